From an optimization exercise on the open Yosys and OpenROAD flow, aimed at small area and a short achievable clock period; shortcuts taken in it are not production practice.
Where RTL was checked, it was by simulation tests only, not by an equivalence proof against the original.
Order is by start time. A run may have started before the one above it ended, and the first run may already hold edits.
Not every run is shown, and edits may drop behaviour that the tests do not exercise.
Function not checked in runs 2, 4 and 6: the RTL went through the layout flow alone.

## design/flow/constraint.sdc

```tcl
create_clock -name core_clock -period 6.0 [get_ports {Hclk}]
set_input_delay 1.2000 -clock core_clock [delete_from_list [all_inputs] [get_ports {Hclk}]]
set_output_delay 1.2000 -clock core_clock [all_outputs]
set_load 0.01 [all_outputs]
```

## design/flow/design.v

```verilog
package ahb_pkg;
    localparam logic [1:0] HTRANS_IDLE   = 2'b00;
    localparam logic [1:0] HTRANS_BUSY   = 2'b01;
    localparam logic [1:0] HTRANS_NONSEQ = 2'b10;
    localparam logic [1:0] HTRANS_SEQ    = 2'b11;
    localparam logic HRESP_OKAY  = 1'b0;
    localparam logic HRESP_ERROR = 1'b1;
    localparam logic [2:0] HSIZE_BYTE = 3'b000;
    localparam logic [2:0] HSIZE_HALF = 3'b001;
    localparam logic [2:0] HSIZE_WORD = 3'b010;
endpackage
module ahb_slave_ram #(
    parameter int ADDR_W = 6
) (
    input  logic              clk_i,
    input  logic [3:0]        we_i,      
    input  logic [ADDR_W-1:0] addr_i,
    input  logic [31:0]       wdata_i,
    output logic [31:0]       rdata_o    
);
    logic [31:0] mem_q [2**ADDR_W];
    always_ff @(posedge clk_i) begin
        for (int b = 0; b < 4; b++) begin
            if (we_i[b]) begin
                mem_q[addr_i][8*b +: 8] <= wdata_i[8*b +: 8];
            end
        end
    end
    always_ff @(posedge clk_i) begin
        rdata_o <= mem_q[addr_i];
    end
endmodule
import ahb_pkg::*;
module ahb_slave_mem #(
    parameter int ADDR_W      = 6,
    parameter int WAIT_STATES = 1
) (
    input  logic        Hclk,
    input  logic        Hresetn,
    input  logic        Hsel,
    input  logic [31:0] Haddr,
    input  logic        Hwrite,
    input  logic [2:0]  Hsize,
    input  logic [1:0]  Htrans,
    input  logic        Hready,
    input  logic [31:0] Hwdata,
    output logic        Hready_out,
    output logic        Hresp,
    output logic [31:0] Hrdata
);
    logic              first_q;
    logic              err_q;
    logic [3:0]        lwe_q;
    logic [ADDR_W-1:0] addr_q;      
    logic [3:0]        wbe_q;       
    logic       accept;
    logic       legal;
    logic [3:0] be;
    assign accept = Hsel & Hready & Htrans[1] & ~first_q;
    assign legal = ((Haddr >> (ADDR_W + 2)) == 32'd0)
                 && (Hsize <= HSIZE_WORD)
                 && !((Hsize == HSIZE_HALF) && Haddr[0])
                 && !((Hsize == HSIZE_WORD) && (Haddr[1:0] != 2'b00));
    assign be[0] = Hsize[1] | (Hsize[0] & ~Haddr[1]) | (Haddr[1:0] == 2'd0);
    assign be[1] = Hsize[1] | (Hsize[0] & ~Haddr[1]) | (Haddr[1:0] == 2'd1);
    assign be[2] = Hsize[1] | (Hsize[0] &  Haddr[1]) | (Haddr[1:0] == 2'd2);
    assign be[3] = Hsize[1] | (Hsize[0] &  Haddr[1]) | (Haddr[1:0] == 2'd3);
    always_ff @(posedge Hclk or negedge Hresetn) begin
        if (!Hresetn) begin
            first_q <= 1'b0;
            err_q   <= 1'b0;
            lwe_q   <= 4'd0;
        end else begin
            first_q <= accept;
            err_q   <= (accept & ~legal) | (first_q & err_q);
            lwe_q   <= (first_q & ~err_q) ? wbe_q : 4'd0;
        end
    end
    always_ff @(posedge Hclk) begin
        if (!first_q) begin
            addr_q <= Haddr[ADDR_W+1:2];
            wbe_q  <= Hwrite ? be : 4'd0;
        end
    end
    assign Hready_out = ~first_q;
    assign Hresp      = err_q;
    ahb_slave_ram #(.ADDR_W(ADDR_W)) u_ram (
        .clk_i   (Hclk),
        .we_i    (lwe_q),
        .addr_i  (addr_q),
        .wdata_i (Hwdata),
        .rdata_o (Hrdata)
    );
endmodule
```

## design/flow/config.mk

```make
export PLATFORM = sky130hd
export DESIGN_NAME = ahb_slave_mem
export DESIGN_NICKNAME = ahb_slave_mem
export VERILOG_FILES = /design/flow/design.v
export SDC_FILE = /design/flow/constraint.sdc
export NUM_CORES = 4
export LEC_CHECK = 0
export CAP_MARGIN = 20
export CORE_MARGIN = 2
export CORE_UTILIZATION = 40
export SETUP_SLACK_MARGIN = 0.2
export SLEW_MARGIN = 20
```

## design/flow/run.sh

```bash
#!/bin/bash
# synth_recipe.tcl (not shown) runs the flow's synth.tcl, then flattens the netlist and writes it again
# the make line also repeats each setting of config.mk as NAME=value (left out here)
make -C /OpenROAD-flow-scripts/flow DESIGN_CONFIG=/design/flow/config.mk WORK_HOME=/design/flow/orfs CLKGATE_MAP_FILE= SYNTH_SCRIPT=/design/flow/synth_recipe.tcl finish
```

==> results.tsv, run 1 <==
stage	metric	value	unit
clock_tree	# resized after CTS	0	
timing	Setup-failing EPs final	0	
routing	total number of vias	47770	
timing	Tmin final	4.317	ns
critical_path	crit-path leading delay family	compound AO/OA/AOI/OAI gates	
critical_path	CP peak stage delay	0.91	ns
critical_path	worst setup path class	flip-flop to flip-flop	
clock_tree	Clock Path Buffers	3	
die	Die W	450.5	um
final_layout	# fillers	16780	
critical_path	CP required	6.67	ns
global_route	vias in the first global route	45090	
yosys	simple-gate share of the synthesized area	3.385	%
die	# IOs	108	
die	CORE AREA	197600	um^2
placed_design	DP Wirelength	145400	um
timing	part of the cycle the worst path needs	71.96	%
min_path	hold crit path type	flip-flop to flip-flop	
yosys	top_reg_cell synth	edfxtp_1	
die	Starting Density	40.35	%
final_layout	share of cells above drive strength 1	12.58	%
clock_tree	Clk Latency, worst-skew pair	0.83	ns
placed_design	Placed Area	83740	um^2
yosys	post-synthesis xor/xnor area fraction	0	%
yosys	Synth cell types	64	
flow_run	max cap viols	0	
critical_path	CP max FO	8	
clock_tree	Num CTS Buffers	207	
clock_tree	htree depth	4	
yosys	Ys Warns	2	
final_layout	final core utilization	45.70	%
final_layout	area growth from synthesis to layout	13.27	%
routing	TritonRoute pass-1 iters	8	
critical_path	CP max-delay cell	a2111oi_0	
clock_tree	CTS sink count	2096	
final_layout	cell area after layout	90320	um^2
die	Site Rows	163	
critical_path	CP startpoint kind	flip-flop	
timing	Sum Neg Setup Slack	0	ns
die	Die H	450.5	um
yosys	number of synthesized flops with an enable pin	2058	
yosys	sequential share of the synthesized area	78.50	%
critical_path	cells along the critical path	buf_4, nor3_4, buf_4, nand2_1, buf_4, o22ai_1, a2111oi_0, o21ai_0, a2111o_1	
clock_tree	Root Driver	clkbuf_16	
yosys	Synth area leader	edfxtp_1	
critical_path	Buf/Inv on CP	3	
clock_tree	Worst-path clk slew	0.06	ns
placed_design	GP Congestion	0.8347	
yosys	asr flop ratio synth	0.2863	%
yosys	share of the synthesized area in the top cell type	77.51	%
timing	worst relative slew slack	18.71	%
yosys	Compound-Gate Fraction of Synth Area	12.94	%
yosys	Mean Syn Cell Area	17.06	um^2
yosys	number of synthesized register bits	2096	
critical_path	crit-path most repeated cell	buf_4	
global_route	initial antenna violation count	17	
timing	Max Slew Vio Count	0	
final_layout	Multi-input gate area	15530	um^2
timing	Slew @ Worst Pin	1.219	ns
yosys	Synthesized Nets	4749	
global_route	total track usage	23.92	%
routing	DR WL/cell	32.93	um
yosys	largest family of logic cells by synthesized area	compound AO/OA/AOI/OAI gates	
yosys	post-synthesis mux area share	2.991	%
die	die area	202900	um^2
yosys	Adder-Cell Fraction of Synth Area	0	%
placed_design	Buffers on Ports	106	
routing	Iter 0 DRT Violations	7554	
timing	unrepaired setup endpoints after global routing	no	
clock_tree	# Post-CTS Setup Buffers	0	
global_route	first-pass GRT wire length	348700	um
final_layout	Sequential cell area	62590	um^2
timing	maximum clock rate	231.6	MHz
yosys	Synth area leaders	edfxtp_1 (78%), a22oi_1 (4.2%), a221oi_1 (3.6%)	
final_layout	final net count	4841	
global_route	remaining global-route overflow	0	
yosys	Post-Syn Instances	4675	
global_route	pin count of the biggest net entering global routing	122	
routing	WL final	249600	um
outcome	status	finished clean	
timing	final hold viol count	0	
routing	Routed Antenna Nets	0	
critical_path	Critical Path Sink Type	flip-flop	
clock_tree	Post-CTS Hold Buffers	0	
critical_path	Arrival @ worst endpoint	4.98	ns
routing	DRC	0	
routing	post-DR vias/cell	6.302	
timing	skew final	0.03733	ns
yosys	Post-Syn Area	79730	um^2
clock_tree	TritonCTS clock tree	built	
[cells in the final DEF (no fill, tap or decap), types with 11 or more instances in the layout]
| master | n |
|---|---|
| a2111oi_0 | 18 |
| a211oi_1 | 33 |
| a21oi_1 | 159 |
| a221o_1 | 13 |
| a221oi_1 | 325 |
| a22o_1 | 32 |
| a22oi_1 | 443 |
| a31oi_1 | 18 |
| and3_1 | 12 |
| buf_12 | 22 |
| buf_2 | 27 |
| buf_4 | 132 |
| bufinv_16 | 12 |
| clkbuf_1 | 46 |
| clkbuf_16 | 214 |
| clkbuf_8 | 16 |
| clkdlybuf4s50_1 | 74 |
| clkinv_1 | 46 |
| clkinv_2 | 30 |
| dfxtp_1 | 32 |
| edfxtp_1 | 2058 |
| mux2_2 | 64 |
| mux2i_1 | 71 |
| mux4_2 | 41 |
| nand2_1 | 129 |
| nand3_1 | 11 |
| nor2_1 | 349 |
| nor3_1 | 16 |
| nor4_1 | 13 |
| o211ai_1 | 21 |
| o21ai_0 | 124 |
| o221ai_1 | 37 |
| o22ai_1 | 106 |
| or3_1 | 12 |
[sequential cells by signal, summed over array words and instances, names as in the netlist]
name	cells
addr_q	6
lwe_q	4
first_q	1
err_q	1
wbe_q	4
u_ram.mem_q	2048
u_ram.rdata_o	32
[synth_stat cells (19+ instances only)]
| library cell | n |
|---|---|
| a22o_1 | 32 |
| o21ai_0 | 124 |
| mux2_2 | 64 |
| buf_4 | 20 |
| a21oi_1 | 159 |
| dfxtp_1 | 32 |
| buf_1 | 53 |
| a2111oi_0 | 19 |
| edfxtp_1 | 2058 |
| clkbuf_1 | 146 |
| nand2_1 | 134 |
| o221ai_1 | 37 |
| o22ai_1 | 106 |
| buf_2 | 142 |
| a211oi_1 | 33 |
| nor2_1 | 354 |
| mux4_2 | 41 |
| a221oi_1 | 325 |
| o211ai_1 | 21 |
| mux2i_1 | 71 |
| a22oi_1 | 443 |
[layout make-up]
cell class	count	share of cell area, %
Timing Repair Buffer	255	2.555
Clock inverter	102	0.8935
Multi-Input combinational cell	2203	17.20
Sequential cell	2096	69.30
Inverter	4	0.02217
Antenna cell	3	0.008312
Clock buffer	276	6.364
Tap cell	2640	3.657
[cell families (layout without fill, tap and decap cells)]
group	count (synthesis)	after routing
multiplexers	178	178
flip-flops	2096	2096
AND/OR/NAND/NOR	623	623
AO/OA/AOI/OAI	1402	1402
other	0	3
buffers and inverters	376	637
[per-layer routing]
layer	up-vias	global-route usage (%)	share of wire, %
met5	-	0	0.033
met4	14	8.672	3.7
met3	477	5.336	11
met2	3018	36.86	46
met1	24660	33.32	39
li1	19590	-	-
[final timing paths]
check,start,endpoint,cells past startpoint,slack [ns]
min in group asynchronous,Hresetn,lwe_q[2]$_DFF_PN0_,1,0.61
min reg2reg,wbe_q[1]$_SDFFCE_PN0N_,lwe_q[1]$_DFF_PN0_,1,0.46
max in group asynchronous,Hresetn,lwe_q[0]$_DFF_PN0_,1,5.17
min,wbe_q[1]$_SDFFCE_PN0N_,lwe_q[1]$_DFF_PN0_,1,0.46
max,addr_q[3]$_DFFE_PN_,u_ram.rdata_o[26]$_DFF_P_,9,1.68
max reg2reg,addr_q[3]$_DFFE_PN_,u_ram.rdata_o[26]$_DFF_P_,9,1.68
[metrics by stage]
step | worst slack [ns] | hold slack, ns | instances
after CTS | 1.929 | 0.4612 | 7576
after global placement | 1.801 | 0.4395 | 7198
final | 1.683 | 0.4571 | 7579
after floorplan | 3.432 | 0.4271 | 4675
after detailed placement | 1.944 | 0.4427 | 7198
after global routing | 1.708 | 0.4760 | 7576
[worst register-to-register path, stage by stage, from the launching register on]
cell,delay (ns)
edfxtp_1,0.68
buf_4,0.36
nor3_4,0.20
buf_4,0.28
nand2_1,0.70
buf_4,0.31
o22ai_1,0.09
a2111oi_0,0.91
o21ai_0,0.20
a2111o_1,0.44
Power of run 1 is not shown: the default activity estimate is doubtful for this run.
==> run 2: changes to the inputs <==
--- a/design/flow/design.v
+++ b/design/flow/design.v
@@ -19,14 +19,30 @@
     output logic [31:0]       rdata_o    
 );
-    logic [31:0] mem_q [2**ADDR_W];
+    localparam int WORDS = 2**ADDR_W;
+    logic [31:0]      mem_q [WORDS];
+    logic [WORDS-1:0] sel;
+    logic [31:0]      rdata_d;
+    always_comb begin
+        for (int w = 0; w < WORDS; w++) begin
+            sel[w] = (addr_i == ADDR_W'(w));
+        end
+    end
     always_ff @(posedge clk_i) begin
-        for (int b = 0; b < 4; b++) begin
-            if (we_i[b]) begin
-                mem_q[addr_i][8*b +: 8] <= wdata_i[8*b +: 8];
+        for (int w = 0; w < WORDS; w++) begin
+            for (int b = 0; b < 4; b++) begin
+                if (sel[w] && we_i[b]) begin
+                    mem_q[w][8*b +: 8] <= wdata_i[8*b +: 8];
+                end
             end
         end
     end
+    always_comb begin
+        rdata_d = 32'd0;
+        for (int w = 0; w < WORDS; w++) begin
+            rdata_d = rdata_d | (mem_q[w] & {32{sel[w]}});
+        end
+    end
     always_ff @(posedge clk_i) begin
-        rdata_o <= mem_q[addr_i];
+        rdata_o <= rdata_d;
     end
 endmodule
@@ -49,5 +65,5 @@
     output logic [31:0] Hrdata
 );
-    logic              first_q;
+    logic              rdy_q;
     logic              err_q;
     logic [3:0]        lwe_q;
@@ -57,5 +73,5 @@
     logic       legal;
     logic [3:0] be;
-    assign accept = Hsel & Hready & Htrans[1] & ~first_q;
+    assign accept = Hsel & Hready & Htrans[1] & rdy_q;
     assign legal = ((Haddr >> (ADDR_W + 2)) == 32'd0)
                  && (Hsize <= HSIZE_WORD)
@@ -68,20 +84,20 @@
     always_ff @(posedge Hclk or negedge Hresetn) begin
         if (!Hresetn) begin
-            first_q <= 1'b0;
-            err_q   <= 1'b0;
-            lwe_q   <= 4'd0;
+            rdy_q <= 1'b1;
+            err_q <= 1'b0;
+            lwe_q <= 4'd0;
         end else begin
-            first_q <= accept;
-            err_q   <= (accept & ~legal) | (first_q & err_q);
-            lwe_q   <= (first_q & ~err_q) ? wbe_q : 4'd0;
+            rdy_q <= ~accept;
+            err_q <= (accept & ~legal) | (~rdy_q & err_q);
+            lwe_q <= (~rdy_q & ~err_q) ? wbe_q : 4'd0;
         end
     end
     always_ff @(posedge Hclk) begin
-        if (!first_q) begin
+        if (rdy_q) begin
             addr_q <= Haddr[ADDR_W+1:2];
             wbe_q  <= Hwrite ? be : 4'd0;
         end
     end
-    assign Hready_out = ~first_q;
+    assign Hready_out = rdy_q;
     assign Hresp      = err_q;
     ahb_slave_ram #(.ADDR_W(ADDR_W)) u_ram (
==> design/flow/flow/run.sh (new file) <==
#!/bin/bash
# Layout flow: the standard synthesis, then its logic between the registers
# replaced by a hand-mapped netlist (same registers: names and cell types),
# then the standard ORFS flow from floorplan to finish, with plain buffers
# (not delay cells) on the ports.
set -euo pipefail
R=orfs/results/sky130hd/ahb_slave_mem/base

bash standard.sh synth > synth_standard.log 2>&1
python3 flow/gen_netlist.py $R/1_2_yosys.v > mapped.v 2> gen_netlist.log
cp $R/1_2_yosys.v yosys_standard.v
cp mapped.v $R/1_2_yosys.v
touch $R/1_2_yosys.v $R/1_2_yosys.sdc
rm -f $R/1_synth.odb $R/1_synth.sdc
bash standard.sh "BUFFER_PORTS_ARGS=-buffer_cell sky130_fd_sc_hd__buf_2" finish > flow_finish.log 2>&1
==> design/flow/flow/gen_netlist.py (new file) <==
#!/usr/bin/env python3
"""Hand-mapped gate netlist for ahb_slave_mem.

Reads the standard synthesis netlist (argv[1]) only for its flip-flops: every
register keeps its instance name and cell type, and only the logic between
the registers is rebuilt here:
  * 3-to-8 predecoders and a NOR2 per word give one-hot word selects,
  * a NOR3 per word and lane gives the write enables,
  * per data bit an AO222/AO22-NAND4-NOR3-NAND2 tree reads the selected word,
  * a handful of gates for accept, legality, lane enables and the FSM.
Writes the netlist to stdout.
"""
import re
import sys

P = 'sky130_fd_sc_hd__'
src = open(sys.argv[1]).read()

flops = {}
for cell, inst, pins in re.findall(
        r'(' + P + r'(?:edfxtp|dfxtp|dfrtp|dfstp|dfrbp|dfsbp|dfxbp)_\d)\s+(\S+)\s*\((.*?)\);', src, re.S):
    base = inst.lstrip('\\').split('$')[0]
    q = re.search(r'\.Q\((.*?)\)\s*(?:,|$)', pins.strip(), re.S).group(1).strip()
    if q.startswith('\\'):
        q += ' '
    flops[base] = (cell, inst, q)

out = []
wires = set()
n_gate = [0]


def w(name):
    wires.add(name)
    return name


def g(cell, **pins):
    n_gate[0] += 1
    conn = ', '.join('.%s(%s)' % (k, v) for k, v in pins.items())
    out.append('  %s%s g%d (%s);' % (P, cell, n_gate[0], conn))


def qn(base):
    """The standard netlist's name for the net a register drives."""
    q = flops[base][2]
    if not q.split('[')[0] in PORTNAMES:
        wires.add(q)
    return q


def ff(base, **pins):
    cell, inst, q = flops.pop(base)
    assert pins['Q'] == q, (base, pins['Q'], q)
    conn = ', '.join('.%s(%s)' % (k, v) for k, v in pins.items())
    out.append('  %s %s (%s);' % (cell, inst, conn))


PORTNAMES = {'Hclk', 'Hresetn', 'Hsel', 'Haddr', 'Hwrite', 'Hsize', 'Htrans', 'Hready',
             'Hwdata', 'Hready_out', 'Hresp', 'Hrdata'}
RDY, ERR = qn('rdy_q'), qn('err_q')

# ---- accept, legality, FSM -------------------------------------------------
g('nand4_1', A='Hsel', B='Hready', C='Htrans[1]', D=RDY, Y=w('acc_n'))
g('inv_1', A='acc_n', Y=w('acc'))
for k in range(6):
    a = ['Haddr[%d]' % (8 + 4 * k + j) for j in range(4)]
    g('nor4_1', A=a[0], B=a[1], C=a[2], D=a[3], Y=w('hz%d' % k))
g('nand3_1', A='hz0', B='hz1', C='hz2', Y=w('hnz0'))
g('nand3_1', A='hz3', B='hz4', C='hz5', Y=w('hnz1'))
g('or3_1', A='Hsize[0]', B='Haddr[1]', C='Haddr[0]', X=w('so1'))
g('and3b_1', A_N='Hsize[1]', B='Hsize[0]', C='Haddr[0]', X=w('so3'))
g('a21o_1', A1='Hsize[1]', A2='so1', B1='so3', X=w('sbad'))
g('or4_1', A='hnz0', B='hnz1', C='sbad', D='Hsize[2]', X=w('illegal'))
g('nor2b_1', A=RDY, B_N=ERR, Y=w('err_hold'))
g('a21o_1', A1='acc', A2='illegal', B1='err_hold', X=w('err_d'))
ff('rdy_q', CLK='Hclk', D='acc_n', SET_B='Hresetn', Q=RDY)
ff('err_q', CLK='Hclk', D='err_d', RESET_B='Hresetn', Q=ERR)

# ---- lane enables of the captured transfer ---------------------------------
g('inv_1', A='Haddr[0]', Y=w('ha0_n'))
g('inv_1', A='Haddr[1]', Y=w('ha1_n'))
for b in range(4):
    m = 'Haddr[1]' if b >> 1 else 'ha1_n'
    n = 'Haddr[0]' if b & 1 else 'ha0_n'
    g('or2_1', A='Hsize[0]', B=n, X=w('bt%d' % b))
    g('a21o_1', A1=m, A2='bt%d' % b, B1='Hsize[1]', X=w('be%d' % b))
    g('and2_1', A='Hwrite', B='be%d' % b, X=w('wbe_d%d' % b))
    wbe = qn('wbe_q[%d]' % b)
    ff('wbe_q[%d]' % b, CLK='Hclk', D='wbe_d%d' % b, DE=RDY, Q=wbe)
    g('nor3b_1', A=RDY, B=ERR, C_N=wbe, Y=w('lwe_d%d' % b))
    lwe = qn('lwe_q[%d]' % b)
    ff('lwe_q[%d]' % b, CLK='Hclk', D='lwe_d%d' % b, RESET_B='Hresetn', Q=lwe)
    g('inv_1', A=lwe, Y=w('lwe_n%d' % b))

# ---- word address and decoders ---------------------------------------------
A = [qn('addr_q[%d]' % k) for k in range(6)]
for k in range(6):
    ff('addr_q[%d]' % k, CLK='Hclk', D='Haddr[%d]' % (k + 2), DE=RDY, Q=A[k])
    g('inv_2', A=A[k], Y=w('a_n%d' % k))
for half, base in (('lo', 0), ('hi', 3)):
    for j in range(8):
        lit = [A[base + t] if (j >> t) & 1 else 'a_n%d' % (base + t) for t in range(3)]
        g('nand3_2', A=lit[0], B=lit[1], C=lit[2], Y=w('%s_n%d' % (half, j)))

M = {(wd, i): qn('u_ram.mem_q[%d][%d]' % (wd, i)) for wd in range(64) for i in range(32)}
for wd in range(64):
    g('nor2_2', A='lo_n%d' % (wd % 8), B='hi_n%d' % (wd // 8), Y=w('s%d' % wd))
    for b in range(4):
        g('nor3_1', A='lo_n%d' % (wd % 8), B='hi_n%d' % (wd // 8), C='lwe_n%d' % b,
          Y=w('we%d_%d' % (wd, b)))
        for i in range(8 * b, 8 * b + 8):
            ff('u_ram.mem_q[%d][%d]' % (wd, i), CLK='Hclk', D='Hwdata[%d]' % i,
               DE='we%d_%d' % (wd, b), Q=M[wd, i])

# ---- read tree -------------------------------------------------------------
for i in range(32):
    gs = []
    for t in range(20):
        w0, w1, w2 = 3 * t, 3 * t + 1, 3 * t + 2
        y = w('g%d_%d' % (i, t))
        g('a222oi_1', A1='s%d' % w0, A2=M[w0, i], B1='s%d' % w1, B2=M[w1, i],
          C1='s%d' % w2, C2=M[w2, i], Y=y)
        gs.append(y)
    for t, (w0, w1) in enumerate(((60, 61), (62, 63))):
        y = w('g%d_%d' % (i, 20 + t))
        g('a22oi_1', A1='s%d' % w0, A2=M[w0, i], B1='s%d' % w1, B2=M[w1, i], Y=y)
        gs.append(y)
    ps = []
    for t in range(4):
        y = w('p%d_%d' % (i, t))
        g('nand4_1', A=gs[4 * t], B=gs[4 * t + 1], C=gs[4 * t + 2], D=gs[4 * t + 3], Y=y)
        ps.append(y)
    for t in range(2):
        y = w('p%d_%d' % (i, 4 + t))
        g('nand3_1', A=gs[16 + 3 * t], B=gs[17 + 3 * t], C=gs[18 + 3 * t], Y=y)
        ps.append(y)
    g('nor3_1', A=ps[0], B=ps[1], C=ps[2], Y=w('q%d_0' % i))
    g('nor3_1', A=ps[3], B=ps[4], C=ps[5], Y=w('q%d_1' % i))
    g('nand2_1', A='q%d_0' % i, B='q%d_1' % i, Y=w('rd%d' % i))
    ff('u_ram.rdata_o[%d]' % i, CLK='Hclk', D='rd%d' % i, Q=qn('u_ram.rdata_o[%d]' % i))

if flops:
    sys.exit('flip-flops of the standard synthesis left unmapped: %s' % sorted(flops)[:10])

PORTS = [('input', 'Hclk', 0), ('input', 'Hresetn', 0), ('input', 'Hsel', 0),
         ('input', 'Haddr', 32), ('input', 'Hwrite', 0), ('input', 'Hsize', 3),
         ('input', 'Htrans', 2), ('input', 'Hready', 0), ('input', 'Hwdata', 32),
         ('output', 'Hready_out', 0), ('output', 'Hresp', 0), ('output', 'Hrdata', 32)]
print('module ahb_slave_mem(%s);' % ', '.join(p[1] for p in PORTS))
for d, n, width in PORTS:
    print('  %s %s%s;' % (d, '[%d:0] ' % (width - 1) if width else '', n))
for x in sorted(wires):
    print('  wire %s;' % x)
print('\n'.join(out))
print('endmodule')
==> design/flow/standard.sh (new file) <==
#!/bin/bash
# synth_recipe.tcl (not shown) runs the flow's synth.tcl, then flattens the netlist and writes it again
# the make line also repeats each setting of config.mk as NAME=value (left out here)
make -C /OpenROAD-flow-scripts/flow DESIGN_CONFIG=/design/flow/config.mk WORK_HOME=/design/flow/orfs CLKGATE_MAP_FILE= SYNTH_SCRIPT=/design/flow/synth_recipe.tcl "${@:-finish}"
--- a/design/flow/config.mk
+++ b/design/flow/config.mk
@@ -9,4 +9,7 @@
 export CORE_MARGIN = 2
 export CORE_UTILIZATION = 40
-export SETUP_SLACK_MARGIN = 0.2
+export CTS_BUF_LIST = sky130_fd_sc_hd__clkbuf_8 sky130_fd_sc_hd__clkbuf_16
+export CTS_CLUSTER_DIAMETER = 100
+export CTS_CLUSTER_SIZE = 30
+export SETUP_SLACK_MARGIN = 3.4
 export SLEW_MARGIN = 20
removed: design/flow/run.sh
==> run 2 against run 1 <==
  * Still clean on timing, DRC and antenna
  * Critical path depth increased by 1
  * Worst setup slack improved by 1.5 ns
  * Hold slack got worse by 0.18 ns
  * Routed wire length decreased by 10%
==> results.tsv, run 2 <==
stage	metric	value	unit	change
critical_path	Register-to-Register Path Depth	10		+1
yosys	Mean Syn Cell Area	21.09	um^2	+24%
clock_tree	htree depth	3		-1
critical_path	Arrival @ worst endpoint	3.39	ns	-1.59 ns
clock_tree	Worst-path clk slew	0.11	ns	+0.05 ns
final_layout	area growth from synthesis to layout	19.26	%	
timing	unrepaired setup endpoints after global routing	yes		
final_layout	commonest non-fill, non-tap cell in the layout	edfxtp_1		
timing	Slew @ Worst Pin	1.239	ns	+0.01967 ns
placed_design	DP Wirelength	130300	um	-10%
clock_tree	CTS sink count	2096		unchanged
timing	Sum Neg Setup Slack	0	ns	unchanged
timing	part of the cycle the worst path needs	46.72	%	-25 points
critical_path	worst setup path class	flip-flop to flip-flop		
flow_run	max cap viols	0		unchanged
placed_design	GP Congestion	0.8237		-1.3%
yosys	Post-Syn Area	73140	um^2	-8.3%
die	Starting Density	40.38	%	about the same
timing	skew final	0.02611	ns	-0.01122 ns
timing	final hold viol count	0		unchanged
clock_tree	Clk Latency, worst-skew pair	0.74	ns	-0.09 ns
global_route	pin count of the biggest net entering global routing	65		-47%
routing	DR WL/cell	33.55	um	+1.9%
critical_path	R2R setup slack	3.20	ns	+1.51 ns
critical_path	CP startpoint kind	flip-flop		
clock_tree	Root Driver	clkbuf_16		
routing	DRC	0		unchanged
final_layout	biggest regs	u_ram.mem_q (2048), u_ram.rdata_o (32), addr_q (6)		
placed_design	Placed Area	79670	um^2	-4.9%
yosys	Ys Warns	3		+1
routing	Routed Antenna Nets	0		unchanged
timing	maximum clock rate	356.7	MHz	+54%
global_route	vias in the first global route	41310		-8.4%
final_layout	share of cells above drive strength 1	25.24	%	+13 points
min_path	hold crit path type	input pin to asynchronous set/reset pin		
die	# IOs	108		unchanged
timing	Tmin final	2.803	ns	-1.514 ns
timing	worst hold margin	0.2763	ns	-0.1808 ns
yosys	Post-Syn Instances	3468		-26%
global_route	first-pass GRT wire length	309000	um	-11%
critical_path	CP max FO	17		+9
critical_path	CP required	6.59	ns	-0.08 ns
final_layout	Final Non-Filler Cells	6686		-12%
timing	Max Slew Vio Count	0		unchanged
critical_path	CP max-delay cell	a222oi_1		
routing	TritonRoute pass-1 iters	11		+3
global_route	total track usage	23.38	%	-0.54 points
routing	WL final	224300	um	-10%
final_layout	most frequent cells in the layout	edfxtp_1 (2058), a222oi_1 (640), buf_4 (390), nor3_1 (133), nand4_1 (129)		
die	Die W	431.6	um	-4.2%
global_route	initial antenna violation count	12		-5
die	Die H	431.6	um	-4.2%
clock_tree	TritonCTS clock tree	built		
die	die area	186300	um^2	-8.2%
timing	Setup-failing EPs final	0		unchanged
timing	worst relative slew slack	17.39	%	-1.3 points
clock_tree	Num CTS Buffers	79		-62%
yosys	Synthesized Nets	3542		-25%
critical_path	Critical Path Sink Type	flip-flop		
outcome	status	finished clean		
routing	Iter 0 DRT Violations	8963		+19%
routing	total number of vias	43140		-9.7%
clock_tree	Clock Path Buffers	3		unchanged
global_route	remaining global-route overflow	0		unchanged
final_layout	final net count	4319		-11%
placed_design	Buffers on Ports	106		unchanged
final_layout	Most flops, register	u_ram.mem_q		
final_layout	cell area after layout	87220	um^2	-3.4%
critical_path	CP peak stage delay	0.54	ns	-0.37 ns
placed_design	Placed Instances	6199		-14%
critical_path	cells along the critical path	buf_6, inv_12, nand3_4, buf_12, nor2_4, buf_8, a222oi_1, nand4_1, nor3_4, nand2_2		
final_layout	Largest register FFs	2048		unchanged
die	Site Rows	156		-4.3%
routing	post-DR vias/cell	6.453		+2.4%
die	CORE AREA	181100	um^2	-8.3%
run 2: final cells by class:
| type | instances | area, um^2 |
|---|---|---|
| clock inverters | 61 | 229.0 |
| multi-input cells | 1376 | 12500 |
| flip-flops and latches | 2096 | 62610 |
| inverters | 13 | 81.33 |
| well taps | 2370 | 2965 |
| clock buffers | 82 | 2052 |
| fillers | 14720 | 93910 |
| repair buffers | 679 | 6765 |
| diodes | 9 | 22.52 |
run 2: metrics by stage:
stage | utilization (%) | setup slack [ns]
after floorplan | - | 3.537
after global placement | 43.48 | 2.178
after detailed placement | 43.98 | 2.070
after CTS | 47.65 | 3.231
after global routing | 48.14 | 3.170
final | 48.16 | 3.197
run 2: critical path: cells and delay by family, from the launching register on:
family | cells | cell delay [ns]
AND/OR/NAND/NOR | 5 | 1.04
buffers and inverters | 4 | 0.58
AO/OA/AOI/OAI | 1 | 0.54
flip-flops | 1 | 0.47
run 2: timing repair:
| item | in CTS | in global routing |
|---|---|---|
| setup endpoints to repair | 1650 | 418 |
| hold buffers | 0 | 0 |
| setup buffers | 255 | 51 |
| gates cloned | 27 | 1 |
| gates resized for setup | 310 | 66 |
| pin swaps | 265 | 114 |
run 2: layer usage:
| layer | global-route usage, % | routed length (um) |
|---|---|---|
| met1 | 31.23 | 82880 |
| met2 | 37.20 | 105700 |
| met3 | 4.978 | 24960 |
| met4 | 9.750 | 10400 |
| met5 | 0.7286 | 413 |
run 2: worst paths after layout:
path / startpoint / to
setup / recovery: addr_q[1]$_DFFE_PP_ / u_ram.rdata_o[3]$_DFF_P_
hold / removal: Hresetn / err_q$_DFF_PN0_
setup reg to reg: addr_q[1]$_DFFE_PP_ / u_ram.rdata_o[3]$_DFF_P_
hold reg to reg: err_q$_DFF_PN0_ / lwe_q[2]$_DFF_PN0_
max in group asynchronous: Hresetn / rdy_q$_DFF_PN1_
min in group core_clock: err_q$_DFF_PN0_ / lwe_q[2]$_DFF_PN0_
Power of run 2 is not shown: the default activity estimate is doubtful for this run.
==> run 3: changes to the inputs <==
--- a/design/flow/design.v
+++ b/design/flow/design.v
@@ -13,11 +13,13 @@
     parameter int ADDR_W = 6
 ) (
-    input  logic              clk_i,
-    input  logic [3:0]        we_i,      
-    input  logic [ADDR_W-1:0] addr_i,
-    input  logic [31:0]       wdata_i,
-    output logic [31:0]       rdata_o    
+    input  logic                  clk_i,
+    input  logic [3:0]            we_i,      
+    input  logic [2**(ADDR_W/2)-1:0]          lo_i,      
+    input  logic [2**(ADDR_W-ADDR_W/2)-1:0]   hi_i,      
+    input  logic [31:0]           wdata_i,
+    output logic [31:0]           rdata_o    
 );
     localparam int WORDS = 2**ADDR_W;
+    localparam int LO_W  = ADDR_W / 2;
     logic [31:0]      mem_q [WORDS];
     logic [WORDS-1:0] sel;
@@ -25,5 +27,5 @@
     always_comb begin
         for (int w = 0; w < WORDS; w++) begin
-            sel[w] = (addr_i == ADDR_W'(w));
+            sel[w] = lo_i[w % (2**LO_W)] & hi_i[w / (2**LO_W)];
         end
     end
@@ -65,13 +67,16 @@
     output logic [31:0] Hrdata
 );
-    logic              rdy_q;
-    logic              err_q;
-    logic [3:0]        lwe_q;
-    logic [ADDR_W-1:0] addr_q;      
-    logic [3:0]        wbe_q;       
+    localparam int LO_W = ADDR_W / 2;
+    localparam int HI_W = ADDR_W - LO_W;
+    logic            busy_q;
+    logic            err_q;
+    logic [3:0]      lwe_q;
+    logic [2**LO_W-1:0] lo_q;      
+    logic [2**HI_W-1:0] hi_q;      
+    logic [3:0]      wbe_q;        
     logic       accept;
     logic       legal;
     logic [3:0] be;
-    assign accept = Hsel & Hready & Htrans[1] & rdy_q;
+    assign accept = Hsel & Hready & Htrans[1] & ~busy_q;
     assign legal = ((Haddr >> (ADDR_W + 2)) == 32'd0)
                  && (Hsize <= HSIZE_WORD)
@@ -84,25 +89,27 @@
     always_ff @(posedge Hclk or negedge Hresetn) begin
         if (!Hresetn) begin
-            rdy_q <= 1'b1;
-            err_q <= 1'b0;
-            lwe_q <= 4'd0;
+            busy_q <= 1'b0;
+            err_q  <= 1'b0;
+            lwe_q  <= 4'd0;
         end else begin
-            rdy_q <= ~accept;
-            err_q <= (accept & ~legal) | (~rdy_q & err_q);
-            lwe_q <= (~rdy_q & ~err_q) ? wbe_q : 4'd0;
+            busy_q <= accept;
+            err_q  <= (accept & ~legal) | (busy_q & err_q);
+            lwe_q  <= (busy_q & ~err_q) ? wbe_q : 4'd0;
         end
     end
     always_ff @(posedge Hclk) begin
-        if (rdy_q) begin
-            addr_q <= Haddr[ADDR_W+1:2];
-            wbe_q  <= Hwrite ? be : 4'd0;
+        if (!busy_q) begin
+            lo_q  <= (2**LO_W)'(1) << Haddr[2 +: LO_W];
+            hi_q  <= (2**HI_W)'(1) << Haddr[2 + LO_W +: HI_W];
+            wbe_q <= Hwrite ? be : 4'd0;
         end
     end
-    assign Hready_out = rdy_q;
+    assign Hready_out = ~busy_q;
     assign Hresp      = err_q;
     ahb_slave_ram #(.ADDR_W(ADDR_W)) u_ram (
         .clk_i   (Hclk),
         .we_i    (lwe_q),
-        .addr_i  (addr_q),
+        .lo_i    (lo_q),
+        .hi_i    (hi_q),
         .wdata_i (Hwdata),
         .rdata_o (Hrdata)
--- a/design/flow/flow/gen_netlist.py
+++ b/design/flow/flow/gen_netlist.py
@@ -5,6 +5,7 @@
 register keeps its instance name and cell type, and only the logic between
 the registers is rebuilt here:
-  * 3-to-8 predecoders and a NOR2 per word give one-hot word selects,
-  * a NOR3 per word and lane gives the write enables,
+  * the one-hot halves of the word address come from registers; a NAND2 and
+    an inverter per word give the word selects,
+  * a NOR2 per word and lane gives the write enables,
   * per data bit an AO222/AO22-NAND4-NOR3-NAND2 tree reads the selected word,
   * a handful of gates for accept, legality, lane enables and the FSM.
@@ -59,9 +60,10 @@
 PORTNAMES = {'Hclk', 'Hresetn', 'Hsel', 'Haddr', 'Hwrite', 'Hsize', 'Htrans', 'Hready',
              'Hwdata', 'Hready_out', 'Hresp', 'Hrdata'}
-RDY, ERR = qn('rdy_q'), qn('err_q')
+BUSY, ERR = qn('busy_q'), qn('err_q')
+RDY = 'Hready_out'
 
 # ---- accept, legality, FSM -------------------------------------------------
-g('nand4_1', A='Hsel', B='Hready', C='Htrans[1]', D=RDY, Y=w('acc_n'))
-g('inv_1', A='acc_n', Y=w('acc'))
+g('inv_2', A=BUSY, Y=RDY)
+g('and4b_1', A_N=BUSY, B='Hsel', C='Hready', D='Htrans[1]', X=w('acc'))
 for k in range(6):
     a = ['Haddr[%d]' % (8 + 4 * k + j) for j in range(4)]
@@ -73,7 +75,7 @@
 g('a21o_1', A1='Hsize[1]', A2='so1', B1='so3', X=w('sbad'))
 g('or4_1', A='hnz0', B='hnz1', C='sbad', D='Hsize[2]', X=w('illegal'))
-g('nor2b_1', A=RDY, B_N=ERR, Y=w('err_hold'))
+g('and2_1', A=BUSY, B=ERR, X=w('err_hold'))
 g('a21o_1', A1='acc', A2='illegal', B1='err_hold', X=w('err_d'))
-ff('rdy_q', CLK='Hclk', D='acc_n', SET_B='Hresetn', Q=RDY)
+ff('busy_q', CLK='Hclk', D='acc', RESET_B='Hresetn', Q=BUSY)
 ff('err_q', CLK='Hclk', D='err_d', RESET_B='Hresetn', Q=ERR)
 
@@ -81,4 +83,5 @@
 g('inv_1', A='Haddr[0]', Y=w('ha0_n'))
 g('inv_1', A='Haddr[1]', Y=w('ha1_n'))
+LWE_N = []
 for b in range(4):
     m = 'Haddr[1]' if b >> 1 else 'ha1_n'
@@ -89,25 +92,29 @@
     wbe = qn('wbe_q[%d]' % b)
     ff('wbe_q[%d]' % b, CLK='Hclk', D='wbe_d%d' % b, DE=RDY, Q=wbe)
-    g('nor3b_1', A=RDY, B=ERR, C_N=wbe, Y=w('lwe_d%d' % b))
+    g('and3b_1', A_N=ERR, B=BUSY, C=wbe, X=w('lwe_d%d' % b))
     lwe = qn('lwe_q[%d]' % b)
     ff('lwe_q[%d]' % b, CLK='Hclk', D='lwe_d%d' % b, RESET_B='Hresetn', Q=lwe)
-    g('inv_1', A=lwe, Y=w('lwe_n%d' % b))
+    g('inv_4', A=lwe, Y=w('lwe_n%d' % b))
+    LWE_N.append('lwe_n%d' % b)
 
-# ---- word address and decoders ---------------------------------------------
-A = [qn('addr_q[%d]' % k) for k in range(6)]
-for k in range(6):
-    ff('addr_q[%d]' % k, CLK='Hclk', D='Haddr[%d]' % (k + 2), DE=RDY, Q=A[k])
-    g('inv_2', A=A[k], Y=w('a_n%d' % k))
-for half, base in (('lo', 0), ('hi', 3)):
+# ---- one-hot word address --------------------------------------------------
+for k in range(2, 8):
+    g('inv_1', A='Haddr[%d]' % k, Y=w('han%d' % k))
+ONEHOT = {}
+for half, base in (('lo', 2), ('hi', 5)):
     for j in range(8):
-        lit = [A[base + t] if (j >> t) & 1 else 'a_n%d' % (base + t) for t in range(3)]
-        g('nand3_2', A=lit[0], B=lit[1], C=lit[2], Y=w('%s_n%d' % (half, j)))
+        # NOR of the literals that are 0 exactly when Haddr[base+2:base] == j
+        lit = ['han%d' % (base + t) if (j >> t) & 1 else 'Haddr[%d]' % (base + t) for t in range(3)]
+        g('nor3_1', A=lit[0], B=lit[1], C=lit[2], Y=w('%s_d%d' % (half, j)))
+        q = qn('%s_q[%d]' % (half, j))
+        ff('%s_q[%d]' % (half, j), CLK='Hclk', D='%s_d%d' % (half, j), DE=RDY, Q=q)
+        ONEHOT[half, j] = q
 
 M = {(wd, i): qn('u_ram.mem_q[%d][%d]' % (wd, i)) for wd in range(64) for i in range(32)}
 for wd in range(64):
-    g('nor2_2', A='lo_n%d' % (wd % 8), B='hi_n%d' % (wd // 8), Y=w('s%d' % wd))
+    g('nand2_1', A=ONEHOT['lo', wd % 8], B=ONEHOT['hi', wd // 8], Y=w('s_n%d' % wd))
+    g('inv_4', A='s_n%d' % wd, Y=w('s%d' % wd))
     for b in range(4):
-        g('nor3_1', A='lo_n%d' % (wd % 8), B='hi_n%d' % (wd // 8), C='lwe_n%d' % b,
-          Y=w('we%d_%d' % (wd, b)))
+        g('nor2_1', A='s_n%d' % wd, B=LWE_N[b], Y=w('we%d_%d' % (wd, b)))
         for i in range(8 * b, 8 * b + 8):
             ff('u_ram.mem_q[%d][%d]' % (wd, i), CLK='Hclk', D='Hwdata[%d]' % i,
--- a/design/flow/config.mk
+++ b/design/flow/config.mk
@@ -8,8 +8,8 @@
 export CAP_MARGIN = 20
 export CORE_MARGIN = 2
-export CORE_UTILIZATION = 40
+export CORE_UTILIZATION = 55
 export CTS_BUF_LIST = sky130_fd_sc_hd__clkbuf_8 sky130_fd_sc_hd__clkbuf_16
 export CTS_CLUSTER_DIAMETER = 100
 export CTS_CLUSTER_SIZE = 30
-export SETUP_SLACK_MARGIN = 3.4
+export SETUP_SLACK_MARGIN = 3.5
 export SLEW_MARGIN = 20
==> run 3 against run 2 <==
  * Sequential cell count is 10 higher
  * Cell count is 16% lower
  * Hold slack worse by 0.027 ns
  * Fmax is 4.3% higher
  * Register-to-register slack better by 0.12 ns
  * Critical path depth is 2 lower
  * Synthesized area is 0.22% higher
  * Largest cell class unchanged
==> results.tsv, run 3 <==
stage	metric	value	unit	change
timing	final hold viol count	0		unchanged
final_layout	Most flops, register	u_ram.mem_q		
final_layout	biggest regs	u_ram.mem_q (2048), u_ram.rdata_o (32)		
die	Die H	369.1	um	-14%
final_layout	share of cells above drive strength 1	12.46	%	-13 points
die	CORE AREA	131800	um^2	-27%
clock_tree	htree depth	3		unchanged
final_layout	# fillers	9262		-37%
clock_tree	Clock Path Buffers	3		unchanged
yosys	Mean Syn Cell Area	20.69	um^2	-1.9%
clock_tree	Worst-path clk slew	0.11	ns	about the same
final_layout	Multi-input gate area	10930	um^2	-13%
critical_path	worst setup path class	flip-flop to flip-flop		
global_route	initial antenna violation count	10		-2
placed_design	DP Worst Slack	2.374	ns	+0.3039 ns
clock_tree	Post-CTS Hold Buffers	0		unchanged
yosys	Synthesized Nets	3616		+2.1%
global_route	total track usage	29.32	%	+5.9 points
placed_design	Buffers on Ports	106		unchanged
die	Die W	369.1	um	-14%
timing	Tmin final	2.688	ns	-0.1151 ns
min_path	hold crit path type	input pin to asynchronous set/reset pin		
clock_tree	Clk Latency, worst-skew pair	0.75	ns	about the same
routing	DRC	0		unchanged
global_route	remaining global-route overflow	0		unchanged
flow_run	max cap viols	0		unchanged
die	Starting Density	55.61	%	+15 points
critical_path	Critical Path Sink Type	flip-flop		
critical_path	CP max FO	16		-1
timing	Sum Neg Setup Slack	0	ns	unchanged
final_layout	area growth from synthesis to layout	9.974	%	
die	# IOs	108		unchanged
timing	part of the cycle the worst path needs	44.80	%	-1.9 points
clock_tree	Num CTS Buffers	80		+1.3%
clock_tree	TritonCTS clock tree	built		
timing	skew final	0.04086	ns	+0.01475 ns
clock_tree	CTS sink count	2106		+0.48%
timing	worst relative slew slack	34.68	%	+17 points
routing	Iter 0 DRT Violations	8717		-2.7%
routing	total number of vias	40290		-6.6%
yosys	Post-Syn Instances	3542		+2.1%
routing	WL final	202800	um	-9.6%
die	Site Rows	133		-15%
routing	Routed Antenna Nets	0		unchanged
global_route	first-pass GRT wire length	280600	um	-9.2%
yosys	Ys Warns	3		unchanged
die	die area	136200	um^2	-27%
critical_path	CP required	6.60	ns	about the same
final_layout	Largest register FFs	2048		unchanged
placed_design	Placed Area	76350	um^2	-4.2%
routing	TritonRoute pass-1 iters	11		unchanged
critical_path	CP startpoint kind	flip-flop		
timing	maximum clock rate	372.0	MHz	+4.3%
timing	Setup-failing EPs final	0		unchanged
timing	Slew @ Worst Pin	0.9763	ns	-0.2628 ns
critical_path	Arrival @ worst endpoint	3.29	ns	-0.10 ns
routing	post-DR vias/cell	7.137		+11%
global_route	pin count of the biggest net entering global routing	65		unchanged
clock_tree	Root Driver	clkbuf_16		
placed_design	DP Wirelength	120900	um	-7.2%
global_route	vias in the first global route	38670		-6.4%
routing	DR WL/cell	35.93	um	+7.1%
final_layout	Sequential cell area	62920	um^2	+0.50%
timing	Max Slew Vio Count	0		unchanged
timing	final setup margin	3.312	ns	+0.1151 ns
yosys	Post-Syn Area	73300	um^2	+0.22%
final_layout	cell area after layout	80610	um^2	-7.6%
final_layout	most frequent cells in the layout	edfxtp_1 (2068), a222oi_1 (640), nor2_1 (256), nand4_1 (128), buf_2 (101)		
timing	unrepaired setup endpoints after global routing	yes		
placed_design	GP Congestion	0.8374		+1.7%
final_layout	commonest non-fill, non-tap cell in the layout	edfxtp_1		
timing	worst hold margin	0.2495	ns	-0.02679 ns
final_layout	final net count	3897		-9.8%
outcome	status	finished clean		
==> run 3: cell type report <==
cell class	instances	share of cell area [%]
repair buffers	193	1.801
multi-input cells	1359	13.56
flip-flops and latches	2106	78.05
inverters	77	0.8708
clock inverters	59	0.3104
repair inverters	6	0.06519
diodes	6	0.01863
clock buffers	84	2.594
well taps	1755	2.724
==> run 3: worst max-delay path, cell delays in order, from the launching register on <==
cell and delay (ns):
edfxtp_1 0.40, buf_4 0.19, nand2_2 0.11, buf_12 0.17, inv_16 0.06, a222oi_1 0.58, nand4_1 0.38, nor3_4 0.47
nand2_2 0.14
==> run 3: what timing repair did <==
action | CTS | global route
pin swaps | 88 | 101
gates cloned | 4 | 2
setup buffers | 34 | 9
gates resized for setup | 287 | 79
endpoints found under the hold margin | 0 | 0
endpoints found under the setup margin | 45 | 33
==> run 3: through the flow <==
stage                     std cells  util, %
after detailed placement       5447    57.93
final                          5645    61.16
after CTS                      5628    60.80
after global placement         5447    57.93
after global routing           5642    61.15
after floorplan                3542        -
==> run 3: routing by layer <==
metal | up-vias | track usage (%) | part of all wire [%]
li1 | 16500 | - | -
met1 | 20850 | 41.30 | 37
met2 | 2647 | 46.78 | 48
met3 | 277 | 6.066 | 12
met4 | 10 | 8.783 | 3.0
met5 | - | 0 | 0.032
==> run 3: worst paths after layout <==
check | slack [ns] | cells after the start | endpoint | startpoint
worst max-delay path | 3.31 | 8 | u_ram.rdata_o[7]$_DFF_P_ | lo_q[6]$_SDFFCE_PN0N_
worst min-delay path | 0.25 | 1 | err_q$_DFF_PN0_ | Hresetn
worst max register to register | 3.31 | 8 | u_ram.rdata_o[7]$_DFF_P_ | lo_q[6]$_SDFFCE_PN0N_
worst min register to register | 0.51 | 1 | lwe_q[3]$_DFF_PN0_ | wbe_q[3]$_SDFFCE_PN0N_
max in group asynchronous | 5.60 | 1 | busy_q$_DFF_PN0_ | Hresetn
min in group core_clock | 0.51 | 1 | lwe_q[3]$_DFF_PN0_ | wbe_q[3]$_SDFFCE_PN0N_
Power of run 3 is not shown: the default activity estimate is doubtful for this run.
==> run 4: changes to the inputs <==
==> design/flow/design.v (replaced) <==
package ahb_pkg;
    localparam logic [1:0] HTRANS_IDLE   = 2'b00;
    localparam logic [1:0] HTRANS_BUSY   = 2'b01;
    localparam logic [1:0] HTRANS_NONSEQ = 2'b10;
    localparam logic [1:0] HTRANS_SEQ    = 2'b11;
    localparam logic HRESP_OKAY  = 1'b0;
    localparam logic HRESP_ERROR = 1'b1;
    localparam logic [2:0] HSIZE_BYTE = 3'b000;
    localparam logic [2:0] HSIZE_HALF = 3'b001;
    localparam logic [2:0] HSIZE_WORD = 3'b010;
endpackage
module ahb_slave_ram #(
    parameter int ADDR_W = 6
) (
    input  logic                clk_i,
    input  logic [3:0]          we_i,      
    input  logic [2**(ADDR_W/2)-1:0]        tlo_i,     
    input  logic [2**(ADDR_W-ADDR_W/2)-1:0] thi_i,     
    input  logic [31:0]         wdata_i,
    output logic [31:0]         rdata_o    
);
    localparam int SLOTS = 2**ADDR_W;
    localparam int LO_N  = 2**(ADDR_W/2);
    logic [32*SLOTS-1:0] ring_q;
    logic [32*SLOTS-1:0] ring_d;
    logic [SLOTS-1:0]    tgt;       
    logic [SLOTS-1:0]    sel;       
    logic [31:0]         rdata_d;
    function automatic logic slot_inv(input int p);
        slot_inv = ((p >> 1) & 1) == 1;
    endfunction
    always_comb begin
        for (int p = 0; p < SLOTS; p++) begin
            tgt[p] = tlo_i[p % LO_N] & thi_i[p / LO_N];
        end
        for (int p = 0; p < SLOTS; p++) begin
            sel[p] = tgt[(p + 1) % SLOTS];
        end
    end
    always_comb begin
        for (int p = 0; p < SLOTS; p++) begin
            for (int i = 0; i < 32; i++) begin
                if ((p % 2 == 0) && tgt[p] && we_i[i / 8]) begin
                    ring_d[32*p + i] = wdata_i[i] ^ slot_inv(p);
                end else if (p % 2 == 0) begin
                    ring_d[32*p + i] = ~ring_q[32*((p + SLOTS - 1) % SLOTS) + i];
                end else begin
                    ring_d[32*p + i] = ring_q[32*(p - 1) + i];
                end
            end
        end
    end
    always_ff @(posedge clk_i) begin
        ring_q <= ring_d;
    end
    always_comb begin
        rdata_d = 32'd0;
        for (int p = 0; p < SLOTS; p++) begin
            rdata_d = rdata_d | ((ring_q[32*p +: 32] ^ {32{slot_inv(p)}}) & {32{sel[p]}});
        end
    end
    always_ff @(posedge clk_i) begin
        rdata_o <= rdata_d;
    end
endmodule
import ahb_pkg::*;
module ahb_slave_mem #(
    parameter int ADDR_W      = 6,
    parameter int WAIT_STATES = 1
) (
    input  logic        Hclk,
    input  logic        Hresetn,
    input  logic        Hsel,
    input  logic [31:0] Haddr,
    input  logic        Hwrite,
    input  logic [2:0]  Hsize,
    input  logic [1:0]  Htrans,
    input  logic        Hready,
    input  logic [31:0] Hwdata,
    output logic        Hready_out,
    output logic        Hresp,
    output logic [31:0] Hrdata
);
    localparam int LO_W = ADDR_W / 2;
    localparam int HI_W = ADDR_W - LO_W;
    logic              busy_q;
    logic              err_q;
    logic [3:0]        wrw_q;
    logic [3:0]        wrr_q;
    logic [ADDR_W-1:0] slot_q;
    logic [2**LO_W-1:0] tlo_q;
    logic [2**HI_W-1:0] thi_q;
    logic              accept;
    logic              legal;
    logic [3:0]        be;
    logic [ADDR_W-1:0] slot_a;
    assign accept = Hsel & Hready & Htrans[1] & ~busy_q;
    assign legal = ((Haddr >> (ADDR_W + 2)) == 32'd0)
                 && (Hsize <= HSIZE_WORD)
                 && !((Hsize == HSIZE_HALF) && Haddr[0])
                 && !((Hsize == HSIZE_WORD) && (Haddr[1:0] != 2'b00));
    assign be[0] = Hsize[1] | (Hsize[0] & ~Haddr[1]) | (Haddr[1:0] == 2'd0);
    assign be[1] = Hsize[1] | (Hsize[0] & ~Haddr[1]) | (Haddr[1:0] == 2'd1);
    assign be[2] = Hsize[1] | (Hsize[0] &  Haddr[1]) | (Haddr[1:0] == 2'd2);
    assign be[3] = Hsize[1] | (Hsize[0] &  Haddr[1]) | (Haddr[1:0] == 2'd3);
    always_ff @(posedge Hclk or negedge Hresetn) begin
        if (!Hresetn) begin
            busy_q <= 1'b0;
            err_q  <= 1'b0;
            wrw_q  <= 4'd0;
            wrr_q  <= 4'd0;
        end else begin
            busy_q <= accept;
            err_q  <= (accept & ~legal) | (busy_q & err_q);
            wrw_q  <= (accept & legal & Hwrite) ? be : 4'd0;
            wrr_q  <= wrw_q;
        end
    end
    always_ff @(posedge Hclk) begin
        slot_q <= slot_q + 1'b1;
    end
    assign slot_a = Haddr[2 +: ADDR_W] + slot_q;
    always_ff @(posedge Hclk) begin
        if (!busy_q) begin
            tlo_q <= (2**LO_W)'(1) << slot_a[0 +: LO_W];
            thi_q <= (2**HI_W)'(1) << slot_a[LO_W +: HI_W];
        end else begin
            tlo_q <= {tlo_q[2**LO_W-2:0], tlo_q[2**LO_W-1]};
            thi_q <= tlo_q[2**LO_W-1] ? {thi_q[2**HI_W-2:0], thi_q[2**HI_W-1]} : thi_q;
        end
    end
    assign Hready_out = ~busy_q;
    assign Hresp      = err_q;
    ahb_slave_ram #(.ADDR_W(ADDR_W)) u_ram (
        .clk_i   (Hclk),
        .we_i    (wrw_q | wrr_q),
        .tlo_i   (tlo_q),
        .thi_i   (thi_q),
        .wdata_i (Hwdata),
        .rdata_o (Hrdata)
    );
endmodule
--- a/design/flow/flow/run.sh
+++ b/design/flow/flow/run.sh
@@ -1,5 +1,5 @@
 #!/bin/bash
 # Layout flow: the standard synthesis, then its logic between the registers
-# replaced by a hand-mapped netlist (same registers: names and cell types),
+# replaced by a hand-mapped netlist (flow/gen_netlist.py; same registers: names and cell types),
 # then the standard ORFS flow from floorplan to finish, with plain buffers
 # (not delay cells) on the ports.
==> design/flow/flow/gen_netlist.py (replaced) <==
#!/usr/bin/env python3
"""Hand-mapped gate netlist for ahb_slave_mem (rotating-ring storage).

Reads the standard synthesis netlist (argv[1]) only for its flip-flops: every
register keeps its instance name, cell type and output net, and only the
logic between the registers is rebuilt here:
  * odd ring slots take the previous slot's word directly; even slots have a
    write port, an AOI22 per bit (write data or previous slot, inverted: the
    slot pairs alternate between true and inverted words),
  * a NAND2 per slot of the one-hot halves of the tracked slot gives the
    (active-low) slot select, shared by the read tree and the write enables,
  * per data bit two AOI222/AOI22-NAND-NOR3 trees read the selected slot, one
    over the true and one over the inverted slots, and an A2BB2O picks one,
  * a few gates for accept, legality, lane enables, the turn counter and the
    slot of an accepted address (a 6-bit add with a carry-select high half).
Writes the netlist to stdout.
"""
import re
import sys

P = 'sky130_fd_sc_hd__'
src = open(sys.argv[1]).read()

flops = {}
for cell, inst, pins in re.findall(
        r'(' + P + r'(?:edfxtp|dfxtp|dfrtp|dfstp|dfrbp|dfsbp|dfxbp)_\d)\s+(\S+)\s*\((.*?)\);', src, re.S):
    base = inst.lstrip('\\').split('$')[0]
    q = re.search(r'\.Q\((.*?)\)\s*(?:,|$)', pins.strip(), re.S).group(1).strip()
    if q.startswith('\\'):
        q += ' '
    flops[base] = (cell, inst, q)

PORTNAMES = {'Hclk', 'Hresetn', 'Hsel', 'Haddr', 'Hwrite', 'Hsize', 'Htrans', 'Hready',
             'Hwdata', 'Hready_out', 'Hresp', 'Hrdata'}
out = []
wires = set()
n_gate = [0]


def w(name):
    wires.add(name)
    return name


def g(cell, **pins):
    n_gate[0] += 1
    conn = ', '.join('.%s(%s)' % (k, v) for k, v in pins.items())
    out.append('  %s%s g%d (%s);' % (P, cell, n_gate[0], conn))


def qn(base):
    """The standard netlist's name for the net a register drives."""
    q = flops[base][2]
    if q.split('[')[0] not in PORTNAMES:
        wires.add(q)
    return q


def ff(base, **pins):
    cell, inst, q = flops.pop(base)
    assert pins['Q'] == q, (base, pins['Q'], q)
    if cell.startswith(P + 'edfxtp'):
        assert 'DE' in pins, base
    else:
        assert 'DE' not in pins, base
    conn = ', '.join('.%s(%s)' % (k, v) for k, v in pins.items())
    out.append('  %s %s (%s);' % (cell, inst, conn))


BUSY, ERR = qn('busy_q'), qn('err_q')
RDY = 'Hready_out'

# ---- accept, legality, FSM -------------------------------------------------
g('inv_2', A=BUSY, Y=RDY)
g('and4b_1', A_N=BUSY, B='Hsel', C='Hready', D='Htrans[1]', X=w('acc'))
for k in range(6):
    a = ['Haddr[%d]' % (8 + 4 * k + j) for j in range(4)]
    g('nor4_1', A=a[0], B=a[1], C=a[2], D=a[3], Y=w('hz%d' % k))
g('nand3_1', A='hz0', B='hz1', C='hz2', Y=w('hnz0'))
g('nand3_1', A='hz3', B='hz4', C='hz5', Y=w('hnz1'))
g('or3_1', A='Hsize[0]', B='Haddr[1]', C='Haddr[0]', X=w('so1'))
g('and3b_1', A_N='Hsize[1]', B='Hsize[0]', C='Haddr[0]', X=w('so3'))
g('a21o_1', A1='Hsize[1]', A2='so1', B1='so3', X=w('sbad'))
g('nor4_1', A='hnz0', B='hnz1', C='sbad', D='Hsize[2]', Y=w('legal'))
g('and2_1', A=BUSY, B=ERR, X=w('err_hold'))
g('nand2_1', A='acc', B='legal', Y=w('acc_ok_n'))
g('a21oi_1', A1='acc', A2='acc_ok_n', B1='err_hold', Y=w('err_d_n'))
g('inv_1', A='err_d_n', Y=w('err_d'))
g('and3_1', A='acc', B='legal', C='Hwrite', X=w('wr_acc'))
ff('busy_q', CLK='Hclk', D='acc', RESET_B='Hresetn', Q=BUSY)
ff('err_q', CLK='Hclk', D='err_d', RESET_B='Hresetn', Q=ERR)

# ---- lanes of an accepted legal write --------------------------------------
g('inv_1', A='Haddr[0]', Y=w('ha0_n'))
g('inv_1', A='Haddr[1]', Y=w('ha1_n'))
ACT, ACT_N = [], []
for b in range(4):
    m = 'Haddr[1]' if b >> 1 else 'ha1_n'
    n = 'Haddr[0]' if b & 1 else 'ha0_n'
    g('or2_1', A='Hsize[0]', B=n, X=w('bt%d' % b))
    g('a21o_1', A1=m, A2='bt%d' % b, B1='Hsize[1]', X=w('be%d' % b))
    g('and2_1', A='wr_acc', B='be%d' % b, X=w('wrw_d%d' % b))
    wrw = qn('wrw_q[%d]' % b)
    ff('wrw_q[%d]' % b, CLK='Hclk', D='wrw_d%d' % b, RESET_B='Hresetn', Q=wrw)
    wrr = qn('wrr_q[%d]' % b)
    ff('wrr_q[%d]' % b, CLK='Hclk', D=wrw, RESET_B='Hresetn', Q=wrr)
    g('or2_4', A=wrw, B=wrr, X=w('act%d' % b))
    g('nor2_4', A=wrw, B=wrr, Y=w('act_n%d' % b))
    ACT.append('act%d' % b)
    ACT_N.append('act_n%d' % b)

# ---- turn counter ------------------------------------------------------------
S = [qn('slot_q[%d]' % k) for k in range(6)]
g('inv_1', A=S[0], Y=w('cnt_d0'))
carry = S[0]
for k in range(1, 6):
    g('xor2_1', A=S[k], B=carry, X=w('cnt_d%d' % k))
    if k < 5:
        g('and2_1', A=S[k], B=carry, X=w('cnt_c%d' % k))
        carry = 'cnt_c%d' % k
for k in range(6):
    ff('slot_q[%d]' % k, CLK='Hclk', D='cnt_d%d' % k, Q=S[k])


# ---- slot of the accepted address: Haddr[7:2] + slot_q ----------------------
def add3(x, y, tag, cout):
    """3-bit sum x + y (mod 8); returns the sum bits, and the carry out if asked."""
    g('xor2_1', A=x[0], B=y[0], X=w('%s_s0' % tag))
    g('and2_1', A=x[0], B=y[0], X=w('%s_c0' % tag))
    g('xor2_1', A=x[1], B=y[1], X=w('%s_p1' % tag))
    g('xor2_1', A='%s_p1' % tag, B='%s_c0' % tag, X=w('%s_s1' % tag))
    g('maj3_1', A=x[1], B=y[1], C='%s_c0' % tag, X=w('%s_c1' % tag))
    g('xor2_1', A=x[2], B=y[2], X=w('%s_p2' % tag))
    g('xor2_1', A='%s_p2' % tag, B='%s_c1' % tag, X=w('%s_s2' % tag))
    if cout:
        g('maj3_1', A=x[2], B=y[2], C='%s_c1' % tag, X=w('%s_co' % tag))
    return ['%s_s%d' % (tag, t) for t in range(3)]


def onehot3(bits, tag):
    for t in range(3):
        g('inv_1', A=bits[t], Y=w('%s_n%d' % (tag, t)))
    res = []
    for j in range(8):
        lit = ['%s_n%d' % (tag, t) if (j >> t) & 1 else bits[t] for t in range(3)]
        g('nor3_1', A=lit[0], B=lit[1], C=lit[2], Y=w('%s_d%d' % (tag, j)))
        res.append('%s_d%d' % (tag, j))
    return res


lo_sum = add3(['Haddr[2]', 'Haddr[3]', 'Haddr[4]'], S[0:3], 'alo', True)
hi_sum = add3(['Haddr[5]', 'Haddr[6]', 'Haddr[7]'], S[3:6], 'ahi', False)
LO_D = onehot3(lo_sum, 'lo')
HI0 = onehot3(hi_sum, 'hi')

TLO = [qn('tlo_q[%d]' % j) for j in range(8)]
THI = [qn('thi_q[%d]' % j) for j in range(8)]
for j in range(8):
    # high half of the slot: one more when the low half carried
    g('mux2_1', A0=HI0[j], A1=HI0[(j - 1) % 8], S='alo_co', X=w('hi_a%d' % j))
    # tracked slot: the accepted address's slot, or one on in the wait cycle
    g('mux2_1', A0=LO_D[j], A1=TLO[(j - 1) % 8], S=BUSY, X=w('tlo_d%d' % j))
    g('mux2_1', A0='hi_a%d' % j, A1=THI[(j - 1) % 8], S=BUSY, X=w('thi_d%d' % j))
g('nand2b_1', A_N=TLO[7], B=BUSY, Y=w('thi_en'))
for j in range(8):
    ff('tlo_q[%d]' % j, CLK='Hclk', D='tlo_d%d' % j, Q=TLO[j])
    ff('thi_q[%d]' % j, CLK='Hclk', D='thi_d%d' % j, DE='thi_en', Q=THI[j])

# ---- slot selects, write ports, ring ----------------------------------------
# t_n[q]: slot q is entered at the next edge; the word to read sits in q-1.
for q in range(64):
    g('nand2_1', A=TLO[q % 8], B=THI[q // 8], Y=w('t_n%d' % q))
    g('inv_4', A='t_n%d' % q, Y=w('t%d' % q))
SEL = ['t%d' % ((p + 1) % 64) for p in range(64)]

R = {(p, i): qn('u_ram.ring_q[%d]' % (32 * p + i)) for p in range(64) for i in range(32)}


def slot_inv(p):
    return (p >> 1) & 1


for i in range(32):
    g('inv_2', A='Hwdata[%d]' % i, Y=w('wd_n%d' % i))
for p in range(64):
    prev = (p - 1) % 64
    if p % 2 == 0:
        for b in range(4):
            g('nor2_1', A='t_n%d' % p, B=ACT_N[b], Y=w('we%d_%d' % (p, b)))
            g('nand2_1', A='t%d' % p, B=ACT[b], Y=w('we_n%d_%d' % (p, b)))
        for i in range(32):
            b = i // 8
            x = 'Hwdata[%d]' % i if slot_inv(p) else 'wd_n%d' % i
            g('a22oi_1', A1='we%d_%d' % (p, b), A2=x, B1='we_n%d_%d' % (p, b),
              B2=R[prev, i], Y=w('rd_%d_%d' % (p, i)))
            ff('u_ram.ring_q[%d]' % (32 * p + i), CLK='Hclk', D='rd_%d_%d' % (p, i), Q=R[p, i])
    else:
        for i in range(32):
            ff('u_ram.ring_q[%d]' % (32 * p + i), CLK='Hclk', D=R[prev, i], Q=R[p, i])

# ---- read tree -------------------------------------------------------------
# The selected slot is an inverted one when bit 1 of (tracked slot - 1) is set.
g('or4_4', A=TLO[0], B=TLO[3], C=TLO[4], D=TLO[7], X=w('sel_inv'))
HALF = {pol: [p for p in range(64) if slot_inv(p) == pol] for pol in (0, 1)}
for i in range(32):
    ors = []
    for pol in (0, 1):
        sl = HALF[pol]
        gs = []
        for t in range(10):
            w0, w1, w2 = sl[3 * t], sl[3 * t + 1], sl[3 * t + 2]
            y = w('g%d_%d_%d' % (i, pol, t))
            g('a222oi_1', A1=SEL[w0], A2=R[w0, i], B1=SEL[w1], B2=R[w1, i],
              C1=SEL[w2], C2=R[w2, i], Y=y)
            gs.append(y)
        w0, w1 = sl[30], sl[31]
        y = w('g%d_%d_10' % (i, pol))
        g('a22oi_1', A1=SEL[w0], A2=R[w0, i], B1=SEL[w1], B2=R[w1, i], Y=y)
        gs.append(y)
        ps = []
        for t in range(2):
            y = w('p%d_%d_%d' % (i, pol, t))
            g('nand4_1', A=gs[4 * t], B=gs[4 * t + 1], C=gs[4 * t + 2], D=gs[4 * t + 3], Y=y)
            ps.append(y)
        y = w('p%d_%d_2' % (i, pol))
        g('nand3_1', A=gs[8], B=gs[9], C=gs[10], Y=y)
        ps.append(y)
        y = w('o%d_%d' % (i, pol))
        g('nor3_1', A=ps[0], B=ps[1], C=ps[2], Y=y)
        ors.append(y)
    # true half: ~o0 when the slot is a true one; inverted half: o1 (= ~(~word))
    g('a2bb2o_1', A1_N='sel_inv', A2_N=ors[0], B1='sel_inv', B2=ors[1], X=w('rdd%d' % i))
    ff('u_ram.rdata_o[%d]' % i, CLK='Hclk', D='rdd%d' % i, Q=qn('u_ram.rdata_o[%d]' % i))

if flops:
    sys.exit('flip-flops of the standard synthesis left unmapped: %s' % sorted(flops)[:10])

PORTS = [('input', 'Hclk', 0), ('input', 'Hresetn', 0), ('input', 'Hsel', 0),
         ('input', 'Haddr', 32), ('input', 'Hwrite', 0), ('input', 'Hsize', 3),
         ('input', 'Htrans', 2), ('input', 'Hready', 0), ('input', 'Hwdata', 32),
         ('output', 'Hready_out', 0), ('output', 'Hresp', 0), ('output', 'Hrdata', 32)]
print('module ahb_slave_mem(%s);' % ', '.join(p[1] for p in PORTS))
for d, n, width in PORTS:
    print('  %s %s%s;' % (d, '[%d:0] ' % (width - 1) if width else '', n))
for x in sorted(wires):
    print('  wire %s;' % x)
print('\n'.join(out))
print('endmodule')
==> run 4 against run 3 <==
  * Sequential share of layout area decreased by 16 points
  * Non-clock buffer count down 20
  * Register-to-register slack worse by 0.02 ns
  * Global-route usage grew 12 points
  * Critical path depth grew 1
  * Fmax fell by 0.73%
  * Design area down 16%
  * Utilization increased by 0.15 points
  * Routed wire length is 22% higher
  * Critical path type unchanged
  * Largest cell class unchanged
==> results.tsv, run 4 <==
stage	metric	value	unit	change
clock_tree	Worst-path clk slew	0.12	ns	about the same
timing	Sum Neg Setup Slack	0	ns	unchanged
min_path	WHS Endpoint	u_ram.ring_q[1722]$_DFF_P_		
critical_path	R2R setup slack	3.29	ns	-0.02 ns
die	Site Rows	122		-8.3%
timing	Tmin final	2.708	ns	+0.01977 ns
routing	Metal-1 WL	93930	um	+25%
timing	worst relative slew slack	33.51	%	-1.2 points
die	die area	114200	um^2	-16%
final_layout	commonest non-fill, non-tap cell in the layout	dfxtp_1		
timing	final hold viol count	0		unchanged
routing	Routed Antenna Nets	0		unchanged
routing	total number of vias	48670		+21%
routing	post-DR vias/cell	7.568		+6.0%
yosys	Post-Syn Area	61340	um^2	-16%
timing	Setup-failing EPs final	0		unchanged
global_route	initial antenna violation count	8		-2
critical_path	CP startpoint kind	flip-flop		
timing	Slew @ Worst Pin	0.9973	ns	+0.02108 ns
critical_path	Reg-to-Reg End	u_ram.rdata_o[25]$_DFF_P_		
clock_tree	htree depth	3		unchanged
global_route	first-pass GRT wire length	332300	um	+18%
timing	maximum clock rate	369.3	MHz	-0.73%
final_layout	share of cells above drive strength 1	9.844	%	-2.6 points
min_path	hold crit path type	flip-flop to flip-flop		
clock_tree	TritonCTS clock tree	built		
routing	TritonRoute pass-1 iters	13		+2
timing	skew final	0.02561	ns	-0.01525 ns
yosys	Mean Syn Cell Area	13.17	um^2	-36%
routing	DRC	0		unchanged
placed_design	DP Wirelength	144800	um	+20%
critical_path	Arrival @ worst endpoint	3.37	ns	+0.08 ns
clock_tree	Root Driver	clkbuf_16		
critical_path	CP required	6.66	ns	+0.06 ns
final_layout	# fillers	9023		-2.6%
clock_tree	Num CTS Buffers	80		unchanged
critical_path	worst setup path class	flip-flop to flip-flop		
global_route	pin count of the biggest net entering global routing	65		unchanged
global_route	total track usage	40.99	%	+12 points
routing	WL final	248000	um	+22%
die	CORE AREA	110700	um^2	-16%
yosys	Ys Warns	2		-1
clock_tree	Clk Latency, worst-skew pair	0.73	ns	-0.02 ns
die	Die W	338.0	um	-8.4%
die	Die H	338.0	um	-8.4%
routing	DR WL/cell	38.56	um	+7.3%
global_route	remaining global-route overflow	0		unchanged
critical_path	Worst R2R Start	thi_q[2]$_DFFE_PP_		
critical_path	Register-to-Register Path Depth	9		+1
final_layout	Most flops, register	u_ram.ring_q		
critical_path	CP max FO	8		-8
flow_run	max cap viols	0		unchanged
timing	part of the cycle the worst path needs	45.13	%	+0.33 points
routing	Iter 0 DRT Violations	11010		+26%
min_path	Hold Path Stages	0		
critical_path	Critical Path Sink Type	flip-flop		
global_route	vias in the first global route	45750		+18%
final_layout	most frequent cells in the layout	dfxtp_1 (2087), a22oi_1 (1088), a222oi_1 (640), nand2_1 (151)		
die	# IOs	108		unchanged
final_layout	Largest register FFs	2048		unchanged
final_layout	final net count	4998		+28%
final_layout	area growth from synthesis to layout	10.60	%	
timing	Max Slew Vio Count	0		unchanged
routing	routed length on met2	107600	um	+11%
timing	unrepaired setup endpoints after global routing	yes		
clock_tree	CTS sink count	2112		+0.28%
min_path	Worst Hold Launch	u_ram.ring_q[1690]$_DFF_P_		
placed_design	GP Congestion	0.9173		+9.5%
yosys	Post-Syn Instances	4658		+32%
routing	Highest Signal Layer	met5		
clock_tree	Clock Path Buffers	3		unchanged
timing	worst hold margin	0.3347	ns	+0.08516 ns
placed_design	Buffers on Ports	106		unchanged
yosys	Synthesized Nets	4732		+31%
routing	Met3 Wirelength	31530	um	+29%
die	Starting Density	55.43	%	-0.18 points
final_layout	biggest regs	u_ram.ring_q (2048), u_ram.rdata_o (32)		
outcome	status	finished clean		
[run 4: repair_timing]
item                                    in CTS  in global routing
hold buffers                                 0                  0
setup buffers                               29                 36
pin swaps                                   70                114
hold endpoints to repair                     0                  0
gates cloned                                 4                  7
gates resized for setup                    158                162
endpoints found under the setup margin     471                 34
[run 4: worst max-delay path by stage]
stage,end,start,cells past startpoint
2_1_floorplan,thi_q[0]$_DFFE_PP_,Haddr[2],5
3_3_place_gp,u_ram.rdata_o[9]$_DFF_P_,thi_q[2]$_DFFE_PP_,6
3_5_place_dp,u_ram.rdata_o[9]$_DFF_P_,thi_q[2]$_DFFE_PP_,6
4_1_cts,Hready_out,busy_q$_DFF_PN0_,2
5_1_grt,Hready_out,busy_q$_DFF_PN0_,2
6_report,u_ram.rdata_o[25]$_DFF_P_,thi_q[2]$_DFFE_PP_,9
[run 4: final cells by class]
class	count	area, um^2	area share (%)
antenna	6	15.01	0.02213
clock buffer	85	2127	3.135
clock inverter	10	63.81	0.09405
inverter	107	922.1	1.359
multi-input combinational	2439	19100	28.15
sequential	2112	42420	62.53
tap	1488	1862	2.744
timing repair buffer	173	1221	1.800
timing repair inverter	11	111.4	0.1641
[run 4: worst max-delay path, stage by stage, from the launching register on]
cell	delay (ns)
edfxtp_1	0.41
buf_6	0.18
buf_8	0.15
nand2_8	0.11
clkinv_16	0.11
buf_16	0.20
a222oi_1	0.65
nand4_1	0.37
nor3_1	0.25
a2bb2o_2	0.20
[run 4: layer usage]
metal	GRT usage, %	up-vias
met5	0	-
met4	20.59	10
met3	10.31	662
met2	61.89	3678
met1	54.76	24410
li1	-	19910
[run 4: per-stage QoR]
| step | setup slack (ns) | std cells | util [%] | area (um^2) |
|---|---|---|---|---|
| after floorplan | 3.130 | 4658 | - | 61360 |
| after detailed placement | 2.670 | 6254 | 57.62 | 63760 |
| after CTS | 3.347 | 6382 | 60.34 | 66780 |
| after global placement | 2.720 | 6254 | 57.62 | 63760 |
| final | 3.292 | 6431 | 61.31 | 67850 |
| after global routing | 3.328 | 6425 | 61.29 | 67830 |
Power of run 4 is not shown: the default activity estimate is doubtful for this run.
==> run 5: changes to the inputs <==
--- a/design/flow/design.v
+++ b/design/flow/design.v
@@ -27,7 +27,4 @@
     logic [SLOTS-1:0]    sel;       
     logic [31:0]         rdata_d;
-    function automatic logic slot_inv(input int p);
-        slot_inv = ((p >> 1) & 1) == 1;
-    endfunction
     always_comb begin
         for (int p = 0; p < SLOTS; p++) begin
@@ -42,9 +39,7 @@
             for (int i = 0; i < 32; i++) begin
                 if ((p % 2 == 0) && tgt[p] && we_i[i / 8]) begin
-                    ring_d[32*p + i] = wdata_i[i] ^ slot_inv(p);
-                end else if (p % 2 == 0) begin
-                    ring_d[32*p + i] = ~ring_q[32*((p + SLOTS - 1) % SLOTS) + i];
+                    ring_d[32*p + i] = wdata_i[i];
                 end else begin
-                    ring_d[32*p + i] = ring_q[32*(p - 1) + i];
+                    ring_d[32*p + i] = ring_q[32*((p + SLOTS - 1) % SLOTS) + i];
                 end
             end
@@ -57,5 +52,5 @@
         rdata_d = 32'd0;
         for (int p = 0; p < SLOTS; p++) begin
-            rdata_d = rdata_d | ((ring_q[32*p +: 32] ^ {32{slot_inv(p)}}) & {32{sel[p]}});
+            rdata_d = rdata_d | (ring_q[32*p +: 32] & {32{sel[p]}});
         end
     end
--- a/design/flow/flow/gen_netlist.py
+++ b/design/flow/flow/gen_netlist.py
@@ -6,10 +6,8 @@
 logic between the registers is rebuilt here:
   * odd ring slots take the previous slot's word directly; even slots have a
-    write port, an AOI22 per bit (write data or previous slot, inverted: the
-    slot pairs alternate between true and inverted words),
+    write port, an AO22 per bit (write data or previous slot),
   * a NAND2 per slot of the one-hot halves of the tracked slot gives the
     (active-low) slot select, shared by the read tree and the write enables,
-  * per data bit two AOI222/AOI22-NAND-NOR3 trees read the selected slot, one
-    over the true and one over the inverted slots, and an A2BB2O picks one,
+  * per data bit an AO222/AO22-NAND4-NOR2-NAND3 tree reads the selected slot,
   * a few gates for accept, legality, lane enables, the turn counter and the
     slot of an accepted address (a 6-bit add with a carry-select high half).
@@ -175,12 +173,4 @@
 
 R = {(p, i): qn('u_ram.ring_q[%d]' % (32 * p + i)) for p in range(64) for i in range(32)}
-
-
-def slot_inv(p):
-    return (p >> 1) & 1
-
-
-for i in range(32):
-    g('inv_2', A='Hwdata[%d]' % i, Y=w('wd_n%d' % i))
 for p in range(64):
     prev = (p - 1) % 64
@@ -191,7 +181,6 @@
         for i in range(32):
             b = i // 8
-            x = 'Hwdata[%d]' % i if slot_inv(p) else 'wd_n%d' % i
-            g('a22oi_1', A1='we%d_%d' % (p, b), A2=x, B1='we_n%d_%d' % (p, b),
-              B2=R[prev, i], Y=w('rd_%d_%d' % (p, i)))
+            g('a22o_1', A1='we%d_%d' % (p, b), A2='Hwdata[%d]' % i, B1='we_n%d_%d' % (p, b),
+              B2=R[prev, i], X=w('rd_%d_%d' % (p, i)))
             ff('u_ram.ring_q[%d]' % (32 * p + i), CLK='Hclk', D='rd_%d_%d' % (p, i), Q=R[p, i])
     else:
@@ -200,35 +189,28 @@
 
 # ---- read tree -------------------------------------------------------------
-# The selected slot is an inverted one when bit 1 of (tracked slot - 1) is set.
-g('or4_4', A=TLO[0], B=TLO[3], C=TLO[4], D=TLO[7], X=w('sel_inv'))
-HALF = {pol: [p for p in range(64) if slot_inv(p) == pol] for pol in (0, 1)}
 for i in range(32):
-    ors = []
-    for pol in (0, 1):
-        sl = HALF[pol]
-        gs = []
-        for t in range(10):
-            w0, w1, w2 = sl[3 * t], sl[3 * t + 1], sl[3 * t + 2]
-            y = w('g%d_%d_%d' % (i, pol, t))
-            g('a222oi_1', A1=SEL[w0], A2=R[w0, i], B1=SEL[w1], B2=R[w1, i],
-              C1=SEL[w2], C2=R[w2, i], Y=y)
-            gs.append(y)
-        w0, w1 = sl[30], sl[31]
-        y = w('g%d_%d_10' % (i, pol))
+    gs = []
+    for t in range(20):
+        w0, w1, w2 = 3 * t, 3 * t + 1, 3 * t + 2
+        y = w('g%d_%d' % (i, t))
+        g('a222oi_1', A1=SEL[w0], A2=R[w0, i], B1=SEL[w1], B2=R[w1, i],
+          C1=SEL[w2], C2=R[w2, i], Y=y)
+        gs.append(y)
+    for t, (w0, w1) in enumerate(((60, 61), (62, 63))):
+        y = w('g%d_%d' % (i, 20 + t))
         g('a22oi_1', A1=SEL[w0], A2=R[w0, i], B1=SEL[w1], B2=R[w1, i], Y=y)
         gs.append(y)
-        ps = []
-        for t in range(2):
-            y = w('p%d_%d_%d' % (i, pol, t))
-            g('nand4_1', A=gs[4 * t], B=gs[4 * t + 1], C=gs[4 * t + 2], D=gs[4 * t + 3], Y=y)
-            ps.append(y)
-        y = w('p%d_%d_2' % (i, pol))
-        g('nand3_1', A=gs[8], B=gs[9], C=gs[10], Y=y)
+    ps = []
+    for t in range(4):
+        y = w('p%d_%d' % (i, t))
+        g('nand4_1', A=gs[4 * t], B=gs[4 * t + 1], C=gs[4 * t + 2], D=gs[4 * t + 3], Y=y)
         ps.append(y)
-        y = w('o%d_%d' % (i, pol))
-        g('nor3_1', A=ps[0], B=ps[1], C=ps[2], Y=y)
-        ors.append(y)
-    # true half: ~o0 when the slot is a true one; inverted half: o1 (= ~(~word))
-    g('a2bb2o_1', A1_N='sel_inv', A2_N=ors[0], B1='sel_inv', B2=ors[1], X=w('rdd%d' % i))
+    for t in range(2):
+        y = w('p%d_%d' % (i, 4 + t))
+        g('nand3_1', A=gs[16 + 3 * t], B=gs[17 + 3 * t], C=gs[18 + 3 * t], Y=y)
+        ps.append(y)
+    for t in range(3):
+        g('nor2_1', A=ps[2 * t], B=ps[2 * t + 1], Y=w('q%d_%d' % (i, t)))
+    g('nand3_1', A='q%d_0' % i, B='q%d_1' % i, C='q%d_2' % i, Y=w('rdd%d' % i))
     ff('u_ram.rdata_o[%d]' % i, CLK='Hclk', D='rdd%d' % i, Q=qn('u_ram.rdata_o[%d]' % i))
 
==> run 5 against run 4 <==
  * Worst setup slack improved by 0.15 ns
  * Non-clock buffer count decreased by 29
  * Still clean
  * Sequential cell count unchanged
  * Critical path depth decreased by 7
  * Sequential share of layout area about the same
  * Highest routed layer unchanged
==> results.tsv, run 5 <==
stage	metric	value	unit	change
final_layout	Largest register FFs	2048		unchanged
timing	Max Slew Vio Count	0		unchanged
routing	total number of vias	46210		-5.1%
final_layout	Multi-input gate area	19930	um^2	+4.3%
clock_tree	CTS sink count	2112		unchanged
final_layout	commonest non-fill, non-tap cell in the layout	dfxtp_1		
global_route	vias in the first global route	44620		-2.5%
yosys	Synthesized Nets	4731		-0.021%
routing	Iter 0 DRT Violations	8174		-26%
die	Die H	340.8	um	+0.83%
die	Site Rows	123		+0.82%
routing	DR WL/cell	32.86	um	-15%
timing	Setup-failing EPs final	0		unchanged
global_route	first-pass GRT wire length	302000	um	-9.1%
min_path	hold crit path type	flip-flop to flip-flop		
outcome	status	finished clean		
final_layout	area growth from synthesis to layout	8.750	%	
timing	final hold viol count	0		unchanged
final_layout	Sequential cell area	42430	um^2	about the same
final_layout	final net count	4960		-0.76%
die	Starting Density	55.44	%	about the same
placed_design	Placed Area	64810	um^2	+1.6%
yosys	Post-Syn Area	62370	um^2	+1.7%
min_path	Worst Hold Launch	u_ram.ring_q[1601]$_DFF_P_		
yosys	Ys Warns	2		unchanged
clock_tree	TritonCTS clock tree	built		
placed_design	DP Wirelength	123200	um	-15%
final_layout	biggest regs	u_ram.ring_q (2048), u_ram.rdata_o (32)		
timing	unrepaired setup endpoints after global routing	yes		
critical_path	CP max FO	2		-6
routing	Routed Antenna Nets	0		unchanged
critical_path	Buf/Inv on CP	2		-2
critical_path	crit-path leading delay family	flip-flops		
routing	TritonRoute pass-1 iters	14		+1
timing	Slew @ Worst Pin	1.014	ns	+0.01616 ns
critical_path	Arrival @ worst endpoint	1.36	ns	-2.01 ns
clock_tree	Clock Path Buffers	3		unchanged
clock_tree	Num CTS Buffers	80		unchanged
critical_path	CP required	4.80	ns	-1.86 ns
critical_path	cells along the critical path	inv_2, buf_6		
final_layout	cell area after layout	67830	um^2	about the same
global_route	initial antenna violation count	12		+4
routing	DRC	0		unchanged
critical_path	Critical Path Sink Type	output port		
routing	post-DR vias/cell	7.218		-4.6%
flow_run	max cap viols	0		unchanged
critical_path	Register-to-Register Path Depth	7		-2
critical_path	worst setup path class	flip-flop to output port		
final_layout	most frequent cells in the layout	dfxtp_1 (2087), a22o_1 (1024), a222oi_1 (640), nor2_1 (194), nand2_1 (159)		
global_route	remaining global-route overflow	0		unchanged
clock_tree	Worst-path clk slew	0.11	ns	about the same
timing	part of the cycle the worst path needs	42.65	%	-2.5 points
yosys	Mean Syn Cell Area	13.39	um^2	+1.7%
min_path	WHS Endpoint	u_ram.ring_q[1633]$_DFF_P_		
final_layout	final core utilization	60.30	%	-1.0 points
routing	WL final	210400	um	-15%
die	Die W	340.8	um	+0.83%
min_path	Hold Path Stages	0		unchanged
final_layout	# fillers	9074		+0.57%
die	# IOs	108		unchanged
critical_path	Worst R2R Start	thi_q[3]$_DFFE_PP_		
critical_path	CP peak stage delay	0.50	ns	-0.15 ns
placed_design	Buffers on Ports	106		unchanged
placed_design	GP Congestion	0.8381		-8.6%
die	CORE AREA	112500	um^2	+1.7%
timing	Tmin final	2.559	ns	-0.1489 ns
clock_tree	Clk Latency, worst-skew pair	0.72	ns	about the same
timing	maximum clock rate	390.8	MHz	+5.8%
final_layout	share of cells above drive strength 1	7.942	%	-1.9 points
clock_tree	htree depth	3		unchanged
timing	Sum Neg Setup Slack	0	ns	unchanged
global_route	total track usage	34.72	%	-6.3 points
critical_path	R2R setup slack	3.45	ns	+0.16 ns
die	die area	116100	um^2	+1.7%
timing	skew final	0.02010	ns	-0.005511 ns
global_route	pin count of the biggest net entering global routing	37		-43%
clock_tree	Root Driver	clkbuf_16		
critical_path	CP max-delay cell	dfrtp_4		
critical_path	CP startpoint kind	flip-flop		
timing	worst relative slew slack	32.27	%	-1.2 points
yosys	Post-Syn Instances	4657		-0.021%
final_layout	Most flops, register	u_ram.ring_q		
critical_path	Reg-to-Reg End	u_ram.rdata_o[7]$_DFF_P_		
==> run 5: per-stage QoR <==
stage	worst slack [ns]	std cells	hold slack (ns)
4_1_cts	3.406	6392	0.3376
6_report	3.441	6402	0.3383
3_5_place_dp	2.765	6265	0.3346
2_1_floorplan	3.130	4657	0.3305
3_3_place_gp	2.763	6265	0.3319
5_1_grt	3.388	6398	0.3458
==> run 5: layout make-up <==
cell class	instances	area share, %
sequential	2112	62.55
multi-input combinational	2470	29.38
clock buffer	85	3.136
tap	1500	2.767
timing repair buffer	144	1.217
inverter	75	0.8116
clock inverter	9	0.08854
timing repair inverter	3	0.03874
antenna	4	0.01476
==> run 5: layer usage <==
layer,routed length [um],global-route usage [%],vias to the layer above,share of wire (%)
li1,-,-,19740,-
met5,143,0.6944,-,0.068
met2,92880,52.84,2546,44
met3,21130,9.013,362,10
met1,87340,47.09,23550,42
met4,8897,14.20,10,4.2
==> run 5: worst max path at each step <==
stage	from	to	slack [ns]	depth (start not counted)
2_1_floorplan	Haddr[2]	thi_q[0]$_DFFE_PP_	3.13	5
3_3_place_gp	thi_q[5]$_DFFE_PP_	u_ram.rdata_o[12]$_DFF_P_	2.76	6
3_5_place_dp	thi_q[5]$_DFFE_PP_	u_ram.rdata_o[12]$_DFF_P_	2.76	6
4_1_cts	busy_q$_DFF_PN0_	Hready_out	3.41	2
5_1_grt	busy_q$_DFF_PN0_	Hready_out	3.39	2
6_report	busy_q$_DFF_PN0_	Hready_out	3.44	2
==> run 5: what timing repair did <==
| item | CTS | global route |
|---|---|---|
| setup buffers | 33 | 3 |
| gates cloned | 0 | 3 |
| pin swaps | 20 | 33 |
| hold buffers | 0 | 0 |
| endpoints found under the setup margin | 815 | 90 |
| gates resized for setup | 97 | 69 |
Power of run 5 is not shown: the default activity estimate is doubtful for this run.
==> run 6: changes to the inputs <==
--- a/design/flow/design.v
+++ b/design/flow/design.v
@@ -27,4 +27,7 @@
     logic [SLOTS-1:0]    sel;       
     logic [31:0]         rdata_d;
+    function automatic logic slot_inv(input int p);
+        slot_inv = ((p >> 1) & 1) == 1;
+    endfunction
     always_comb begin
         for (int p = 0; p < SLOTS; p++) begin
@@ -39,7 +42,9 @@
             for (int i = 0; i < 32; i++) begin
                 if ((p % 2 == 0) && tgt[p] && we_i[i / 8]) begin
-                    ring_d[32*p + i] = wdata_i[i];
+                    ring_d[32*p + i] = wdata_i[i] ^ slot_inv(p);
+                end else if (p % 2 == 0) begin
+                    ring_d[32*p + i] = ~ring_q[32*((p + SLOTS - 1) % SLOTS) + i];
                 end else begin
-                    ring_d[32*p + i] = ring_q[32*((p + SLOTS - 1) % SLOTS) + i];
+                    ring_d[32*p + i] = ring_q[32*(p - 1) + i];
                 end
             end
@@ -52,5 +57,5 @@
         rdata_d = 32'd0;
         for (int p = 0; p < SLOTS; p++) begin
-            rdata_d = rdata_d | (ring_q[32*p +: 32] & {32{sel[p]}});
+            rdata_d = rdata_d | ((ring_q[32*p +: 32] ^ {32{slot_inv(p)}}) & {32{sel[p]}});
         end
     end
@@ -80,4 +85,5 @@
     localparam int HI_W = ADDR_W - LO_W;
     logic              busy_q;
+    logic              busyo_q;     
     logic              err_q;
     logic [3:0]        wrw_q;
@@ -99,4 +105,11 @@
     assign be[2] = Hsize[1] | (Hsize[0] &  Haddr[1]) | (Haddr[1:0] == 2'd2);
     assign be[3] = Hsize[1] | (Hsize[0] &  Haddr[1]) | (Haddr[1:0] == 2'd3);
+    always_ff @(posedge Hclk or negedge Hresetn) begin
+        if (!Hresetn) begin
+            busyo_q <= 1'b0;
+        end else begin
+            busyo_q <= Hsel & Hready & Htrans[1] & ~busyo_q;
+        end
+    end
     always_ff @(posedge Hclk or negedge Hresetn) begin
         if (!Hresetn) begin
@@ -125,5 +138,5 @@
         end
     end
-    assign Hready_out = ~busy_q;
+    assign Hready_out = ~busyo_q;
     assign Hresp      = err_q;
     ahb_slave_ram #(.ADDR_W(ADDR_W)) u_ram (
--- a/design/flow/flow/gen_netlist.py
+++ b/design/flow/flow/gen_netlist.py
@@ -6,8 +6,10 @@
 logic between the registers is rebuilt here:
   * odd ring slots take the previous slot's word directly; even slots have a
-    write port, an AO22 per bit (write data or previous slot),
+    write port, an AOI22 per bit (write data or previous slot, inverted: the
+    slot pairs alternate between true and inverted words),
   * a NAND2 per slot of the one-hot halves of the tracked slot gives the
     (active-low) slot select, shared by the read tree and the write enables,
-  * per data bit an AO222/AO22-NAND4-NOR2-NAND3 tree reads the selected slot,
+  * per data bit two AOI222/AOI22-NAND-NOR3 trees read the selected slot, one
+    over the true and one over the inverted slots, and an A2BB2O picks one,
   * a few gates for accept, legality, lane enables, the turn counter and the
     slot of an accepted address (a 6-bit add with a carry-select high half).
@@ -70,5 +72,9 @@
 
 # ---- accept, legality, FSM -------------------------------------------------
-g('inv_2', A=BUSY, Y=RDY)
+# busyo_q is a copy of busy_q that only drives Hready_out (and its own next state)
+BUSYO = qn('busyo_q')
+g('inv_2', A=BUSYO, Y=RDY)
+g('and4b_1', A_N=BUSYO, B='Hsel', C='Hready', D='Htrans[1]', X=w('acco'))
+ff('busyo_q', CLK='Hclk', D='acco', RESET_B='Hresetn', Q=BUSYO)
 g('and4b_1', A_N=BUSY, B='Hsel', C='Hready', D='Htrans[1]', X=w('acc'))
 for k in range(6):
@@ -173,14 +179,25 @@
 
 R = {(p, i): qn('u_ram.ring_q[%d]' % (32 * p + i)) for p in range(64) for i in range(32)}
+
+
+def slot_inv(p):
+    return (p >> 1) & 1
+
+
+for i in range(32):
+    g('inv_2', A='Hwdata[%d]' % i, Y=w('wd_n%d' % i))
 for p in range(64):
     prev = (p - 1) % 64
     if p % 2 == 0:
+        # the write side has its own inverter, off the heavily loaded read select
+        g('inv_1', A='t_n%d' % p, Y=w('tw%d' % p))
         for b in range(4):
             g('nor2_1', A='t_n%d' % p, B=ACT_N[b], Y=w('we%d_%d' % (p, b)))
-            g('nand2_1', A='t%d' % p, B=ACT[b], Y=w('we_n%d_%d' % (p, b)))
+            g('nand2_1', A='tw%d' % p, B=ACT[b], Y=w('we_n%d_%d' % (p, b)))
         for i in range(32):
             b = i // 8
-            g('a22o_1', A1='we%d_%d' % (p, b), A2='Hwdata[%d]' % i, B1='we_n%d_%d' % (p, b),
-              B2=R[prev, i], X=w('rd_%d_%d' % (p, i)))
+            x = 'Hwdata[%d]' % i if slot_inv(p) else 'wd_n%d' % i
+            g('a22oi_1', A1='we%d_%d' % (p, b), A2=x, B1='we_n%d_%d' % (p, b),
+              B2=R[prev, i], Y=w('rd_%d_%d' % (p, i)))
             ff('u_ram.ring_q[%d]' % (32 * p + i), CLK='Hclk', D='rd_%d_%d' % (p, i), Q=R[p, i])
     else:
@@ -189,28 +206,35 @@
 
 # ---- read tree -------------------------------------------------------------
+# The selected slot is an inverted one when bit 1 of (tracked slot - 1) is set.
+g('or4_4', A=TLO[0], B=TLO[3], C=TLO[4], D=TLO[7], X=w('sel_inv'))
+HALF = {pol: [p for p in range(64) if slot_inv(p) == pol] for pol in (0, 1)}
 for i in range(32):
-    gs = []
-    for t in range(20):
-        w0, w1, w2 = 3 * t, 3 * t + 1, 3 * t + 2
-        y = w('g%d_%d' % (i, t))
-        g('a222oi_1', A1=SEL[w0], A2=R[w0, i], B1=SEL[w1], B2=R[w1, i],
-          C1=SEL[w2], C2=R[w2, i], Y=y)
-        gs.append(y)
-    for t, (w0, w1) in enumerate(((60, 61), (62, 63))):
-        y = w('g%d_%d' % (i, 20 + t))
+    ors = []
+    for pol in (0, 1):
+        sl = HALF[pol]
+        gs = []
+        for t in range(10):
+            w0, w1, w2 = sl[3 * t], sl[3 * t + 1], sl[3 * t + 2]
+            y = w('g%d_%d_%d' % (i, pol, t))
+            g('a222oi_1', A1=SEL[w0], A2=R[w0, i], B1=SEL[w1], B2=R[w1, i],
+              C1=SEL[w2], C2=R[w2, i], Y=y)
+            gs.append(y)
+        w0, w1 = sl[30], sl[31]
+        y = w('g%d_%d_10' % (i, pol))
         g('a22oi_1', A1=SEL[w0], A2=R[w0, i], B1=SEL[w1], B2=R[w1, i], Y=y)
         gs.append(y)
-    ps = []
-    for t in range(4):
-        y = w('p%d_%d' % (i, t))
-        g('nand4_1', A=gs[4 * t], B=gs[4 * t + 1], C=gs[4 * t + 2], D=gs[4 * t + 3], Y=y)
+        ps = []
+        for t in range(2):
+            y = w('p%d_%d_%d' % (i, pol, t))
+            g('nand4_1', A=gs[4 * t], B=gs[4 * t + 1], C=gs[4 * t + 2], D=gs[4 * t + 3], Y=y)
+            ps.append(y)
+        y = w('p%d_%d_2' % (i, pol))
+        g('nand3_1', A=gs[8], B=gs[9], C=gs[10], Y=y)
         ps.append(y)
-    for t in range(2):
-        y = w('p%d_%d' % (i, 4 + t))
-        g('nand3_1', A=gs[16 + 3 * t], B=gs[17 + 3 * t], C=gs[18 + 3 * t], Y=y)
-        ps.append(y)
-    for t in range(3):
-        g('nor2_1', A=ps[2 * t], B=ps[2 * t + 1], Y=w('q%d_%d' % (i, t)))
-    g('nand3_1', A='q%d_0' % i, B='q%d_1' % i, C='q%d_2' % i, Y=w('rdd%d' % i))
+        y = w('o%d_%d' % (i, pol))
+        g('nor3_1', A=ps[0], B=ps[1], C=ps[2], Y=y)
+        ors.append(y)
+    # true half: ~o0 when the slot is a true one; inverted half: o1 (= ~(~word))
+    g('a2bb2o_1', A1_N='sel_inv', A2_N=ors[0], B1='sel_inv', B2=ors[1], X=w('rdd%d' % i))
     ff('u_ram.rdata_o[%d]' % i, CLK='Hclk', D='rdd%d' % i, Q=qn('u_ram.rdata_o[%d]' % i))
 
==> run 6 against run 5 <==
  * Still clean on timing, DRC and antenna
  * Sequential cell count up 1
  * Synthesized area down 1.4%
  * Routed wire length is 23% higher
  * Cell count grew 0.36%
  * Non-clock buffer count decreased by 9
  * First-iteration DRC count increased by 40%
  * Synthesized cell count up 0.75%
  * Critical path type is now flip-flop to flip-flop
  * Largest cell class unchanged
==> results.tsv, run 6 <==
stage	metric	value	unit	change
outcome	status	finished clean		
placed_design	Placed Instances	6288		+0.37%
timing	final hold viol count	0		unchanged
global_route	remaining global-route overflow	0		unchanged
global_route	initial antenna violation count	12		unchanged
routing	post-DR vias/cell	7.705		+6.8%
critical_path	cells along the critical path	nand2_1, buf_4, inv_1, nand2_1, a22oi_1		
timing	maximum clock rate	366.4	MHz	-6.2%
placed_design	DP Wirelength	153300	um	+24%
final_layout	area growth from synthesis to layout	9.035	%	
die	Die W	338.4	um	-0.70%
final_layout	biggest regs	u_ram.ring_q (2048), u_ram.rdata_o (32)		
timing	worst relative slew slack	15.65	%	-17 points
flow_run	max cap viols	0		unchanged
yosys	Post-Syn Area	61500	um^2	-1.4%
die	# IOs	108		unchanged
routing	DR WL/cell	40.13	um	+22%
yosys	Post-Syn Instances	4692		+0.75%
critical_path	Critical Path Sink Type	flip-flop		
final_layout	# fillers	9272		+2.2%
routing	WL final	257800	um	+23%
routing	DRC	0		unchanged
final_layout	cell area after layout	67060	um^2	-1.1%
yosys	Mean Syn Cell Area	13.11	um^2	-2.1%
critical_path	worst setup path class	flip-flop to flip-flop		
routing	Routed Antenna Nets	0		unchanged
clock_tree	Root Driver	clkbuf_16		
final_layout	Final Non-Filler Cells	6425		+0.36%
die	Die H	338.4	um	-0.70%
placed_design	Placed Area	63920	um^2	-1.4%
final_layout	most frequent cells in the layout	dfxtp_1 (2085), a22oi_1 (1088), a222oi_1 (640), nand2_1 (157)		
die	CORE AREA	110800	um^2	-1.5%
yosys	Ys Warns	2		unchanged
critical_path	R2R setup slack	3.27	ns	-0.18 ns
global_route	first-pass GRT wire length	350500	um	+16%
timing	part of the cycle the worst path needs	45.49	%	+2.8 points
critical_path	CP peak stage delay	0.76	ns	+0.26 ns
timing	Max Slew Vio Count	0		unchanged
clock_tree	CTS sink count	2113		+0.047%
clock_tree	Clock Path Buffers	3		unchanged
die	die area	114500	um^2	-1.4%
final_layout	Largest register FFs	2048		unchanged
timing	Setup-failing EPs final	0		unchanged
routing	Iter 0 DRT Violations	11430		+40%
critical_path	Buf/Inv on CP	2		unchanged
die	Site Rows	122		-0.81%
critical_path	crit-path most repeated cell	nand2_1		
clock_tree	Post-CTS Hold Buffers	0		unchanged
yosys	Synthesized Nets	4766		+0.74%
timing	Sum Neg Setup Slack	0	ns	unchanged
routing	TritonRoute pass-1 iters	14		unchanged
critical_path	CP required	6.65	ns	+1.85 ns
final_layout	Most flops, register	u_ram.ring_q		
final_layout	share of cells above drive strength 1	8.188	%	+0.25 points
critical_path	CP startpoint kind	flip-flop		
timing	unrepaired setup endpoints after global routing	yes		
clock_tree	htree depth	3		unchanged
clock_tree	Worst-path clk slew	0.11	ns	about the same
die	Starting Density	55.49	%	about the same
critical_path	crit-path leading delay family	simple AND/OR/NAND/NOR gates		
timing	Slew @ Worst Pin	1.261	ns	+0.2470 ns
clock_tree	Num CTS Buffers	80		unchanged
timing	final setup margin	3.271	ns	-0.1702 ns
placed_design	Buffers on Ports	106		unchanged
critical_path	Arrival @ worst endpoint	3.38	ns	+2.02 ns
global_route	vias in the first global route	46440		+4.1%
timing	Tmin final	2.729	ns	+0.1702 ns
clock_tree	Clk Latency, worst-skew pair	0.74	ns	+0.02 ns
critical_path	CP max-delay cell	dfxtp_2		
global_route	total track usage	43.01	%	+8.3 points
global_route	pin count of the biggest net entering global routing	65		+76%
routing	total number of vias	49510		+7.1%
min_path	hold crit path type	flip-flop to flip-flop		
placed_design	GP Congestion	0.9305		+11%
placed_design	DP Worst Slack	2.719	ns	-0.04600 ns
timing	skew final	0.03154	ns	+0.01144 ns
critical_path	CP max FO	9		+7
final_layout	commonest non-fill, non-tap cell in the layout	dfxtp_1		
final_layout	final net count	4985		+0.50%
clock_tree	TritonCTS clock tree	built		
-- run 6: final timing paths --
kind                                           start                          to  cells past startpoint
setup / recovery                    tlo_q[2]$_DFF_P_  u_ram.ring_q[1619]$_DFF_P_                      5
hold / removal             u_ram.ring_q[711]$_DFF_P_   u_ram.ring_q[743]$_DFF_P_                      0
setup reg to reg                    tlo_q[2]$_DFF_P_  u_ram.ring_q[1619]$_DFF_P_                      5
hold reg to reg            u_ram.ring_q[711]$_DFF_P_   u_ram.ring_q[743]$_DFF_P_                      0
max in group asynchronous                    Hresetn          wrw_q[3]$_DFF_PN0_                      1
min in group asynchronous                    Hresetn            busy_q$_DFF_PN0_                      1
-- run 6: layer usage --
layer | global-route usage [%] | wire [um] | up-vias
met4 | 25.02 | 15640 | 18
li1 | - | - | 19870
met3 | 14.93 | 37050 | 717
met1 | 56.57 | 95950 | 24820
met5 | 1.417 | 408 | -
met2 | 61.16 | 108800 | 4085
-- run 6: timing repair --
item	in CTS	in global routing
endpoints found under the setup margin	220	52
pin swaps	40	67
endpoints found under the hold margin	0	0
gates resized for setup	128	76
cloned	1	1
setup buffers	22	5
-- run 6: stage by stage --
stage / utilization [%] / hold slack [ns]
floorplan: - / 0.3305
global placement: 57.68 / 0.3323
global route: 60.49 / 0.3486
CTS: 60.18 / 0.3377
finish: 60.51 / 0.3351
detailed placement: 57.68 / 0.3347
-- run 6: final cells by class --
class	instances	area, um^2	area share, %
clock inverters	8	56.30	0.08397
flip-flops and latches	2113	42450	63.30
clock buffers	85	2127	3.172
repair inverters	2	17.52	0.02612
inverters	139	928.4	1.385
repair buffers	135	772.0	1.151
well taps	1488	1862	2.776
diodes	15	37.54	0.05598
multi-input cells	2440	18810	28.04
Power of run 6 is not shown: the default activity estimate is doubtful for this run.
==> run 7: changes to the inputs <==
--- a/design/flow/design.v
+++ b/design/flow/design.v
@@ -27,7 +27,4 @@
     logic [SLOTS-1:0]    sel;       
     logic [31:0]         rdata_d;
-    function automatic logic slot_inv(input int p);
-        slot_inv = ((p >> 1) & 1) == 1;
-    endfunction
     always_comb begin
         for (int p = 0; p < SLOTS; p++) begin
@@ -42,9 +39,7 @@
             for (int i = 0; i < 32; i++) begin
                 if ((p % 2 == 0) && tgt[p] && we_i[i / 8]) begin
-                    ring_d[32*p + i] = wdata_i[i] ^ slot_inv(p);
-                end else if (p % 2 == 0) begin
-                    ring_d[32*p + i] = ~ring_q[32*((p + SLOTS - 1) % SLOTS) + i];
+                    ring_d[32*p + i] = wdata_i[i];
                 end else begin
-                    ring_d[32*p + i] = ring_q[32*(p - 1) + i];
+                    ring_d[32*p + i] = ring_q[32*((p + SLOTS - 1) % SLOTS) + i];
                 end
             end
@@ -57,5 +52,5 @@
         rdata_d = 32'd0;
         for (int p = 0; p < SLOTS; p++) begin
-            rdata_d = rdata_d | ((ring_q[32*p +: 32] ^ {32{slot_inv(p)}}) & {32{sel[p]}});
+            rdata_d = rdata_d | (ring_q[32*p +: 32] & {32{sel[p]}});
         end
     end
--- a/design/flow/flow/gen_netlist.py
+++ b/design/flow/flow/gen_netlist.py
@@ -6,10 +6,8 @@
 logic between the registers is rebuilt here:
   * odd ring slots take the previous slot's word directly; even slots have a
-    write port, an AOI22 per bit (write data or previous slot, inverted: the
-    slot pairs alternate between true and inverted words),
+    write port, an AO22 per bit (write data or previous slot),
   * a NAND2 per slot of the one-hot halves of the tracked slot gives the
     (active-low) slot select, shared by the read tree and the write enables,
-  * per data bit two AOI222/AOI22-NAND-NOR3 trees read the selected slot, one
-    over the true and one over the inverted slots, and an A2BB2O picks one,
+  * per data bit an AO222/AO22-NAND4-NOR2-NAND3 tree reads the selected slot,
   * a few gates for accept, legality, lane enables, the turn counter and the
     slot of an accepted address (a 6-bit add with a carry-select high half).
@@ -179,12 +177,4 @@
 
 R = {(p, i): qn('u_ram.ring_q[%d]' % (32 * p + i)) for p in range(64) for i in range(32)}
-
-
-def slot_inv(p):
-    return (p >> 1) & 1
-
-
-for i in range(32):
-    g('inv_2', A='Hwdata[%d]' % i, Y=w('wd_n%d' % i))
 for p in range(64):
     prev = (p - 1) % 64
@@ -197,7 +187,6 @@
         for i in range(32):
             b = i // 8
-            x = 'Hwdata[%d]' % i if slot_inv(p) else 'wd_n%d' % i
-            g('a22oi_1', A1='we%d_%d' % (p, b), A2=x, B1='we_n%d_%d' % (p, b),
-              B2=R[prev, i], Y=w('rd_%d_%d' % (p, i)))
+            g('a22o_1', A1='we%d_%d' % (p, b), A2='Hwdata[%d]' % i, B1='we_n%d_%d' % (p, b),
+              B2=R[prev, i], X=w('rd_%d_%d' % (p, i)))
             ff('u_ram.ring_q[%d]' % (32 * p + i), CLK='Hclk', D='rd_%d_%d' % (p, i), Q=R[p, i])
     else:
@@ -206,35 +195,28 @@
 
 # ---- read tree -------------------------------------------------------------
-# The selected slot is an inverted one when bit 1 of (tracked slot - 1) is set.
-g('or4_4', A=TLO[0], B=TLO[3], C=TLO[4], D=TLO[7], X=w('sel_inv'))
-HALF = {pol: [p for p in range(64) if slot_inv(p) == pol] for pol in (0, 1)}
 for i in range(32):
-    ors = []
-    for pol in (0, 1):
-        sl = HALF[pol]
-        gs = []
-        for t in range(10):
-            w0, w1, w2 = sl[3 * t], sl[3 * t + 1], sl[3 * t + 2]
-            y = w('g%d_%d_%d' % (i, pol, t))
-            g('a222oi_1', A1=SEL[w0], A2=R[w0, i], B1=SEL[w1], B2=R[w1, i],
-              C1=SEL[w2], C2=R[w2, i], Y=y)
-            gs.append(y)
-        w0, w1 = sl[30], sl[31]
-        y = w('g%d_%d_10' % (i, pol))
+    gs = []
+    for t in range(20):
+        w0, w1, w2 = 3 * t, 3 * t + 1, 3 * t + 2
+        y = w('g%d_%d' % (i, t))
+        g('a222oi_1', A1=SEL[w0], A2=R[w0, i], B1=SEL[w1], B2=R[w1, i],
+          C1=SEL[w2], C2=R[w2, i], Y=y)
+        gs.append(y)
+    for t, (w0, w1) in enumerate(((60, 61), (62, 63))):
+        y = w('g%d_%d' % (i, 20 + t))
         g('a22oi_1', A1=SEL[w0], A2=R[w0, i], B1=SEL[w1], B2=R[w1, i], Y=y)
         gs.append(y)
-        ps = []
-        for t in range(2):
-            y = w('p%d_%d_%d' % (i, pol, t))
-            g('nand4_1', A=gs[4 * t], B=gs[4 * t + 1], C=gs[4 * t + 2], D=gs[4 * t + 3], Y=y)
-            ps.append(y)
-        y = w('p%d_%d_2' % (i, pol))
-        g('nand3_1', A=gs[8], B=gs[9], C=gs[10], Y=y)
+    ps = []
+    for t in range(4):
+        y = w('p%d_%d' % (i, t))
+        g('nand4_1', A=gs[4 * t], B=gs[4 * t + 1], C=gs[4 * t + 2], D=gs[4 * t + 3], Y=y)
         ps.append(y)
-        y = w('o%d_%d' % (i, pol))
-        g('nor3_1', A=ps[0], B=ps[1], C=ps[2], Y=y)
-        ors.append(y)
-    # true half: ~o0 when the slot is a true one; inverted half: o1 (= ~(~word))
-    g('a2bb2o_1', A1_N='sel_inv', A2_N=ors[0], B1='sel_inv', B2=ors[1], X=w('rdd%d' % i))
+    for t in range(2):
+        y = w('p%d_%d' % (i, 4 + t))
+        g('nand3_1', A=gs[16 + 3 * t], B=gs[17 + 3 * t], C=gs[18 + 3 * t], Y=y)
+        ps.append(y)
+    for t in range(3):
+        g('nor2_1', A=ps[2 * t], B=ps[2 * t + 1], Y=w('q%d_%d' % (i, t)))
+    g('nand3_1', A='q%d_0' % i, B='q%d_1' % i, C='q%d_2' % i, Y=w('rdd%d' % i))
     ff('u_ram.rdata_o[%d]' % i, CLK='Hclk', D='rdd%d' % i, Q=qn('u_ram.rdata_o[%d]' % i))
 
==> run 7 against run 6 <==
  * Worst setup slack better by 0.082 ns
  * Cell count grew 0.12%
  * Sequential cell count stayed put
  * First-iteration DRC count shrank 24%
  * Non-clock buffer count increased by 8
  * Synthesized area grew 1.7%
  * Routed wire length down 21%
  * Synthesized cell count about the same
  * Critical path type unchanged
  * Largest cell class unchanged
==> results.tsv, run 7 <==
stage	metric	value	unit	change
critical_path	Arrival @ worst endpoint	3.22	ns	-0.16 ns
yosys	Synthesized Nets	4765		-0.021%
timing	worst relative slew slack	24.40	%	+8.7 points
clock_tree	Clk Latency, worst-skew pair	0.71	ns	-0.03 ns
routing	DRC	0		unchanged
min_path	Hold Path Stages	0		unchanged
final_layout	area growth from synthesis to layout	8.830	%	
timing	Tmin final	2.647	ns	-0.08210 ns
critical_path	Worst path depth	8		+3
yosys	Post-Syn Instances	4691		-0.021%
critical_path	Critical Path Sink Type	flip-flop		
critical_path	Register-to-Register Path Depth	8		+3
global_route	vias in the first global route	41710		-10%
timing	Sum Neg Setup Slack	0	ns	unchanged
timing	part of the cycle the worst path needs	44.12	%	-1.4 points
critical_path	Buf/Inv on CP	3		+1
timing	Slew @ Worst Pin	1.134	ns	-0.1265 ns
die	Site Rows	123		+0.82%
global_route	first-pass GRT wire length	294300	um	-16%
final_layout	Largest register FFs	2048		unchanged
clock_tree	CTS sink count	2113		unchanged
die	Starting Density	55.51	%	about the same
clock_tree	Num CTS Buffers	80		unchanged
final_layout	Most flops, register	u_ram.ring_q		
clock_tree	Clock Path Buffers	3		unchanged
final_layout	share of cells above drive strength 1	8.217	%	+0.029 points
critical_path	crit-path leading delay family	simple AND/OR/NAND/NOR gates		
flow_run	max cap viols	0		unchanged
final_layout	# fillers	9228		-0.47%
timing	maximum clock rate	377.8	MHz	+3.1%
critical_path	cells along the critical path	buf_6, nand2_4, buf_12, inv_16, a222oi_1, nand4_1, nor2_4, nand3_2		
final_layout	Sequential cell area	42470	um^2	about the same
timing	Setup-failing EPs final	0		unchanged
final_layout	most frequent cells in the layout	dfxtp_1 (2078), a22o_1 (1024), a222oi_1 (640), nor2_1 (187), nand2_1 (166)		
critical_path	CP peak stage delay	0.64	ns	-0.12 ns
clock_tree	htree depth	3		unchanged
clock_tree	Post-CTS Hold Buffers	0		unchanged
routing	DR WL/cell	31.83	um	-21%
yosys	Mean Syn Cell Area	13.33	um^2	+1.7%
clock_tree	TritonCTS clock tree	built		
routing	Iter 0 DRT Violations	8667		-24%
clock_tree	Root Driver	clkbuf_16		
routing	TritonRoute pass-1 iters	12		-2
final_layout	commonest non-fill, non-tap cell in the layout	dfxtp_1		
die	CORE AREA	112700	um^2	+1.7%
critical_path	CP max-delay cell	a222oi_1		
critical_path	CP startpoint kind	flip-flop		
die	# IOs	108		unchanged
placed_design	Buffers on Ports	106		unchanged
routing	total number of vias	45260		-8.6%
timing	final hold viol count	0		unchanged
die	Die W	341.2	um	+0.82%
min_path	hold crit path type	flip-flop to flip-flop		
timing	Max Slew Vio Count	0		unchanged
routing	WL final	204800	um	-21%
placed_design	DP Wirelength	139500	um	-9.0%
outcome	status	finished clean		
die	die area	116400	um^2	+1.7%
routing	post-DR vias/cell	7.035		-8.7%
final_layout	final net count	4992		+0.14%
global_route	initial antenna violation count	10		-2
timing	unrepaired setup endpoints after global routing	yes		
critical_path	CP required	6.57	ns	-0.08 ns
global_route	pin count of the biggest net entering global routing	33		-49%
placed_design	GP Congestion	0.8971		-3.6%
global_route	remaining global-route overflow	0		unchanged
timing	skew final	0.02559	ns	-0.005948 ns
clock_tree	Worst-path clk slew	0.12	ns	about the same
final_layout	Multi-input gate area	19990	um^2	+6.3%
yosys	Post-Syn Area	62530	um^2	+1.7%
final_layout	biggest regs	u_ram.ring_q (2048), u_ram.rdata_o (32)		
die	Die H	341.2	um	+0.82%
yosys	Ys Warns	2		unchanged
routing	Routed Antenna Nets	0		unchanged
critical_path	CP max FO	15		+6
global_route	total track usage	34.00	%	-9.0 points
critical_path	worst setup path class	flip-flop to flip-flop		
[run 7: cell count changes in the layout (fill, tap and decap cells not counted), moves of 15 or more]
cell,change
inv_8,-17
inv_2,-32
nand3_1,+18
nor2_2,+15
a2bb2o_1,-27
nor2_1,+59
nor2_4,+22
a22o_1,+1024
a22oi_1,-1024
nor3_1,-52
inv_4,+27
[run 7: per-layer routing]
layer / share of wire [%] / track usage, %
met5: 0 / 0
met4: 3.5 / 11.07
met3: 8.6 / 4.228
met2: 43 / 49.67
met1: 45 / 52.10
[run 7: repair_timing]
action                                  in CTS  in global routing
pin swaps                                   24                 41
cloned                                       2                  0
setup buffers                               21                  2
hold endpoints to repair                     0                  0
gates resized for setup                    142                 53
endpoints found under the setup margin      43                 33
[run 7: final cells by class]
type / instances / share of cell area, %
diodes: 4 / 0.01471
clock buffers: 83 / 3.052
clock inverters: 10 / 0.1011
inverters: 107 / 0.9524
multi-input cells: 2471 / 29.38
flip-flops and latches: 2113 / 62.41
well taps: 1500 / 2.758
repair buffers: 143 / 1.302
repair inverters: 2 / 0.02942
[run 7: through the flow]
step | setup slack [ns] | utilization, % | area [um^2] | std cells | hold slack (ns)
after floorplan | 3.130 | - | 62540 | 4691 | 0.3305
after global placement | 2.850 | 57.75 | 65050 | 6311 | 0.3323
after detailed placement | 2.835 | 57.75 | 65050 | 6311 | 0.3346
after CTS | 3.481 | 60.21 | 67830 | 6427 | 0.3406
after global routing | 3.433 | 60.40 | 68050 | 6431 | 0.3472
final | 3.353 | 60.41 | 68050 | 6433 | 0.3345
[run 7: worst reg2reg max path, stage by stage (launching register included)]
cell and delay (ns):
edfxtp_1 0.52, buf_6 0.18, nand2_4 0.07, buf_12 0.15
inv_16 0.07, a222oi_1 0.65, nand4_1 0.39, nor2_4 0.34
nand3_2 0.15
[run 7: final timing paths]
check	from	end	slack (ns)
max	thi_q[2]$_DFFE_PP_	u_ram.rdata_o[3]$_DFF_P_	3.35
min	u_ram.ring_q[1614]$_DFF_P_	u_ram.ring_q[1646]$_DFF_P_	0.33
max reg2reg	thi_q[2]$_DFFE_PP_	u_ram.rdata_o[3]$_DFF_P_	3.35
min reg2reg	u_ram.ring_q[1614]$_DFF_P_	u_ram.ring_q[1646]$_DFF_P_	0.33
max in group asynchronous	Hresetn	wrr_q[3]$_DFF_PN0_	5.35
min in group asynchronous	Hresetn	wrr_q[2]$_DFF_PN0_	0.38
Power of run 7 is not shown: the default activity estimate is doubtful for this run.
==> run 8: changes to the inputs <==
--- a/design/flow/flow/gen_netlist.py
+++ b/design/flow/flow/gen_netlist.py
@@ -9,5 +9,5 @@
   * a NAND2 per slot of the one-hot halves of the tracked slot gives the
     (active-low) slot select, shared by the read tree and the write enables,
-  * per data bit an AO222/AO22-NAND4-NOR2-NAND3 tree reads the selected slot,
+  * per data bit an AOI22-NAND4-NOR2-NAND4 tree reads the selected slot,
   * a few gates for accept, legality, lane enables, the turn counter and the
     slot of an accepted address (a 6-bit add with a carry-select high half).
@@ -197,26 +197,17 @@
 for i in range(32):
     gs = []
-    for t in range(20):
-        w0, w1, w2 = 3 * t, 3 * t + 1, 3 * t + 2
+    for t in range(32):
+        w0, w1 = 2 * t, 2 * t + 1
         y = w('g%d_%d' % (i, t))
-        g('a222oi_1', A1=SEL[w0], A2=R[w0, i], B1=SEL[w1], B2=R[w1, i],
-          C1=SEL[w2], C2=R[w2, i], Y=y)
-        gs.append(y)
-    for t, (w0, w1) in enumerate(((60, 61), (62, 63))):
-        y = w('g%d_%d' % (i, 20 + t))
         g('a22oi_1', A1=SEL[w0], A2=R[w0, i], B1=SEL[w1], B2=R[w1, i], Y=y)
         gs.append(y)
     ps = []
-    for t in range(4):
+    for t in range(8):
         y = w('p%d_%d' % (i, t))
         g('nand4_1', A=gs[4 * t], B=gs[4 * t + 1], C=gs[4 * t + 2], D=gs[4 * t + 3], Y=y)
         ps.append(y)
-    for t in range(2):
-        y = w('p%d_%d' % (i, 4 + t))
-        g('nand3_1', A=gs[16 + 3 * t], B=gs[17 + 3 * t], C=gs[18 + 3 * t], Y=y)
-        ps.append(y)
-    for t in range(3):
+    for t in range(4):
         g('nor2_1', A=ps[2 * t], B=ps[2 * t + 1], Y=w('q%d_%d' % (i, t)))
-    g('nand3_1', A='q%d_0' % i, B='q%d_1' % i, C='q%d_2' % i, Y=w('rdd%d' % i))
+    g('nand4_1', A='q%d_0' % i, B='q%d_1' % i, C='q%d_2' % i, D='q%d_3' % i, Y=w('rdd%d' % i))
     ff('u_ram.rdata_o[%d]' % i, CLK='Hclk', D='rdd%d' % i, Q=qn('u_ram.rdata_o[%d]' % i))
 
==> run 8 against run 7 <==
  * First-iteration DRC count decreased by 36%
  * Highest routed layer is now met5
  * Design area rose by 1.4%
  * Largest cell class unchanged
  * Critical path type unchanged
  * Clock-buffer cell count shrank 2
  * Non-clock buffer count is 19 lower
==> results.tsv, run 8 <==
stage	metric	value	unit	change
routing	WL final	210600	um	+2.8%
clock_tree	CTS sink count	2113		unchanged
final_layout	cell area after layout	69030	um^2	+1.4%
final_layout	commonest non-fill, non-tap cell in the layout	dfxtp_1		
timing	Setup-failing EPs final	0		unchanged
flow_run	max cap viols	0		unchanged
routing	DRC	0		unchanged
yosys	Post-Syn Instances	5107		+8.9%
global_route	total track usage	34.06	%	+0.064 points
final_layout	most frequent cells in the layout	dfxtp_1 (2086), a22o_1 (1024), a22oi_1 (1023), nand4_1 (288), nor2_1 (219)		
critical_path	R2R setup slack	3.44	ns	+0.09 ns
timing	final hold viol count	0		unchanged
global_route	pin count of the biggest net entering global routing	33		unchanged
routing	post-DR vias/cell	6.774		-3.7%
global_route	first-pass GRT wire length	302300	um	+2.7%
final_layout	biggest regs	u_ram.ring_q (2048), u_ram.rdata_o (32)		
placed_design	Buffers on Ports	106		unchanged
timing	Sum Neg Setup Slack	0	ns	unchanged
routing	Iter 0 DRT Violations	5518		-36%
clock_tree	Clk Latency, worst-skew pair	0.71	ns	about the same
global_route	initial antenna violation count	14		+4
clock_tree	TritonCTS clock tree	built		
outcome	status	finished clean		
min_path	WHS Endpoint	u_ram.ring_q[1840]$_DFF_P_		
routing	DR WL/cell	30.76	um	-3.4%
routing	TritonRoute pass-1 iters	6		-6
final_layout	area growth from synthesis to layout	7.906	%	
timing	maximum clock rate	391.1	MHz	+3.5%
routing	total number of vias	46370		+2.5%
yosys	Post-Syn Area	63970	um^2	+2.3%
final_layout	share of cells above drive strength 1	6.803	%	-1.4 points
min_path	Worst Hold Launch	u_ram.ring_q[1808]$_DFF_P_		
critical_path	Register-to-Register Path Depth	7		-1
final_layout	Ant. Diodes	0		-4
timing	unrepaired setup endpoints after global routing	yes		
global_route	remaining global-route overflow	0		unchanged
timing	Max Slew Vio Count	0		unchanged
yosys	Ys Warns	2		unchanged
die	Die W	345.0	um	+1.1%
clock_tree	Worst-path clk slew	0.12	ns	about the same
timing	skew final	0.02511	ns	-0.0004821 ns
clock_tree	Root Driver	clkbuf_16		
timing	worst hold margin	0.3387	ns	+0.004151 ns
final_layout	Largest register FFs	2048		unchanged
critical_path	CP max FO	32		+17
clock_tree	htree depth	3		unchanged
min_path	hold crit path type	flip-flop to flip-flop		
critical_path	Critical Path Sink Type	flip-flop		
timing	Slew @ Worst Pin	1.151	ns	+0.01654 ns
clock_tree	Post-CTS Hold Buffers	0		unchanged
final_layout	final net count	5387		+7.9%
critical_path	Worst R2R Start	thi_q[1]$_DFFE_PP_		
clock_tree	Num CTS Buffers	80		unchanged
critical_path	worst setup path class	flip-flop to flip-flop		
yosys	Mean Syn Cell Area	12.53	um^2	-6.0%
critical_path	CP required	6.46	ns	-0.11 ns
yosys	Synthesized Nets	5181		+8.7%
placed_design	GP Congestion	0.8904		-0.75%
final_layout	Most flops, register	u_ram.ring_q		
critical_path	Arrival @ worst endpoint	3.01	ns	-0.21 ns
clock_tree	Clock Path Buffers	3		unchanged
min_path	Hold Path Stages	0		unchanged
die	# IOs	108		unchanged
critical_path	Reg-to-Reg End	u_ram.rdata_o[8]$_DFF_P_		
critical_path	CP startpoint kind	flip-flop		
routing	Routed Antenna Nets	0		unchanged
placed_design	DP Wirelength	141000	um	+1.0%
die	Starting Density	55.27	%	-0.23 points
die	die area	119100	um^2	+2.3%
timing	part of the cycle the worst path needs	42.62	%	-1.5 points
die	Die H	345.0	um	+1.1%
timing	Tmin final	2.557	ns	-0.09012 ns
placed_design	Placed Area	66460	um^2	+2.2%
timing	worst relative slew slack	23.11	%	-1.3 points
die	Site Rows	125		+1.6%
die	CORE AREA	115700	um^2	+2.7%
global_route	vias in the first global route	42960		+3.0%
[run 8: cell count changes in the layout (fill, tap and decap cells not counted), sizes merged, moves of 18 or more]
| cell | previous run | this run |
|---|---|---|
| a222oi | 640 | 0 |
| a22oi | 64 | 1024 |
| buf | 142 | 124 |
| nand3 | 98 | 2 |
| nand4 | 128 | 288 |
| nor2 | 228 | 260 |
[run 8: worst max-delay path, stage by stage, from the launching register on]
cell      delay, ns
edfxtp_1       0.38
buf_4          0.21
nand2_2        0.29
inv_4          0.25
a22oi_1        0.32
nand4_1        0.23
nor2_4         0.24
nand4_1        0.34
[run 8: area by class of cell]
class                      instances  area [um^2]
fill                            9607        46710
multi-input combinational       2887        21290
clock buffer                      81         2027
inverter                         107        576.8
timing repair buffer             124        725.7
tap                             1524         1907
clock inverter                     9        50.05
sequential                      2113        42450
[run 8: through the flow]
step | setup WS, ns | utilization, % | instances
after floorplan | 3.130 | - | 5107
after global placement | 2.833 | 57.41 | 6740
after detailed placement | 2.822 | 57.43 | 6741
after CTS | 3.502 | 59.50 | 6842
after global routing | 3.401 | 59.64 | 6845
final | 3.443 | 59.64 | 6845
[run 8: worst max-delay path by stage]
stage                             startpoint  slack, ns  depth (start not counted)                   endpoint
final                     thi_q[1]$_DFFE_PP_       3.44                          7   u_ram.rdata_o[8]$_DFF_P_
after global routing      thi_q[6]$_DFFE_PP_       3.40                          7   u_ram.rdata_o[8]$_DFF_P_
after CTS                 thi_q[7]$_DFFE_PP_       3.50                          6  u_ram.rdata_o[14]$_DFF_P_
after detailed placement            Haddr[5]       2.82                          7         thi_q[4]$_DFFE_PP_
after global placement              Haddr[2]       2.83                          6         thi_q[5]$_DFFE_PP_
after floorplan                     Haddr[2]       3.13                          5         thi_q[0]$_DFFE_PP_
[run 8: what timing repair did]
item | 4_1_cts | 5_1_grt
endpoints found under the hold margin | 0 | 0
setup endpoints to repair | 37 | 30
gates resized for setup | 78 | 34
setup buffers | 11 | 2
pin swaps | 4 | 18
[run 8: metal layers]
| layer | global-route usage, % | share of wire (%) |
|---|---|---|
| met5 | 0 | 0.018 |
| met4 | 11.12 | 3.5 |
| met3 | 6.382 | 8.7 |
| met2 | 48.43 | 41 |
| met1 | 51.87 | 46 |
Power of run 8 is not shown: the default activity estimate is doubtful for this run.
==> run 9: changes to the inputs <==
--- a/design/flow/design.v
+++ b/design/flow/design.v
@@ -80,5 +80,4 @@
     localparam int HI_W = ADDR_W - LO_W;
     logic              busy_q;
-    logic              busyo_q;     
     logic              err_q;
     logic [3:0]        wrw_q;
@@ -100,11 +99,4 @@
     assign be[2] = Hsize[1] | (Hsize[0] &  Haddr[1]) | (Haddr[1:0] == 2'd2);
     assign be[3] = Hsize[1] | (Hsize[0] &  Haddr[1]) | (Haddr[1:0] == 2'd3);
-    always_ff @(posedge Hclk or negedge Hresetn) begin
-        if (!Hresetn) begin
-            busyo_q <= 1'b0;
-        end else begin
-            busyo_q <= Hsel & Hready & Htrans[1] & ~busyo_q;
-        end
-    end
     always_ff @(posedge Hclk or negedge Hresetn) begin
         if (!Hresetn) begin
@@ -133,5 +125,5 @@
         end
     end
-    assign Hready_out = ~busyo_q;
+    assign Hready_out = ~busy_q;
     assign Hresp      = err_q;
     ahb_slave_ram #(.ADDR_W(ADDR_W)) u_ram (
==> design/flow/flow/gen_netlist.py: back to that of run 5 <==
--- a/design/flow/config.mk
+++ b/design/flow/config.mk
@@ -8,5 +8,5 @@
 export CAP_MARGIN = 20
 export CORE_MARGIN = 2
-export CORE_UTILIZATION = 55
+export CORE_UTILIZATION = 65
 export CTS_BUF_LIST = sky130_fd_sc_hd__clkbuf_8 sky130_fd_sc_hd__clkbuf_16
 export CTS_CLUSTER_DIAMETER = 100
==> run 9 against run 8 <==
  * Non-clock buffer count down 5
  * Still clean
  * Fmax up 0.60%
  * Cell count down 10%
  * Highest routed layer is now met4
  * Critical path depth down 5
  * Utilization up 11 points
  * Design area down 3.2%
  * Critical path type is now flip-flop to output port
  * First-iteration DRC count up 65%
==> results.tsv, run 9 <==
stage	metric	value	unit	change
clock_tree	TritonCTS clock tree	built		
routing	total number of vias	45280		-2.3%
global_route	remaining global-route overflow	0		unchanged
timing	worst relative slew slack	26.00	%	+2.9 points
critical_path	CP required	4.80	ns	-1.66 ns
timing	Setup-failing EPs final	0		unchanged
global_route	vias in the first global route	42110		-2.0%
die	# IOs	108		unchanged
critical_path	cells along the critical path	inv_2, buf_6		
clock_tree	Worst-path clk slew	0.11	ns	about the same
clock_tree	Clk Latency, worst-skew pair	0.70	ns	about the same
timing	Tmin final	2.542	ns	-0.01537 ns
final_layout	Most flops, register	u_ram.ring_q		
critical_path	CP startpoint kind	flip-flop		
routing	DRC	0		unchanged
final_layout	Largest register FFs	2048		unchanged
critical_path	Worst R2R Start	thi_q[5]$_DFFE_PP_		
die	Die W	313.8	um	-9.1%
yosys	Post-Syn Instances	4657		-8.8%
routing	Routed Antenna Nets	0		unchanged
critical_path	Reg-to-Reg End	u_ram.rdata_o[25]$_DFF_P_		
placed_design	GP Congestion	0.8692		-2.4%
global_route	first-pass GRT wire length	267900	um	-11%
timing	Slew @ Worst Pin	1.107	ns	-0.04324 ns
die	Die H	313.8	um	-9.1%
clock_tree	Num CTS Buffers	80		unchanged
routing	TritonRoute pass-1 iters	14		+8
min_path	hold crit path type	flip-flop to flip-flop		
timing	skew final	0.02341	ns	-0.001706 ns
critical_path	crit-path leading delay family	flip-flops		
final_layout	most frequent cells in the layout	dfxtp_1 (2086), a22o_1 (1024), a222oi_1 (640), nor2_1 (211), nand2_1 (169)		
placed_design	DP Wirelength	118600	um	-16%
timing	Max Slew Vio Count	0		unchanged
clock_tree	Post-CTS Hold Buffers	0		unchanged
timing	worst hold margin	0.3391	ns	+0.0003940 ns
timing	unrepaired setup endpoints after global routing	yes		
timing	Sum Neg Setup Slack	0	ns	unchanged
clock_tree	Root Driver	clkbuf_16		
die	Site Rows	113		-9.6%
global_route	total track usage	35.24	%	+1.2 points
min_path	WHS Endpoint	u_ram.ring_q[1260]$_DFF_P_		
die	die area	98450	um^2	-17%
clock_tree	Clock Path Buffers	3		unchanged
min_path	Worst Hold Launch	u_ram.ring_q[1228]$_DFF_P_		
die	Starting Density	65.65	%	+10 points
critical_path	CP max-delay cell	dfrtp_4		
critical_path	Buf/Inv on CP	2		unchanged
global_route	pin count of the biggest net entering global routing	37		+12%
routing	Iter 0 DRT Violations	9085		+65%
clock_tree	CTS sink count	2112		-0.047%
outcome	status	finished clean		
yosys	Synthesized Nets	4731		-8.7%
routing	WL final	179400	um	-15%
final_layout	Multi-input gate area	19670	um^2	-7.6%
routing	post-DR vias/cell	7.386		+9.0%
min_path	Hold Path Stages	0		unchanged
final_layout	# fillers	6926		-28%
critical_path	CP max FO	2		-94%
critical_path	Arrival @ worst endpoint	1.34	ns	-1.67 ns
final_layout	commonest non-fill, non-tap cell in the layout	dfxtp_1		
critical_path	CP peak stage delay	0.51	ns	+0.13 ns
critical_path	Critical Path Sink Type	output port		
critical_path	Register-to-Register Path Depth	8		+1
yosys	Mean Syn Cell Area	13.39	um^2	+6.9%
timing	part of the cycle the worst path needs	42.36	%	-0.26 points
final_layout	area growth from synthesis to layout	7.133	%	
placed_design	Buffers on Ports	106		unchanged
yosys	Ys Warns	2		unchanged
critical_path	R2R setup slack	3.48	ns	+0.04 ns
final_layout	Sequential cell area	42420	um^2	about the same
yosys	Post-Syn Area	62370	um^2	-2.5%
critical_path	worst setup path class	flip-flop to output port		
timing	maximum clock rate	393.5	MHz	+0.60%
final_layout	final net count	4932		-8.4%
timing	final hold viol count	0		unchanged
die	CORE AREA	95010	um^2	-18%
flow_run	max cap viols	0		unchanged
clock_tree	htree depth	3		unchanged
final_layout	share of cells above drive strength 1	6.723	%	-0.080 points
global_route	initial antenna violation count	5		-9
final_layout	biggest regs	u_ram.ring_q (2048), u_ram.rdata_o (32)		
routing	DR WL/cell	29.26	um	-4.9%
==> run 9: per-stage QoR <==
step	instances	area (um^2)	util, %	setup slack (ns)
after floorplan	4657	62390	-	3.130
after global placement	6028	64500	67.89	2.769
after detailed placement	6028	64500	67.89	2.707
after CTS	6123	66720	70.22	3.410
after global routing	6131	66820	70.33	3.409
final	6131	66820	70.33	3.458
==> run 9: worst register-to-register path, stage by stage (launching register included) <==
cell	delay, ns
edfxtp_1	0.39
buf_4	0.18
buf_4	0.15
nand2_1	0.11
inv_4	0.21
a222oi_1	0.44
nand4_1	0.35
nor2_2	0.26
nand3_1	0.24
==> run 9: how the worst max path moves through the flow <==
stage | cells after the start | startpoint | to | slack [ns]
3_3_place_gp | 7 | Haddr[5] | thi_q[2]$_DFFE_PP_ | 2.77
4_1_cts | 2 | busy_q$_DFF_PN0_ | Hready_out | 3.41
6_report | 2 | busy_q$_DFF_PN0_ | Hready_out | 3.46
2_1_floorplan | 5 | Haddr[2] | thi_q[0]$_DFFE_PP_ | 3.13
5_1_grt | 2 | busy_q$_DFF_PN0_ | Hready_out | 3.41
3_5_place_dp | 7 | Haddr[5] | thi_q[3]$_DFFE_PP_ | 2.71
==> run 9: routing by layer <==
metal	wire length [um]	vias up	track usage (%)
met4	4965	0	9.776
met3	19100	281	6.069
met1	79140	22560	54.24
met2	76200	2770	51.05
met5	0	-	0
li1	-	19670	-
==> run 9: layout make-up <==
| cell class | count | share of cell area [%] |
|---|---|---|
| flip-flops and latches | 2112 | 63.49 |
| multi-input cells | 2470 | 29.43 |
| clock buffers | 81 | 3.033 |
| well taps | 1265 | 2.369 |
| repair buffers | 119 | 0.9493 |
| inverters | 75 | 0.6610 |
| clock inverters | 7 | 0.06366 |
| diodes | 2 | 0.007490 |
==> run 9: what timing repair did <==
action / CTS / global route
resized for setup: 35 / 20
setup buffers: 7 / 6
cloned: 0 / 0
endpoints found under the setup margin: 55 / 204
pin swaps: 1 / 4
Power of run 9 is not shown: the default activity estimate is doubtful for this run.
==> run 10: changes to the inputs <==
--- a/design/flow/config.mk
+++ b/design/flow/config.mk
@@ -8,5 +8,5 @@
 export CAP_MARGIN = 20
 export CORE_MARGIN = 2
-export CORE_UTILIZATION = 65
+export CORE_UTILIZATION = 45
 export CTS_BUF_LIST = sky130_fd_sc_hd__clkbuf_8 sky130_fd_sc_hd__clkbuf_16
 export CTS_CLUSTER_DIAMETER = 100
==> run 10 against run 9 <==
  * Still clean on timing, DRC and antenna
  * Sequential share of layout area shrank 1.0 points
  * Fmax decreased by 0.95%
  * Synthesized cell count stayed put
  * Worst setup slack lost 0.024 ns
  * Routed wire length is 5.2% higher
  * First-iteration DRC count decreased by 13%
  * Sequential cell count stayed put
  * Die area is 44% higher
  * Synthesized area unchanged
  * Global-route usage fell by 9.7 points
  * Via count fell by 1.8%
  * Utilization decreased by 21 points
  * Largest cell class unchanged
  * Highest routed layer unchanged
==> results.tsv, run 10 <==
stage	metric	value	unit	change
clock_tree	CTS sink count	2112		unchanged
critical_path	CP max-delay cell	a222oi_1		
critical_path	cells along the critical path	buf_4, nand2_2, inv_6, a222oi_1, nand4_1, nor2_4, nand3_1		
timing	skew final	0.02661	ns	+0.003204 ns
critical_path	CP peak stage delay	0.40	ns	-0.11 ns
placed_design	Placed Instances	6559		+8.8%
die	# IOs	108		unchanged
placed_design	DP Wirelength	123100	um	+3.9%
routing	post-DR vias/cell	6.657		-9.9%
flow_run	max cap viols	0		unchanged
clock_tree	TritonCTS clock tree	built		
final_layout	area growth from synthesis to layout	8.891	%	
placed_design	Buffers on Ports	106		unchanged
final_layout	Multi-input gate area	19780	um^2	+0.57%
critical_path	Critical Path Sink Type	flip-flop		
routing	total number of vias	44480		-1.8%
final_layout	# fillers	12030		+74%
final_layout	final net count	4948		+0.32%
die	Die H	376.3	um	+20%
routing	Routed Antenna Nets	0		unchanged
global_route	vias in the first global route	41760		-0.83%
global_route	first-pass GRT wire length	275300	um	+2.8%
timing	Max Slew Vio Count	0		unchanged
final_layout	Most flops, register	u_ram.ring_q		
global_route	pin count of the biggest net entering global routing	37		unchanged
clock_tree	Clk Latency, worst-skew pair	0.72	ns	+0.02 ns
final_layout	Final Non-Filler Cells	6682		+9.0%
timing	Tmin final	2.566	ns	+0.02427 ns
die	Site Rows	136		+20%
clock_tree	Clock Path Buffers	3		unchanged
min_path	hold crit path type	input pin to asynchronous set/reset pin		
die	die area	141600	um^2	+44%
yosys	Post-Syn Area	62370	um^2	unchanged
final_layout	Sequential cell area	42430	um^2	about the same
timing	Slew @ Worst Pin	1.133	ns	+0.02566 ns
clock_tree	Worst-path clk slew	0.11	ns	about the same
critical_path	worst setup path class	flip-flop to flip-flop		
timing	part of the cycle the worst path needs	42.76	%	+0.40 points
final_layout	most frequent cells in the layout	dfxtp_1 (2084), a22o_1 (1024), a222oi_1 (640), nor2_1 (208), nand2_1 (161)		
final_layout	commonest non-fill, non-tap cell in the layout	dfxtp_1		
final_layout	Largest register FFs	2048		unchanged
timing	final setup margin	3.434	ns	-0.02427 ns
yosys	Ys Warns	2		unchanged
placed_design	DP Worst Slack	2.894	ns	+0.1867 ns
timing	worst relative slew slack	24.29	%	-1.7 points
critical_path	CP startpoint kind	flip-flop		
critical_path	R2R setup slack	3.43	ns	-0.05 ns
yosys	Mean Syn Cell Area	13.39	um^2	unchanged
clock_tree	Post-CTS Hold Buffers	0		unchanged
timing	unrepaired setup endpoints after global routing	yes		
clock_tree	htree depth	3		unchanged
routing	Iter 0 DRT Violations	7861		-13%
yosys	Synthesized Nets	4731		unchanged
clock_tree	Root Driver	clkbuf_16		
global_route	remaining global-route overflow	0		unchanged
critical_path	Arrival @ worst endpoint	3.10	ns	+1.76 ns
critical_path	CP max FO	36		+34
timing	final hold viol count	0		unchanged
clock_tree	Num CTS Buffers	80		unchanged
global_route	initial antenna violation count	5		unchanged
routing	DR WL/cell	28.24	um	-3.5%
yosys	Post-Syn Instances	4657		unchanged
timing	maximum clock rate	389.7	MHz	-0.95%
timing	Sum Neg Setup Slack	0	ns	unchanged
die	Starting Density	45.37	%	-20 points
die	Die W	376.3	um	+20%
timing	Setup-failing EPs final	0		unchanged
final_layout	share of cells above drive strength 1	7.511	%	+0.79 points
routing	DRC	0		unchanged
routing	TritonRoute pass-1 iters	13		-1
critical_path	CP required	6.53	ns	+1.73 ns
final_layout	biggest regs	u_ram.ring_q (2048), u_ram.rdata_o (32)		
routing	WL final	188700	um	+5.2%
outcome	status	finished clean		
die	CORE AREA	137500	um^2	+45%
timing	worst hold margin	0.3322	ns	-0.006854 ns
global_route	total track usage	25.54	%	-9.7 points
placed_design	GP Congestion	0.8566		-1.4%
==> run 10: per-layer routing <==
layer	part of all wire [%]	wire length [um]	vias to the layer above	GRT usage [%]
met5	0	0	-	0
met4	2.2	4215	0	6.528
met3	9.2	17430	209	4.340
met2	43	80630	2190	37.39
met1	46	86430	22350	38.77
li1	-	-	19730	-
==> run 10: path summary, 6_finish.rpt <==
kind                                            start                          to  depth (start not counted)
hold reg to reg            u_ram.ring_q[1688]$_DFF_P_  u_ram.ring_q[1720]$_DFF_P_                          0
setup / recovery                   thi_q[3]$_DFFE_PP_   u_ram.rdata_o[20]$_DFF_P_                          7
max in group asynchronous                     Hresetn            busy_q$_DFF_PN0_                          1
setup reg to reg                   thi_q[3]$_DFFE_PP_   u_ram.rdata_o[20]$_DFF_P_                          7
hold / removal                                Hresetn          wrr_q[0]$_DFF_PN0_                          1
min in group core_clock    u_ram.ring_q[1688]$_DFF_P_  u_ram.ring_q[1720]$_DFF_P_                          0
==> run 10: layout make-up <==
class / instances / area share (%)
Clock inverter: 9 / 0.08474
Timing Repair inverter: 1 / 0.01290
Clock buffer: 85 / 3.132
Timing Repair Buffer: 134 / 1.140
Antenna cell: 2 / 0.007369
Sequential cell: 2112 / 62.48
Inverter: 75 / 0.7203
Tap cell: 1794 / 3.305
Multi-Input combinational cell: 2470 / 29.12
==> run 10: critical path, delay by kind of cell, from the launching register on <==
family | cells | cell delay, ns
flops | 1 | 0.38
buf+inv | 2 | 0.39
compound gates | 1 | 0.40
simple gates | 4 | 1.16
==> run 10: what timing repair did <==
action                                 in CTS  in global routing
cloned                                      0                  1
setup buffers                              20                  6
pin swaps                                   4                 28
resized for setup                          62                 54
endpoints found under the hold margin       0                  0
setup endpoints to repair                 110                 19
==> run 10: metrics by stage <==
stage | instance area (um^2) | utilization [%]
floorplan | 62390 | -
global placement | 65180 | 47.40
detailed placement | 65180 | 47.40
CTS | 67690 | 49.23
global route | 67920 | 49.40
finish | 67920 | 49.40
Power of run 10 is not shown: the default activity estimate is doubtful for this run.
==> run 11: changes to the inputs <==
--- a/design/flow/config.mk
+++ b/design/flow/config.mk
@@ -8,5 +8,5 @@
 export CAP_MARGIN = 20
 export CORE_MARGIN = 2
-export CORE_UTILIZATION = 45
+export CORE_UTILIZATION = 75
 export CTS_BUF_LIST = sky130_fd_sc_hd__clkbuf_8 sky130_fd_sc_hd__clkbuf_16
 export CTS_CLUSTER_DIAMETER = 100
==> run 11 against run 10 <==
  * Critical endpoint is now u_ram.rdata_o[12]$_DFF_P_
  * Fmax increased by 0.24%
  * Sequential share of layout area increased by 1.0 points
  * Synthesized area unchanged
  * Via count increased by 5.7%
  * Utilization increased by 32 points
==> results.tsv, run 11 <==
stage	metric	value	unit	change
outcome	status	finished clean		
routing	post-DR vias/cell	7.912		+19%
critical_path	CP startpoint kind	flip-flop		
die	die area	85490	um^2	-40%
min_path	hold crit path type	flip-flop to flip-flop		
timing	maximum clock rate	390.7	MHz	+0.24%
die	Site Rows	105		-23%
final_layout	# fillers	4865		-60%
clock_tree	Clk Latency, worst-skew pair	0.68	ns	-0.04 ns
global_route	first-pass GRT wire length	271800	um	-1.3%
timing	Slew @ Worst Pin	1.117	ns	-0.01608 ns
timing	part of the cycle the worst path needs	42.66	%	-0.10 points
routing	Routed Antenna Nets	0		unchanged
clock_tree	Root Driver	clkbuf_16		
global_route	total track usage	41.47	%	+16 points
yosys	Ys Warns	2		unchanged
placed_design	Buffers on Ports	106		unchanged
die	Starting Density	75.84	%	+30 points
timing	Max Slew Vio Count	0		unchanged
critical_path	CP max FO	36		unchanged
placed_design	DP Worst Slack	2.914	ns	+0.01995 ns
final_layout	share of cells above drive strength 1	6.898	%	-0.61 points
routing	DR WL/cell	31.10	um	+10%
timing	final hold viol count	0		unchanged
global_route	initial antenna violation count	5		unchanged
final_layout	cell area after layout	66780	um^2	-1.7%
timing	Setup-failing EPs final	0		unchanged
final_layout	biggest regs	u_ram.ring_q (2048), u_ram.rdata_o (32)		
timing	Sum Neg Setup Slack	0	ns	unchanged
timing	final setup margin	3.440	ns	+0.006130 ns
global_route	vias in the first global route	43620		+4.5%
final_layout	Multi-input gate area	19710	um^2	-0.36%
final_layout	Largest register FFs	2048		unchanged
timing	skew final	0.02725	ns	+0.0006454 ns
routing	TritonRoute pass-1 iters	13		unchanged
timing	worst hold margin	0.3382	ns	+0.005935 ns
flow_run	max cap viols	0		unchanged
placed_design	GP Congestion	0.9052		+5.7%
yosys	Post-Syn Instances	4657		unchanged
critical_path	CP required	6.54	ns	about the same
clock_tree	Clock Path Buffers	3		unchanged
critical_path	Arrival @ worst endpoint	3.10	ns	about the same
global_route	remaining global-route overflow	0		unchanged
clock_tree	Num CTS Buffers	80		unchanged
global_route	met3 Resource Use GR	10.85	%	+6.5 points
clock_tree	TritonCTS clock tree	built		
global_route	global route hottest layer	met1		
routing	DRC	0		unchanged
global_route	met2 Usage GRT	59.45	%	+22 points
die	Die W	292.4	um	-22%
routing	WL final	184800	um	-2.1%
die	Die H	292.4	um	-22%
die	# IOs	108		unchanged
yosys	Synthesized Nets	4731		unchanged
final_layout	area growth from synthesis to layout	7.069	%	
final_layout	final net count	4936		-0.24%
critical_path	worst setup path class	flip-flop to flip-flop		
timing	unrepaired setup endpoints after global routing	yes		
final_layout	commonest non-fill, non-tap cell in the layout	dfxtp_1		
yosys	Mean Syn Cell Area	13.39	um^2	unchanged
global_route	pin count of the biggest net entering global routing	37		unchanged
clock_tree	htree depth	3		unchanged
die	CORE AREA	82240	um^2	-40%
placed_design	Placed Area	64260	um^2	-1.4%
clock_tree	Post-CTS Hold Buffers	0		unchanged
timing	Tmin final	2.560	ns	-0.006130 ns
final_layout	most frequent cells in the layout	dfxtp_1 (2088), a22o_1 (1024), a222oi_1 (640), nor2_1 (210), nand2_1 (166)		
clock_tree	Worst-path clk slew	0.11	ns	about the same
final_layout	Sequential cell area	42420	um^2	about the same
placed_design	DP Wirelength	117600	um	-4.5%
final_layout	Most flops, register	u_ram.ring_q		
routing	total number of vias	47020		+5.7%
critical_path	Critical Path Sink Type	flip-flop		
clock_tree	CTS sink count	2112		unchanged
timing	worst relative slew slack	25.36	%	+1.1 points
global_route	met1 GRT Util	60.78	%	+22 points
routing	Iter 0 DRT Violations	10580		+35%
yosys	Post-Syn Area	62370	um^2	unchanged
-- run 11: cell count changes in the layout (fill, tap and decap cells not counted), sizes merged --
cell,delta
clkinv,-1
inv,-2
clkbuf,-1
buf,-11
-- run 11: per-stage QoR --
step,std cells,util (%)
after floorplan,4657,-
after global placement,5834,78.14
after detailed placement,5834,78.14
after CTS,5936,80.98
after global routing,5943,81.20
final,5943,81.20
-- run 11: critical path, stage by stage, from the launching register on --
cell	delay, ns
edfxtp_1	0.38
buf_4	0.20
nand2_2	0.21
inv_4	0.21
a222oi_1	0.57
nand4_1	0.33
nor2_1	0.38
nand3_1	0.15
-- run 11: timing repair --
item                       4_1_cts  5_1_grt
setup endpoints to repair       36      206
pin swaps                        3       14
setup buffers                   11        4
gates resized for setup         30       38
-- run 11: final cells by class --
| cell class | instances | share of cell area (%) |
|---|---|---|
| multi-input cells | 2470 | 29.51 |
| well taps | 1070 | 2.005 |
| clock inverters | 7 | 0.08993 |
| repair buffers | 123 | 1.044 |
| clock buffers | 84 | 3.148 |
| flip-flops and latches | 2112 | 63.52 |
| diodes | 2 | 0.007494 |
| inverters | 75 | 0.6763 |
-- run 11: worst paths after layout --
kind,end,startpoint,slack [ns],cells past startpoint
min reg2reg,u_ram.ring_q[1459]$_DFF_P_,u_ram.ring_q[1427]$_DFF_P_,0.34,0
min,u_ram.ring_q[1459]$_DFF_P_,u_ram.ring_q[1427]$_DFF_P_,0.34,0
max,u_ram.rdata_o[12]$_DFF_P_,thi_q[3]$_DFFE_PP_,3.44,7
min in group asynchronous,wrr_q[3]$_DFF_PN0_,Hresetn,0.37,1
max reg2reg,u_ram.rdata_o[12]$_DFF_P_,thi_q[3]$_DFFE_PP_,3.44,7
max in group asynchronous,busy_q$_DFF_PN0_,Hresetn,5.38,1
-- run 11: routing by layer --
layer	routed length, um	up-vias	share of wire, %
li1	-	19700	-
met5	41	-	0.022
met3	27430	448	15
met2	77260	4046	42
met4	6850	6	3.7
met1	73240	22820	40
Power of run 11 is not shown: the default activity estimate is doubtful for this run.
==> run 12: changes to the inputs <==
--- a/design/flow/config.mk
+++ b/design/flow/config.mk
@@ -8,8 +8,8 @@
 export CAP_MARGIN = 20
 export CORE_MARGIN = 2
-export CORE_UTILIZATION = 75
+export CORE_UTILIZATION = 65
 export CTS_BUF_LIST = sky130_fd_sc_hd__clkbuf_8 sky130_fd_sc_hd__clkbuf_16
 export CTS_CLUSTER_DIAMETER = 100
 export CTS_CLUSTER_SIZE = 30
-export SETUP_SLACK_MARGIN = 3.5
+export SETUP_SLACK_MARGIN = 3.45
 export SLEW_MARGIN = 20
==> run 12 against run 11 <==
  * Sequential cell count did not move
  * Fmax fell by 3.7%
  * Synthesized area did not move
  * Worst setup slack got worse by 0.099 ns
  * Sequential share of layout area barely moved
  * Hold slack got worse by 0.00060 ns
  * Synthesized cell count did not move
  * Utilization fell by 11 points
  * Largest cell class unchanged
==> results.tsv, run 12 <==
stage	metric	value	unit	change
critical_path	Critical Path Sink Type	flip-flop		
yosys	Post-Syn Instances	4657		unchanged
critical_path	crit path to	u_ram.rdata_o[25]$_DFF_P_		
critical_path	crit path from	thi_q[5]$_DFFE_PP_		
clock_tree	Num CTS Buffers	80		unchanged
yosys	Post-Syn Area	62370	um^2	unchanged
global_route	total track usage	35.23	%	-6.2 points
yosys	Mean Syn Cell Area	13.39	um^2	unchanged
final_layout	area growth from synthesis to layout	7.025	%	about the same
placed_design	DP Wirelength	118600	um	+0.78%
timing	unrepaired setup endpoints after global routing	yes		
critical_path	Register-to-Register Path Depth	7		unchanged
yosys	Ys Warns	2		unchanged
global_route	first-pass GRT wire length	267800	um	-1.5%
routing	Routed Antenna Nets	0		unchanged
clock_tree	htree depth	3		unchanged
critical_path	Reg-to-Reg End	u_ram.rdata_o[25]$_DFF_P_		
die	CORE AREA	95010	um^2	+16%
outcome	status	finished clean		
final_layout	# fillers	6930		+42%
routing	total number of vias	45270		-3.7%
placed_design	Placed Instances	6028		+3.3%
flow_run	max cap viols	0		unchanged
timing	Max Slew Vio Count	0		unchanged
timing	Sum Neg Setup Slack	0	ns	unchanged
global_route	vias in the first global route	42080		-3.5%
critical_path	CP required	6.50	ns	-0.04 ns
placed_design	GP Congestion	0.8692		-4.0%
clock_tree	Clk Latency, worst-skew pair	0.69	ns	about the same
clock_tree	TritonCTS clock tree	built		
routing	DR WL/cell	29.27	um	-5.9%
clock_tree	CTS sink count	2112		unchanged
final_layout	commonest non-fill, non-tap cell in the layout	dfxtp_1		
routing	TritonRoute pass-1 iters	13		unchanged
routing	WL final	179300	um	-3.0%
final_layout	Most flops, register	u_ram.ring_q		
routing	post-DR vias/cell	7.388		-6.6%
critical_path	R2R setup slack	3.34	ns	-0.10 ns
final_layout	Final Non-Filler Cells	6128		+3.1%
final_layout	Largest register FFs	2048		unchanged
clock_tree	Post-CTS Hold Buffers	0		unchanged
timing	Tmin final	2.658	ns	+0.09871 ns
global_route	initial antenna violation count	6		+1
final_layout	biggest regs	u_ram.ring_q (2048), u_ram.rdata_o (32)		
placed_design	Buffers on Ports	106		unchanged
critical_path	worst setup path class	flip-flop to flip-flop		
yosys	Synthesized Nets	4731		unchanged
clock_tree	Worst-path clk slew	0.11	ns	about the same
critical_path	Worst R2R Start	thi_q[5]$_DFFE_PP_		
die	Die H	313.8	um	+7.3%
final_layout	most frequent cells in the layout	dfxtp_1 (2089), a22o_1 (1024), a222oi_1 (640), nor2_1 (221), nand2_1 (171)		
timing	Slew @ Worst Pin	1.108	ns	-0.009053 ns
routing	Iter 0 DRT Violations	9291		-12%
timing	Setup-failing EPs final	0		unchanged
die	Starting Density	65.65	%	-10 points
die	# IOs	108		unchanged
clock_tree	Root Driver	clkbuf_16		
timing	maximum clock rate	376.2	MHz	-3.7%
critical_path	CP startpoint kind	flip-flop		
die	Site Rows	113		+7.6%
final_layout	share of cells above drive strength 1	6.336	%	-0.56 points
timing	skew final	0.02153	ns	-0.005724 ns
global_route	remaining global-route overflow	0		unchanged
critical_path	CP max FO	36		unchanged
timing	final hold viol count	0		unchanged
global_route	pin count of the biggest net entering global routing	37		unchanged
die	die area	98450	um^2	+15%
timing	worst relative slew slack	25.97	%	+0.61 points
routing	DRC	0		unchanged
die	Die W	313.8	um	+7.3%
clock_tree	Clock Path Buffers	3		unchanged
timing	part of the cycle the worst path needs	44.31	%	+1.6 points
critical_path	Arrival @ worst endpoint	3.16	ns	+0.06 ns
final_layout	final net count	4929		-0.14%
min_path	hold crit path type	flip-flop to flip-flop		
[run 12: layout make-up]
| class | instances | area (um^2) | share of cell area [%] |
|---|---|---|---|
| antenna | 2 | 5.005 | 0.007497 |
| clock buffer | 81 | 2027 | 3.036 |
| clock inverter | 7 | 42.54 | 0.06373 |
| inverter | 75 | 441.7 | 0.6616 |
| multi-input combinational | 2470 | 19620 | 29.40 |
| sequential | 2112 | 42420 | 63.55 |
| tap | 1265 | 1583 | 2.371 |
| timing repair buffer | 116 | 611.8 | 0.9165 |
[run 12: per-layer routing]
metal	global-route usage (%)	share of wire (%)
met5	0	0.0045
met2	51.01	43
met3	6.063	10
met1	54.24	44
met4	9.776	2.7
[run 12: how the worst min path moves through the flow]
stage | start | end | slack (ns) | depth (start not counted)
floorplan | u_ram.ring_q[968]$_DFF_P_ | u_ram.ring_q[1000]$_DFF_P_ | 0.33 | 0
global placement | u_ram.ring_q[1681]$_DFF_P_ | u_ram.ring_q[1713]$_DFF_P_ | 0.33 | 0
detailed placement | u_ram.ring_q[1350]$_DFF_P_ | u_ram.ring_q[1382]$_DFF_P_ | 0.34 | 0
CTS | Hresetn | wrw_q[3]$_DFF_PN0_ | 0.34 | 1
global route | u_ram.ring_q[1228]$_DFF_P_ | u_ram.ring_q[1260]$_DFF_P_ | 0.34 | 0
finish | u_ram.ring_q[1356]$_DFF_P_ | u_ram.ring_q[1388]$_DFF_P_ | 0.34 | 0
[run 12: metrics by stage]
step	hold slack (ns)	setup WS [ns]	cell area, um^2	util, %
6_report	0.3376	3.342	66760	70.26
5_1_grt	0.3389	3.409	66760	70.26
3_3_place_gp	0.3322	2.769	64500	67.89
3_5_place_dp	0.3351	2.707	64500	67.89
2_1_floorplan	0.3305	3.130	62390	-
4_1_cts	0.3360	3.384	66670	70.17
[run 12: worst max-delay path, cell delays in order, from the launching register on]
cell and delay (ns):
edfxtp_1 0.39, buf_4 0.19, nand2_2 0.19, inv_4 0.24, a222oi_1 0.49, nand4_1 0.34, nor2_1 0.34, nand3_1 0.27
[run 12: what timing repair did]
| action | CTS | global route |
|---|---|---|
| cloned | 0 | 0 |
| endpoints found under the setup margin | 34 | 178 |
| setup buffers | 4 | 6 |
| resized for setup | 25 | 13 |
| pin swaps | 1 | 2 |
Power of run 12 is not shown: the default activity estimate is doubtful for this run.

-- separate check: timing with driven ports --
In the flow no input, the clock included, has a driving cell. The finished layouts below were timed again as built, in two steps.
Step 1, drivers: a clkbuf_16 drives Hclk and a buf_2 each remaining input, both assumed.
Step 2 adds t to the input delays and takes it off the output delays; t is the mean of the earliest and latest rising clock arrival at the registers after step 1. Input paths then give back, and output paths get back, about the clock's delay inside the block.
a / b / c = ideal ports / drivers / drivers and shift; a / b = the first two.
run	t, ns	setup WS [ns]	latest minus earliest clock arrival (ns)
run 1	0.897	1.683 / 1.683 / 1.683	0.041 / 0.041
run 2	0.794	3.197 / 3.197 / 3.197	0.032 / 0.031
run 3	0.809	3.312 / 3.312 / 3.312	0.043 / 0.043
run 4	0.794	3.292 / 3.285 / 2.839	0.035 / 0.035
run 5	0.791	3.441 / 3.359 / 2.883	0.026 / 0.026
run 6	0.808	3.271 / 3.271 / 2.809	0.036 / 0.037
run 7	0.780	3.353 / 3.353 / 2.812	0.029 / 0.029
run 8	0.778	3.443 / 3.443 / 2.785	0.027 / 0.027
run 9	0.762	3.458 / 3.381 / 2.863	0.031 / 0.031
run 10	0.793	3.434 / 3.363 / 2.857	0.034 / 0.034
run 11	0.742	3.440 / 3.405 / 2.897	0.031 / 0.031
run 12	0.762	3.342 / 3.342 / 2.812	0.027 / 0.027
After both steps setup and hold are still met in every run listed. The setup slack of run 8, which loses most, moves by 0.000 ns with the drivers and by -0.658 ns with both steps.
